From an optimization exercise on the open Yosys and OpenROAD flow, aimed at small area; shortcuts taken in it are not production practice. At most, simulation tests tie the RTL to the original design; equivalence was not proved. Order is by start time. A run may have started before the one above it ended, and the first run may already hold edits. Not every run is shown, and edits may drop behaviour that the tests do not exercise. For run 9, only the layout was checked, not whether the RTL still works. The clock port is modelled as an ideal driver; clocking choices that lean on that would not hold on a real chip.

$ cat design/flow/design.v
`default_nettype none
package rtmf_pkg;
   localparam logic [1:0] OP_SET  = 2'd0;
   localparam logic [1:0] OP_DEL  = 2'd1;
   localparam logic [1:0] OP_LOOK = 2'd2;
   localparam logic [1:0] OP_NONE = 2'd3;
   localparam logic [1:0] STATUS_OK   = 2'd0;
   localparam logic [1:0] STATUS_MISS = 2'd1;
   localparam logic [1:0] STATUS_FULL = 2'd2;
   localparam int KEY_W   = 33;
   localparam int HOP_W   = 48;
   localparam int ENTRY_W = KEY_W + HOP_W;
   function automatic logic [32:0] make_key(input logic [31:0] addr,
                                            input logic [5:0]  plen);
      logic [32:0] therm;
      logic [32:0] key;
      begin
         for (int j = 0; j <= 32; j++) begin
            therm[j] = (plen[5] || (32 - j) <= int'(plen[4:0]));
         end
         key[0] = therm[0];
         for (int j = 1; j <= 32; j++) begin
            key[j] = therm[j] & (addr[j-1] | ~therm[j-1]);
         end
         make_key = key;
      end
   endfunction
   function automatic logic key_covers(input logic [32:0] key,
                                       input logic [31:0] addr);
      logic [31:0] mask;
      logic        ok;
      begin
         mask[0] = key[0];
         for (int j = 1; j < 32; j++) begin
            mask[j] = mask[j-1] | key[j];
         end
         ok = 1'b1;
         for (int j = 0; j < 32; j++) begin
            ok = ok & (~mask[j] | (key[j+1] == addr[j]));
         end
         key_covers = ok;
      end
   endfunction
endpackage
`default_nettype wire
`default_nettype none
module rtmf_mem #(
   parameter int ENTRIES = 32,
   parameter int W       = 81
) (
   input  wire logic           clock,
   output logic [W-1:0]        head,        
   output logic [W-1:0]        spare,       
   input  wire logic           put_spare,   
   input  wire logic           put_new,     
   input  wire logic [W-1:0]   new_data,
   input  wire logic           take_head    
);
   logic [ENTRIES*W-1:0] ring_ff;
   logic [W-1:0]         spare_ff;
   logic [W-1:0]         tail_in;
   assign head  = ring_ff[ENTRIES*W-1 -: W];
   assign spare = spare_ff;
   always_comb begin
      if (put_spare) begin
         tail_in = spare_ff;
      end else if (put_new) begin
         tail_in = new_data;
      end else begin
         tail_in = head;
      end
   end
   always_ff @(posedge clock) begin
      ring_ff <= {ring_ff[(ENTRIES-1)*W-1:0], tail_in};
      if (take_head) begin
         spare_ff <= head;
      end
   end
endmodule
`default_nettype wire
`default_nettype none
module rtmf_ctrl #(
   parameter int ENTRIES = 32,
   localparam int IDX_W = (ENTRIES > 1) ? $clog2(ENTRIES) : 1,
   localparam int CNT_W = $clog2(ENTRIES + 1)
) (
   input  wire logic                   clock,
   input  wire logic                   reset,
   input  wire logic                   req_valid,
   output logic                        req_ready,
   input  wire logic [1:0]             req_op,
   input  wire logic [31:0]            req_addr,
   input  wire logic [32:0]            req_key,
   output logic                        res_valid,
   output logic [1:0]                  res_status,
   output logic                        res_hit,
   input  wire logic                   res_ready,
   output logic [CNT_W-1:0]            route_count,
   input  wire logic [32:0]            head_key,
   output logic                        put_spare,
   output logic                        put_new,
   output logic                        take_head
);
   typedef enum logic [1:0] {
      S_IDLE,
      S_TURN_A,
      S_TURN_B,
      S_DONE
   } state_type;
   state_type              state_ff;
   logic [IDX_W-1:0]       pos_ff;
   logic [CNT_W-1:0]       count_ff;
   logic                   found_ff;
   logic [IDX_W-1:0]       hit_ff;
   logic                   rsp_vld_ff;
   logic [1:0]             rsp_status_ff;
   logic                   rsp_hit_ff;
   logic                   in_list;
   logic                   at_end;
   logic                   at_last;
   logic                   covers;
   logic                   same_key;
   logic                   is_set, is_del, is_look;
   logic                   first_hit;
   logic                   last_pos;
   assign is_set  = (req_op == rtmf_pkg::OP_SET);
   assign is_del  = (req_op == rtmf_pkg::OP_DEL);
   assign is_look = (req_op == rtmf_pkg::OP_LOOK);
   assign in_list  = (CNT_W'(pos_ff) < count_ff);
   assign at_end   = (CNT_W'(pos_ff) == count_ff);
   assign at_last  = (CNT_W'(pos_ff) + 1'b1 == count_ff);
   assign last_pos = (pos_ff == IDX_W'(ENTRIES - 1));
   assign covers   = rtmf_pkg::key_covers(head_key, req_addr);
   assign same_key = (head_key == req_key);
   assign first_hit = (state_ff == S_TURN_A) && in_list && !found_ff
                      && (is_look ? covers : (same_key && !req_op[1]));
   always_comb begin
      put_new   = (state_ff == S_TURN_A) && is_set && !found_ff
                  && ((in_list && same_key) || at_end);
      put_spare = (state_ff == S_TURN_B)
                  && ((pos_ff == hit_ff) || (is_look && pos_ff == '0));
      take_head = put_spare
                  || ((state_ff == S_TURN_A) && is_look && first_hit)
                  || ((state_ff == S_TURN_A) && is_del && at_last);
   end
   always_ff @(posedge clock) begin
      if (reset) begin
         state_ff   <= S_IDLE;
         pos_ff     <= '0;
         count_ff   <= '0;
         rsp_vld_ff <= 1'b0;
      end else begin
         pos_ff <= pos_ff + 1'b1;
         if (rsp_vld_ff && res_ready) begin
            rsp_vld_ff <= 1'b0;
         end
         case (state_ff)
            S_IDLE: begin
               if (req_valid && !rsp_vld_ff && last_pos) begin
                  state_ff <= S_TURN_A;
               end
            end
            S_TURN_A: begin
               if (put_new && at_end) begin
                  count_ff <= count_ff + 1'b1;
               end
               if (last_pos) begin
                  if (is_del && (found_ff || first_hit)) begin
                     count_ff <= count_ff - 1'b1;
                     state_ff <= S_TURN_B;
                  end else if (is_look && (first_hit || (found_ff && hit_ff != '0))) begin
                     state_ff <= S_TURN_B;
                  end else begin
                     state_ff <= S_DONE;
                  end
               end
            end
            S_TURN_B: begin
               if (last_pos) begin
                  state_ff <= S_DONE;
               end
            end
            default: begin
               state_ff   <= S_IDLE;
               rsp_vld_ff <= 1'b1;
            end
         endcase
      end
   end
   always_ff @(posedge clock) begin
      if (state_ff == S_IDLE) begin
         found_ff <= 1'b0;
      end else if (first_hit || put_new) begin
         found_ff <= 1'b1;
      end
      if (first_hit) begin
         hit_ff <= pos_ff;
      end
      if (state_ff == S_DONE) begin
         rsp_hit_ff <= found_ff && is_look;
         if (found_ff) begin
            rsp_status_ff <= rtmf_pkg::STATUS_OK;
         end else if (is_set) begin
            rsp_status_ff <= rtmf_pkg::STATUS_FULL;
         end else begin
            rsp_status_ff <= rtmf_pkg::STATUS_MISS;
         end
      end
   end
   assign req_ready   = (state_ff == S_DONE);
   assign res_valid   = rsp_vld_ff;
   assign res_status  = rsp_status_ff;
   assign res_hit     = rsp_hit_ff;
   assign route_count = count_ff;
endmodule
`default_nettype wire
`default_nettype none
module route_table_move_to_front #(
   parameter int ENTRIES = 32
) (
   input  wire logic          clock,
   input  wire logic          reset,
   input  wire logic          req_tvalid,
   output logic               req_tready,
   input  wire logic [87:0]   req_tdata,
   input  wire logic [1:0]    req_tuser,    
   output logic               rsp_tvalid,
   input  wire logic          rsp_tready,
   output logic [47:0]        rsp_tdata,
   output logic [1:0]         rsp_tuser     
);
   localparam int CNT_W = $clog2(ENTRIES + 1);
   localparam int W     = rtmf_pkg::ENTRY_W;
   logic [32:0]            req_key;
   logic [W-1:0]           new_entry;
   logic [W-1:0]           head;
   logic [W-1:0]           spare;
   logic                   put_spare;
   logic                   put_new;
   logic                   take_head;
   logic                   res_hit;
   logic [CNT_W-1:0]       route_count;
   assign req_key   = rtmf_pkg::make_key(req_tdata[31:0], req_tdata[37:32]);
   assign new_entry = {req_key, req_tdata[85:70], req_tdata[69:38]};
   rtmf_ctrl #(
      .ENTRIES (ENTRIES)
   ) u_ctrl (
      .clock       (clock),
      .reset       (reset),
      .req_valid   (req_tvalid),
      .req_ready   (req_tready),
      .req_op      (req_tuser),
      .req_addr    (req_tdata[31:0]),
      .req_key     (req_key),
      .res_valid   (rsp_tvalid),
      .res_status  (rsp_tuser),
      .res_hit     (res_hit),
      .res_ready   (rsp_tready),
      .route_count (route_count),
      .head_key    (head[W-1 -: 33]),
      .put_spare   (put_spare),
      .put_new     (put_new),
      .take_head   (take_head)
   );
   rtmf_mem #(
      .ENTRIES (ENTRIES),
      .W       (W)
   ) u_mem (
      .clock     (clock),
      .head      (head),
      .spare     (spare),
      .put_spare (put_spare),
      .put_new   (put_new),
      .new_data  (new_entry),
      .take_head (take_head)
   );
   assign rsp_tdata = res_hit ? spare[47:0] : 48'h0;
endmodule
`default_nettype wire
$ cat design/flow/run.sh
#!/bin/bash
# synth_recipe.tcl (not shown) runs the flow's synth.tcl, then flattens the netlist and writes it again
# the make line also repeats each setting of config.mk as NAME=value (left out here)
make -C /OpenROAD-flow-scripts/flow DESIGN_CONFIG=/design/flow/config.mk WORK_HOME=/design/flow/orfs CLKGATE_MAP_FILE= SYNTH_SCRIPT=/design/flow/synth_recipe.tcl finish
$ cat design/flow/config.mk
export PLATFORM = sky130hd
export DESIGN_NAME = route_table_move_to_front
export DESIGN_NICKNAME = route_table_move_to_front
export VERILOG_FILES = /design/flow/design.v
export SDC_FILE = /design/flow/constraint.sdc
export NUM_CORES = 4
export LEC_CHECK = 0
export CAP_MARGIN = 20
export CORE_MARGIN = 2
export CORE_UTILIZATION = 40
export SLEW_MARGIN = 20
$ cat design/flow/constraint.sdc
create_clock -name core_clock -period 8.0 [get_ports {clock}]
set_input_delay 1.6000 -clock core_clock [delete_from_list [all_inputs] [get_ports {clock}]]
set_output_delay 1.6000 -clock core_clock [all_outputs]
set_load 0.01 [all_outputs]
==> results of run 1 <==
-- final cells by class --
| class | count | area, um^2 |
|---|---|---|
| fill | 12840 | 78500 |
| clock buffer | 337 | 6800 |
| antenna | 3 | 7.51 |
| tap | 2030 | 2540 |
| timing repair buffer | 169 | 1680 |
| multi-input combinational | 832 | 5480 |
| clock inverter | 107 | 1360 |
| sequential | 2696 | 54900 |
| inverter | 35 | 131 |
-- through the flow --
stage / setup WS (ps) / hold slack [ps] / instances
5_1_grt: 1710 / 290 / 6206
2_1_floorplan: 2180 / 310 / 3643
4_1_cts: 1910 / 274 / 6206
3_3_place_gp: 1110 / 310 / 5762
6_report: 1820 / 284 / 6209
3_5_place_dp: 1040 / 312 / 5762
-- state kept, by name (all words and copies together) (netlist names) --
register,flops
u_ctrl.count_ff,6
u_ctrl.found_ff,1
u_ctrl.hit_ff,5
u_ctrl.pos_ff,5
u_ctrl.rsp_hit_ff,1
u_ctrl.rsp_status_ff,2
u_ctrl.rsp_vld_ff,1
u_ctrl.state_ff,2
u_mem.ring_ff,2592
u_mem.spare_ff,81
-- logic make-up (layout without fill, tap and decap cells) --
logic type,Yosys count,count (layout)
AOI/OAI and AO/OA,250,250
xor gates and xnor gates,55,55
adders and majority gates,15,15
buffers and inverters,115,648
DFF,2696,2696
muxes,94,94
other,0,3
and+or+nand+nor,418,418
-- cells in the final DEF (no fill, tap or decap), drive strengths merged, types with 20 or more instances in the layout --
cell | netlist | final
xnor2 | 36 | 36
mux2 | 23 | 23
o21ai | 43 | 43
bufinv | 0 | 20
nor3 | 31 | 31
nor2 | 117 | 117
dfxtp | 2607 | 2607
inv | 34 | 50
and2 | 53 | 53
nand2 | 54 | 54
clkdlybuf4s50 | 0 | 142
clkbuf | 66 | 337
nor4 | 24 | 24
mux2i | 71 | 71
buf | 14 | 27
clkinv | 1 | 60
nand3 | 26 | 26
a21oi | 101 | 101
edfxtp | 89 | 89
-- how the worst max path moves through the flow --
| stage | start | to | slack (ps) | depth (start not counted) |
|---|---|---|---|---|
| floorplan | req_tdata[36] | u_mem.spare_ff[0] | 2180 | 11 |
| global route | req_tdata[34] | u_mem.spare_ff[55] | 1710 | 10 |
| finish | req_tdata[34] | u_mem.spare_ff[55] | 1820 | 10 |
| global placement | req_tdata[34] | u_mem.spare_ff[3] | 1110 | 10 |
| detailed placement | req_tdata[34] | u_mem.spare_ff[26] | 1040 | 10 |
| CTS | req_tdata[34] | u_mem.spare_ff[55] | 1910 | 10 |
-- worst register-to-register path, delay by kind of cell (launching register included) --
| kind | cells | cell delay [ps] |
|---|---|---|
| AOI/OAI and AO/OA | 4 | 1670 |
| buffers and inverters | 1 | 330 |
| DFF | 1 | 490 |
| and+or+nand+nor | 4 | 2300 |
-- routing by layer --
layer / part of all wire (%) / vias to the layer above / GRT usage (%) / routed length [um]
li1: - / 12570 / - / -
met1: 52 / 12128 / 17.7 / 47600
met2: 40 / 557 / 16.7 / 36900
met3: 5.6 / 224 / 3.15 / 5130
met4: 2.9 / 4 / 4.67 / 2720
met5: 0.025 / - / 0 / 23
==> report_table.html, run 1 <==
<table>
<tr><th>Metric</th><th>Value</th></tr>
<tr><th colspan="2">Global route</th></tr>
<tr><td>Maximum number of pins on one net before global-route repair</td><td>just over 70</td></tr>
<tr><td>Global-route wire length before repair</td><td>around 140 mm</td></tr>
<tr><td>Vias in the first global route</td><td>25.2k</td></tr>
<tr><td>Number of antenna violations at the first check in global routing</td><td>16</td></tr>
<tr><td>Remaining global-route overflow</td><td>0</td></tr>
<tr><td>Total GRT Usage</td><td>12.0%</td></tr>
<tr><th colspan="2">Critical path</th></tr>
<tr><td>Critical Setup Path Class</td><td>in -&gt; reg</td></tr>
<tr><td>Reg-to-reg slack, setup</td><td>approximately 2800 ps</td></tr>
<tr><td>Peak fanout along the critical path</td><td>35</td></tr>
<tr><td>Crit path cell chain</td><td>clkdlybuf4s50_1 -&gt; or4_1 -&gt; o211ai_1 -&gt; xnor2_1 -&gt; or4b_2 -&gt; nor4_1 -&gt; nand4_1 -&gt; a21oi_2 -&gt; a31o_4 -&gt; buf_12</td></tr>
<tr><td>Critical path's largest stage delay</td><td>between 800 and 900 ps</td></tr>
<tr><td>Number of buffers and inverters on the critical path</td><td>2</td></tr>
<tr><td>CP max-delay cell</td><td>sky130_fd_sc_hd__or4_1</td></tr>
<tr><td>R2R Path Start</td><td>u_mem.ring_ff[2560]</td></tr>
<tr><td>CP Data Required Time</td><td>8450 ps</td></tr>
<tr><td>Cell family contributing the most delay on the critical path</td><td>simple AND/OR/NAND/NOR gates</td></tr>
<tr><td>Critical Path Sink Type</td><td>register</td></tr>
<tr><td>Crit path launch type</td><td>input pin</td></tr>
<tr><td>Number of cells traversed by the worst register-to-register path</td><td>9</td></tr>
<tr><td>End of the worst register-to-register path</td><td>u_mem.spare_ff[55]</td></tr>
<tr><td>WP data arrival</td><td>6630 ps</td></tr>
<tr><th colspan="2">Hold path</th></tr>
<tr><td>Number of cells on the worst hold path</td><td>0</td></tr>
<tr><td>Class of the tightest hold or removal check</td><td>reg -&gt; reg</td></tr>
<tr><td>Worst Hold Path EP</td><td>u_mem.ring_ff[804]</td></tr>
<tr><td>Startpoint of the worst hold path</td><td>u_mem.ring_ff[723]</td></tr>
<tr><th colspan="2">Clocking</th></tr>
<tr><td>Number of CTS-inserted buffers</td><td>235</td></tr>
<tr><td>Quantity of gates resized following cts</td><td>0</td></tr>
<tr><td>Clock latency on the worst-skew pair</td><td>810 ps</td></tr>
<tr><td>Largest buffer count on any clock path</td><td>3</td></tr>
<tr><td>Number of clock sinks seen by CTS</td><td>~2.7k</td></tr>
<tr><td>Post-CTS repair timing setup buffer count</td><td>0</td></tr>
<tr><td>CTS tree</td><td>done</td></tr>
<tr><td>Clk root buf</td><td>sky130_fd_sc_hd__clkbuf_16</td></tr>
<tr><td>Number of buffers added to fix hold violations after cts</td><td>0</td></tr>
<tr><td>H-Tree Depth</td><td>4</td></tr>
<tr><td>Clock transition time at the flip-flop clock pins of the worst setup and hold paths</td><td>around 60 ps</td></tr>
<tr><th colspan="2">Synth</th></tr>
<tr><td>Compound-cell area share of the yosys netlist</td><td>2.61%</td></tr>
<tr><td>Synthesized Nets</td><td>3752</td></tr>
<tr><td>Share of Yosys cell area claimed by the top area cell type</td><td>85.9%</td></tr>
<tr><td>Leading post-synthesis cells by cell area</td><td>sky130_fd_sc_hd__dfxtp_1, sky130_fd_sc_hd__edfxtp_1, sky130_fd_sc_hd__mux2i_1</td></tr>
<tr><td>Post-Syn Area</td><td>roughly 0.06 mm^2</td></tr>
<tr><td>Count of different cell masters after synthesis</td><td>76</td></tr>
<tr><td>Share of synthesized area spent on multiplexers</td><td>1.60%</td></tr>
<tr><td>Largest family of logic cells by synthesized area</td><td>simple AND/OR/NAND/NOR gates</td></tr>
<tr><td>Library cell with the highest instance count after synthesis</td><td>sky130_fd_sc_hd__dfxtp_1</td></tr>
<tr><td>Post-synthesis cell type with the largest combined area</td><td>sky130_fd_sc_hd__dfxtp_1</td></tr>
<tr><td>List of most frequent post-synthesis cells</td><td>sky130_fd_sc_hd__dfxtp_1, sky130_fd_sc_hd__nor2_1, sky130_fd_sc_hd__a21oi_1, sky130_fd_sc_hd__edfxtp_1, sky130_fd_sc_hd__mux2i_1</td></tr>
<tr><td>Share of flip-flops with an asynchronous set or reset after synthesis</td><td>0%</td></tr>
<tr><td>Flop and latch count out of synthesis</td><td>approximately 2.7k</td></tr>
<tr><td>Most frequently used flop master after synthesis</td><td>sky130_fd_sc_hd__dfxtp_1</td></tr>
<tr><td>Gate count after technology mapping</td><td>between 3k and 4k</td></tr>
<tr><td>Post-synthesis simple-gate area fraction</td><td>~3.7%</td></tr>
<tr><td>Fraction of the yosys area taken by sequential cells</td><td>between 90% and 100%</td></tr>
<tr><td>Number of enable flip-flop cells after synthesis</td><td>just under 90</td></tr>
<tr><td>Synthesized area per cell</td><td>between 15 and 20 um^2</td></tr>
<tr><td>Number of synthesis warnings</td><td>3</td></tr>
<tr><td>Post-synthesis xor/xnor area fraction</td><td>less than 1%</td></tr>
<tr><td>Adder-Cell Fraction of Synth Area</td><td>less than 1%</td></tr>
<tr><th colspan="2">Floorplanning</th></tr>
<tr><td>DIE AREA</td><td>~0.16 mm^2</td></tr>
<tr><td>Number of top-level pins</td><td>146</td></tr>
<tr><td>Row count</td><td>between 100 and 150</td></tr>
<tr><td>Die boundary width</td><td>just under 400 um</td></tr>
<tr><td>Starting Density</td><td>between 40% and 50%</td></tr>
<tr><td>Std-Cell Core Area</td><td>roughly 0.15 mm^2</td></tr>
<tr><td>Height of the die</td><td>roughly 400 um</td></tr>
<tr><th colspan="2">Drt</th></tr>
<tr><td>Routed vias/inst</td><td>about 4.1</td></tr>
<tr><td>Average detailed-routed wire length per instance</td><td>around 15 um</td></tr>
<tr><td>Count of routing violations after the opening detailed-route iteration</td><td>between 1k and 1.5k</td></tr>
<tr><td>Number of nets with antenna violations after routing</td><td>0</td></tr>
<tr><td>Number of design rule violations left after detail routing</td><td>0</td></tr>
<tr><td>Pre-Repair DR Iteration Count</td><td>5</td></tr>
<tr><td>Total wire length after detailed routing</td><td>92.3 mm</td></tr>
<tr><td>Vias after detailed routing</td><td>about 25k</td></tr>
<tr><th colspan="2">Placement</th></tr>
<tr><td>Post-detailed-placement cell area</td><td>between 0.06 and 0.07 mm^2</td></tr>
<tr><td>Count of port buffers added during placement</td><td>143</td></tr>
<tr><td>Routability Congestion</td><td>approximately 0.85</td></tr>
<tr><td>Final HPWL from detailed placement</td><td>about 56 mm</td></tr>
<tr><th colspan="2">STA</th></tr>
<tr><td>Peak clock frequency supported by timing</td><td>approximately 0.16 GHz</td></tr>
<tr><td>Final period utilization</td><td>between 70% and 80%</td></tr>
<tr><td>Normalized max-slew margin</td><td>between 30 and 40%</td></tr>
<tr><td>Actual transition at the worst max-transition pin</td><td>990 ps</td></tr>
<tr><td>Worst Skew</td><td>59.4 ps</td></tr>
<tr><td>Setup TNS after final layout</td><td>0 ps</td></tr>
<tr><td>Finish-stage setup viols</td><td>0</td></tr>
<tr><td>Final hold viol count</td><td>0</td></tr>
<tr><td>Setup repair after global routing missed its margin</td><td>no</td></tr>
<tr><td>Time the final worst path needs with I/O delays and setup</td><td>6180 ps</td></tr>
<tr><td>Number of slew-limit violations in the final report</td><td>0</td></tr>
<tr><th colspan="2">Layout</th></tr>
<tr><td>NumNets Final</td><td>a little over 4k</td></tr>
<tr><td>Final instance area</td><td>between 0.07 and 0.08 mm^2</td></tr>
<tr><td>Layout overhead on the synthesized area</td><td>19.9%</td></tr>
<tr><td>Share of post-route cells with drive strength above 1</td><td>~11%</td></tr>
<tr><td>Core Util, Final</td><td>48.1%</td></tr>
<tr><th colspan="2">Flow run</th></tr>
<tr><td>Max-Cap Viols</td><td>0</td></tr>
<tr><th colspan="2">Status</th></tr>
<tr><td>Run status</td><td>no timing/DRC/antenna violations</td></tr>
</table>
Power of run 1 is not shown: the default activity estimate is doubtful for this run.
==> run 2: changes to the inputs <==
--- a/design/flow/config.mk
+++ b/design/flow/config.mk
@@ -8,4 +8,5 @@
 export CAP_MARGIN = 20
 export CORE_MARGIN = 2
 export CORE_UTILIZATION = 40
+export CTS_BUF_LIST = sky130_fd_sc_hd__clkbuf_2 sky130_fd_sc_hd__clkbuf_4 sky130_fd_sc_hd__clkbuf_8
 export SLEW_MARGIN = 20
==> run 2 against run 1 <==
  * Wire length grew 2.5%
  * Critical path type unchanged
  * Still clean
  * Non-clock buffer count is the same
  * Via count grew 3.5%
  * Synthesized cell count is the same
  * Critical endpoint is now u_mem.spare_ff[51]
==> report_table.html, run 2 <==
<table>
<tr><th>Metric</th><th>Value</th></tr>
<tr><th colspan="2">STA</th></tr>
<tr><td>Final Hold Slack</td><td>approximately 250 ps</td></tr>
<tr><td>Normalized max-slew margin</td><td>between 30% and 40%</td></tr>
<tr><td>Final worst slack</td><td>between 1500 and 2000 ps</td></tr>
<tr><td>Time the final worst path needs with I/O delays and setup</td><td>between 6000 and 7000 ps</td></tr>
<tr><td>Actual transition at the worst max-transition pin</td><td>a little over 1000 ps</td></tr>
<tr><td>Final hold viol count</td><td>0</td></tr>
<tr><td>Setup TNS after final layout</td><td>0 ps</td></tr>
<tr><td>Finish-stage setup viols</td><td>0</td></tr>
<tr><td>Setup repair after global routing missed its margin</td><td>no</td></tr>
<tr><td>Peak clock frequency supported by timing</td><td>0.166 GHz</td></tr>
<tr><td>Worst Skew</td><td>between 70 and 80 ps</td></tr>
<tr><td>Final period utilization</td><td>around 75%</td></tr>
<tr><td>Number of slew-limit violations in the final report</td><td>0</td></tr>
<tr><th colspan="2">Clocking</th></tr>
<tr><td>Largest buffer count on any clock path</td><td>4</td></tr>
<tr><td>Clock latency on the worst-skew pair</td><td>950 ps</td></tr>
<tr><td>Number of clock sinks seen by CTS</td><td>~2.7k</td></tr>
<tr><td>Clk root buf</td><td>sky130_fd_sc_hd__clkbuf_8</td></tr>
<tr><td>Quantity of gates resized following cts</td><td>0</td></tr>
<tr><td>Number of CTS-inserted buffers</td><td>392</td></tr>
<tr><td>CTS tree</td><td>done</td></tr>
<tr><td>Post-CTS repair timing setup buffer count</td><td>0</td></tr>
<tr><td>Clock transition time at the flip-flop clock pins of the worst setup and hold paths</td><td>about 70 ps</td></tr>
<tr><td>H-Tree Depth</td><td>5</td></tr>
<tr><td>Number of buffers added to fix hold violations after cts</td><td>0</td></tr>
<tr><th colspan="2">Layout</th></tr>
<tr><td>Max reg flops</td><td>2592</td></tr>
<tr><td>Share of post-route cells with drive strength above 1</td><td>around 17%</td></tr>
<tr><td>Top Registers</td><td>u_mem.ring_ff (2592), u_mem.spare_ff (81), u_ctrl.count_ff (6)</td></tr>
<tr><td>Fillcell total</td><td>about 13k</td></tr>
<tr><td>Layout overhead on the synthesized area</td><td>20.1%</td></tr>
<tr><td>NumNets Final</td><td>about 4.2k</td></tr>
<tr><td>Register ranked first by flip-flop count</td><td>u_mem.ring_ff</td></tr>
<tr><td>Leading cell type in the layout, fill and taps excluded</td><td>sky130_fd_sc_hd__dfxtp_1</td></tr>
<tr><td>Most used cells in the layout excluding fill and tap cells</td><td>sky130_fd_sc_hd__dfxtp_1, sky130_fd_sc_hd__clkbuf_8, sky130_fd_sc_hd__clkdlybuf4s50_1</td></tr>
<tr><td>Core Util, Final</td><td>about half</td></tr>
<tr><th colspan="2">Floorplanning</th></tr>
<tr><td>Height of the die</td><td>slightly below 400 um</td></tr>
<tr><td>Std-Cell Core Area</td><td>0.151 mm^2</td></tr>
<tr><td>Starting Density</td><td>around 40%</td></tr>
<tr><td>Die boundary width</td><td>between 300 and 400 um</td></tr>
<tr><td>DIE AREA</td><td>roughly 0.16 mm^2</td></tr>
<tr><td>Row count</td><td>~140</td></tr>
<tr><td>Number of top-level pins</td><td>roughly 150</td></tr>
<tr><th colspan="2">Synth</th></tr>
<tr><td>Library cell with the highest instance count after synthesis</td><td>sky130_fd_sc_hd__dfxtp_1</td></tr>
<tr><td>Number of enable flip-flop cells after synthesis</td><td>just under 90</td></tr>
<tr><td>Synthesized Nets</td><td>3752</td></tr>
<tr><td>Count of different cell masters after synthesis</td><td>76</td></tr>
<tr><td>Synthesized area per cell</td><td>between 15 and 20 um^2</td></tr>
<tr><td>Post-Syn Area</td><td>around 0.061 mm^2</td></tr>
<tr><td>Share of Yosys cell area claimed by the top area cell type</td><td>a little under nine tenths</td></tr>
<tr><td>Flop and latch count out of synthesis</td><td>approximately 2.7k</td></tr>
<tr><td>List of most frequent post-synthesis cells</td><td>sky130_fd_sc_hd__dfxtp_1, sky130_fd_sc_hd__nor2_1, sky130_fd_sc_hd__a21oi_1, sky130_fd_sc_hd__edfxtp_1, sky130_fd_sc_hd__mux2i_1</td></tr>
<tr><td>Gate count after technology mapping</td><td>~3.6k</td></tr>
<tr><td>Post-synthesis cell type with the largest combined area</td><td>sky130_fd_sc_hd__dfxtp_1</td></tr>
<tr><td>Leading post-synthesis cells by cell area</td><td>sky130_fd_sc_hd__dfxtp_1, sky130_fd_sc_hd__edfxtp_1, sky130_fd_sc_hd__mux2i_1</td></tr>
<tr><td>Number of synthesis warnings</td><td>3</td></tr>
<tr><td>Fraction of the yosys area taken by sequential cells</td><td>between 90% and 100%</td></tr>
<tr><td>Share of flip-flops with an asynchronous set or reset after synthesis</td><td>0%</td></tr>
<tr><td>Most frequently used flop master after synthesis</td><td>sky130_fd_sc_hd__dfxtp_1</td></tr>
<tr><th colspan="2">Hold path</th></tr>
<tr><td>Class of the tightest hold or removal check</td><td>reg -&gt; reg</td></tr>
<tr><th colspan="2">Global route</th></tr>
<tr><td>Total GRT Usage</td><td>about 12%</td></tr>
<tr><td>Global-route wire length before repair</td><td>~150 mm</td></tr>
<tr><td>Maximum number of pins on one net before global-route repair</td><td>~70</td></tr>
<tr><td>Remaining global-route overflow</td><td>0</td></tr>
<tr><td>Vias in the first global route</td><td>around 27k</td></tr>
<tr><td>Number of antenna violations at the first check in global routing</td><td>12</td></tr>
<tr><th colspan="2">Status</th></tr>
<tr><td>Run status</td><td>no timing/DRC/antenna violations</td></tr>
<tr><th colspan="2">Critical path</th></tr>
<tr><td>CP Data Required Time</td><td>between 8000 and 9000 ps</td></tr>
<tr><td>Crit path launch type</td><td>input pin</td></tr>
<tr><td>Critical Path Sink Type</td><td>register</td></tr>
<tr><td>Critical Setup Path Class</td><td>in -&gt; reg</td></tr>
<tr><td>WP data arrival</td><td>~6600 ps</td></tr>
<tr><td>Peak fanout along the critical path</td><td>35</td></tr>
<tr><th colspan="2">Drt</th></tr>
<tr><td>Average detailed-routed wire length per instance</td><td>14.7 um</td></tr>
<tr><td>Number of design rule violations left after detail routing</td><td>0</td></tr>
<tr><td>Pre-Repair DR Iteration Count</td><td>5</td></tr>
<tr><td>Vias after detailed routing</td><td>around 26k</td></tr>
<tr><td>Routed vias/inst</td><td>a little over 4</td></tr>
<tr><td>Number of nets with antenna violations after routing</td><td>0</td></tr>
<tr><td>Total wire length after detailed routing</td><td>between 90 and 100 mm</td></tr>
<tr><td>Count of routing violations after the opening detailed-route iteration</td><td>~1.1k</td></tr>
<tr><th colspan="2">Placement</th></tr>
<tr><td>Routability Congestion</td><td>0.845</td></tr>
<tr><td>Final HPWL from detailed placement</td><td>around 56 mm</td></tr>
<tr><td>Count of port buffers added during placement</td><td>between 100 and 150</td></tr>
<tr><td>Pre-CTS WS</td><td>1040 ps</td></tr>
<tr><th colspan="2">Flow run</th></tr>
<tr><td>Max-Cap Viols</td><td>0</td></tr>
</table>
[run 2: changes by cell type in the layout (fill, tap and decap cells not counted), sizes merged]
cell	delta
clkbuf	+288
diode	+4
inv	-14
clkinv	-29
clkinvlp	+2
bufinv	-11
[run 2: final timing paths]
kind	startpoint	to	slack, ps	depth (start not counted)
max reg2reg	u_mem.ring_ff[2560]	u_mem.spare_ff[51]	2830	9
min reg2reg	u_mem.ring_ff[1870]	u_mem.ring_ff[1951]	250	0
min	u_mem.ring_ff[1870]	u_mem.ring_ff[1951]	250	0
max	req_tdata[34]	u_mem.spare_ff[51]	1970	10
[run 2: cell type report]
| type | instances | area [um^2] | area share (%) |
|---|---|---|---|
| Timing Repair Buffer | 169 | 1680 | 2.31 |
| Inverter | 35 | 131 | 0.180 |
| Multi-Input combinational cell | 832 | 5480 | 7.51 |
| Clock buffer | 625 | 7760 | 10.6 |
| Sequential cell | 2696 | 54900 | 75.1 |
| Antenna cell | 7 | 17.5 | 0.0240 |
| Clock inverter | 55 | 542 | 0.742 |
| Tap cell | 2030 | 2540 | 3.48 |
[run 2: worst max-delay path, cell delays in order]
cell,delay (ps)
sky130_fd_sc_hd__clkdlybuf4s50_1,800
sky130_fd_sc_hd__or4_1,830
sky130_fd_sc_hd__o211ai_1,250
sky130_fd_sc_hd__xnor2_1,130
sky130_fd_sc_hd__or4b_2,680
sky130_fd_sc_hd__nor4_1,570
sky130_fd_sc_hd__nand4_1,440
sky130_fd_sc_hd__a21oi_2,450
sky130_fd_sc_hd__a31o_4,460
sky130_fd_sc_hd__buf_12,320
[run 2: cell families (layout without fill, tap and decap cells)]
group / Yosys count / after routing / share of synthesized area, %
buffers and inverters: 115 / 884 / 0.762
XOR/XNOR: 55 / 55 / 0.793
other: 0 / 7 / 0
AND/OR/NAND/NOR: 418 / 418 / 3.66
AO/OA/AOI/OAI: 250 / 250 / 2.61
multiplexers: 94 / 94 / 1.60
adder cells (fa/ha/maj): 15 / 15 / 0.309
flip-flops: 2696 / 2696 / 90.3
[run 2: through the flow]
step           area (um^2)  std cells
2_1_floorplan        60800       3643
3_3_place_gp         64700       5762
3_5_place_dp         64700       5762
4_1_cts              73000       6442
5_1_grt              73000       6443
6_report             73000       6449
[run 2: metal layers]
layer  share of wire [%]  track usage, %
met5                   0               0
met4                 2.9            5.79
met3                 4.8            3.10
met2                  41            17.1
met1                  51            17.8
Power of run 2 is not shown: the default activity estimate is doubtful for this run.
==> run 3: changes to the inputs <==
--- a/design/flow/config.mk
+++ b/design/flow/config.mk
@@ -8,5 +8,6 @@
 export CAP_MARGIN = 20
 export CORE_MARGIN = 2
 export CORE_UTILIZATION = 40
-export CTS_BUF_LIST = sky130_fd_sc_hd__clkbuf_2 sky130_fd_sc_hd__clkbuf_4 sky130_fd_sc_hd__clkbuf_8
+export CTS_BUF_LIST = sky130_fd_sc_hd__clkbuf_4
+export CTS_CLUSTER_SIZE = 30
 export SLEW_MARGIN = 20
==> run 3 against run 2 <==
  * First-iteration DRC count fell by 2.0%
  * Core utilization fell by 0.46 points
  * Critical path type unchanged
  * Cell count rose by 5.5%
  * Register-to-register slack got worse by 20 ps
  * Synthesized cell count did not move
  * Worst hold slack got worse by 2.2 ps
  * Clock skew rose by 44 ps
  * Critical endpoint is now u_mem.spare_ff[59]
  * Maximum frequency rose by 5.4%
  * Largest cell class unchanged
  * Worst setup slack improved by 310 ps
  * Count of clock-buffer cells in the layout rose by 274
==> report_table.html, run 3 <==
<table>
<tr><th>Metric</th><th>Value</th></tr>
<tr><th colspan="2">Status</th></tr>
<tr><td>Run status</td><td>no timing/DRC/antenna violations</td></tr>
<tr><th colspan="2">Placement</th></tr>
<tr><td>Count of port buffers added during placement</td><td>~140</td></tr>
<tr><td>Final HPWL from detailed placement</td><td>55.5 mm</td></tr>
<tr><td>Post-detailed-placement cell area</td><td>roughly 0.065 mm^2</td></tr>
<tr><td>Inst Count DP</td><td>between 5k and 6k</td></tr>
<tr><td>Routability Congestion</td><td>roughly 0.85</td></tr>
<tr><th colspan="2">Hold path</th></tr>
<tr><td>Number of cells on the worst hold path</td><td>0</td></tr>
<tr><td>Worst Hold Path EP</td><td>u_mem.ring_ff[417]</td></tr>
<tr><td>Startpoint of the worst hold path</td><td>u_mem.ring_ff[336]</td></tr>
<tr><td>Class of the tightest hold or removal check</td><td>reg -&gt; reg</td></tr>
<tr><th colspan="2">Clocking</th></tr>
<tr><td>CTS tree</td><td>done</td></tr>
<tr><td>Clk root buf</td><td>sky130_fd_sc_hd__clkbuf_4</td></tr>
<tr><td>Clock latency on the worst-skew pair</td><td>roughly 1200 ps</td></tr>
<tr><td>Number of buffers added to fix hold violations after cts</td><td>0</td></tr>
<tr><td>Number of CTS-inserted buffers</td><td>about 630</td></tr>
<tr><td>H-Tree Depth</td><td>6</td></tr>
<tr><td>Clock transition time at the flip-flop clock pins of the worst setup and hold paths</td><td>60 ps</td></tr>
<tr><td>Number of clock sinks seen by CTS</td><td>roughly 2.7k</td></tr>
<tr><td>Post-CTS repair timing setup buffer count</td><td>0</td></tr>
<tr><td>Largest buffer count on any clock path</td><td>4</td></tr>
<tr><td>Quantity of gates resized following cts</td><td>0</td></tr>
<tr><th colspan="2">STA</th></tr>
<tr><td>Peak clock frequency supported by timing</td><td>~0.17 GHz</td></tr>
<tr><td>Actual transition at the worst max-transition pin</td><td>about 1000 ps</td></tr>
<tr><td>Setup TNS after final layout</td><td>0 ps</td></tr>
<tr><td>Worst Skew</td><td>approximately 120 ps</td></tr>
<tr><td>Finish-stage setup viols</td><td>0</td></tr>
<tr><td>Setup repair after global routing missed its margin</td><td>no</td></tr>
<tr><td>Time the final worst path needs with I/O delays and setup</td><td>around 5700 ps</td></tr>
<tr><td>Number of slew-limit violations in the final report</td><td>0</td></tr>
<tr><td>Normalized max-slew margin</td><td>33.3%</td></tr>
<tr><td>Final period utilization</td><td>between 70% and 80%</td></tr>
<tr><td>Final hold viol count</td><td>0</td></tr>
<tr><th colspan="2">Synth</th></tr>
<tr><td>Gate count after technology mapping</td><td>3643</td></tr>
<tr><td>Share of Yosys cell area claimed by the top area cell type</td><td>85.9%</td></tr>
<tr><td>Post-synthesis cell type with the largest combined area</td><td>sky130_fd_sc_hd__dfxtp_1</td></tr>
<tr><td>Number of enable flip-flop cells after synthesis</td><td>slightly below 90</td></tr>
<tr><td>Number of synthesis warnings</td><td>3</td></tr>
<tr><td>Count of different cell masters after synthesis</td><td>76</td></tr>
<tr><td>Post-Syn Area</td><td>between 0.06 and 0.07 mm^2</td></tr>
<tr><td>Synthesized Nets</td><td>roughly 3.8k</td></tr>
<tr><td>Synthesized area per cell</td><td>between 15 and 20 um^2</td></tr>
<tr><td>Library cell with the highest instance count after synthesis</td><td>sky130_fd_sc_hd__dfxtp_1</td></tr>
<tr><td>List of most frequent post-synthesis cells</td><td>sky130_fd_sc_hd__dfxtp_1, sky130_fd_sc_hd__nor2_1, sky130_fd_sc_hd__a21oi_1, sky130_fd_sc_hd__edfxtp_1, sky130_fd_sc_hd__mux2i_1</td></tr>
<tr><td>Most frequently used flop master after synthesis</td><td>sky130_fd_sc_hd__dfxtp_1</td></tr>
<tr><td>Fraction of the yosys area taken by sequential cells</td><td>between 90% and 100%</td></tr>
<tr><td>Flop and latch count out of synthesis</td><td>2696</td></tr>
<tr><td>Share of flip-flops with an asynchronous set or reset after synthesis</td><td>0%</td></tr>
<tr><td>Leading post-synthesis cells by cell area</td><td>sky130_fd_sc_hd__dfxtp_1, sky130_fd_sc_hd__edfxtp_1, sky130_fd_sc_hd__mux2i_1</td></tr>
<tr><th colspan="2">Critical path</th></tr>
<tr><td>Reg-to-reg slack, setup</td><td>between 2000 and 3000 ps</td></tr>
<tr><td>CP Data Required Time</td><td>8810 ps</td></tr>
<tr><td>Crit path launch type</td><td>input pin</td></tr>
<tr><td>End of the worst register-to-register path</td><td>u_mem.spare_ff[59]</td></tr>
<tr><td>R2R Path Start</td><td>u_mem.ring_ff[2560]</td></tr>
<tr><td>Crit path cell chain</td><td>clkdlybuf4s50_1 -&gt; or4_1 -&gt; o211ai_1 -&gt; xnor2_1 -&gt; or4b_2 -&gt; nor4_1 -&gt; nand4_1 -&gt; a21oi_2 -&gt; a31o_4 -&gt; buf_12</td></tr>
<tr><td>Critical Path Sink Type</td><td>register</td></tr>
<tr><td>CP max-delay cell</td><td>sky130_fd_sc_hd__or4_1</td></tr>
<tr><td>Peak fanout along the critical path</td><td>35</td></tr>
<tr><td>WP data arrival</td><td>around 6500 ps</td></tr>
<tr><td>Critical path's largest stage delay</td><td>around 820 ps</td></tr>
<tr><td>Critical Setup Path Class</td><td>in -&gt; reg</td></tr>
<tr><td>Number of cells traversed by the worst register-to-register path</td><td>9</td></tr>
<tr><th colspan="2">Global route</th></tr>
<tr><td>GRT Max-Usage Layer</td><td>met2</td></tr>
<tr><td>Total GRT Usage</td><td>between 10 and 15%</td></tr>
<tr><td>Maximum number of pins on one net before global-route repair</td><td>71</td></tr>
<tr><td>Vias in the first global route</td><td>~29k</td></tr>
<tr><td>Global-route met3 utilization</td><td>4.79%</td></tr>
<tr><td>Met2 track demand over resource in global routing</td><td>approximately 17%</td></tr>
<tr><td>Global-route wire length before repair</td><td>approximately 150 mm</td></tr>
<tr><td>Number of antenna violations at the first check in global routing</td><td>21</td></tr>
<tr><td>Remaining global-route overflow</td><td>0</td></tr>
<tr><td>Global routing usage on met1</td><td>between 10% and 20%</td></tr>
<tr><th colspan="2">Floorplanning</th></tr>
<tr><td>DIE AREA</td><td>0.155 mm^2</td></tr>
<tr><td>Height of the die</td><td>just under 400 um</td></tr>
<tr><td>Std-Cell Core Area</td><td>0.151 mm^2</td></tr>
<tr><td>Die boundary width</td><td>394 um</td></tr>
<tr><td>Row count</td><td>about 140</td></tr>
<tr><td>Starting Density</td><td>about two fifths</td></tr>
<tr><td>Number of top-level pins</td><td>about 150</td></tr>
<tr><th colspan="2">Layout</th></tr>
<tr><td>Leading cell type in the layout, fill and taps excluded</td><td>sky130_fd_sc_hd__dfxtp_1</td></tr>
<tr><td>Non-filler instance count after layout</td><td>a little under 7k</td></tr>
<tr><td>Layout overhead on the synthesized area</td><td>19.0%</td></tr>
<tr><td>Register ranked first by flip-flop count</td><td>u_mem.ring_ff</td></tr>
<tr><td>NumNets Final</td><td>between 4k and 5k</td></tr>
<tr><td>Most used cells in the layout excluding fill and tap cells</td><td>sky130_fd_sc_hd__dfxtp_1, sky130_fd_sc_hd__clkbuf_4, sky130_fd_sc_hd__clkdlybuf4s50_1</td></tr>
<tr><td>Core Util, Final</td><td>approximately 48%</td></tr>
<tr><td>Final instance area</td><td>0.0723 mm^2</td></tr>
<tr><td>Share of post-route cells with drive strength above 1</td><td>21.3%</td></tr>
<tr><td>Top Registers</td><td>u_mem.ring_ff (2592), u_mem.spare_ff (81), u_ctrl.count_ff (6)</td></tr>
<tr><td>Max reg flops</td><td>2592</td></tr>
<tr><th colspan="2">Drt</th></tr>
<tr><td>Number of design rule violations left after detail routing</td><td>0</td></tr>
<tr><td>Routed vias/inst</td><td>about 4.1</td></tr>
<tr><td>Count of routing violations after the opening detailed-route iteration</td><td>roughly 1.1k</td></tr>
<tr><td>Vias after detailed routing</td><td>27.8k</td></tr>
<tr><td>Total wire length after detailed routing</td><td>slightly below 100 mm</td></tr>
<tr><td>Pre-Repair DR Iteration Count</td><td>5</td></tr>
<tr><td>Average detailed-routed wire length per instance</td><td>14.1 um</td></tr>
<tr><td>Number of nets with antenna violations after routing</td><td>0</td></tr>
<tr><th colspan="2">Flow run</th></tr>
<tr><td>Max-Cap Viols</td><td>0</td></tr>
</table>
-- run 3: cell counts after synthesis --
No cell type changed its count.
-- run 3: how the worst max path moves through the flow --
stage,from,end,slack [ps],cells after the start
floorplan,req_tdata[36],u_mem.spare_ff[0],2180,11
global route,req_tdata[34],u_mem.spare_ff[59],2240,10
global placement,req_tdata[34],u_mem.spare_ff[3],1110,10
finish,req_tdata[34],u_mem.spare_ff[59],2280,10
CTS,req_tdata[34],u_mem.spare_ff[51],2400,10
detailed placement,req_tdata[34],u_mem.spare_ff[26],1040,10
-- run 3: per-stage QoR --
step	hold slack [ps]	worst slack (ps)
detailed placement	312	1040
floorplan	310	2180
global placement	310	1110
finish	245	2280
CTS	251	2400
global route	263	2240
-- run 3: per-layer routing --
metal  vias to the layer above  wire, um
met5                         -        34
met4                         6      2790
met3                       255      5790
met2                       738     39500
met1                     13116     48100
li1                      13734         -
-- run 3: kinds of logic after synthesis --
logic type	count (synthesis)	synth area share [%]
compound gates	250	2.61
xor+xnor	55	0.793
fa+ha+maj	15	0.309
buf+inv	115	0.762
flops	2696	90.3
mux	94	1.60
simple gates	418	3.66
-- run 3: cell type report --
class / instances / area [um^2]
flip-flops and latches: 2696 / 54900
repair buffers: 169 / 1680
inverters: 35 / 131
fillers: 13227 / 79000
clock buffers: 899 / 6750
clock inverters: 129 / 845
multi-input cells: 832 / 5480
diodes: 14 / 35.0
well taps: 2030 / 2540
-- run 3: worst max-delay path, delay by kind of cell --
family	cells	cell delay, ps
simple gates	4	2480
compound gates	3	1170
xor+xnor	1	130
buf+inv	2	1110
Power of run 3 is not shown: the default activity estimate is doubtful for this run.
==> run 4: changes to the inputs <==
==> design/flow/flow/run.sh (new file) <==
#!/bin/bash
# Standard layout, with two changes: clock tree synthesis without dummy loads,
# and port buffers of the smallest buffer cell.
set -euo pipefail
export CTS_ARGS="-sink_clustering_enable -repair_clock_nets -dont_use_dummy_load"
export BUFFER_PORTS_ARGS="-buffer_cell sky130_fd_sc_hd__buf_1"
bash standard.sh > standard.log 2>&1
==> design/flow/standard.sh (new file) <==
#!/bin/bash
# synth_recipe.tcl (not shown) runs the flow's synth.tcl, then flattens the netlist and writes it again
# the make line also repeats each setting of config.mk as NAME=value (left out here)
make -C /OpenROAD-flow-scripts/flow DESIGN_CONFIG=/design/flow/config.mk WORK_HOME=/design/flow/orfs CLKGATE_MAP_FILE= SYNTH_SCRIPT=/design/flow/synth_recipe.tcl "${@:-finish}"
--- a/design/flow/config.mk
+++ b/design/flow/config.mk
@@ -8,6 +8,4 @@
 export CAP_MARGIN = 20
 export CORE_MARGIN = 2
 export CORE_UTILIZATION = 40
-export CTS_BUF_LIST = sky130_fd_sc_hd__clkbuf_4
-export CTS_CLUSTER_SIZE = 30
 export SLEW_MARGIN = 20
removed: design/flow/run.sh
==> run 4 against run 3 <==
  * Synthesized cell count did not move
  * Design area fell by 3.7%
  * Core utilization fell by 1.8 points
  * Register-to-register slack got worse by 20 ps
  * Wire length fell by 7.4%
  * Sequential share of layout area rose by 2.9 points
  * Critical endpoint is now u_mem.spare_ff[6]
==> report_table.html, run 4 <==
<table>
<tr><th>Metric</th><th>Value</th></tr>
<tr><th colspan="2">Status</th></tr>
<tr><td>Run status</td><td>no timing/DRC/antenna violations</td></tr>
<tr><th colspan="2">Placement</th></tr>
<tr><td>Pre-CTS WS</td><td>1630 ps</td></tr>
<tr><td>Routability Congestion</td><td>a little over 0.8</td></tr>
<tr><td>Final HPWL from detailed placement</td><td>54.5 mm</td></tr>
<tr><td>Count of port buffers added during placement</td><td>around 140</td></tr>
<tr><th colspan="2">STA</th></tr>
<tr><td>Peak clock frequency supported by timing</td><td>~0.18 GHz</td></tr>
<tr><td>Setup repair after global routing missed its margin</td><td>no</td></tr>
<tr><td>Final hold viol count</td><td>0</td></tr>
<tr><td>Finish-stage setup viols</td><td>0</td></tr>
<tr><td>Time the final worst path needs with I/O delays and setup</td><td>~5500 ps</td></tr>
<tr><td>Setup TNS after final layout</td><td>0 ps</td></tr>
<tr><td>Final worst slack</td><td>approximately 2500 ps</td></tr>
<tr><td>Normalized max-slew margin</td><td>28.1%</td></tr>
<tr><td>Number of slew-limit violations in the final report</td><td>0</td></tr>
<tr><td>Worst Skew</td><td>89.0 ps</td></tr>
<tr><td>Final period utilization</td><td>68.4%</td></tr>
<tr><td>Actual transition at the worst max-transition pin</td><td>between 1000 and 1500 ps</td></tr>
<tr><th colspan="2">Floorplanning</th></tr>
<tr><td>Std-Cell Core Area</td><td>about 0.15 mm^2</td></tr>
<tr><td>DIE AREA</td><td>0.155 mm^2</td></tr>
<tr><td>Row count</td><td>143</td></tr>
<tr><td>Height of the die</td><td>394 um</td></tr>
<tr><td>Die boundary width</td><td>394 um</td></tr>
<tr><td>Number of top-level pins</td><td>between 100 and 150</td></tr>
<tr><td>Starting Density</td><td>between 40% and 50%</td></tr>
<tr><th colspan="2">Synth</th></tr>
<tr><td>Flop and latch count out of synthesis</td><td>2696</td></tr>
<tr><td>Synthesized Nets</td><td>about 3.8k</td></tr>
<tr><td>Number of synthesis warnings</td><td>3</td></tr>
<tr><td>Synthesized area per cell</td><td>approximately 17 um^2</td></tr>
<tr><td>Share of Yosys cell area claimed by the top area cell type</td><td>85.9%</td></tr>
<tr><td>Count of different cell masters after synthesis</td><td>between 70 and 80</td></tr>
<tr><td>Leading post-synthesis cells by cell area</td><td>sky130_fd_sc_hd__dfxtp_1, sky130_fd_sc_hd__edfxtp_1, sky130_fd_sc_hd__mux2i_1</td></tr>
<tr><td>Gate count after technology mapping</td><td>between 3k and 4k</td></tr>
<tr><td>List of most frequent post-synthesis cells</td><td>sky130_fd_sc_hd__dfxtp_1, sky130_fd_sc_hd__nor2_1, sky130_fd_sc_hd__a21oi_1, sky130_fd_sc_hd__edfxtp_1, sky130_fd_sc_hd__mux2i_1</td></tr>
<tr><td>Post-Syn Area</td><td>between 0.06 and 0.07 mm^2</td></tr>
<tr><td>Share of flip-flops with an asynchronous set or reset after synthesis</td><td>0%</td></tr>
<tr><td>Post-synthesis cell type with the largest combined area</td><td>sky130_fd_sc_hd__dfxtp_1</td></tr>
<tr><td>Number of enable flip-flop cells after synthesis</td><td>slightly below 90</td></tr>
<tr><td>Most frequently used flop master after synthesis</td><td>sky130_fd_sc_hd__dfxtp_1</td></tr>
<tr><td>Library cell with the highest instance count after synthesis</td><td>sky130_fd_sc_hd__dfxtp_1</td></tr>
<tr><td>Fraction of the yosys area taken by sequential cells</td><td>between 90% and 100%</td></tr>
<tr><th colspan="2">Critical path</th></tr>
<tr><td>Critical Setup Path Class</td><td>in -&gt; reg</td></tr>
<tr><td>CP Data Required Time</td><td>8370 ps</td></tr>
<tr><td>Dominant cell type by count on the critical path</td><td>sky130_fd_sc_hd__buf_4</td></tr>
<tr><td>Critical Path Sink Type</td><td>register</td></tr>
<tr><td>WP data arrival</td><td>roughly 6000 ps</td></tr>
<tr><td>Crit path cell chain</td><td>buf_1 -&gt; buf_4 -&gt; buf_4 -&gt; and4_1 -&gt; mux2i_1 -&gt; xnor2_1 -&gt; or4b_2 -&gt; nor4_1 -&gt; nand4_1 -&gt; a21oi_2 -&gt; a31o_4 -&gt; buf_4</td></tr>
<tr><td>Crit path launch type</td><td>input pin</td></tr>
<tr><td>CP max-delay cell</td><td>sky130_fd_sc_hd__or4b_2</td></tr>
<tr><td>Peak fanout along the critical path</td><td>35</td></tr>
<tr><td>Critical path's largest stage delay</td><td>a little over 600 ps</td></tr>
<tr><th colspan="2">Global route</th></tr>
<tr><td>Remaining global-route overflow</td><td>0</td></tr>
<tr><td>Vias in the first global route</td><td>25.1k</td></tr>
<tr><td>Number of antenna violations at the first check in global routing</td><td>7</td></tr>
<tr><td>Global-route wire length before repair</td><td>roughly 140 mm</td></tr>
<tr><td>Maximum number of pins on one net before global-route repair</td><td>82</td></tr>
<tr><td>Total GRT Usage</td><td>a little under an eighth</td></tr>
<tr><th colspan="2">Drt</th></tr>
<tr><td>Number of design rule violations left after detail routing</td><td>0</td></tr>
<tr><td>Total wire length after detailed routing</td><td>89.1 mm</td></tr>
<tr><td>Count of routing violations after the opening detailed-route iteration</td><td>approximately 1.1k</td></tr>
<tr><td>Vias after detailed routing</td><td>24.9k</td></tr>
<tr><td>Routed vias/inst</td><td>about 4.2</td></tr>
<tr><td>Pre-Repair DR Iteration Count</td><td>4</td></tr>
<tr><td>Number of nets with antenna violations after routing</td><td>0</td></tr>
<tr><td>Average detailed-routed wire length per instance</td><td>14.9 um</td></tr>
<tr><th colspan="2">Clocking</th></tr>
<tr><td>Clock latency on the worst-skew pair</td><td>810 ps</td></tr>
<tr><td>Number of clock sinks seen by CTS</td><td>~2.7k</td></tr>
<tr><td>CTS tree</td><td>done</td></tr>
<tr><td>H-Tree Depth</td><td>4</td></tr>
<tr><td>Number of buffers added to fix hold violations after cts</td><td>0</td></tr>
<tr><td>Clock transition time at the flip-flop clock pins of the worst setup and hold paths</td><td>60 ps</td></tr>
<tr><td>Post-CTS repair timing setup buffer count</td><td>0</td></tr>
<tr><td>Number of CTS-inserted buffers</td><td>between 200 and 250</td></tr>
<tr><td>Largest buffer count on any clock path</td><td>3</td></tr>
<tr><td>Clk root buf</td><td>sky130_fd_sc_hd__clkbuf_16</td></tr>
<tr><td>Quantity of gates resized following cts</td><td>0</td></tr>
<tr><th colspan="2">Hold path</th></tr>
<tr><td>Class of the tightest hold or removal check</td><td>reg -&gt; reg</td></tr>
<tr><th colspan="2">Layout</th></tr>
<tr><td>Max reg flops</td><td>~2.6k</td></tr>
<tr><td>Share of post-route cells with drive strength above 1</td><td>roughly 7.5%</td></tr>
<tr><td>Layout overhead on the synthesized area</td><td>14.6%</td></tr>
<tr><td>Register ranked first by flip-flop count</td><td>u_mem.ring_ff</td></tr>
<tr><td>Sequential cell area in the final layout</td><td>between 0.05 and 0.06 mm^2</td></tr>
<tr><td>Core Util, Final</td><td>a little under half</td></tr>
<tr><td>Top Registers</td><td>u_mem.ring_ff (2592), u_mem.spare_ff (81), u_ctrl.count_ff (6)</td></tr>
<tr><td>Most used cells in the layout excluding fill and tap cells</td><td>sky130_fd_sc_hd__dfxtp_1, sky130_fd_sc_hd__clkbuf_16, sky130_fd_sc_hd__buf_1</td></tr>
<tr><td>Fillcell total</td><td>approximately 13k</td></tr>
<tr><td>NumNets Final</td><td>a little over 4k</td></tr>
<tr><td>Leading cell type in the layout, fill and taps excluded</td><td>sky130_fd_sc_hd__dfxtp_1</td></tr>
<tr><td>Multi-input gate area</td><td>around 0.0055 mm^2</td></tr>
<tr><th colspan="2">Flow run</th></tr>
<tr><td>Max-Cap Viols</td><td>0</td></tr>
</table>
## run 4: cell counts after synthesis
Identical to the previous run, type by type.
## run 4: logic make-up after synthesis
| family | Yosys count | share of synthesized area (%) |
|---|---|---|
| compound gates | 250 | 2.61 |
| xor+xnor | 55 | 0.793 |
| fa+ha+maj | 15 | 0.309 |
| buf+inv | 115 | 0.762 |
| flops | 2696 | 90.3 |
| mux | 94 | 1.60 |
| simple gates | 418 | 3.66 |
## run 4: per-stage QoR
step	hold slack, ps	area (um^2)	instances
final	263	69600	5997
after global routing	254	69600	5994
after CTS	246	69600	5994
after detailed placement	312	63700	5758
after global placement	310	63700	5758
after floorplan	310	60800	3643
## run 4: critical path: cells and delay by family
family,cells,cell delay (ps)
buffers and inverters,4,1330
AOI/OAI and AO/OA,2,710
xor gates and xnor gates,1,360
and+or+nand+nor,4,1670
muxes,1,110
## run 4: final timing paths
check / startpoint / to / slack [ps] / depth (start not counted)
setup / recovery: req_tdata[34] / u_mem.spare_ff[6] / 2530 / 12
hold / removal: u_mem.ring_ff[229] / u_mem.ring_ff[310] / 260 / 0
setup reg to reg: u_mem.ring_ff[2560] / u_mem.spare_ff[6] / 2790 / 9
hold reg to reg: u_mem.ring_ff[229] / u_mem.ring_ff[310] / 260 / 0
## run 4: layout make-up
class / instances / share of cell area [%]
antenna: 3 / 0.0108
clock buffer: 236 / 8.48
inverter: 35 / 0.189
multi-input combinational: 832 / 7.87
sequential: 2696 / 78.8
tap: 2030 / 3.65
timing repair buffer: 165 / 1.03
## run 4: metal layers
| layer | vias up | global-route usage [%] | wire length (um) |
|---|---|---|---|
| met5 | - | 0 | 13 |
| met4 | 2 | 4.50 | 2560 |
| met3 | 197 | 3.14 | 4270 |
| met2 | 439 | 16.3 | 35800 |
| met1 | 11947 | 17.1 | 46400 |
| li1 | 12358 | - | - |
Power of run 4 is not shown: the default activity estimate is doubtful for this run.
==> run 5: changes to the inputs <==
--- a/design/flow/design.v
+++ b/design/flow/design.v
@@ -46,34 +46,46 @@
 `default_nettype none
 module rtmf_mem #(
    parameter int ENTRIES = 32,
-   parameter int W       = 81
+   parameter int KW      = 33,
+   parameter int PW      = 48,
+   localparam int W      = KW + PW
 ) (
    input  wire logic           clock,
    output logic [W-1:0]        head,        
-   output logic [W-1:0]        spare,       
-   input  wire logic           put_spare,   
+   output logic [PW-1:0]       spare,
+   input  wire logic           put_key,     
+   input  wire logic           put_hop,     
    input  wire logic           put_new,     
    input  wire logic [W-1:0]   new_data,
-   input  wire logic           take_head    
+   input  wire logic           take_key,    
+   input  wire logic           take_hop     
 );
    logic [ENTRIES*W-1:0] ring_ff;
-   logic [W-1:0]         spare_ff;
-   logic [W-1:0]         tail_in;
+   logic [PW-1:0]        spare_ff;
+   logic [KW-1:0]        tail_key;
+   logic [PW-1:0]        tail_hop;
    assign head  = ring_ff[ENTRIES*W-1 -: W];
    assign spare = spare_ff;
-   always_comb begin
-      if (put_spare) begin
-         tail_in = spare_ff;
-      end else if (put_new) begin
-         tail_in = new_data;
-      end else begin
-         tail_in = head;
-      end
-   end
+   logic sel_key_spare, sel_key_new, sel_key_head;
+   logic sel_hop_spare, sel_hop_new, sel_hop_head;
+   assign sel_key_spare = put_key;
+   assign sel_key_new   = put_new && !put_key;
+   assign sel_key_head  = !put_new && !put_key;
+   assign sel_hop_spare = put_hop;
+   assign sel_hop_new   = put_new && !put_hop;
+   assign sel_hop_head  = !put_new && !put_hop;
+   assign tail_key = ({KW{sel_key_spare}} & spare_ff[KW-1:0])
+                   | ({KW{sel_key_new}}   & new_data[W-1 -: KW])
+                   | ({KW{sel_key_head}}  & head[W-1 -: KW]);
+   assign tail_hop = ({PW{sel_hop_spare}} & spare_ff)
+                   | ({PW{sel_hop_new}}   & new_data[PW-1:0])
+                   | ({PW{sel_hop_head}}  & head[PW-1:0]);
    always_ff @(posedge clock) begin
-      ring_ff <= {ring_ff[(ENTRIES-1)*W-1:0], tail_in};
-      if (take_head) begin
-         spare_ff <= head;
+      ring_ff <= {ring_ff[(ENTRIES-1)*W-1:0], tail_key, tail_hop};
+      if (take_hop) begin
+         spare_ff <= head[PW-1:0];
+      end else if (take_key) begin
+         spare_ff[KW-1:0] <= head[W-1 -: KW];
       end
    end
 endmodule
@@ -97,14 +109,17 @@
    input  wire logic                   res_ready,
    output logic [CNT_W-1:0]            route_count,
    input  wire logic [32:0]            head_key,
-   output logic                        put_spare,
+   output logic                        put_key,
+   output logic                        put_hop,
    output logic                        put_new,
-   output logic                        take_head
+   output logic                        take_key,
+   output logic                        take_hop
 );
-   typedef enum logic [1:0] {
+   typedef enum logic [2:0] {
       S_IDLE,
       S_TURN_A,
       S_TURN_B,
+      S_TURN_C,
       S_DONE
    } state_type;
    state_type              state_ff;
@@ -115,9 +130,12 @@
    logic                   rsp_vld_ff;
    logic [1:0]             rsp_status_ff;
    logic                   rsp_hit_ff;
+   logic                   turn_a, turn_b, turn_c;
    logic                   in_list;
    logic                   at_end;
    logic                   at_last;
+   logic                   at_zero;
+   logic                   at_hit;
    logic                   covers;
    logic                   same_key;
    logic                   is_set, is_del, is_look;
@@ -126,22 +144,31 @@
    assign is_set  = (req_op == rtmf_pkg::OP_SET);
    assign is_del  = (req_op == rtmf_pkg::OP_DEL);
    assign is_look = (req_op == rtmf_pkg::OP_LOOK);
+   assign turn_a = (state_ff == S_TURN_A);
+   assign turn_b = (state_ff == S_TURN_B);
+   assign turn_c = (state_ff == S_TURN_C);
    assign in_list  = (CNT_W'(pos_ff) < count_ff);
    assign at_end   = (CNT_W'(pos_ff) == count_ff);
    assign at_last  = (CNT_W'(pos_ff) + 1'b1 == count_ff);
+   assign at_zero  = (pos_ff == '0);
+   assign at_hit   = (pos_ff == hit_ff);
    assign last_pos = (pos_ff == IDX_W'(ENTRIES - 1));
    assign covers   = rtmf_pkg::key_covers(head_key, req_addr);
    assign same_key = (head_key == req_key);
-   assign first_hit = (state_ff == S_TURN_A) && in_list && !found_ff
+   assign first_hit = turn_a && in_list && !found_ff
                       && (is_look ? covers : (same_key && !req_op[1]));
    always_comb begin
-      put_new   = (state_ff == S_TURN_A) && is_set && !found_ff
-                  && ((in_list && same_key) || at_end);
-      put_spare = (state_ff == S_TURN_B)
-                  && ((pos_ff == hit_ff) || (is_look && pos_ff == '0));
-      take_head = put_spare
-                  || ((state_ff == S_TURN_A) && is_look && first_hit)
-                  || ((state_ff == S_TURN_A) && is_del && at_last);
+      put_new  = turn_a && is_set && !found_ff
+                 && ((in_list && same_key) || at_end);
+      put_key  = turn_b && (at_hit || (is_look && at_zero));
+      put_hop  = turn_c && (at_hit || (is_look && at_zero));
+      take_key = (turn_a && is_look && first_hit && !at_zero)
+                 || (turn_a && is_del && at_last)
+                 || (turn_b && is_look && at_zero);
+      take_hop = (turn_a && is_look && first_hit && at_zero)
+                 || (turn_b && is_look && at_hit)
+                 || (turn_b && is_del && at_end)
+                 || (turn_c && is_look && (at_hit || at_zero));
    end
    always_ff @(posedge clock) begin
       if (reset) begin
@@ -176,6 +203,11 @@
                end
             end
             S_TURN_B: begin
+               if (last_pos) begin
+                  state_ff <= S_TURN_C;
+               end
+            end
+            S_TURN_C: begin
                if (last_pos) begin
                   state_ff <= S_DONE;
                end
@@ -234,10 +266,12 @@
    logic [32:0]            req_key;
    logic [W-1:0]           new_entry;
    logic [W-1:0]           head;
-   logic [W-1:0]           spare;
-   logic                   put_spare;
+   logic [47:0]            spare;
+   logic                   put_key;
+   logic                   put_hop;
    logic                   put_new;
-   logic                   take_head;
+   logic                   take_key;
+   logic                   take_hop;
    logic                   res_hit;
    logic [CNT_W-1:0]       route_count;
    assign req_key   = rtmf_pkg::make_key(req_tdata[31:0], req_tdata[37:32]);
@@ -258,22 +292,25 @@
       .res_ready   (rsp_tready),
       .route_count (route_count),
       .head_key    (head[W-1 -: 33]),
-      .put_spare   (put_spare),
+      .put_key     (put_key),
+      .put_hop     (put_hop),
       .put_new     (put_new),
-      .take_head   (take_head)
+      .take_key    (take_key),
+      .take_hop    (take_hop)
    );
    rtmf_mem #(
-      .ENTRIES (ENTRIES),
-      .W       (W)
+      .ENTRIES (ENTRIES)
    ) u_mem (
       .clock     (clock),
       .head      (head),
       .spare     (spare),
-      .put_spare (put_spare),
+      .put_key   (put_key),
+      .put_hop   (put_hop),
       .put_new   (put_new),
       .new_data  (new_entry),
-      .take_head (take_head)
+      .take_key  (take_key),
+      .take_hop  (take_hop)
    );
-   assign rsp_tdata = res_hit ? spare[47:0] : 48'h0;
+   assign rsp_tdata = res_hit ? spare : 48'h0;
 endmodule
 `default_nettype wire
==> design/flow/flow/run.sh (replaced) <==
#!/bin/bash
# Standard layout, with two changes: clock tree synthesis without dummy loads,
# and port buffers of the smallest buffer cell.
set -euo pipefail
export CTS_ARGS="-sink_clustering_enable -repair_clock_nets -dont_use_dummy_load -sink_clustering_size 30 -sink_clustering_max_diameter 100"
export BUFFER_PORTS_ARGS="-buffer_cell sky130_fd_sc_hd__buf_1"
bash standard.sh > standard.log 2>&1
==> run 5 against run 4 <==
  * Count of clock-buffer cells in the layout is 134 lower
  * Clock skew grew 27 ps
  * Design area shrank 7.2%
  * Sequential share of layout area up 4.6 points
  * Core utilization decreased by 2.2 points
  * Flip-flop and latch count is 32 lower
==> report_table.html, run 5 <==
<table>
<tr><th>Metric</th><th>Value</th></tr>
<tr><th colspan="2">Layout</th></tr>
<tr><td>Sequential cell area in the final layout</td><td>roughly 0.054 mm^2</td></tr>
<tr><td>Multi-input gate area</td><td>between 0.004 and 0.005 mm^2</td></tr>
<tr><td>Register ranked first by flip-flop count</td><td>u_mem.ring_ff</td></tr>
<tr><td>Leading cell type in the layout, fill and taps excluded</td><td>sky130_fd_sc_hd__dfxtp_1</td></tr>
<tr><td>Core Util, Final</td><td>a little over two fifths</td></tr>
<tr><td>Most used cells in the layout excluding fill and tap cells</td><td>sky130_fd_sc_hd__dfxtp_1, sky130_fd_sc_hd__nand2_1, sky130_fd_sc_hd__buf_1</td></tr>
<tr><td>Layout overhead on the synthesized area</td><td>8.92%</td></tr>
<tr><td>Top Registers</td><td>u_mem.ring_ff (2592), u_mem.spare_ff (48), u_ctrl.count_ff (6)</td></tr>
<tr><td>Max reg flops</td><td>2592</td></tr>
<tr><td>Fillcell total</td><td>around 13k</td></tr>
<tr><td>Share of post-route cells with drive strength above 1</td><td>3.91%</td></tr>
<tr><td>NumNets Final</td><td>3839</td></tr>
<tr><th colspan="2">STA</th></tr>
<tr><td>Final period utilization</td><td>just under 70%</td></tr>
<tr><td>Peak clock frequency supported by timing</td><td>roughly 0.18 GHz</td></tr>
<tr><td>Normalized max-slew margin</td><td>between 30% and 40%</td></tr>
<tr><td>Setup repair after global routing missed its margin</td><td>no</td></tr>
<tr><td>Finish-stage setup viols</td><td>0</td></tr>
<tr><td>Actual transition at the worst max-transition pin</td><td>between 900 and 1000 ps</td></tr>
<tr><td>Time the final worst path needs with I/O delays and setup</td><td>5410 ps</td></tr>
<tr><td>Final Hold Slack</td><td>196 ps</td></tr>
<tr><td>Setup TNS after final layout</td><td>0 ps</td></tr>
<tr><td>Number of slew-limit violations in the final report</td><td>0</td></tr>
<tr><td>Worst Skew</td><td>~120 ps</td></tr>
<tr><td>Final hold viol count</td><td>0</td></tr>
<tr><th colspan="2">Floorplanning</th></tr>
<tr><td>DIE AREA</td><td>around 0.15 mm^2</td></tr>
<tr><td>Height of the die</td><td>roughly 400 um</td></tr>
<tr><td>Std-Cell Core Area</td><td>between 0.1 and 0.15 mm^2</td></tr>
<tr><td>Starting Density</td><td>between 40% and 50%</td></tr>
<tr><td>Die boundary width</td><td>about 400 um</td></tr>
<tr><td>Row count</td><td>about 140</td></tr>
<tr><td>Number of top-level pins</td><td>~150</td></tr>
<tr><th colspan="2">Placement</th></tr>
<tr><td>Final HPWL from detailed placement</td><td>around 62 mm</td></tr>
<tr><td>Count of port buffers added during placement</td><td>143</td></tr>
<tr><td>Routability Congestion</td><td>0.832</td></tr>
<tr><th colspan="2">Global route</th></tr>
<tr><td>Number of antenna violations at the first check in global routing</td><td>15</td></tr>
<tr><td>Global-route wire length before repair</td><td>around 140 mm</td></tr>
<tr><td>Vias in the first global route</td><td>22.8k</td></tr>
<tr><td>Maximum number of pins on one net before global-route repair</td><td>50</td></tr>
<tr><td>Total GRT Usage</td><td>about an eighth</td></tr>
<tr><td>Remaining global-route overflow</td><td>0</td></tr>
<tr><th colspan="2">Synth</th></tr>
<tr><td>Leading post-synthesis cells by cell area</td><td>sky130_fd_sc_hd__dfxtp_1, sky130_fd_sc_hd__edfxtp_1, sky130_fd_sc_hd__a21o_1</td></tr>
<tr><td>Count of different cell masters after synthesis</td><td>84</td></tr>
<tr><td>Post-synthesis cell type with the largest combined area</td><td>sky130_fd_sc_hd__dfxtp_1</td></tr>
<tr><td>Compound-cell area share of the yosys netlist</td><td>approximately 3.7%</td></tr>
<tr><td>Gate count after technology mapping</td><td>roughly 3.6k</td></tr>
<tr><td>Share of synthesized area spent on multiplexers</td><td>0.146%</td></tr>
<tr><td>List of most frequent post-synthesis cells</td><td>sky130_fd_sc_hd__dfxtp_1, sky130_fd_sc_hd__nand2_1, sky130_fd_sc_hd__a21o_1, sky130_fd_sc_hd__clkbuf_1, sky130_fd_sc_hd__a22o_1</td></tr>
<tr><td>Number of enable flip-flop cells after synthesis</td><td>56</td></tr>
<tr><td>Adder-Cell Fraction of Synth Area</td><td>0.211%</td></tr>
<tr><td>Post-synthesis simple-gate area fraction</td><td>under 10%</td></tr>
<tr><td>Share of Yosys cell area claimed by the top area cell type</td><td>about nine tenths</td></tr>
<tr><td>Library cell with the highest instance count after synthesis</td><td>sky130_fd_sc_hd__dfxtp_1</td></tr>
<tr><td>Number of synthesis warnings</td><td>3</td></tr>
<tr><td>Synthesized area per cell</td><td>between 15 and 20 um^2</td></tr>
<tr><td>Fraction of the yosys area taken by sequential cells</td><td>between 90% and 100%</td></tr>
<tr><td>Most frequently used flop master after synthesis</td><td>sky130_fd_sc_hd__dfxtp_1</td></tr>
<tr><td>Share of flip-flops with an asynchronous set or reset after synthesis</td><td>0%</td></tr>
<tr><td>Synthesized Nets</td><td>between 3k and 4k</td></tr>
<tr><td>Post-synthesis xor/xnor area fraction</td><td>less than 1%</td></tr>
<tr><td>Flop and latch count out of synthesis</td><td>2664</td></tr>
<tr><td>Post-Syn Area</td><td>slightly below 0.06 mm^2</td></tr>
<tr><td>Largest family of logic cells by synthesized area</td><td>compound AO/OA/AOI/OAI gates</td></tr>
<tr><th colspan="2">Clocking</th></tr>
<tr><td>Number of buffers added to fix hold violations after cts</td><td>0</td></tr>
<tr><td>Post-CTS repair timing setup buffer count</td><td>0</td></tr>
<tr><td>Clock transition time at the flip-flop clock pins of the worst setup and hold paths</td><td>roughly 100 ps</td></tr>
<tr><td>Clk root buf</td><td>sky130_fd_sc_hd__clkbuf_16</td></tr>
<tr><td>Clock latency on the worst-skew pair</td><td>720 ps</td></tr>
<tr><td>Number of clock sinks seen by CTS</td><td>2664</td></tr>
<tr><td>Largest buffer count on any clock path</td><td>3</td></tr>
<tr><td>H-Tree Depth</td><td>3</td></tr>
<tr><td>CTS tree</td><td>done</td></tr>
<tr><td>Quantity of gates resized following cts</td><td>0</td></tr>
<tr><td>Number of CTS-inserted buffers</td><td>~100</td></tr>
<tr><th colspan="2">Status</th></tr>
<tr><td>Run status</td><td>no timing/DRC/antenna violations</td></tr>
<tr><th colspan="2">Drt</th></tr>
<tr><td>Number of design rule violations left after detail routing</td><td>0</td></tr>
<tr><td>Pre-Repair DR Iteration Count</td><td>5</td></tr>
<tr><td>Number of nets with antenna violations after routing</td><td>0</td></tr>
<tr><td>Average detailed-routed wire length per instance</td><td>about 17 um</td></tr>
<tr><td>Vias after detailed routing</td><td>23.9k</td></tr>
<tr><td>Total wire length after detailed routing</td><td>roughly 96 mm</td></tr>
<tr><td>Count of routing violations after the opening detailed-route iteration</td><td>around 1.3k</td></tr>
<tr><td>Routed vias/inst</td><td>between 4 and 5</td></tr>
<tr><th colspan="2">Critical path</th></tr>
<tr><td>WP data arrival</td><td>between 6000 and 7000 ps</td></tr>
<tr><td>Peak fanout along the critical path</td><td>28</td></tr>
<tr><td>Crit path launch type</td><td>input pin</td></tr>
<tr><td>CP Data Required Time</td><td>8610 ps</td></tr>
<tr><td>Critical Path Sink Type</td><td>register</td></tr>
<tr><td>Reg-to-reg slack, setup</td><td>roughly 3300 ps</td></tr>
<tr><td>Critical Setup Path Class</td><td>in -&gt; reg</td></tr>
<tr><th colspan="2">Hold path</th></tr>
<tr><td>Class of the tightest hold or removal check</td><td>reg -&gt; reg</td></tr>
<tr><th colspan="2">Flow run</th></tr>
<tr><td>Max-Cap Viols</td><td>0</td></tr>
</table>
run 5: cell types whose count changed after synthesis, sizes merged, moves of 11 or more:
cell / before / now
mux2i: 71 / 3
buf: 14 / 28
nand3: 26 / 15
or3: 14 / 3
nand2: 54 / 161
a22o: 1 / 59
a21o: 4 / 84
nor2b: 19 / 7
mux2: 23 / 5
nor2: 117 / 56
edfxtp: 89 / 56
a21oi: 101 / 28
run 5: path summary, 6_finish.rpt:
check                           start                 end  depth (start not counted)
hold reg to reg    u_mem.ring_ff[497]  u_mem.ring_ff[578]                          0
setup reg to reg  u_mem.ring_ff[2571]  u_mem.spare_ff[47]                          8
setup / recovery        req_tdata[37]   u_mem.ring_ff[21]                         12
hold / removal     u_mem.ring_ff[497]  u_mem.ring_ff[578]                          0
run 5: per-stage QoR:
step	worst slack, ps	instance area [um^2]	instances
final	2590	64600	5673
after global routing	2500	64600	5663
after CTS	2630	64600	5663
after detailed placement	1820	62000	5561
after global placement	1890	62000	5561
after floorplan	3670	59300	3556
run 5: final cells by class:
cell class | instances | share of cell area (%)
Timing Repair Buffer | 163 | 1.06
Inverter | 25 | 0.145
Multi-Input combinational cell | 779 | 7.66
Tap cell | 1930 | 3.74
Antenna cell | 10 | 0.0387
Clock buffer | 102 | 3.95
Sequential cell | 2664 | 83.4
run 5: cells by family (layout without fill, tap and decap cells):
group	Yosys count	count (layout)
muxes	8	8
other	0	10
DFF	2664	2664
xor gates and xnor gates	51	51
adders and majority gates	10	10
buffers and inverters	113	290
AOI/OAI and AO/OA	302	302
and+or+nand+nor	408	408
run 5: per-layer routing:
layer	vias to the layer above	global-route usage (%)	wire [um]
li1	11683	-	-
met1	11586	19.7	50800
met2	454	16.9	36400
met3	150	3.03	6050
met4	8	3.34	2250
met5	-	0	47
run 5: critical path: stages:
cell and delay (ps):
sky130_fd_sc_hd__buf_1 250, sky130_fd_sc_hd__buf_4 270, sky130_fd_sc_hd__nor4_2 400, sky130_fd_sc_hd__nand2b_1 220, sky130_fd_sc_hd__a2111oi_0 640, sky130_fd_sc_hd__o311ai_0 370
sky130_fd_sc_hd__nor4_1 430, sky130_fd_sc_hd__and4_2 370, sky130_fd_sc_hd__a31o_4 490, sky130_fd_sc_hd__nor2_4 240, sky130_fd_sc_hd__buf_4 380, sky130_fd_sc_hd__a21o_1 250
Power of run 5 is not shown: the default activity estimate is doubtful for this run.
==> run 6: changes to the inputs <==
--- a/design/flow/design.v
+++ b/design/flow/design.v
@@ -58,7 +58,8 @@
    input  wire logic           put_new,     
    input  wire logic [W-1:0]   new_data,
    input  wire logic           take_key,    
-   input  wire logic           take_hop     
+   input  wire logic           take_hop,    
+   input  wire logic           clear        
 );
    logic [ENTRIES*W-1:0] ring_ff;
    logic [PW-1:0]        spare_ff;
@@ -82,10 +83,9 @@
                    | ({PW{sel_hop_head}}  & head[PW-1:0]);
    always_ff @(posedge clock) begin
       ring_ff <= {ring_ff[(ENTRIES-1)*W-1:0], tail_key, tail_hop};
-      if (take_hop) begin
-         spare_ff <= head[PW-1:0];
-      end else if (take_key) begin
-         spare_ff[KW-1:0] <= head[W-1 -: KW];
+      if (take_hop || take_key || clear) begin
+         spare_ff <= ({PW{take_hop}} & head[PW-1:0])
+                   | ({PW{take_key}} & PW'(head[W-1 -: KW]));
       end
    end
 endmodule
@@ -105,7 +105,6 @@
    input  wire logic [32:0]            req_key,
    output logic                        res_valid,
    output logic [1:0]                  res_status,
-   output logic                        res_hit,
    input  wire logic                   res_ready,
    output logic [CNT_W-1:0]            route_count,
    input  wire logic [32:0]            head_key,
@@ -113,7 +112,8 @@
    output logic                        put_hop,
    output logic                        put_new,
    output logic                        take_key,
-   output logic                        take_hop
+   output logic                        take_hop,
+   output logic                        clear_spare
 );
    typedef enum logic [2:0] {
       S_IDLE,
@@ -129,7 +129,6 @@
    logic [IDX_W-1:0]       hit_ff;
    logic                   rsp_vld_ff;
    logic [1:0]             rsp_status_ff;
-   logic                   rsp_hit_ff;
    logic                   turn_a, turn_b, turn_c;
    logic                   in_list;
    logic                   at_end;
@@ -229,7 +228,6 @@
          hit_ff <= pos_ff;
       end
       if (state_ff == S_DONE) begin
-         rsp_hit_ff <= found_ff && is_look;
          if (found_ff) begin
             rsp_status_ff <= rtmf_pkg::STATUS_OK;
          end else if (is_set) begin
@@ -242,7 +240,7 @@
    assign req_ready   = (state_ff == S_DONE);
    assign res_valid   = rsp_vld_ff;
    assign res_status  = rsp_status_ff;
-   assign res_hit     = rsp_hit_ff;
+   assign clear_spare = (state_ff == S_DONE) && !(found_ff && is_look);
    assign route_count = count_ff;
 endmodule
 `default_nettype wire
@@ -272,7 +270,7 @@
    logic                   put_new;
    logic                   take_key;
    logic                   take_hop;
-   logic                   res_hit;
+   logic                   clear_spare;
    logic [CNT_W-1:0]       route_count;
    assign req_key   = rtmf_pkg::make_key(req_tdata[31:0], req_tdata[37:32]);
    assign new_entry = {req_key, req_tdata[85:70], req_tdata[69:38]};
@@ -288,7 +286,6 @@
       .req_key     (req_key),
       .res_valid   (rsp_tvalid),
       .res_status  (rsp_tuser),
-      .res_hit     (res_hit),
       .res_ready   (rsp_tready),
       .route_count (route_count),
       .head_key    (head[W-1 -: 33]),
@@ -296,7 +293,8 @@
       .put_hop     (put_hop),
       .put_new     (put_new),
       .take_key    (take_key),
-      .take_hop    (take_hop)
+      .take_hop    (take_hop),
+      .clear_spare (clear_spare)
    );
    rtmf_mem #(
       .ENTRIES (ENTRIES)
@@ -309,8 +307,9 @@
       .put_new   (put_new),
       .new_data  (new_entry),
       .take_key  (take_key),
-      .take_hop  (take_hop)
+      .take_hop  (take_hop),
+      .clear     (clear_spare)
    );
-   assign rsp_tdata = res_hit ? spare : 48'h0;
+   assign rsp_tdata = spare;
 endmodule
 `default_nettype wire
--- a/design/flow/config.mk
+++ b/design/flow/config.mk
@@ -5,6 +5,8 @@
 export SDC_FILE = /design/flow/constraint.sdc
 export NUM_CORES = 4
 export LEC_CHECK = 0
+export ABC_AREA = 1
+export ABC_CLOCK_PERIOD_IN_PS = 8000
 export CAP_MARGIN = 20
 export CORE_MARGIN = 2
 export CORE_UTILIZATION = 40
==> run 6 against run 5 <==
  * Die area shrank 1.5%
  * Non-clock buffer count shrank 12
  * Wire length shrank 9.7%
  * Critical path type unchanged
  * Clock skew grew 0.80 ps
  * First-iteration DRC count grew 3.8%
  * Core utilization grew 0.093 points
  * Highest routed layer unchanged
  * Global-route usage shrank 0.98 points
  * Via count shrank 3.2%
  * Design area shrank 1.2%
  * Sequential share of layout area grew 0.98 points
  * Count of clock-buffer cells in the layout shrank 1
  * Area after synthesis shrank 1.5%
==> report_table.html, run 6 <==
<table>
<tr><th>Metric</th><th>Value</th></tr>
<tr><th colspan="2">Status</th></tr>
<tr><td>Run status</td><td>no timing/DRC/antenna violations</td></tr>
<tr><th colspan="2">Critical path</th></tr>
<tr><td>Dominant cell type by count on the critical path</td><td>sky130_fd_sc_hd__nand2_1</td></tr>
<tr><td>R2R Path Start</td><td>u_mem.ring_ff[2563]</td></tr>
<tr><td>CP max-delay cell</td><td>sky130_fd_sc_hd__o21ai_0</td></tr>
<tr><td>WP data arrival</td><td>around 6500 ps</td></tr>
<tr><td>Critical Path End</td><td>u_mem.spare_ff[16]</td></tr>
<tr><td>Crit path launch type</td><td>input pin</td></tr>
<tr><td>Crit path cell chain</td><td>buf_1 -&gt; buf_4 -&gt; inv_2 -&gt; nand2_1 -&gt; nand2_1 -&gt; o21ai_0 -&gt; xor2_1 -&gt; nor4_1 -&gt; nand4_1 -&gt; nor3_1 -&gt; and2_1 -&gt; nand2_1 -&gt; nand2_1 -&gt; nand2_2 -&gt; clkinv_2 -&gt; nand2_2 -&gt; nand2_4 -&gt; inv_2 -&gt; nand3_2 -&gt; buf_12</td></tr>
<tr><td>CP Data Required Time</td><td>approximately 8400 ps</td></tr>
<tr><td>Number of cells traversed by the worst register-to-register path</td><td>26</td></tr>
<tr><td>Number of cells on the critical path</td><td>20</td></tr>
<tr><td>Cell family contributing the most delay on the critical path</td><td>simple AND/OR/NAND/NOR gates</td></tr>
<tr><td>Peak fanout along the critical path</td><td>34</td></tr>
<tr><td>CP Launch Point</td><td>req_tdata[37]</td></tr>
<tr><td>Critical Setup Path Class</td><td>in -&gt; reg</td></tr>
<tr><td>Critical Path Sink Type</td><td>register</td></tr>
<tr><td>Number of buffers and inverters on the critical path</td><td>6</td></tr>
<tr><td>Critical path's largest stage delay</td><td>between 500 and 600 ps</td></tr>
<tr><td>End of the worst register-to-register path</td><td>u_mem.spare_ff[16]</td></tr>
<tr><td>Reg-to-reg slack, setup</td><td>~2500 ps</td></tr>
<tr><th colspan="2">Placement</th></tr>
<tr><td>Routability Congestion</td><td>~0.82</td></tr>
<tr><td>Post-detailed-placement cell area</td><td>between 0.06 and 0.07 mm^2</td></tr>
<tr><td>Final HPWL from detailed placement</td><td>just under 60 mm</td></tr>
<tr><td>Inst Count DP</td><td>~5.6k</td></tr>
<tr><td>Count of port buffers added during placement</td><td>~140</td></tr>
<tr><th colspan="2">Synth</th></tr>
<tr><td>Share of flip-flops with an asynchronous set or reset after synthesis</td><td>0%</td></tr>
<tr><td>Library cell with the highest instance count after synthesis</td><td>sky130_fd_sc_hd__dfxtp_1</td></tr>
<tr><td>Leading post-synthesis cells by cell area</td><td>sky130_fd_sc_hd__dfxtp_1, sky130_fd_sc_hd__edfxtp_1, sky130_fd_sc_hd__nand2_1</td></tr>
<tr><td>Gate count after technology mapping</td><td>roughly 3.5k</td></tr>
<tr><td>Synthesized Nets</td><td>between 3k and 4k</td></tr>
<tr><td>Number of synthesis warnings</td><td>3</td></tr>
<tr><td>Number of enable flip-flop cells after synthesis</td><td>55</td></tr>
<tr><td>Post-Syn Area</td><td>0.0584 mm^2</td></tr>
<tr><td>List of most frequent post-synthesis cells</td><td>sky130_fd_sc_hd__dfxtp_1, sky130_fd_sc_hd__nand2_1, sky130_fd_sc_hd__inv_1, sky130_fd_sc_hd__nor2_1, sky130_fd_sc_hd__o21ai_0</td></tr>
<tr><td>Most frequently used flop master after synthesis</td><td>sky130_fd_sc_hd__dfxtp_1</td></tr>
<tr><td>Flop and latch count out of synthesis</td><td>between 2k and 3k</td></tr>
<tr><td>Post-synthesis cell type with the largest combined area</td><td>sky130_fd_sc_hd__dfxtp_1</td></tr>
<tr><td>Synthesized area per cell</td><td>approximately 16 um^2</td></tr>
<tr><td>Fraction of the yosys area taken by sequential cells</td><td>slightly above 90%</td></tr>
<tr><td>Share of Yosys cell area claimed by the top area cell type</td><td>89.3%</td></tr>
<tr><td>Count of different cell masters after synthesis</td><td>51</td></tr>
<tr><th colspan="2">Clocking</th></tr>
<tr><td>H-Tree Depth</td><td>3</td></tr>
<tr><td>Clk root buf</td><td>sky130_fd_sc_hd__clkbuf_16</td></tr>
<tr><td>Largest buffer count on any clock path</td><td>3</td></tr>
<tr><td>Number of clock sinks seen by CTS</td><td>between 2k and 3k</td></tr>
<tr><td>Post-CTS repair timing setup buffer count</td><td>0</td></tr>
<tr><td>Clock latency on the worst-skew pair</td><td>between 700 and 800 ps</td></tr>
<tr><td>Number of CTS-inserted buffers</td><td>between 100 and 150</td></tr>
<tr><td>Number of buffers added to fix hold violations after cts</td><td>0</td></tr>
<tr><td>Quantity of gates resized following cts</td><td>0</td></tr>
<tr><td>CTS tree</td><td>done</td></tr>
<tr><td>Clock transition time at the flip-flop clock pins of the worst setup and hold paths</td><td>approximately 100 ps</td></tr>
<tr><th colspan="2">STA</th></tr>
<tr><td>Worst Skew</td><td>~120 ps</td></tr>
<tr><td>Setup TNS after final layout</td><td>0 ps</td></tr>
<tr><td>Normalized max-slew margin</td><td>between 20% and 30%</td></tr>
<tr><td>Number of slew-limit violations in the final report</td><td>0</td></tr>
<tr><td>Setup repair after global routing missed its margin</td><td>no</td></tr>
<tr><td>Time the final worst path needs with I/O delays and setup</td><td>between 6000 and 7000 ps</td></tr>
<tr><td>Final Hold Slack</td><td>around 270 ps</td></tr>
<tr><td>Final period utilization</td><td>between 70% and 80%</td></tr>
<tr><td>Actual transition at the worst max-transition pin</td><td>between 1000 and 1500 ps</td></tr>
<tr><td>Final hold viol count</td><td>0</td></tr>
<tr><td>Peak clock frequency supported by timing</td><td>approximately 0.17 GHz</td></tr>
<tr><td>Finish-stage setup viols</td><td>0</td></tr>
<tr><th colspan="2">Drt</th></tr>
<tr><td>Vias after detailed routing</td><td>~23k</td></tr>
<tr><td>Number of nets with antenna violations after routing</td><td>0</td></tr>
<tr><td>Pre-Repair DR Iteration Count</td><td>5</td></tr>
<tr><td>Number of design rule violations left after detail routing</td><td>0</td></tr>
<tr><td>Total wire length after detailed routing</td><td>86.3 mm</td></tr>
<tr><td>Average detailed-routed wire length per instance</td><td>15.2 um</td></tr>
<tr><td>Count of routing violations after the opening detailed-route iteration</td><td>roughly 1.3k</td></tr>
<tr><td>Routed vias/inst</td><td>4.06</td></tr>
<tr><th colspan="2">Layout</th></tr>
<tr><td>Final instance area</td><td>0.0638 mm^2</td></tr>
<tr><td>Max reg flops</td><td>2592</td></tr>
<tr><td>Share of post-route cells with drive strength above 1</td><td>roughly 4.2%</td></tr>
<tr><td>Register ranked first by flip-flop count</td><td>u_mem.ring_ff</td></tr>
<tr><td>Fillcell total</td><td>about 13k</td></tr>
<tr><td>NumNets Final</td><td>roughly 3.9k</td></tr>
<tr><td>Most used cells in the layout excluding fill and tap cells</td><td>sky130_fd_sc_hd__dfxtp_1, sky130_fd_sc_hd__nand2_1, sky130_fd_sc_hd__buf_1</td></tr>
<tr><td>Top Registers</td><td>u_mem.ring_ff (2592), u_mem.spare_ff (48), u_ctrl.count_ff (6)</td></tr>
<tr><td>Non-filler instance count after layout</td><td>~5.7k</td></tr>
<tr><td>Layout overhead on the synthesized area</td><td>9.23%</td></tr>
<tr><td>Leading cell type in the layout, fill and taps excluded</td><td>sky130_fd_sc_hd__dfxtp_1</td></tr>
<tr><th colspan="2">Global route</th></tr>
<tr><td>Global-route wire length before repair</td><td>between 100 and 150 mm</td></tr>
<tr><td>Number of antenna violations at the first check in global routing</td><td>16</td></tr>
<tr><td>Maximum number of pins on one net before global-route repair</td><td>50</td></tr>
<tr><td>Total GRT Usage</td><td>11.5%</td></tr>
<tr><td>Vias in the first global route</td><td>around 22k</td></tr>
<tr><td>Remaining global-route overflow</td><td>0</td></tr>
<tr><th colspan="2">Floorplanning</th></tr>
<tr><td>Starting Density</td><td>about two fifths</td></tr>
<tr><td>Die boundary width</td><td>roughly 390 um</td></tr>
<tr><td>Std-Cell Core Area</td><td>approximately 0.15 mm^2</td></tr>
<tr><td>Row count</td><td>140</td></tr>
<tr><td>Number of top-level pins</td><td>146</td></tr>
<tr><td>Height of the die</td><td>~390 um</td></tr>
<tr><td>DIE AREA</td><td>around 0.15 mm^2</td></tr>
<tr><th colspan="2">Hold path</th></tr>
<tr><td>Startpoint of the worst hold path</td><td>u_mem.ring_ff[1808]</td></tr>
<tr><td>Class of the tightest hold or removal check</td><td>reg -&gt; reg</td></tr>
<tr><th colspan="2">Flow run</th></tr>
<tr><td>Max-Cap Viols</td><td>0</td></tr>
</table>
[run 6: layout make-up]
type / instances / area, um^2 / area share, %
timing repair buffer: 151 / 609 / 0.955
inverter: 127 / 478 / 0.749
tap: 1917 / 2400 / 3.76
clock buffer: 101 / 2530 / 3.96
antenna: 12 / 30.0 / 0.0470
sequential: 2663 / 53900 / 84.4
multi-input combinational: 721 / 3920 / 6.15
[run 6: how the worst min path moves through the flow]
stage	end	slack, ps	cells past startpoint
after floorplan	u_mem.ring_ff[1000]	310	0
after global placement	u_mem.ring_ff[2025]	310	0
after detailed placement	u_mem.ring_ff[1104]	310	0
after CTS	u_mem.ring_ff[1931]	270	0
after global routing	u_mem.ring_ff[262]	270	0
final	u_mem.ring_ff[1889]	270	0
[run 6: cell families (layout without fill, tap and decap cells)]
family | Yosys count | count (layout) | synth area share [%]
simple gates | 431 | 431 | 3.22
buf+inv | 163 | 379 | 1.15
fa+ha+maj | 10 | 10 | 0.214
flops | 2663 | 2663 | 92.2
xor+xnor | 47 | 47 | 0.704
other cells | 0 | 12 | 0
compound gates | 233 | 233 | 2.54
[run 6: routing by layer]
layer | vias to the layer above | wire, um | track usage [%] | share of wire [%]
met5 | - | 18 | 0 | 0.021
met4 | 4 | 2410 | 3.56 | 2.8
met3 | 152 | 6060 | 3.45 | 7.0
met2 | 404 | 31600 | 14.9 | 37
met1 | 11020 | 46200 | 18.1 | 54
li1 | 11532 | - | - | -
[run 6: stage by stage]
| step | util (%) | setup slack (ps) |
|---|---|---|
| floorplan | - | 2550 |
| global placement | 42.1 | 1060 |
| detailed placement | 42.1 | 1170 |
| CTS | 43.9 | 1950 |
| global route | 43.9 | 1450 |
| finish | 43.9 | 1950 |
Power of run 6 is not shown: the default activity estimate is doubtful for this run.
==> run 7: changes to the inputs <==
==> design/flow/flow/run.sh (replaced) <==
#!/bin/bash
# Standard layout, with two changes: clock tree synthesis without dummy loads,
# and port buffers of the smallest buffer cell.
set -euo pipefail
export CTS_ARGS="-sink_clustering_enable -repair_clock_nets -dont_use_dummy_load -sink_clustering_size 38 -sink_clustering_max_diameter 50"
export BUFFER_PORTS_ARGS="-buffer_cell sky130_fd_sc_hd__buf_1"
bash standard.sh > standard.log 2>&1
==> run 7 against run 6 <==
  * Still clean
  * Non-clock buffer count is the same
  * Wire length up 0.57%
  * Die area did not move
  * Critical path depth grew 2
==> report_table.html, run 7 <==
<table>
<tr><th>Metric</th><th>Value</th></tr>
<tr><th colspan="2">Critical path</th></tr>
<tr><td>Critical Path Sink Type</td><td>register</td></tr>
<tr><td>Critical Setup Path Class</td><td>in -&gt; reg</td></tr>
<tr><td>Critical path's largest stage delay</td><td>500 ps</td></tr>
<tr><td>Cell family contributing the most delay on the critical path</td><td>simple AND/OR/NAND/NOR gates</td></tr>
<tr><td>Number of buffers and inverters on the critical path</td><td>6</td></tr>
<tr><td>Crit path cell chain</td><td>buf_1 -&gt; buf_4 -&gt; nor2_1 -&gt; nand2_1 -&gt; inv_1 -&gt; o21ai_0 -&gt; o221ai_1 -&gt; a2111oi_0 -&gt; nand3_1 -&gt; nor4_1 -&gt; nand3_1 -&gt; nor4_1 -&gt; and2_1 -&gt; nand2_1 -&gt; nand2_1 -&gt; nand2_2 -&gt; clkinv_2 -&gt; nand2_2 -&gt; nand2_4 -&gt; inv_2 -&gt; nand3_2 -&gt; buf_12</td></tr>
<tr><td>CP Data Required Time</td><td>8400 ps</td></tr>
<tr><td>Peak fanout along the critical path</td><td>34</td></tr>
<tr><td>Dominant cell type by count on the critical path</td><td>sky130_fd_sc_hd__nand2_1</td></tr>
<tr><td>WP data arrival</td><td>6420 ps</td></tr>
<tr><td>Crit path launch type</td><td>input pin</td></tr>
<tr><td>CP max-delay cell</td><td>sky130_fd_sc_hd__o21ai_0</td></tr>
<tr><th colspan="2">STA</th></tr>
<tr><td>Setup repair after global routing missed its margin</td><td>no</td></tr>
<tr><td>Worst Skew</td><td>124 ps</td></tr>
<tr><td>Normalized max-slew margin</td><td>30.1%</td></tr>
<tr><td>Peak clock frequency supported by timing</td><td>about 0.17 GHz</td></tr>
<tr><td>Number of slew-limit violations in the final report</td><td>0</td></tr>
<tr><td>Actual transition at the worst max-transition pin</td><td>around 1000 ps</td></tr>
<tr><td>Setup TNS after final layout</td><td>0 ps</td></tr>
<tr><td>Time the final worst path needs with I/O delays and setup</td><td>approximately 6000 ps</td></tr>
<tr><td>Final period utilization</td><td>75.3%</td></tr>
<tr><td>Final worst slack</td><td>between 1500 and 2000 ps</td></tr>
<tr><td>Final hold viol count</td><td>0</td></tr>
<tr><td>Finish-stage setup viols</td><td>0</td></tr>
<tr><th colspan="2">Global route</th></tr>
<tr><td>Maximum number of pins on one net before global-route repair</td><td>50</td></tr>
<tr><td>Remaining global-route overflow</td><td>0</td></tr>
<tr><td>Number of antenna violations at the first check in global routing</td><td>17</td></tr>
<tr><td>Total GRT Usage</td><td>a little under an eighth</td></tr>
<tr><td>Vias in the first global route</td><td>roughly 22k</td></tr>
<tr><td>Global-route wire length before repair</td><td>128 mm</td></tr>
<tr><th colspan="2">Layout</th></tr>
<tr><td>Leading cell type in the layout, fill and taps excluded</td><td>sky130_fd_sc_hd__dfxtp_1</td></tr>
<tr><td>Most used cells in the layout excluding fill and tap cells</td><td>sky130_fd_sc_hd__dfxtp_1, sky130_fd_sc_hd__nand2_1, sky130_fd_sc_hd__buf_1</td></tr>
<tr><td>Max reg flops</td><td>about 2.6k</td></tr>
<tr><td>NumNets Final</td><td>between 3k and 4k</td></tr>
<tr><td>Layout overhead on the synthesized area</td><td>10.8%</td></tr>
<tr><td>Non-filler instance count after layout</td><td>about 5.7k</td></tr>
<tr><td>Top Registers</td><td>u_mem.ring_ff (2592), u_mem.spare_ff (48), u_ctrl.count_ff (6)</td></tr>
<tr><td>Fillcell total</td><td>between 10k and 15k</td></tr>
<tr><td>Share of post-route cells with drive strength above 1</td><td>5.16%</td></tr>
<tr><td>Register ranked first by flip-flop count</td><td>u_mem.ring_ff</td></tr>
<tr><td>Final instance area</td><td>around 0.065 mm^2</td></tr>
<tr><th colspan="2">Synth</th></tr>
<tr><td>Share of Yosys cell area claimed by the top area cell type</td><td>89.3%</td></tr>
<tr><td>Most frequently used flop master after synthesis</td><td>sky130_fd_sc_hd__dfxtp_1</td></tr>
<tr><td>Number of enable flip-flop cells after synthesis</td><td>55</td></tr>
<tr><td>Gate count after technology mapping</td><td>3547</td></tr>
<tr><td>Flop and latch count out of synthesis</td><td>approximately 2.7k</td></tr>
<tr><td>Synthesized area per cell</td><td>roughly 16 um^2</td></tr>
<tr><td>Leading post-synthesis cells by cell area</td><td>sky130_fd_sc_hd__dfxtp_1, sky130_fd_sc_hd__edfxtp_1, sky130_fd_sc_hd__nand2_1</td></tr>
<tr><td>List of most frequent post-synthesis cells</td><td>sky130_fd_sc_hd__dfxtp_1, sky130_fd_sc_hd__nand2_1, sky130_fd_sc_hd__inv_1, sky130_fd_sc_hd__nor2_1, sky130_fd_sc_hd__o21ai_0</td></tr>
<tr><td>Count of different cell masters after synthesis</td><td>51</td></tr>
<tr><td>Fraction of the yosys area taken by sequential cells</td><td>between 90% and 100%</td></tr>
<tr><td>Post-synthesis cell type with the largest combined area</td><td>sky130_fd_sc_hd__dfxtp_1</td></tr>
<tr><td>Share of flip-flops with an asynchronous set or reset after synthesis</td><td>0%</td></tr>
<tr><td>Post-Syn Area</td><td>0.0584 mm^2</td></tr>
<tr><td>Library cell with the highest instance count after synthesis</td><td>sky130_fd_sc_hd__dfxtp_1</td></tr>
<tr><td>Synthesized Nets</td><td>between 3k and 4k</td></tr>
<tr><td>Number of synthesis warnings</td><td>3</td></tr>
<tr><th colspan="2">Drt</th></tr>
<tr><td>Routed vias/inst</td><td>just over 4</td></tr>
<tr><td>Number of design rule violations left after detail routing</td><td>0</td></tr>
<tr><td>Vias after detailed routing</td><td>about 23k</td></tr>
<tr><td>Total wire length after detailed routing</td><td>86.8 mm</td></tr>
<tr><td>Count of routing violations after the opening detailed-route iteration</td><td>roughly 1.3k</td></tr>
<tr><td>Number of nets with antenna violations after routing</td><td>0</td></tr>
<tr><td>Pre-Repair DR Iteration Count</td><td>6</td></tr>
<tr><td>Average detailed-routed wire length per instance</td><td>15.1 um</td></tr>
<tr><th colspan="2">Floorplanning</th></tr>
<tr><td>Height of the die</td><td>roughly 390 um</td></tr>
<tr><td>Row count</td><td>140</td></tr>
<tr><td>Std-Cell Core Area</td><td>between 0.1 and 0.15 mm^2</td></tr>
<tr><td>Number of top-level pins</td><td>146</td></tr>
<tr><td>Die boundary width</td><td>386 um</td></tr>
<tr><td>DIE AREA</td><td>around 0.15 mm^2</td></tr>
<tr><td>Starting Density</td><td>40.2%</td></tr>
<tr><th colspan="2">Status</th></tr>
<tr><td>Run status</td><td>no timing/DRC/antenna violations</td></tr>
<tr><th colspan="2">Placement</th></tr>
<tr><td>Post-detailed-placement cell area</td><td>~0.061 mm^2</td></tr>
<tr><td>Pre-CTS WS</td><td>around 1200 ps</td></tr>
<tr><td>Routability Congestion</td><td>roughly 0.8</td></tr>
<tr><td>Inst Count DP</td><td>5579</td></tr>
<tr><td>Final HPWL from detailed placement</td><td>between 50 and 60 mm</td></tr>
<tr><td>Count of port buffers added during placement</td><td>roughly 140</td></tr>
<tr><th colspan="2">Clocking</th></tr>
<tr><td>H-Tree Depth</td><td>4</td></tr>
<tr><td>Clk root buf</td><td>sky130_fd_sc_hd__clkbuf_16</td></tr>
<tr><td>Clock transition time at the flip-flop clock pins of the worst setup and hold paths</td><td>90 ps</td></tr>
<tr><td>Clock latency on the worst-skew pair</td><td>roughly 800 ps</td></tr>
<tr><td>Number of CTS-inserted buffers</td><td>138</td></tr>
<tr><td>Number of buffers added to fix hold violations after cts</td><td>0</td></tr>
<tr><td>Number of clock sinks seen by CTS</td><td>about 2.7k</td></tr>
<tr><td>Largest buffer count on any clock path</td><td>3</td></tr>
<tr><td>Post-CTS repair timing setup buffer count</td><td>0</td></tr>
<tr><td>Quantity of gates resized following cts</td><td>0</td></tr>
<tr><td>CTS tree</td><td>done</td></tr>
<tr><th colspan="2">Flow run</th></tr>
<tr><td>Max-Cap Viols</td><td>0</td></tr>
<tr><th colspan="2">Hold path</th></tr>
<tr><td>Class of the tightest hold or removal check</td><td>reg -&gt; reg</td></tr>
</table>
-- run 7: cell counts after synthesis --
No cell type changed its count.
-- run 7: final timing paths --
check,from,endpoint,slack (ps),cells past startpoint
worst max-delay path,req_tdata[37],u_mem.spare_ff[25],1980,22
worst min-delay path,u_mem.ring_ff[1093],u_mem.ring_ff[1174],260,0
worst max register to register,u_mem.ring_ff[2563],u_mem.spare_ff[25],2570,26
worst min register to register,u_mem.ring_ff[1093],u_mem.ring_ff[1174],260,0
-- run 7: cell families (layout without fill, tap and decap cells) --
group	count (synthesis)	after routing	share of synthesized area, %
adders and majority gates	10	10	0.214
DFF	2663	2663	92.2
buffers and inverters	163	416	1.15
AOI/OAI and AO/OA	233	233	2.54
xor gates and xnor gates	47	47	0.704
and+or+nand+nor	431	431	3.22
other	0	14	0
-- run 7: stage by stage --
step                      hold slack [ps]  utilization [%]
after detailed placement              312             42.1
after CTS                             263             44.5
after global placement                310             42.1
after global routing                  262             44.5
after floorplan                       310                -
final                                 261             44.5
-- run 7: layout make-up --
class / instances / area (um^2) / area share (%)
clock buffers: 138 / 3450 / 5.33
repair buffers: 151 / 609 / 0.941
well taps: 1917 / 2400 / 3.70
diodes: 14 / 35.0 / 0.0541
inverters: 127 / 478 / 0.738
multi-input cells: 721 / 3920 / 6.06
flip-flops and latches: 2663 / 53900 / 83.2
-- run 7: routing by layer --
metal	up-vias	GRT usage [%]	wire, um
li1	11618	-	-
met1	11051	18.0	45500
met2	467	14.9	31600
met3	178	3.47	6920
met4	4	4.49	2730
met5	-	0	24
Power of run 7 is not shown: the default activity estimate is doubtful for this run.
==> run 8: changes to the inputs <==
==> design/flow/flow/run.sh (replaced) <==
#!/bin/bash
# Standard layout, with two changes: clock tree synthesis without dummy loads,
# and port buffers of the smallest buffer cell.
set -euo pipefail
export CTS_ARGS="-sink_clustering_enable -repair_clock_nets -dont_use_dummy_load -sink_clustering_size 36 -sink_clustering_max_diameter 70"
export BUFFER_PORTS_ARGS="-buffer_cell sky130_fd_sc_hd__buf_1"
bash standard.sh > standard.log 2>&1
==> run 8 against run 7 <==
  * Still clean
  * Critical path depth did not move
  * Sequential share of layout area rose by 1.2 points
  * Global-route usage fell by 0.15 points
  * Flip-flop and latch count did not move
  * Non-clock buffer count did not move
  * Worst hold slack got worse by 2.9 ps
  * Wire length fell by 0.84%
  * Die area did not move
  * Critical path type unchanged
  * Highest routed layer unchanged
==> report_table.html, run 8 <==
<table>
<tr><th>Metric</th><th>Value</th></tr>
<tr><th colspan="2">Synth</th></tr>
<tr><td>List of most frequent post-synthesis cells</td><td>sky130_fd_sc_hd__dfxtp_1, sky130_fd_sc_hd__nand2_1, sky130_fd_sc_hd__inv_1, sky130_fd_sc_hd__nor2_1, sky130_fd_sc_hd__o21ai_0</td></tr>
<tr><td>Leading post-synthesis cells by cell area</td><td>sky130_fd_sc_hd__dfxtp_1, sky130_fd_sc_hd__edfxtp_1, sky130_fd_sc_hd__nand2_1</td></tr>
<tr><td>Number of synthesis warnings</td><td>3</td></tr>
<tr><td>Fraction of the yosys area taken by sequential cells</td><td>between 90% and 100%</td></tr>
<tr><td>Most frequently used flop master after synthesis</td><td>sky130_fd_sc_hd__dfxtp_1</td></tr>
<tr><td>Post-synthesis cell type with the largest combined area</td><td>sky130_fd_sc_hd__dfxtp_1</td></tr>
<tr><td>Count of different cell masters after synthesis</td><td>51</td></tr>
<tr><td>Number of enable flip-flop cells after synthesis</td><td>55</td></tr>
<tr><td>Post-Syn Area</td><td>0.0584 mm^2</td></tr>
<tr><td>Share of flip-flops with an asynchronous set or reset after synthesis</td><td>0%</td></tr>
<tr><td>Library cell with the highest instance count after synthesis</td><td>sky130_fd_sc_hd__dfxtp_1</td></tr>
<tr><td>Synthesized Nets</td><td>approximately 3.7k</td></tr>
<tr><td>Synthesized area per cell</td><td>approximately 16 um^2</td></tr>
<tr><td>Gate count after technology mapping</td><td>between 3k and 4k</td></tr>
<tr><td>Flop and latch count out of synthesis</td><td>2663</td></tr>
<tr><td>Share of Yosys cell area claimed by the top area cell type</td><td>89.3%</td></tr>
<tr><th colspan="2">Flow run</th></tr>
<tr><td>Max-Cap Viols</td><td>0</td></tr>
<tr><th colspan="2">Critical path</th></tr>
<tr><td>Critical path's largest stage delay</td><td>around 490 ps</td></tr>
<tr><td>Critical Setup Path Class</td><td>in -&gt; reg</td></tr>
<tr><td>CP Data Required Time</td><td>approximately 8400 ps</td></tr>
<tr><td>Cell family contributing the most delay on the critical path</td><td>simple AND/OR/NAND/NOR gates</td></tr>
<tr><td>Peak fanout along the critical path</td><td>34</td></tr>
<tr><td>Crit path cell chain</td><td>buf_1 -&gt; buf_4 -&gt; nor2_1 -&gt; nand2_1 -&gt; inv_1 -&gt; o21ai_0 -&gt; o221ai_1 -&gt; a2111oi_0 -&gt; nand3_1 -&gt; nor4_1 -&gt; nand3_1 -&gt; nor4_1 -&gt; and2_1 -&gt; nand2_1 -&gt; nand2_1 -&gt; nand2_2 -&gt; clkinv_2 -&gt; nand2_2 -&gt; nand2_4 -&gt; inv_2 -&gt; nand3_2 -&gt; buf_12</td></tr>
<tr><td>WP data arrival</td><td>6410 ps</td></tr>
<tr><td>Crit path launch type</td><td>input pin</td></tr>
<tr><td>CP max-delay cell</td><td>sky130_fd_sc_hd__o21ai_0</td></tr>
<tr><td>Critical Path Sink Type</td><td>register</td></tr>
<tr><td>Dominant cell type by count on the critical path</td><td>sky130_fd_sc_hd__nand2_1</td></tr>
<tr><td>Number of buffers and inverters on the critical path</td><td>6</td></tr>
<tr><th colspan="2">Clocking</th></tr>
<tr><td>Clock transition time at the flip-flop clock pins of the worst setup and hold paths</td><td>100 ps</td></tr>
<tr><td>Clk root buf</td><td>sky130_fd_sc_hd__clkbuf_16</td></tr>
<tr><td>Largest buffer count on any clock path</td><td>3</td></tr>
<tr><td>Clock latency on the worst-skew pair</td><td>approximately 770 ps</td></tr>
<tr><td>Quantity of gates resized following cts</td><td>0</td></tr>
<tr><td>Number of CTS-inserted buffers</td><td>~100</td></tr>
<tr><td>Number of buffers added to fix hold violations after cts</td><td>0</td></tr>
<tr><td>H-Tree Depth</td><td>3</td></tr>
<tr><td>Number of clock sinks seen by CTS</td><td>between 2k and 3k</td></tr>
<tr><td>Post-CTS repair timing setup buffer count</td><td>0</td></tr>
<tr><td>CTS tree</td><td>done</td></tr>
<tr><th colspan="2">Global route</th></tr>
<tr><td>Vias in the first global route</td><td>approximately 22k</td></tr>
<tr><td>Global-route wire length before repair</td><td>between 100 and 150 mm</td></tr>
<tr><td>Remaining global-route overflow</td><td>0</td></tr>
<tr><td>Total GRT Usage</td><td>between 10% and 20%</td></tr>
<tr><td>Number of antenna violations at the first check in global routing</td><td>16</td></tr>
<tr><td>Maximum number of pins on one net before global-route repair</td><td>50</td></tr>
<tr><th colspan="2">STA</th></tr>
<tr><td>Setup TNS after final layout</td><td>0 ps</td></tr>
<tr><td>Final Hold Slack</td><td>between 200 and 300 ps</td></tr>
<tr><td>Final period utilization</td><td>between 70% and 80%</td></tr>
<tr><td>Finish-stage setup viols</td><td>0</td></tr>
<tr><td>Peak clock frequency supported by timing</td><td>around 0.17 GHz</td></tr>
<tr><td>Normalized max-slew margin</td><td>31.0%</td></tr>
<tr><td>Actual transition at the worst max-transition pin</td><td>a little over 1000 ps</td></tr>
<tr><td>Time the final worst path needs with I/O delays and setup</td><td>roughly 6000 ps</td></tr>
<tr><td>Final worst slack</td><td>approximately 2000 ps</td></tr>
<tr><td>Worst Skew</td><td>approximately 120 ps</td></tr>
<tr><td>Final hold viol count</td><td>0</td></tr>
<tr><td>Setup repair after global routing missed its margin</td><td>no</td></tr>
<tr><td>Number of slew-limit violations in the final report</td><td>0</td></tr>
<tr><th colspan="2">Layout</th></tr>
<tr><td>Share of post-route cells with drive strength above 1</td><td>4.23%</td></tr>
<tr><td>Layout overhead on the synthesized area</td><td>9.24%</td></tr>
<tr><td>Leading cell type in the layout, fill and taps excluded</td><td>sky130_fd_sc_hd__dfxtp_1</td></tr>
<tr><td>Register ranked first by flip-flop count</td><td>u_mem.ring_ff</td></tr>
<tr><td>Most used cells in the layout excluding fill and tap cells</td><td>sky130_fd_sc_hd__dfxtp_1, sky130_fd_sc_hd__nand2_1, sky130_fd_sc_hd__buf_1</td></tr>
<tr><td>Top Registers</td><td>u_mem.ring_ff (2592), u_mem.spare_ff (48), u_ctrl.count_ff (6)</td></tr>
<tr><td>Sequential cell area in the final layout</td><td>~0.054 mm^2</td></tr>
<tr><td>Core Util, Final</td><td>a little over two fifths</td></tr>
<tr><td>Multi-input gate area</td><td>around 0.004 mm^2</td></tr>
<tr><td>Fillcell total</td><td>12.8k</td></tr>
<tr><td>Max reg flops</td><td>around 2.6k</td></tr>
<tr><td>NumNets Final</td><td>a little under 4k</td></tr>
<tr><th colspan="2">Drt</th></tr>
<tr><td>Count of routing violations after the opening detailed-route iteration</td><td>~1.4k</td></tr>
<tr><td>Pre-Repair DR Iteration Count</td><td>6</td></tr>
<tr><td>Number of nets with antenna violations after routing</td><td>0</td></tr>
<tr><td>Number of design rule violations left after detail routing</td><td>0</td></tr>
<tr><td>Average detailed-routed wire length per instance</td><td>roughly 15 um</td></tr>
<tr><td>Routed vias/inst</td><td>between 4 and 5</td></tr>
<tr><td>Total wire length after detailed routing</td><td>between 80 and 90 mm</td></tr>
<tr><td>Vias after detailed routing</td><td>23.1k</td></tr>
<tr><th colspan="2">Floorplanning</th></tr>
<tr><td>DIE AREA</td><td>0.149 mm^2</td></tr>
<tr><td>Number of top-level pins</td><td>roughly 150</td></tr>
<tr><td>Starting Density</td><td>about two fifths</td></tr>
<tr><td>Die boundary width</td><td>around 390 um</td></tr>
<tr><td>Row count</td><td>between 100 and 150</td></tr>
<tr><td>Height of the die</td><td>~390 um</td></tr>
<tr><td>Std-Cell Core Area</td><td>roughly 0.15 mm^2</td></tr>
<tr><th colspan="2">Placement</th></tr>
<tr><td>Routability Congestion</td><td>0.824</td></tr>
<tr><td>Final HPWL from detailed placement</td><td>58.3 mm</td></tr>
<tr><td>Count of port buffers added during placement</td><td>about 140</td></tr>
<tr><td>Pre-CTS WS</td><td>about 1200 ps</td></tr>
<tr><th colspan="2">Hold path</th></tr>
<tr><td>Class of the tightest hold or removal check</td><td>reg -&gt; reg</td></tr>
<tr><th colspan="2">Status</th></tr>
<tr><td>Run status</td><td>no timing/DRC/antenna violations</td></tr>
</table>
-- run 8: cell counts after synthesis --
Identical to the previous run, type by type.
-- run 8: metrics by stage --
step | instance area (um^2) | instances
final | 63800 | 5694
after global routing | 63800 | 5680
after CTS | 63800 | 5680
after detailed placement | 61300 | 5579
after global placement | 61300 | 5579
after floorplan | 58400 | 3547
-- run 8: metal layers --
metal / global-route usage [%] / vias up / routed length [um]
met4: 3.82 / 2 / 2550
met2: 14.7 / 434 / 31100
met1: 18.1 / 10957 / 46200
met3: 3.23 / 152 / 6160
li1: - / 11542 / -
met5: 0 / - / 7
-- run 8: logic make-up after synthesis --
kind of cell	share of synthesized area [%]
compound gates	2.54
xor+xnor	0.704
fa+ha+maj	0.214
simple gates	3.22
buf+inv	1.15
flops	92.2
-- run 8: area by class of cell --
class                   instances  area share [%]
diodes                         14          0.0549
well taps                    1917            3.76
flip-flops and latches       2663            84.4
clock buffers                 101            3.96
inverters                     127           0.749
multi-input cells             721            6.15
repair buffers                151           0.955
-- run 8: final timing paths --
| path | startpoint | end | slack, ps | depth (start not counted) |
|---|---|---|---|---|
| min reg2reg | u_mem.ring_ff[2164] | u_mem.ring_ff[2245] | 260 | 0 |
| max reg2reg | u_mem.ring_ff[2563] | u_mem.spare_ff[25] | 2560 | 26 |
| min | u_mem.ring_ff[2164] | u_mem.ring_ff[2245] | 260 | 0 |
| max | req_tdata[37] | u_mem.spare_ff[25] | 1980 | 22 |
Power of run 8 is not shown: the default activity estimate is doubtful for this run.
==> run 9: changes to the inputs <==
--- a/design/flow/design.v
+++ b/design/flow/design.v
@@ -120,54 +120,58 @@
       S_TURN_A,
       S_TURN_B,
       S_TURN_C,
+      S_TURN_D,
       S_DONE
    } state_type;
    state_type              state_ff;
    logic [IDX_W-1:0]       pos_ff;
    logic [CNT_W-1:0]       count_ff;
-   logic                   found_ff;
-   logic [IDX_W-1:0]       hit_ff;
+   logic                   found_ff;      
    logic                   rsp_vld_ff;
-   logic [1:0]             rsp_status_ff;
-   logic                   turn_a, turn_b, turn_c;
+   logic [1:0]             status_ff;
+   logic                   turn_a, turn_b, turn_c, turn_d;
    logic                   in_list;
    logic                   at_end;
    logic                   at_last;
    logic                   at_zero;
-   logic                   at_hit;
    logic                   covers;
    logic                   same_key;
    logic                   is_set, is_del, is_look;
-   logic                   first_hit;
+   logic                   hit_a;
+   logic                   look_i;
+   logic                   del_i;
    logic                   last_pos;
+   logic                   found_a;
    assign is_set  = (req_op == rtmf_pkg::OP_SET);
    assign is_del  = (req_op == rtmf_pkg::OP_DEL);
    assign is_look = (req_op == rtmf_pkg::OP_LOOK);
    assign turn_a = (state_ff == S_TURN_A);
    assign turn_b = (state_ff == S_TURN_B);
    assign turn_c = (state_ff == S_TURN_C);
+   assign turn_d = (state_ff == S_TURN_D);
    assign in_list  = (CNT_W'(pos_ff) < count_ff);
    assign at_end   = (CNT_W'(pos_ff) == count_ff);
    assign at_last  = (CNT_W'(pos_ff) + 1'b1 == count_ff);
    assign at_zero  = (pos_ff == '0);
-   assign at_hit   = (pos_ff == hit_ff);
    assign last_pos = (pos_ff == IDX_W'(ENTRIES - 1));
    assign covers   = rtmf_pkg::key_covers(head_key, req_addr);
    assign same_key = (head_key == req_key);
-   assign first_hit = turn_a && in_list && !found_ff
-                      && (is_look ? covers : (same_key && !req_op[1]));
+   assign hit_a  = turn_a && in_list && !found_ff
+                   && (is_look ? covers : (same_key && !req_op[1]));
+   assign look_i = is_look && in_list && covers && !found_ff && !at_zero;
+   assign del_i  = is_del && in_list && same_key;
+   assign found_a = found_ff || hit_a || put_new;
    always_comb begin
       put_new  = turn_a && is_set && !found_ff
                  && ((in_list && same_key) || at_end);
-      put_key  = turn_b && (at_hit || (is_look && at_zero));
-      put_hop  = turn_c && (at_hit || (is_look && at_zero));
-      take_key = (turn_a && is_look && first_hit && !at_zero)
+      put_hop  = turn_b && ((is_look && at_zero && !covers) || look_i || del_i);
+      take_hop = (turn_a && is_look && hit_a)
                  || (turn_a && is_del && at_last)
-                 || (turn_b && is_look && at_zero);
-      take_hop = (turn_a && is_look && first_hit && at_zero)
-                 || (turn_b && is_look && at_hit)
-                 || (turn_b && is_del && at_end)
-                 || (turn_c && is_look && (at_hit || at_zero));
+                 || (turn_b && is_look && at_zero && !covers)
+                 || (turn_d && at_zero);
+      take_key = (turn_b && (look_i || (is_del && at_last)))
+                 || (turn_c && is_look && at_zero);
+      put_key  = turn_c && ((is_look && at_zero) || look_i || del_i);
    end
    always_ff @(posedge clock) begin
       if (reset) begin
@@ -191,10 +195,7 @@
                   count_ff <= count_ff + 1'b1;
                end
                if (last_pos) begin
-                  if (is_del && (found_ff || first_hit)) begin
-                     count_ff <= count_ff - 1'b1;
-                     state_ff <= S_TURN_B;
-                  end else if (is_look && (first_hit || (found_ff && hit_ff != '0))) begin
+                  if (found_a && (is_look || is_del)) begin
                      state_ff <= S_TURN_B;
                   end else begin
                      state_ff <= S_DONE;
@@ -202,12 +203,24 @@
                end
             end
             S_TURN_B: begin
-               if (last_pos) begin
+               if (is_look && at_zero && covers) begin
+                  state_ff <= S_DONE;
+               end else if (last_pos) begin
                   state_ff <= S_TURN_C;
                end
             end
             S_TURN_C: begin
                if (last_pos) begin
+                  if (is_del) begin
+                     count_ff <= count_ff - 1'b1;
+                     state_ff <= S_DONE;
+                  end else begin
+                     state_ff <= S_TURN_D;
+                  end
+               end
+            end
+            S_TURN_D: begin
+               if (at_zero) begin
                   state_ff <= S_DONE;
                end
             end
@@ -219,28 +232,26 @@
       end
    end
    always_ff @(posedge clock) begin
-      if (state_ff == S_IDLE) begin
+      if (last_pos) begin
          found_ff <= 1'b0;
-      end else if (first_hit || put_new) begin
+      end else if (hit_a || put_new || ((turn_b || turn_c) && look_i)) begin
          found_ff <= 1'b1;
       end
-      if (first_hit) begin
-         hit_ff <= pos_ff;
-      end
-      if (state_ff == S_DONE) begin
-         if (found_ff) begin
-            rsp_status_ff <= rtmf_pkg::STATUS_OK;
+      if (turn_a && last_pos) begin
+         if (found_a) begin
+            status_ff <= rtmf_pkg::STATUS_OK;
          end else if (is_set) begin
-            rsp_status_ff <= rtmf_pkg::STATUS_FULL;
+            status_ff <= rtmf_pkg::STATUS_FULL;
          end else begin
-            rsp_status_ff <= rtmf_pkg::STATUS_MISS;
+            status_ff <= rtmf_pkg::STATUS_MISS;
          end
       end
    end
+   assign clear_spare = (state_ff == S_DONE)
+                        && !(is_look && status_ff == rtmf_pkg::STATUS_OK);
    assign req_ready   = (state_ff == S_DONE);
    assign res_valid   = rsp_vld_ff;
-   assign res_status  = rsp_status_ff;
-   assign clear_spare = (state_ff == S_DONE) && !(found_ff && is_look);
+   assign res_status  = status_ff;
    assign route_count = count_ff;
 endmodule
 `default_nettype wire
==> design/flow/flow/run.sh (replaced) <==
#!/bin/bash
# Standard layout, with two changes: clock tree synthesis without dummy loads,
# and port buffers of the smallest buffer cell.
set -euo pipefail
export CTS_ARGS="-sink_clustering_enable -repair_clock_nets -dont_use_dummy_load -sink_clustering_size 33 -sink_clustering_max_diameter 100"
export BUFFER_PORTS_ARGS="-buffer_cell sky130_fd_sc_hd__buf_1"
bash standard.sh > standard.log 2>&1
==> run 9 against run 8 <==
  * Global-route usage grew 0.59 points
  * Die area increased by 1.1%
  * Via count grew 4.7%
  * Critical path depth shrank 5
  * Critical path type unchanged
  * Core utilization decreased by 0.23 points
  * Design area grew 0.66%
  * Critical endpoint is now u_mem.ring_ff[64]
  * Largest cell class unchanged
  * Highest routed layer unchanged
  * Still clean
  * Worst hold slack worse by 22 ps
  * Non-clock buffer count grew 1
  * Area after synthesis increased by 1.1%
==> report_table.html, run 9 <==
<table>
<tr><th>Metric</th><th>Value</th></tr>
<tr><th colspan="2">Clocking</th></tr>
<tr><td>Clock latency on the worst-skew pair</td><td>approximately 730 ps</td></tr>
<tr><td>Clk root buf</td><td>sky130_fd_sc_hd__clkbuf_16</td></tr>
<tr><td>Post-CTS repair timing setup buffer count</td><td>0</td></tr>
<tr><td>Largest buffer count on any clock path</td><td>3</td></tr>
<tr><td>Number of CTS-inserted buffers</td><td>94</td></tr>
<tr><td>Number of clock sinks seen by CTS</td><td>around 2.7k</td></tr>
<tr><td>H-Tree Depth</td><td>3</td></tr>
<tr><td>Number of buffers added to fix hold violations after cts</td><td>0</td></tr>
<tr><td>Quantity of gates resized following cts</td><td>0</td></tr>
<tr><td>CTS tree</td><td>done</td></tr>
<tr><td>Clock transition time at the flip-flop clock pins of the worst setup and hold paths</td><td>110 ps</td></tr>
<tr><th colspan="2">Critical path</th></tr>
<tr><td>Critical Setup Path Class</td><td>in -&gt; reg</td></tr>
<tr><td>Cell family contributing the most delay on the critical path</td><td>simple AND/OR/NAND/NOR gates</td></tr>
<tr><td>CP max-delay cell</td><td>sky130_fd_sc_hd__nand2_2</td></tr>
<tr><td>Critical path's largest stage delay</td><td>between 800 and 900 ps</td></tr>
<tr><td>CP Data Required Time</td><td>around 8700 ps</td></tr>
<tr><td>Critical Path Sink Type</td><td>register</td></tr>
<tr><td>Crit path cell chain</td><td>buf_1 -&gt; nor2_1 -&gt; inv_1 -&gt; nor3_1 -&gt; o21ai_0 -&gt; a21oi_1 -&gt; inv_1 -&gt; nand2_1 -&gt; nor4b_1 -&gt; nand3_1 -&gt; nor3_1 -&gt; nand4_1 -&gt; o21ai_2 -&gt; nand2_2 -&gt; nand2_2 -&gt; nand2_1 -&gt; nand3_1</td></tr>
<tr><td>Number of buffers and inverters on the critical path</td><td>3</td></tr>
<tr><td>Crit path launch type</td><td>input pin</td></tr>
<tr><td>WP data arrival</td><td>between 6000 and 7000 ps</td></tr>
<tr><td>Peak fanout along the critical path</td><td>34</td></tr>
<tr><th colspan="2">Placement</th></tr>
<tr><td>Routability Congestion</td><td>roughly 0.84</td></tr>
<tr><td>Final HPWL from detailed placement</td><td>approximately 63 mm</td></tr>
<tr><td>Count of port buffers added during placement</td><td>between 100 and 150</td></tr>
<tr><th colspan="2">STA</th></tr>
<tr><td>Worst Skew</td><td>about 87 ps</td></tr>
<tr><td>Time the final worst path needs with I/O delays and setup</td><td>between 5000 and 6000 ps</td></tr>
<tr><td>Number of slew-limit violations in the final report</td><td>0</td></tr>
<tr><td>Finish-stage setup viols</td><td>0</td></tr>
<tr><td>Final hold viol count</td><td>0</td></tr>
<tr><td>Normalized max-slew margin</td><td>between 30% and 40%</td></tr>
<tr><td>Actual transition at the worst max-transition pin</td><td>slightly below 1000 ps</td></tr>
<tr><td>Peak clock frequency supported by timing</td><td>between 0.15 and 0.2 GHz</td></tr>
<tr><td>Setup TNS after final layout</td><td>0 ps</td></tr>
<tr><td>Final period utilization</td><td>a little under three quarters</td></tr>
<tr><td>Setup repair after global routing missed its margin</td><td>no</td></tr>
<tr><th colspan="2">Synth</th></tr>
<tr><td>List of most frequent post-synthesis cells</td><td>sky130_fd_sc_hd__dfxtp_1, sky130_fd_sc_hd__nand2_1, sky130_fd_sc_hd__inv_1, sky130_fd_sc_hd__nand3_1, sky130_fd_sc_hd__nand4_1</td></tr>
<tr><td>Number of enable flip-flop cells after synthesis</td><td>50</td></tr>
<tr><td>Post-Syn Area</td><td>~0.059 mm^2</td></tr>
<tr><td>Gate count after technology mapping</td><td>about 3.7k</td></tr>
<tr><td>Share of flip-flops with an asynchronous set or reset after synthesis</td><td>0%</td></tr>
<tr><td>Synthesized area per cell</td><td>between 15 and 20 um^2</td></tr>
<tr><td>Synthesized Nets</td><td>just under 4k</td></tr>
<tr><td>Post-synthesis cell type with the largest combined area</td><td>sky130_fd_sc_hd__dfxtp_1</td></tr>
<tr><td>Number of synthesis warnings</td><td>3</td></tr>
<tr><td>Most frequently used flop master after synthesis</td><td>sky130_fd_sc_hd__dfxtp_1</td></tr>
<tr><td>Count of different cell masters after synthesis</td><td>between 40 and 50</td></tr>
<tr><td>Library cell with the highest instance count after synthesis</td><td>sky130_fd_sc_hd__dfxtp_1</td></tr>
<tr><td>Flop and latch count out of synthesis</td><td>around 2.7k</td></tr>
<tr><td>Share of Yosys cell area claimed by the top area cell type</td><td>between 80% and 90%</td></tr>
<tr><td>Leading post-synthesis cells by cell area</td><td>sky130_fd_sc_hd__dfxtp_1, sky130_fd_sc_hd__edfxtp_1, sky130_fd_sc_hd__nand2_1</td></tr>
<tr><td>Fraction of the yosys area taken by sequential cells</td><td>a little over 90%</td></tr>
<tr><th colspan="2">Layout</th></tr>
<tr><td>Max reg flops</td><td>approximately 2.6k</td></tr>
<tr><td>Fillcell total</td><td>approximately 13k</td></tr>
<tr><td>Share of post-route cells with drive strength above 1</td><td>3.89%</td></tr>
<tr><td>Leading cell type in the layout, fill and taps excluded</td><td>sky130_fd_sc_hd__dfxtp_1</td></tr>
<tr><td>NumNets Final</td><td>4046</td></tr>
<tr><td>Most used cells in the layout excluding fill and tap cells</td><td>sky130_fd_sc_hd__dfxtp_1, sky130_fd_sc_hd__nand2_1, sky130_fd_sc_hd__buf_1</td></tr>
<tr><td>Layout overhead on the synthesized area</td><td>8.74%</td></tr>
<tr><td>Register ranked first by flip-flop count</td><td>u_mem.ring_ff</td></tr>
<tr><td>Sequential cell area in the final layout</td><td>0.0537 mm^2</td></tr>
<tr><td>Multi-input gate area</td><td>0.00459 mm^2</td></tr>
<tr><td>Top Registers</td><td>u_mem.ring_ff (2592), u_mem.spare_ff (48), u_ctrl.count_ff (6)</td></tr>
<tr><th colspan="2">Floorplanning</th></tr>
<tr><td>Starting Density</td><td>40.2%</td></tr>
<tr><td>Number of top-level pins</td><td>about 150</td></tr>
<tr><td>Die boundary width</td><td>approximately 400 um</td></tr>
<tr><td>Height of the die</td><td>388 um</td></tr>
<tr><td>DIE AREA</td><td>approximately 0.15 mm^2</td></tr>
<tr><td>Std-Cell Core Area</td><td>around 0.15 mm^2</td></tr>
<tr><td>Row count</td><td>141</td></tr>
<tr><th colspan="2">Drt</th></tr>
<tr><td>Average detailed-routed wire length per instance</td><td>approximately 16 um</td></tr>
<tr><td>Pre-Repair DR Iteration Count</td><td>5</td></tr>
<tr><td>Number of nets with antenna violations after routing</td><td>0</td></tr>
<tr><td>Total wire length after detailed routing</td><td>92.2 mm</td></tr>
<tr><td>Count of routing violations after the opening detailed-route iteration</td><td>1363</td></tr>
<tr><td>Number of design rule violations left after detail routing</td><td>0</td></tr>
<tr><td>Vias after detailed routing</td><td>between 20k and 25k</td></tr>
<tr><td>Routed vias/inst</td><td>4.11</td></tr>
<tr><th colspan="2">Global route</th></tr>
<tr><td>Total GRT Usage</td><td>between 10% and 20%</td></tr>
<tr><td>Vias in the first global route</td><td>22.5k</td></tr>
<tr><td>Number of antenna violations at the first check in global routing</td><td>29</td></tr>
<tr><td>Met2 track demand over resource in global routing</td><td>between 10% and 20%</td></tr>
<tr><td>Remaining global-route overflow</td><td>0</td></tr>
<tr><td>Global-route met3 utilization</td><td>about 2.2%</td></tr>
<tr><td>Global routing usage on met1</td><td>about a fifth</td></tr>
<tr><td>Global-route wire length before repair</td><td>between 100 and 150 mm</td></tr>
<tr><td>GRT Max-Usage Layer</td><td>met1</td></tr>
<tr><td>Maximum number of pins on one net before global-route repair</td><td>58</td></tr>
<tr><th colspan="2">Hold path</th></tr>
<tr><td>Class of the tightest hold or removal check</td><td>reg -&gt; reg</td></tr>
<tr><th colspan="2">Flow run</th></tr>
<tr><td>Max-Cap Viols</td><td>0</td></tr>
<tr><th colspan="2">Status</th></tr>
<tr><td>Run status</td><td>no timing/DRC/antenna violations</td></tr>
</table>
==> run 9: path summary, 6_finish.rpt <==
check                       from                  end  slack, ps  depth (start not counted)
max                req_tdata[36]    u_mem.ring_ff[64]       2290                         17
min          u_mem.ring_ff[1846]  u_mem.ring_ff[1927]        240                          0
min reg2reg  u_mem.ring_ff[1846]  u_mem.ring_ff[1927]        240                          0
max reg2reg  u_mem.ring_ff[2562]    u_mem.ring_ff[64]       2680                         24
==> run 9: through the flow <==
stage	utilization, %	hold slack [ps]	instances	area (um^2)	worst slack, ps
3_3_place_gp	42.1	310	5770	61900	1470
3_5_place_dp	42.1	312	5770	61900	1450
6_report	43.7	236	5874	64300	2290
4_1_cts	43.7	243	5864	64200	2240
2_1_floorplan	-	310	3741	59100	2420
5_1_grt	43.7	242	5864	64200	1720
==> run 9: worst reg2reg max path: stages (launching register included) <==
cell and delay [ps]:
sky130_fd_sc_hd__dfxtp_1 430, sky130_fd_sc_hd__inv_1 230, sky130_fd_sc_hd__nand4_2 190, sky130_fd_sc_hd__nor2_4 150, sky130_fd_sc_hd__nand4_2 130, sky130_fd_sc_hd__nor2_4 180, sky130_fd_sc_hd__nand4_4 150, sky130_fd_sc_hd__nor2_4 160
sky130_fd_sc_hd__nand4_2 130, sky130_fd_sc_hd__nor2_4 190, sky130_fd_sc_hd__nand4_4 120, sky130_fd_sc_hd__nand2_1 90, sky130_fd_sc_hd__nand4_1 140, sky130_fd_sc_hd__nor2_1 210, sky130_fd_sc_hd__nand4_1 160, sky130_fd_sc_hd__nor2_1 130
sky130_fd_sc_hd__nand4_1 100, sky130_fd_sc_hd__nor2_2 290, sky130_fd_sc_hd__nand3_2 180, sky130_fd_sc_hd__nand3b_4 220, sky130_fd_sc_hd__o21ai_2 90, sky130_fd_sc_hd__nand2_2 490, sky130_fd_sc_hd__nand2_2 860, sky130_fd_sc_hd__nand2_1 160
sky130_fd_sc_hd__nand3_1 120
==> run 9: layer usage <==
metal	wire, um	up-vias
met5	46	-
met4	2280	8
li1	-	12083
met3	5230	140
met2	33600	421
met1	51100	11510
==> run 9: cell type report <==
class,count,area share (%)
inverter,146,0.855
tap,1930,3.76
antenna,10,0.0389
timing repair buffer,152,0.960
sequential,2658,83.6
multi-input combinational,884,7.14
clock buffer,94,3.66
==> run 9: logic make-up (layout without fill, tap and decap cells) <==
| group | Yosys count | count (layout) | share of synthesized area, % |
|---|---|---|---|
| other | 0 | 10 | 0 |
| adder cells (fa/ha/maj) | 16 | 16 | 0.351 |
| XOR/XNOR | 35 | 35 | 0.519 |
| flip-flops | 2658 | 2658 | 90.9 |
| AND/OR/NAND/NOR | 702 | 702 | 5.60 |
| AO/OA/AOI/OAI | 131 | 131 | 1.23 |
| buffers and inverters | 199 | 392 | 1.41 |
Power of run 9 is not shown: the default activity estimate is doubtful for this run.
==> run 10: changes to the inputs <==
==> design/flow/design.v: back to that of run 6 <==
==> run 10 against run 9 <==
  * Still clean
  * Register-to-register slack got worse by 90 ps
  * Cell count shrank 3.2%
  * Count of clock-buffer cells in the layout shrank 1
  * Critical path depth grew 3
  * Area after synthesis shrank 1.1%
  * Synthesized cell count down 5.2%
  * Wire length down 6.8%
  * Core utilization is 0.093 points higher
  * Clock skew up 15 ps
  * Highest routed layer unchanged
==> report_table.html, run 10 <==
<table>
<tr><th>Metric</th><th>Value</th></tr>
<tr><th colspan="2">Layout</th></tr>
<tr><td>NumNets Final</td><td>roughly 3.9k</td></tr>
<tr><td>Leading cell type in the layout, fill and taps excluded</td><td>sky130_fd_sc_hd__dfxtp_1</td></tr>
<tr><td>Core Util, Final</td><td>43.8%</td></tr>
<tr><td>Max reg flops</td><td>around 2.6k</td></tr>
<tr><td>Layout overhead on the synthesized area</td><td>8.89%</td></tr>
<tr><td>Register ranked first by flip-flop count</td><td>u_mem.ring_ff</td></tr>
<tr><td>Top Registers</td><td>u_mem.ring_ff (2592), u_mem.spare_ff (48), u_ctrl.count_ff (6)</td></tr>
<tr><td>Share of post-route cells with drive strength above 1</td><td>slightly above 4%</td></tr>
<tr><td>Fillcell total</td><td>about 13k</td></tr>
<tr><td>Most used cells in the layout excluding fill and tap cells</td><td>sky130_fd_sc_hd__dfxtp_1, sky130_fd_sc_hd__nand2_1, sky130_fd_sc_hd__buf_1</td></tr>
<tr><th colspan="2">Hold path</th></tr>
<tr><td>Class of the tightest hold or removal check</td><td>reg -&gt; reg</td></tr>
<tr><td>Number of cells on the worst hold path</td><td>0</td></tr>
<tr><th colspan="2">Floorplanning</th></tr>
<tr><td>Starting Density</td><td>roughly two fifths</td></tr>
<tr><td>Die boundary width</td><td>386 um</td></tr>
<tr><td>Std-Cell Core Area</td><td>between 0.1 and 0.15 mm^2</td></tr>
<tr><td>Row count</td><td>140</td></tr>
<tr><td>Height of the die</td><td>386 um</td></tr>
<tr><td>Number of top-level pins</td><td>146</td></tr>
<tr><td>DIE AREA</td><td>0.149 mm^2</td></tr>
<tr><th colspan="2">Clocking</th></tr>
<tr><td>Clk root buf</td><td>sky130_fd_sc_hd__clkbuf_16</td></tr>
<tr><td>Clock latency on the worst-skew pair</td><td>between 700 and 800 ps</td></tr>
<tr><td>H-Tree Depth</td><td>3</td></tr>
<tr><td>Clock transition time at the flip-flop clock pins of the worst setup and hold paths</td><td>110 ps</td></tr>
<tr><td>Quantity of gates resized following cts</td><td>0</td></tr>
<tr><td>Number of buffers added to fix hold violations after cts</td><td>0</td></tr>
<tr><td>Largest buffer count on any clock path</td><td>3</td></tr>
<tr><td>Number of CTS-inserted buffers</td><td>93</td></tr>
<tr><td>CTS tree</td><td>done</td></tr>
<tr><td>Post-CTS repair timing setup buffer count</td><td>0</td></tr>
<tr><td>Number of clock sinks seen by CTS</td><td>between 2k and 3k</td></tr>
<tr><th colspan="2">Global route</th></tr>
<tr><td>GRT Max-Usage Layer</td><td>met1</td></tr>
<tr><td>Remaining global-route overflow</td><td>0</td></tr>
<tr><td>Vias in the first global route</td><td>~21k</td></tr>
<tr><td>Maximum number of pins on one net before global-route repair</td><td>50</td></tr>
<tr><td>Global-route wire length before repair</td><td>127 mm</td></tr>
<tr><td>Total GRT Usage</td><td>11.4%</td></tr>
<tr><td>Met2 track demand over resource in global routing</td><td>14.7%</td></tr>
<tr><td>Global-route met3 utilization</td><td>3.28%</td></tr>
<tr><td>Global routing usage on met1</td><td>between 10% and 20%</td></tr>
<tr><td>Number of antenna violations at the first check in global routing</td><td>18</td></tr>
<tr><th colspan="2">Critical path</th></tr>
<tr><td>Crit path launch type</td><td>input pin</td></tr>
<tr><td>Critical Setup Path Class</td><td>in -&gt; reg</td></tr>
<tr><td>Number of cells traversed by the worst register-to-register path</td><td>26</td></tr>
<tr><td>CP Data Required Time</td><td>approximately 8400 ps</td></tr>
<tr><td>Peak fanout along the critical path</td><td>34</td></tr>
<tr><td>Critical Path Sink Type</td><td>register</td></tr>
<tr><td>WP data arrival</td><td>about 6400 ps</td></tr>
<tr><th colspan="2">Placement</th></tr>
<tr><td>Routability Congestion</td><td>0.824</td></tr>
<tr><td>Pre-CTS WS</td><td>1170 ps</td></tr>
<tr><td>Count of port buffers added during placement</td><td>143</td></tr>
<tr><td>Final HPWL from detailed placement</td><td>just under 60 mm</td></tr>
<tr><th colspan="2">STA</th></tr>
<tr><td>Final worst slack</td><td>between 1500 and 2000 ps</td></tr>
<tr><td>Number of slew-limit violations in the final report</td><td>0</td></tr>
<tr><td>Final period utilization</td><td>75.2%</td></tr>
<tr><td>Finish-stage setup viols</td><td>0</td></tr>
<tr><td>Actual transition at the worst max-transition pin</td><td>between 1000 and 1500 ps</td></tr>
<tr><td>Worst Skew</td><td>~100 ps</td></tr>
<tr><td>Peak clock frequency supported by timing</td><td>~0.17 GHz</td></tr>
<tr><td>Normalized max-slew margin</td><td>between 20% and 30%</td></tr>
<tr><td>Final Hold Slack</td><td>about 260 ps</td></tr>
<tr><td>Setup TNS after final layout</td><td>0 ps</td></tr>
<tr><td>Time the final worst path needs with I/O delays and setup</td><td>6020 ps</td></tr>
<tr><td>Setup repair after global routing missed its margin</td><td>no</td></tr>
<tr><td>Final hold viol count</td><td>0</td></tr>
<tr><th colspan="2">Synth</th></tr>
<tr><td>Number of enable flip-flop cells after synthesis</td><td>55</td></tr>
<tr><td>Library cell with the highest instance count after synthesis</td><td>sky130_fd_sc_hd__dfxtp_1</td></tr>
<tr><td>Most frequently used flop master after synthesis</td><td>sky130_fd_sc_hd__dfxtp_1</td></tr>
<tr><td>Synthesized Nets</td><td>approximately 3.7k</td></tr>
<tr><td>Leading post-synthesis cells by cell area</td><td>sky130_fd_sc_hd__dfxtp_1, sky130_fd_sc_hd__edfxtp_1, sky130_fd_sc_hd__nand2_1</td></tr>
<tr><td>Fraction of the yosys area taken by sequential cells</td><td>just over 90%</td></tr>
<tr><td>Count of different cell masters after synthesis</td><td>51</td></tr>
<tr><td>Share of Yosys cell area claimed by the top area cell type</td><td>approximately nine tenths</td></tr>
<tr><td>Gate count after technology mapping</td><td>about 3.5k</td></tr>
<tr><td>Number of synthesis warnings</td><td>3</td></tr>
<tr><td>Synthesized area per cell</td><td>~16 um^2</td></tr>
<tr><td>Share of flip-flops with an asynchronous set or reset after synthesis</td><td>0%</td></tr>
<tr><td>List of most frequent post-synthesis cells</td><td>sky130_fd_sc_hd__dfxtp_1, sky130_fd_sc_hd__nand2_1, sky130_fd_sc_hd__inv_1, sky130_fd_sc_hd__nor2_1, sky130_fd_sc_hd__o21ai_0</td></tr>
<tr><td>Flop and latch count out of synthesis</td><td>~2.7k</td></tr>
<tr><td>Post-synthesis cell type with the largest combined area</td><td>sky130_fd_sc_hd__dfxtp_1</td></tr>
<tr><td>Post-Syn Area</td><td>a little under 0.06 mm^2</td></tr>
<tr><th colspan="2">Drt</th></tr>
<tr><td>Number of nets with antenna violations after routing</td><td>0</td></tr>
<tr><td>Total wire length after detailed routing</td><td>85.9 mm</td></tr>
<tr><td>Vias after detailed routing</td><td>around 23k</td></tr>
<tr><td>Routed vias/inst</td><td>~4.1</td></tr>
<tr><td>Average detailed-routed wire length per instance</td><td>15.1 um</td></tr>
<tr><td>Pre-Repair DR Iteration Count</td><td>7</td></tr>
<tr><td>Number of design rule violations left after detail routing</td><td>0</td></tr>
<tr><td>Count of routing violations after the opening detailed-route iteration</td><td>1364</td></tr>
<tr><th colspan="2">Flow run</th></tr>
<tr><td>Max-Cap Viols</td><td>0</td></tr>
<tr><th colspan="2">Status</th></tr>
<tr><td>Run status</td><td>no timing/DRC/antenna violations</td></tr>
</table>
-- run 10: changes by cell type after synthesis, sizes merged, moves of 23 or more --
| cell | delta |
|---|---|
| nor2 | -23 |
| nand4 | -88 |
| a22oi | +31 |
| nand2 | -76 |
| nand3 | -70 |
-- run 10: path summary, 6_finish.rpt --
check | slack, ps | start | end
worst min register to register | 260 | u_mem.ring_ff[891] | u_mem.ring_ff[972]
worst max register to register | 2590 | u_mem.ring_ff[2563] | u_mem.spare_ff[30]
worst max-delay path | 1980 | req_tdata[37] | u_mem.spare_ff[30]
worst min-delay path | 260 | u_mem.ring_ff[891] | u_mem.ring_ff[972]
-- run 10: layout make-up --
| type | count | area, um^2 | area share, % |
|---|---|---|---|
| Inverter | 127 | 478 | 0.751 |
| Multi-Input combinational cell | 721 | 3920 | 6.17 |
| Clock buffer | 93 | 2330 | 3.66 |
| Tap cell | 1917 | 2400 | 3.77 |
| Sequential cell | 2663 | 53900 | 84.6 |
| Antenna cell | 13 | 32.5 | 0.0511 |
| Timing Repair Buffer | 151 | 609 | 0.958 |
-- run 10: critical path: stages --
cell	delay, ps
sky130_fd_sc_hd__buf_1	220
sky130_fd_sc_hd__buf_4	270
sky130_fd_sc_hd__inv_2	120
sky130_fd_sc_hd__nand2_1	200
sky130_fd_sc_hd__nand2_1	90
sky130_fd_sc_hd__o21ai_0	540
sky130_fd_sc_hd__xor2_1	150
sky130_fd_sc_hd__nor4_1	540
sky130_fd_sc_hd__nand4_1	280
sky130_fd_sc_hd__nor3_1	180
sky130_fd_sc_hd__and2_1	290
sky130_fd_sc_hd__nand2_1	80
sky130_fd_sc_hd__nand2_1	90
sky130_fd_sc_hd__nand2_2	70
sky130_fd_sc_hd__clkinv_2	130
sky130_fd_sc_hd__nand2_2	80
sky130_fd_sc_hd__nand2_4	360
sky130_fd_sc_hd__inv_2	300
sky130_fd_sc_hd__nand3_2	460
sky130_fd_sc_hd__buf_12	300
-- run 10: cells by family (layout without fill, tap and decap cells) --
kind of cell / Yosys count / count (layout) / synth area share (%)
adders and majority gates: 10 / 10 / 0.214
AOI/OAI and AO/OA: 233 / 233 / 2.54
and+or+nand+nor: 431 / 431 / 3.22
other: 0 / 13 / 0
DFF: 2663 / 2663 / 92.2
buffers and inverters: 163 / 371 / 1.15
xor gates and xnor gates: 47 / 47 / 0.704
-- run 10: routing by layer --
layer,vias up,routed length (um)
li1,11519,-
met1,10967,45900
met2,417,31300
met3,131,6450
met4,4,2310
met5,-,19
-- run 10: per-stage QoR --
step | area (um^2) | std cells
final | 63600 | 5685
after global placement | 61300 | 5579
after global routing | 63600 | 5672
after CTS | 63600 | 5672
after detailed placement | 61300 | 5579
after floorplan | 58400 | 3547
Power of run 10 is not shown: the default activity estimate is doubtful for this run.
==> run 11: changes to the inputs <==
==> design/flow/flow/run.sh (replaced) <==
#!/bin/bash
# Standard layout, with two changes: clock tree synthesis without dummy loads,
# and port buffers of the smallest buffer cell.
set -euo pipefail
export CTS_ARGS="-sink_clustering_enable -repair_clock_nets -dont_use_dummy_load -buf_list \"sky130_fd_sc_hd__clkbuf_8 sky130_fd_sc_hd__clkbuf_16\" -sink_clustering_buffer sky130_fd_sc_hd__clkbuf_16 -root_buf sky130_fd_sc_hd__clkbuf_8 -tree_buf sky130_fd_sc_hd__clkbuf_8 -sink_clustering_size 33 -sink_clustering_max_diameter 100"
export BUFFER_PORTS_ARGS="-buffer_cell sky130_fd_sc_hd__buf_1"
bash standard.sh > standard.log 2>&1
==> run 11 against run 10 <==
  * Worst setup slack better by 110 ps
  * Worst hold slack got worse by 37 ps
  * Non-clock buffer count is the same
  * Area after synthesis stayed put
  * Sequential share of layout area is 0.15 points higher
  * First-iteration DRC count is 5.4% lower
  * Maximum frequency rose by 1.8%
  * Core utilization decreased by 0.077 points
  * Count of clock-buffer cells in the layout stayed put
  * Wire length is 0.20% lower
  * Flip-flop and latch count unchanged
  * Critical path type unchanged
  * Largest cell class unchanged
==> report_table.html, run 11 <==
<table>
<tr><th>Metric</th><th>Value</th></tr>
<tr><th colspan="2">Synth</th></tr>
<tr><td>Leading post-synthesis cells by cell area</td><td>sky130_fd_sc_hd__dfxtp_1, sky130_fd_sc_hd__edfxtp_1, sky130_fd_sc_hd__nand2_1</td></tr>
<tr><td>Post-synthesis cell type with the largest combined area</td><td>sky130_fd_sc_hd__dfxtp_1</td></tr>
<tr><td>Gate count after technology mapping</td><td>around 3.5k</td></tr>
<tr><td>Count of different cell masters after synthesis</td><td>51</td></tr>
<tr><td>List of most frequent post-synthesis cells</td><td>sky130_fd_sc_hd__dfxtp_1, sky130_fd_sc_hd__nand2_1, sky130_fd_sc_hd__inv_1, sky130_fd_sc_hd__nor2_1, sky130_fd_sc_hd__o21ai_0</td></tr>
<tr><td>Number of synthesis warnings</td><td>3</td></tr>
<tr><td>Library cell with the highest instance count after synthesis</td><td>sky130_fd_sc_hd__dfxtp_1</td></tr>
<tr><td>Share of flip-flops with an asynchronous set or reset after synthesis</td><td>0%</td></tr>
<tr><td>Synthesized Nets</td><td>3651</td></tr>
<tr><td>Fraction of the yosys area taken by sequential cells</td><td>a little over 90%</td></tr>
<tr><td>Most frequently used flop master after synthesis</td><td>sky130_fd_sc_hd__dfxtp_1</td></tr>
<tr><td>Share of Yosys cell area claimed by the top area cell type</td><td>between 80% and 90%</td></tr>
<tr><td>Flop and latch count out of synthesis</td><td>about 2.7k</td></tr>
<tr><td>Synthesized area per cell</td><td>between 15 and 20 um^2</td></tr>
<tr><td>Post-Syn Area</td><td>approximately 0.06 mm^2</td></tr>
<tr><td>Number of enable flip-flop cells after synthesis</td><td>55</td></tr>
<tr><th colspan="2">STA</th></tr>
<tr><td>Time the final worst path needs with I/O delays and setup</td><td>between 5000 and 6000 ps</td></tr>
<tr><td>Actual transition at the worst max-transition pin</td><td>~1100 ps</td></tr>
<tr><td>Finish-stage setup viols</td><td>0</td></tr>
<tr><td>Number of slew-limit violations in the final report</td><td>0</td></tr>
<tr><td>Setup TNS after final layout</td><td>0 ps</td></tr>
<tr><td>Normalized max-slew margin</td><td>between 20 and 30%</td></tr>
<tr><td>Final period utilization</td><td>around three quarters</td></tr>
<tr><td>Final Hold Slack</td><td>about 220 ps</td></tr>
<tr><td>Final hold viol count</td><td>0</td></tr>
<tr><td>Peak clock frequency supported by timing</td><td>approximately 0.17 GHz</td></tr>
<tr><td>Worst Skew</td><td>145 ps</td></tr>
<tr><td>Setup repair after global routing missed its margin</td><td>no</td></tr>
<tr><th colspan="2">Floorplanning</th></tr>
<tr><td>Height of the die</td><td>~390 um</td></tr>
<tr><td>Row count</td><td>140</td></tr>
<tr><td>Number of top-level pins</td><td>approximately 150</td></tr>
<tr><td>DIE AREA</td><td>~0.15 mm^2</td></tr>
<tr><td>Starting Density</td><td>40.2%</td></tr>
<tr><td>Die boundary width</td><td>386 um</td></tr>
<tr><td>Std-Cell Core Area</td><td>about 0.15 mm^2</td></tr>
<tr><th colspan="2">Layout</th></tr>
<tr><td>Top Registers</td><td>u_mem.ring_ff (2592), u_mem.spare_ff (48), u_ctrl.count_ff (6)</td></tr>
<tr><td>Most used cells in the layout excluding fill and tap cells</td><td>sky130_fd_sc_hd__dfxtp_1, sky130_fd_sc_hd__nand2_1, sky130_fd_sc_hd__buf_1</td></tr>
<tr><td>NumNets Final</td><td>roughly 3.9k</td></tr>
<tr><td>Layout overhead on the synthesized area</td><td>8.70%</td></tr>
<tr><td>Register ranked first by flip-flop count</td><td>u_mem.ring_ff</td></tr>
<tr><td>Leading cell type in the layout, fill and taps excluded</td><td>sky130_fd_sc_hd__dfxtp_1</td></tr>
<tr><td>Max reg flops</td><td>about 2.6k</td></tr>
<tr><td>Final instance area</td><td>0.0635 mm^2</td></tr>
<tr><td>Share of post-route cells with drive strength above 1</td><td>under 10%</td></tr>
<tr><th colspan="2">Global route</th></tr>
<tr><td>Vias in the first global route</td><td>about 21k</td></tr>
<tr><td>Total GRT Usage</td><td>11.4%</td></tr>
<tr><td>Global-route wire length before repair</td><td>about 130 mm</td></tr>
<tr><td>Remaining global-route overflow</td><td>0</td></tr>
<tr><td>Number of antenna violations at the first check in global routing</td><td>20</td></tr>
<tr><td>Maximum number of pins on one net before global-route repair</td><td>50</td></tr>
<tr><th colspan="2">Placement</th></tr>
<tr><td>Final HPWL from detailed placement</td><td>about 60 mm</td></tr>
<tr><td>Count of port buffers added during placement</td><td>~140</td></tr>
<tr><td>Post-detailed-placement cell area</td><td>between 0.06 and 0.07 mm^2</td></tr>
<tr><td>Routability Congestion</td><td>slightly above 0.8</td></tr>
<tr><th colspan="2">Drt</th></tr>
<tr><td>Pre-Repair DR Iteration Count</td><td>7</td></tr>
<tr><td>Count of routing violations after the opening detailed-route iteration</td><td>approximately 1.3k</td></tr>
<tr><td>Vias after detailed routing</td><td>23.1k</td></tr>
<tr><td>Number of nets with antenna violations after routing</td><td>0</td></tr>
<tr><td>Average detailed-routed wire length per instance</td><td>between 15 and 20 um</td></tr>
<tr><td>Total wire length after detailed routing</td><td>85.8 mm</td></tr>
<tr><td>Number of design rule violations left after detail routing</td><td>0</td></tr>
<tr><td>Routed vias/inst</td><td>4.06</td></tr>
<tr><th colspan="2">Clocking</th></tr>
<tr><td>Largest buffer count on any clock path</td><td>3</td></tr>
<tr><td>Number of buffers added to fix hold violations after cts</td><td>0</td></tr>
<tr><td>Clock transition time at the flip-flop clock pins of the worst setup and hold paths</td><td>around 120 ps</td></tr>
<tr><td>Post-CTS repair timing setup buffer count</td><td>0</td></tr>
<tr><td>Number of clock sinks seen by CTS</td><td>roughly 2.7k</td></tr>
<tr><td>Quantity of gates resized following cts</td><td>0</td></tr>
<tr><td>Clock latency on the worst-skew pair</td><td>930 ps</td></tr>
<tr><td>Number of CTS-inserted buffers</td><td>93</td></tr>
<tr><td>Clk root buf</td><td>sky130_fd_sc_hd__clkbuf_8</td></tr>
<tr><td>CTS tree</td><td>done</td></tr>
<tr><td>H-Tree Depth</td><td>3</td></tr>
<tr><th colspan="2">Critical path</th></tr>
<tr><td>Critical Setup Path Class</td><td>in -&gt; reg</td></tr>
<tr><td>CP Data Required Time</td><td>8490 ps</td></tr>
<tr><td>Critical Path Sink Type</td><td>register</td></tr>
<tr><td>Peak fanout along the critical path</td><td>34</td></tr>
<tr><td>WP data arrival</td><td>around 6400 ps</td></tr>
<tr><td>Crit path launch type</td><td>input pin</td></tr>
<tr><td>Reg-to-reg slack, setup</td><td>around 2600 ps</td></tr>
<tr><th colspan="2">Hold path</th></tr>
<tr><td>Class of the tightest hold or removal check</td><td>reg -&gt; reg</td></tr>
<tr><th colspan="2">Status</th></tr>
<tr><td>Run status</td><td>no timing/DRC/antenna violations</td></tr>
<tr><th colspan="2">Flow run</th></tr>
<tr><td>Max-Cap Viols</td><td>0</td></tr>
</table>
-- run 11: worst paths after layout --
check,start,endpoint,depth (start not counted)
setup / recovery,req_tdata[37],u_mem.spare_ff[30],20
hold / removal,u_mem.ring_ff[1895],u_mem.ring_ff[1976],0
setup reg to reg,u_mem.ring_ff[2563],u_mem.spare_ff[30],26
hold reg to reg,u_mem.ring_ff[1895],u_mem.ring_ff[1976],0
-- run 11: cell families (layout without fill, tap and decap cells) --
kind of cell	Yosys count	in the layout	share of synthesized area (%)
AO/OA/AOI/OAI	233	233	2.54
other	0	9	0
flip-flops	2663	2663	92.2
adder cells (fa/ha/maj)	10	10	0.214
buffers and inverters	163	371	1.15
AND/OR/NAND/NOR	431	431	3.22
XOR/XNOR	47	47	0.704
-- run 11: metrics by stage --
step | cells | worst slack, ps | util [%]
finish | 5681 | 2090 | 43.7
global route | 5674 | 1600 | 43.7
CTS | 5672 | 2100 | 43.7
detailed placement | 5579 | 1170 | 42.1
global placement | 5579 | 1060 | 42.1
floorplan | 3547 | 2550 | -
-- run 11: layer usage --
metal | GRT usage [%] | share of wire, %
met1 | 18.0 | 54
met2 | 14.7 | 36
met3 | 3.40 | 6.6
met4 | 3.52 | 2.8
met5 | 0 | 0.024
-- run 11: critical path, cell delays in order --
cell and delay, ps:
sky130_fd_sc_hd__buf_1 220, sky130_fd_sc_hd__buf_4 270, sky130_fd_sc_hd__inv_2 120, sky130_fd_sc_hd__nand2_1 200, sky130_fd_sc_hd__nand2_1 90, sky130_fd_sc_hd__o21ai_0 550, sky130_fd_sc_hd__xor2_1 160, sky130_fd_sc_hd__nor4_1 530
sky130_fd_sc_hd__nand4_1 290, sky130_fd_sc_hd__nor3_1 180, sky130_fd_sc_hd__and2_1 290, sky130_fd_sc_hd__nand2_1 80, sky130_fd_sc_hd__nand2_1 90, sky130_fd_sc_hd__nand2_2 70, sky130_fd_sc_hd__clkinv_2 130, sky130_fd_sc_hd__nand2_2 80
sky130_fd_sc_hd__nand2_4 360, sky130_fd_sc_hd__inv_2 300, sky130_fd_sc_hd__nand3_2 460, sky130_fd_sc_hd__buf_12 310
-- run 11: final cells by class --
cell class | instances | area [um^2]
inverter | 127 | 478
multi-input combinational | 721 | 3920
antenna | 9 | 22.5
clock buffer | 93 | 2230
fill | 12860 | 81900
tap | 1917 | 2400
sequential | 2663 | 53900
timing repair buffer | 151 | 609
Power of run 11 is not shown: the default activity estimate is doubtful for this run.
==> run 12: changes to the inputs <==
--- a/design/flow/flow/run.sh
+++ b/design/flow/flow/run.sh
@@ -1,5 +1,6 @@
 #!/bin/bash
 # Standard layout, with two changes: clock tree synthesis without dummy loads,
+# in clusters of up to 33 sinks on clkbuf_16 with clkbuf_8 above them,
 # and port buffers of the smallest buffer cell.
 set -euo pipefail
 export CTS_ARGS="-sink_clustering_enable -repair_clock_nets -dont_use_dummy_load -buf_list \"sky130_fd_sc_hd__clkbuf_8 sky130_fd_sc_hd__clkbuf_16\" -sink_clustering_buffer sky130_fd_sc_hd__clkbuf_16 -root_buf sky130_fd_sc_hd__clkbuf_8 -tree_buf sky130_fd_sc_hd__clkbuf_8 -sink_clustering_size 33 -sink_clustering_max_diameter 100"
==> run 12 against run 11 <==
  * Worst setup slack stayed put
  * Highest routed layer unchanged
  * Global-route usage is the same
  * Area after synthesis unchanged
==> report_table.html, run 12 <==
<table>
<tr><th>Metric</th><th>Value</th></tr>
<tr><th colspan="2">STA</th></tr>
<tr><td>Actual transition at the worst max-transition pin</td><td>~1100 ps</td></tr>
<tr><td>Final period utilization</td><td>between 70% and 80%</td></tr>
<tr><td>Time the final worst path needs with I/O delays and setup</td><td>slightly below 6000 ps</td></tr>
<tr><td>Setup TNS after final layout</td><td>0 ps</td></tr>
<tr><td>Worst Skew</td><td>around 150 ps</td></tr>
<tr><td>Finish-stage setup viols</td><td>0</td></tr>
<tr><td>Normalized max-slew margin</td><td>29.6%</td></tr>
<tr><td>Peak clock frequency supported by timing</td><td>between 0.15 and 0.2 GHz</td></tr>
<tr><td>Final hold viol count</td><td>0</td></tr>
<tr><td>Setup repair after global routing missed its margin</td><td>no</td></tr>
<tr><td>Number of slew-limit violations in the final report</td><td>0</td></tr>
<tr><th colspan="2">Drt</th></tr>
<tr><td>Routed vias/inst</td><td>~4</td></tr>
<tr><td>Vias after detailed routing</td><td>between 20k and 25k</td></tr>
<tr><td>Pre-Repair DR Iteration Count</td><td>7</td></tr>
<tr><td>Average detailed-routed wire length per instance</td><td>about 15 um</td></tr>
<tr><td>Number of design rule violations left after detail routing</td><td>0</td></tr>
<tr><td>Count of routing violations after the opening detailed-route iteration</td><td>1290</td></tr>
<tr><td>Number of nets with antenna violations after routing</td><td>0</td></tr>
<tr><td>Total wire length after detailed routing</td><td>85.8 mm</td></tr>
<tr><th colspan="2">Global route</th></tr>
<tr><td>Total GRT Usage</td><td>about 11%</td></tr>
<tr><td>Global-route wire length before repair</td><td>between 100 and 150 mm</td></tr>
<tr><td>Maximum number of pins on one net before global-route repair</td><td>50</td></tr>
<tr><td>Vias in the first global route</td><td>21.5k</td></tr>
<tr><td>Remaining global-route overflow</td><td>0</td></tr>
<tr><td>Number of antenna violations at the first check in global routing</td><td>20</td></tr>
<tr><th colspan="2">Critical path</th></tr>
<tr><td>Number of buffers and inverters on the critical path</td><td>6</td></tr>
<tr><td>Crit path launch type</td><td>input pin</td></tr>
<tr><td>Crit path cell chain</td><td>buf_1 -&gt; buf_4 -&gt; inv_2 -&gt; nand2_1 -&gt; nand2_1 -&gt; o21ai_0 -&gt; xor2_1 -&gt; nor4_1 -&gt; nand4_1 -&gt; nor3_1 -&gt; and2_1 -&gt; nand2_1 -&gt; nand2_1 -&gt; nand2_2 -&gt; clkinv_2 -&gt; nand2_2 -&gt; nand2_4 -&gt; inv_2 -&gt; nand3_2 -&gt; buf_12</td></tr>
<tr><td>WP data arrival</td><td>6400 ps</td></tr>
<tr><td>Dominant cell type by count on the critical path</td><td>sky130_fd_sc_hd__nand2_1</td></tr>
<tr><td>Cell family contributing the most delay on the critical path</td><td>simple AND/OR/NAND/NOR gates</td></tr>
<tr><td>Critical Path Sink Type</td><td>register</td></tr>
<tr><td>Number of cells on the critical path</td><td>20</td></tr>
<tr><td>CP Data Required Time</td><td>roughly 8500 ps</td></tr>
<tr><td>CP max-delay cell</td><td>sky130_fd_sc_hd__o21ai_0</td></tr>
<tr><td>Peak fanout along the critical path</td><td>34</td></tr>
<tr><td>Critical path's largest stage delay</td><td>approximately 550 ps</td></tr>
<tr><td>Number of cells traversed by the worst register-to-register path</td><td>26</td></tr>
<tr><td>Critical Setup Path Class</td><td>in -&gt; reg</td></tr>
<tr><th colspan="2">Floorplanning</th></tr>
<tr><td>DIE AREA</td><td>approximately 0.15 mm^2</td></tr>
<tr><td>Die boundary width</td><td>~390 um</td></tr>
<tr><td>Number of top-level pins</td><td>about 150</td></tr>
<tr><td>Starting Density</td><td>40.2%</td></tr>
<tr><td>Row count</td><td>140</td></tr>
<tr><td>Std-Cell Core Area</td><td>around 0.15 mm^2</td></tr>
<tr><td>Height of the die</td><td>about 390 um</td></tr>
<tr><th colspan="2">Synth</th></tr>
<tr><td>Synthesized Nets</td><td>roughly 3.7k</td></tr>
<tr><td>Count of different cell masters after synthesis</td><td>just over 50</td></tr>
<tr><td>Leading post-synthesis cells by cell area</td><td>sky130_fd_sc_hd__dfxtp_1, sky130_fd_sc_hd__edfxtp_1, sky130_fd_sc_hd__nand2_1</td></tr>
<tr><td>Number of synthesis warnings</td><td>3</td></tr>
<tr><td>Most frequently used flop master after synthesis</td><td>sky130_fd_sc_hd__dfxtp_1</td></tr>
<tr><td>Fraction of the yosys area taken by sequential cells</td><td>between 90 and 100%</td></tr>
<tr><td>Gate count after technology mapping</td><td>~3.5k</td></tr>
<tr><td>Post-synthesis cell type with the largest combined area</td><td>sky130_fd_sc_hd__dfxtp_1</td></tr>
<tr><td>Synthesized area per cell</td><td>about 16 um^2</td></tr>
<tr><td>Share of Yosys cell area claimed by the top area cell type</td><td>between 80 and 90%</td></tr>
<tr><td>List of most frequent post-synthesis cells</td><td>sky130_fd_sc_hd__dfxtp_1, sky130_fd_sc_hd__nand2_1, sky130_fd_sc_hd__inv_1, sky130_fd_sc_hd__nor2_1, sky130_fd_sc_hd__o21ai_0</td></tr>
<tr><td>Share of flip-flops with an asynchronous set or reset after synthesis</td><td>0%</td></tr>
<tr><td>Flop and latch count out of synthesis</td><td>between 2k and 3k</td></tr>
<tr><td>Post-Syn Area</td><td>approximately 0.058 mm^2</td></tr>
<tr><td>Library cell with the highest instance count after synthesis</td><td>sky130_fd_sc_hd__dfxtp_1</td></tr>
<tr><td>Number of enable flip-flop cells after synthesis</td><td>55</td></tr>
<tr><th colspan="2">Layout</th></tr>
<tr><td>Fillcell total</td><td>~13k</td></tr>
<tr><td>Top Registers</td><td>u_mem.ring_ff (2592), u_mem.spare_ff (48), u_ctrl.count_ff (6)</td></tr>
<tr><td>Max reg flops</td><td>2592</td></tr>
<tr><td>Most used cells in the layout excluding fill and tap cells</td><td>sky130_fd_sc_hd__dfxtp_1, sky130_fd_sc_hd__nand2_1, sky130_fd_sc_hd__buf_1</td></tr>
<tr><td>Layout overhead on the synthesized area</td><td>8.70%</td></tr>
<tr><td>Final instance area</td><td>around 0.064 mm^2</td></tr>
<tr><td>Register ranked first by flip-flop count</td><td>u_mem.ring_ff</td></tr>
<tr><td>Leading cell type in the layout, fill and taps excluded</td><td>sky130_fd_sc_hd__dfxtp_1</td></tr>
<tr><td>Share of post-route cells with drive strength above 1</td><td>under 10%</td></tr>
<tr><td>NumNets Final</td><td>a little under 4k</td></tr>
<tr><th colspan="2">Clocking</th></tr>
<tr><td>Clock transition time at the flip-flop clock pins of the worst setup and hold paths</td><td>120 ps</td></tr>
<tr><td>Quantity of gates resized following cts</td><td>0</td></tr>
<tr><td>H-Tree Depth</td><td>3</td></tr>
<tr><td>Number of CTS-inserted buffers</td><td>93</td></tr>
<tr><td>Number of buffers added to fix hold violations after cts</td><td>0</td></tr>
<tr><td>Number of clock sinks seen by CTS</td><td>around 2.7k</td></tr>
<tr><td>Clk root buf</td><td>sky130_fd_sc_hd__clkbuf_8</td></tr>
<tr><td>CTS tree</td><td>done</td></tr>
<tr><td>Clock latency on the worst-skew pair</td><td>between 900 and 1000 ps</td></tr>
<tr><td>Largest buffer count on any clock path</td><td>3</td></tr>
<tr><td>Post-CTS repair timing setup buffer count</td><td>0</td></tr>
<tr><th colspan="2">Placement</th></tr>
<tr><td>Final HPWL from detailed placement</td><td>between 50 and 60 mm</td></tr>
<tr><td>Routability Congestion</td><td>slightly above 0.8</td></tr>
<tr><td>Post-detailed-placement cell area</td><td>~0.061 mm^2</td></tr>
<tr><td>Count of port buffers added during placement</td><td>between 100 and 150</td></tr>
<tr><th colspan="2">Hold path</th></tr>
<tr><td>Class of the tightest hold or removal check</td><td>reg -&gt; reg</td></tr>
<tr><td>Number of cells on the worst hold path</td><td>0</td></tr>
<tr><th colspan="2">Flow run</th></tr>
<tr><td>Max-Cap Viols</td><td>0</td></tr>
<tr><th colspan="2">Status</th></tr>
<tr><td>Run status</td><td>no timing/DRC/antenna violations</td></tr>
</table>
-- run 12: cell counts in the layout (fill, tap and decap cells not counted) --
Identical to the previous run, type by type.
-- run 12: kinds of logic after synthesis --
kind of cell,share of synthesized area (%)
DFF,92.2
and+or+nand+nor,3.22
AOI/OAI and AO/OA,2.54
buffers and inverters,1.15
xor gates and xnor gates,0.704
adders and majority gates,0.214
-- run 12: worst paths after layout --
path / start / endpoint / slack [ps]
max: req_tdata[37] / u_mem.spare_ff[30] / 2090
min: u_mem.ring_ff[1895] / u_mem.ring_ff[1976] / 220
max reg2reg: u_mem.ring_ff[2563] / u_mem.spare_ff[30] / 2570
min reg2reg: u_mem.ring_ff[1895] / u_mem.ring_ff[1976] / 220
-- run 12: final cells by class --
class | instances | area (um^2) | area share (%)
Multi-Input combinational cell | 721 | 3920 | 6.18
Sequential cell | 2663 | 53900 | 84.8
Timing Repair Buffer | 151 | 609 | 0.959
Clock buffer | 93 | 2230 | 3.50
Inverter | 127 | 478 | 0.752
Tap cell | 1917 | 2400 | 3.78
Antenna cell | 9 | 22.5 | 0.0355
-- run 12: per-stage QoR --
step                std cells  worst slack [ps]  hold slack (ps)  utilization [%]
floorplan                3547              2550              310                -
global route             5674              1600              248             43.7
CTS                      5672              2100              248             43.7
detailed placement       5579              1170              312             42.1
global placement         5579              1060              310             42.1
finish                   5681              2090              225             43.7
-- run 12: routing by layer --
metal	vias up	track usage [%]	wire length, um
met5	-	0	21
met4	4	3.52	2370
met3	144	3.40	5620
met2	412	14.7	31200
met1	11006	18.0	46600
li1	11515	-	-
Power of run 12 is not shown: the default activity estimate is doubtful for this run.
==> run 13: changes to the inputs <==
==> design/flow/flow/run.sh (replaced) <==
#!/bin/bash
# Standard layout, with two changes: clock tree synthesis without dummy loads,
# in clusters of up to 33 sinks on clkbuf_16 with clkbuf_8 above them,
# and port buffers of the smallest buffer cell.
set -euo pipefail
export CTS_ARGS="-sink_clustering_enable -repair_clock_nets -dont_use_dummy_load -buf_list \"sky130_fd_sc_hd__clkbuf_8 sky130_fd_sc_hd__clkbuf_16\" -sink_clustering_buffer sky130_fd_sc_hd__clkbuf_16 -root_buf sky130_fd_sc_hd__clkbuf_8 -tree_buf sky130_fd_sc_hd__clkbuf_8 -sink_clustering_size 33 -sink_clustering_max_diameter 150"
export BUFFER_PORTS_ARGS="-buffer_cell sky130_fd_sc_hd__buf_1"
bash standard.sh > standard.log 2>&1
==> run 13 against run 12 <==
  * Synthesized cell count is the same
  * Clock skew grew 5.5 ps
  * Die area is the same
  * Design area is essentially flat
  * Area after synthesis is the same
  * Register-to-register slack lost 30 ps
  * Via count shrank 0.43%
  * Count of clock-buffer cells in the layout shrank 2
  * Flip-flop and latch count is the same
  * Core utilization is essentially flat
  * Critical endpoint unchanged
  * Largest cell class unchanged
==> report_table.html, run 13 <==
<table>
<tr><th>Metric</th><th>Value</th></tr>
<tr><th colspan="2">Status</th></tr>
<tr><td>Run status</td><td>no timing/DRC/antenna violations</td></tr>
<tr><th colspan="2">Drt</th></tr>
<tr><td>Vias after detailed routing</td><td>approximately 23k</td></tr>
<tr><td>Average detailed-routed wire length per instance</td><td>about 15 um</td></tr>
<tr><td>Number of nets with antenna violations after routing</td><td>0</td></tr>
<tr><td>Pre-Repair DR Iteration Count</td><td>5</td></tr>
<tr><td>Routed vias/inst</td><td>between 4 and 5</td></tr>
<tr><td>Total wire length after detailed routing</td><td>around 86 mm</td></tr>
<tr><td>Number of design rule violations left after detail routing</td><td>0</td></tr>
<tr><td>Count of routing violations after the opening detailed-route iteration</td><td>roughly 1.3k</td></tr>
<tr><th colspan="2">STA</th></tr>
<tr><td>Final hold viol count</td><td>0</td></tr>
<tr><td>Setup repair after global routing missed its margin</td><td>no</td></tr>
<tr><td>Time the final worst path needs with I/O delays and setup</td><td>between 5000 and 6000 ps</td></tr>
<tr><td>Number of slew-limit violations in the final report</td><td>0</td></tr>
<tr><td>Setup TNS after final layout</td><td>0 ps</td></tr>
<tr><td>Finish-stage setup viols</td><td>0</td></tr>
<tr><td>Worst Skew</td><td>between 150 and 200 ps</td></tr>
<tr><td>Final worst slack</td><td>2060 ps</td></tr>
<tr><td>Final Hold Slack</td><td>216 ps</td></tr>
<tr><td>Normalized max-slew margin</td><td>29.6%</td></tr>
<tr><td>Peak clock frequency supported by timing</td><td>0.168 GHz</td></tr>
<tr><td>Final period utilization</td><td>about 74%</td></tr>
<tr><td>Actual transition at the worst max-transition pin</td><td>1050 ps</td></tr>
<tr><th colspan="2">Layout</th></tr>
<tr><td>NumNets Final</td><td>between 3k and 4k</td></tr>
<tr><td>Register ranked first by flip-flop count</td><td>u_mem.ring_ff</td></tr>
<tr><td>Layout overhead on the synthesized area</td><td>8.64%</td></tr>
<tr><td>Top Registers</td><td>u_mem.ring_ff (2592), u_mem.spare_ff (48), u_ctrl.count_ff (6)</td></tr>
<tr><td>Leading cell type in the layout, fill and taps excluded</td><td>sky130_fd_sc_hd__dfxtp_1</td></tr>
<tr><td>Most used cells in the layout excluding fill and tap cells</td><td>sky130_fd_sc_hd__dfxtp_1, sky130_fd_sc_hd__nand2_1, sky130_fd_sc_hd__buf_1</td></tr>
<tr><td>Max reg flops</td><td>about 2.6k</td></tr>
<tr><td>Share of post-route cells with drive strength above 1</td><td>about 4.0%</td></tr>
<tr><td>Non-filler instance count after layout</td><td>between 5k and 6k</td></tr>
<tr><th colspan="2">Critical path</th></tr>
<tr><td>WP data arrival</td><td>6420 ps</td></tr>
<tr><td>Critical Setup Path Class</td><td>in -&gt; reg</td></tr>
<tr><td>Critical Path Sink Type</td><td>register</td></tr>
<tr><td>Peak fanout along the critical path</td><td>34</td></tr>
<tr><td>Crit path launch type</td><td>input pin</td></tr>
<tr><td>CP Data Required Time</td><td>8480 ps</td></tr>
<tr><th colspan="2">Placement</th></tr>
<tr><td>Pre-CTS WS</td><td>~1200 ps</td></tr>
<tr><td>Routability Congestion</td><td>~0.8</td></tr>
<tr><td>Inst Count DP</td><td>5579</td></tr>
<tr><td>Count of port buffers added during placement</td><td>~140</td></tr>
<tr><td>Final HPWL from detailed placement</td><td>around 58 mm</td></tr>
<tr><th colspan="2">Floorplanning</th></tr>
<tr><td>Starting Density</td><td>40.2%</td></tr>
<tr><td>Height of the die</td><td>approximately 390 um</td></tr>
<tr><td>DIE AREA</td><td>about 0.15 mm^2</td></tr>
<tr><td>Die boundary width</td><td>just under 400 um</td></tr>
<tr><td>Std-Cell Core Area</td><td>~0.15 mm^2</td></tr>
<tr><td>Row count</td><td>140</td></tr>
<tr><td>Number of top-level pins</td><td>146</td></tr>
<tr><th colspan="2">Clocking</th></tr>
<tr><td>Post-CTS repair timing setup buffer count</td><td>0</td></tr>
<tr><td>Clock latency on the worst-skew pair</td><td>~930 ps</td></tr>
<tr><td>Clock transition time at the flip-flop clock pins of the worst setup and hold paths</td><td>110 ps</td></tr>
<tr><td>Clk root buf</td><td>sky130_fd_sc_hd__clkbuf_8</td></tr>
<tr><td>Number of CTS-inserted buffers</td><td>91</td></tr>
<tr><td>Quantity of gates resized following cts</td><td>0</td></tr>
<tr><td>H-Tree Depth</td><td>3</td></tr>
<tr><td>Number of buffers added to fix hold violations after cts</td><td>0</td></tr>
<tr><td>Number of clock sinks seen by CTS</td><td>about 2.7k</td></tr>
<tr><td>CTS tree</td><td>done</td></tr>
<tr><td>Largest buffer count on any clock path</td><td>3</td></tr>
<tr><th colspan="2">Synth</th></tr>
<tr><td>Share of Yosys cell area claimed by the top area cell type</td><td>between 80% and 90%</td></tr>
<tr><td>Post-synthesis cell type with the largest combined area</td><td>sky130_fd_sc_hd__dfxtp_1</td></tr>
<tr><td>Flop and latch count out of synthesis</td><td>approximately 2.7k</td></tr>
<tr><td>List of most frequent post-synthesis cells</td><td>sky130_fd_sc_hd__dfxtp_1, sky130_fd_sc_hd__nand2_1, sky130_fd_sc_hd__inv_1, sky130_fd_sc_hd__nor2_1, sky130_fd_sc_hd__o21ai_0</td></tr>
<tr><td>Share of flip-flops with an asynchronous set or reset after synthesis</td><td>0%</td></tr>
<tr><td>Number of synthesis warnings</td><td>3</td></tr>
<tr><td>Synthesized Nets</td><td>around 3.7k</td></tr>
<tr><td>Library cell with the highest instance count after synthesis</td><td>sky130_fd_sc_hd__dfxtp_1</td></tr>
<tr><td>Count of different cell masters after synthesis</td><td>about 50</td></tr>
<tr><td>Leading post-synthesis cells by cell area</td><td>sky130_fd_sc_hd__dfxtp_1, sky130_fd_sc_hd__edfxtp_1, sky130_fd_sc_hd__nand2_1</td></tr>
<tr><td>Post-Syn Area</td><td>between 0.05 and 0.06 mm^2</td></tr>
<tr><td>Fraction of the yosys area taken by sequential cells</td><td>between 90% and 100%</td></tr>
<tr><td>Number of enable flip-flop cells after synthesis</td><td>55</td></tr>
<tr><td>Most frequently used flop master after synthesis</td><td>sky130_fd_sc_hd__dfxtp_1</td></tr>
<tr><td>Gate count after technology mapping</td><td>3547</td></tr>
<tr><td>Synthesized area per cell</td><td>between 15 and 20 um^2</td></tr>
<tr><th colspan="2">Global route</th></tr>
<tr><td>Remaining global-route overflow</td><td>0</td></tr>
<tr><td>Maximum number of pins on one net before global-route repair</td><td>50</td></tr>
<tr><td>Total GRT Usage</td><td>between 10% and 20%</td></tr>
<tr><td>Global-route wire length before repair</td><td>127 mm</td></tr>
<tr><td>Vias in the first global route</td><td>between 20k and 25k</td></tr>
<tr><td>Number of antenna violations at the first check in global routing</td><td>20</td></tr>
<tr><th colspan="2">Hold path</th></tr>
<tr><td>Class of the tightest hold or removal check</td><td>reg -&gt; reg</td></tr>
<tr><th colspan="2">Flow run</th></tr>
<tr><td>Max-Cap Viols</td><td>0</td></tr>
</table>
## run 13: cell counts after synthesis
Identical to the previous run, type by type.
## run 13: cells by family after synthesis
logic type,after synthesis,synth area share [%]
flip-flops,2663,92.2
AND/OR/NAND/NOR,431,3.22
AO/OA/AOI/OAI,233,2.54
buffers and inverters,163,1.15
XOR/XNOR,47,0.704
adder cells (fa/ha/maj),10,0.214
## run 13: final cells by class
| class | instances | area (um^2) |
|---|---|---|
| Fill cell | 12859 | 81900 |
| Sequential cell | 2663 | 53900 |
| Multi-Input combinational cell | 721 | 3920 |
| Tap cell | 1917 | 2400 |
| Clock buffer | 91 | 2180 |
| Timing Repair Buffer | 151 | 609 |
| Inverter | 127 | 478 |
| Antenna cell | 16 | 40.0 |
## run 13: per-stage QoR
step | instance area [um^2] | util, %
2_1_floorplan | 58400 | -
3_3_place_gp | 61300 | 42.1
3_5_place_dp | 61300 | 42.1
4_1_cts | 63400 | 43.6
5_1_grt | 63500 | 43.6
6_report | 63500 | 43.7
## run 13: worst max-delay path, stage by stage
cell,delay [ps]
sky130_fd_sc_hd__buf_1,210
sky130_fd_sc_hd__buf_4,270
sky130_fd_sc_hd__inv_2,120
sky130_fd_sc_hd__nand2_1,190
sky130_fd_sc_hd__nand2_1,90
sky130_fd_sc_hd__o21ai_0,610
sky130_fd_sc_hd__xor2_1,160
sky130_fd_sc_hd__nor4_1,530
sky130_fd_sc_hd__nand4_1,280
sky130_fd_sc_hd__nor3_1,180
sky130_fd_sc_hd__and2_1,280
sky130_fd_sc_hd__nand2_1,80
sky130_fd_sc_hd__nand2_1,80
sky130_fd_sc_hd__nand2_2,70
sky130_fd_sc_hd__clkinv_2,130
sky130_fd_sc_hd__nand2_2,80
sky130_fd_sc_hd__nand2_4,370
sky130_fd_sc_hd__inv_2,300
sky130_fd_sc_hd__nand3_2,460
sky130_fd_sc_hd__buf_12,310
## run 13: routing by layer
| layer | up-vias | share of wire, % | GRT usage [%] |
|---|---|---|---|
| li1 | 11517 | - | - |
| met1 | 10908 | 53 | 18.0 |
| met2 | 417 | 36 | 14.9 |
| met3 | 138 | 7.4 | 3.36 |
| met4 | 2 | 2.7 | 3.45 |
| met5 | - | 0.0081 | 0 |
## run 13: final timing paths
| path | from | endpoint | slack (ps) | depth (start not counted) |
|---|---|---|---|---|
| max | req_tdata[37] | u_mem.spare_ff[30] | 2060 | 20 |
| min | u_mem.ring_ff[1895] | u_mem.ring_ff[1976] | 220 | 0 |
| max reg2reg | u_mem.ring_ff[2563] | u_mem.spare_ff[30] | 2540 | 26 |
| min reg2reg | u_mem.ring_ff[1895] | u_mem.ring_ff[1976] | 220 | 0 |
Power of run 13 is not shown: the default activity estimate is doubtful for this run.

[afterwards: timing with drivers on the ports]
How much do the figures lean on ideal ports? The routed layouts below were timed once more, with nothing changed but the port constraints. Step 1 (the two cells are an assumption about what drives the block):
set clk [get_ports {clock}]
set_driving_cell -lib_cell sky130_fd_sc_hd__clkbuf_16 $clk
set_driving_cell -lib_cell sky130_fd_sc_hd__buf_2 [delete_from_list [all_inputs] $clk]
Step 2 moves the port delays by t, midway between the first and last clock arrival at a register: inputs arrive t later, outputs are due t later. That takes back most of the time a late clock gives input paths. Slacks: ideal / step 1 / step 2; pairs: ideal / step 1.
run	shift t [ns]	slack for setup (ns)	worst register clock-pin slew, ns	worst data-port slew with drivers (ns)
run 1	0.855	1.825 / 1.874 / 1.019	0.07 / 0.07	0.15
run 2	0.982	1.969 / 2.015 / 1.033	0.07 / 0.07	0.18
run 3	1.244	2.276 / 2.325 / 1.080	0.08 / 0.08	0.15
run 4	0.827	2.528 / 2.536 / 1.710	0.07 / 0.07	0.17
run 5	0.739	2.593 / 2.640 / 1.901	0.11 / 0.11	0.15
run 6	0.785	1.946 / 1.994 / 1.208	0.12 / 0.12	0.15
run 7	0.800	1.978 / 1.983 / 1.182	0.12 / 0.12	0.15
run 8	0.784	1.977 / 1.963 / 1.179	0.12 / 0.12	0.15
run 9	0.766	2.288 / 2.258 / 1.492	0.12 / 0.12	0.21
run 10	0.776	1.982 / 1.985 / 1.209	0.12 / 0.12	0.16
run 11	0.920	2.088 / 2.090 / 1.170	0.12 / 0.12	0.15
run 12	0.920	2.088 / 2.090 / 1.170	0.12 / 0.12	0.15
run 13	0.919	2.059 / 2.063 / 1.144	0.12 / 0.12	0.17
After both steps every run listed still meets setup and hold. For run 3, which loses most, drivers alone change the setup slack by +0.049 ns; drivers and shift together by -1.196 ns.
